Context: an optimization exercise on an open-source flow, tuned for small area, a short achievable clock period and few clock cycles per item. The choices shown serve that exercise and are no tape-out recipe. Function was checked by simulation only, so behaviour that the tests miss may differ from the original. Runs are listed by start time; runs that overlapped did not see each other's results, and the first one shown may already differ from the original design. Some runs may be left out. An edit can pass the tests and still lose a function that they never use.

--- flow/run.sh ---
#!/bin/bash
# synth_recipe.tcl (not shown) runs the flow's synth.tcl, then flattens the netlist and writes it again
# the make line also repeats each setting of config.mk as NAME=value (left out here)
make -C /OpenROAD-flow-scripts/flow DESIGN_CONFIG=/design/flow/config.mk WORK_HOME=/design/flow/orfs CLKGATE_MAP_FILE= SYNTH_SCRIPT=/design/flow/synth_recipe.tcl finish
--- flow/config.mk ---
export PLATFORM = sky130hd
export DESIGN_NAME = ray_sphere_nearest_hit_unit
export DESIGN_NICKNAME = ray_sphere_nearest_hit_unit
export VERILOG_FILES = /design/flow/design.v
export SDC_FILE = /design/flow/constraint.sdc
export NUM_CORES = 4
export LEC_CHECK = 0
export CAP_MARGIN = 20
export CORE_MARGIN = 2
export CORE_UTILIZATION = 40
export SLEW_MARGIN = 20
--- flow/constraint.sdc ---
create_clock -name core_clock -period 11.0 [get_ports {clk}]
set_input_delay 2.2000 -clock core_clock [delete_from_list [all_inputs] [get_ports {clk}]]
set_output_delay 2.2000 -clock core_clock [all_outputs]
set_load 0.01 [all_outputs]
--- flow/design.v ---
`default_nettype none
package rsnh_pkg;
    localparam int FRAC_BITS  = 14;
    localparam int COORD_W    = 16;
    localparam int RADIUS_W   = 15;
    localparam int COLOR_W    = 8;
    localparam int SLOT_W     = 3;
    localparam int PIX_X_W    = 10;
    localparam int PIX_Y_W    = 9;
    localparam int INDEX_W    = 3;
    localparam int HIT_DIST_W = 16;
    localparam int GEOM_W = 64;
    localparam int RGB_W  = 3 * COLOR_W;
    localparam int MUL_W     = 26;
    localparam int PROD_W    = 2 * MUL_W;
    localparam int ACC_W     = 56;
    localparam int DIR_W     = 16;
    localparam int OFS_W     = COORD_W + 1;
    localparam int DIV_NUM_W = 40;
    localparam int DIV_DEN_W = 26;
    localparam int ROOT_IN_W = ACC_W;
    localparam int ROOT_W    = ROOT_IN_W / 2;
    localparam int DIST_W    = 30;
    localparam int IN_WORD_W  = 1 + SLOT_W + 3 * COORD_W + RADIUS_W + 3 * COLOR_W + PIX_X_W + PIX_Y_W;
    localparam int OUT_WORD_W = 3 * COLOR_W + 1 + INDEX_W + HIT_DIST_W;
    localparam int CFG_INDEX_W = 2;
    localparam int CFG_DATA_W  = 16;
    localparam int ACTIVE_W    = 4;
    localparam logic [CFG_INDEX_W-1:0] CFG_EYE_X  = 2'd0;
    localparam logic [CFG_INDEX_W-1:0] CFG_EYE_Y  = 2'd1;
    localparam logic [CFG_INDEX_W-1:0] CFG_EYE_Z  = 2'd2;
    localparam logic [CFG_INDEX_W-1:0] CFG_ACTIVE = 2'd3;
    localparam logic signed [COORD_W-1:0] EYE_X_RST  = 16'sd8192;
    localparam logic signed [COORD_W-1:0] EYE_Y_RST  = 16'sd8192;
    localparam logic signed [COORD_W-1:0] EYE_Z_RST  = -16'sd16384;
    localparam logic [ACTIVE_W-1:0]       ACTIVE_RST = 4'd3;
    localparam logic OP_WRITE = 1'b0;
    localparam logic OP_TRACE = 1'b1;
    typedef struct packed {
        logic                        operation;
        logic [SLOT_W-1:0]           sphere_slot;
        logic signed [COORD_W-1:0]   center_x;
        logic signed [COORD_W-1:0]   center_y;
        logic signed [COORD_W-1:0]   center_z;
        logic [RADIUS_W-1:0]         radius;
        logic [COLOR_W-1:0]          color_red;
        logic [COLOR_W-1:0]          color_green;
        logic [COLOR_W-1:0]          color_blue;
        logic [PIX_X_W-1:0]          pixel_x;
        logic [PIX_Y_W-1:0]          pixel_y;
    } in_word_t;
    typedef struct packed {
        logic [COLOR_W-1:0]    pixel_red;
        logic [COLOR_W-1:0]    pixel_green;
        logic [COLOR_W-1:0]    pixel_blue;
        logic                  sphere_hit;
        logic [INDEX_W-1:0]    hit_index;
        logic [HIT_DIST_W-1:0] hit_distance;
    } out_word_t;
    typedef struct packed {
        logic                        start;
        logic signed [DIV_NUM_W-1:0] num;
        logic [DIV_DEN_W-1:0]        den;
    } div_req_t;
    typedef struct packed {
        logic                        done;
        logic signed [DIV_NUM_W-1:0] quot;
    } div_rsp_t;
    typedef struct packed {
        logic                 start;
        logic [ROOT_IN_W-1:0] radicand;
    } root_req_t;
    typedef struct packed {
        logic              done;
        logic [ROOT_W-1:0] root;
    } root_rsp_t;
endpackage
`default_nettype wire
`default_nettype none
module rsnh_sphere_mem #(
    parameter int DEPTH  = 8,
    parameter int ADDR_W = 3
) (
    input  logic                         clk,
    input  logic                         wr_en,
    input  logic [ADDR_W-1:0]            wr_addr,
    input  logic [rsnh_pkg::GEOM_W-1:0]  wr_geom,
    input  logic [rsnh_pkg::RGB_W-1:0]   wr_rgb,
    input  logic                         geom_rd_en,
    input  logic [ADDR_W-1:0]            geom_rd_addr,
    output logic [rsnh_pkg::GEOM_W-1:0]  geom_rd,
    input  logic                         rgb_rd_en,
    input  logic [ADDR_W-1:0]            rgb_rd_addr,
    output logic [rsnh_pkg::RGB_W-1:0]   rgb_rd
);
    logic [rsnh_pkg::GEOM_W-1:0] geom_mem [DEPTH];
    logic [rsnh_pkg::RGB_W-1:0]  rgb_mem  [DEPTH];
    logic [rsnh_pkg::GEOM_W-1:0] geom_rd_reg;
    logic [rsnh_pkg::RGB_W-1:0]  rgb_rd_reg;
    always_ff @(posedge clk)
    begin
        if (wr_en)
        begin
            geom_mem[wr_addr] <= wr_geom;
            rgb_mem[wr_addr]  <= wr_rgb;
        end
        if (geom_rd_en)
        begin
            geom_rd_reg <= geom_mem[geom_rd_addr];
        end
        if (rgb_rd_en)
        begin
            rgb_rd_reg <= rgb_mem[rgb_rd_addr];
        end
    end
    assign geom_rd = geom_rd_reg;
    assign rgb_rd  = rgb_rd_reg;
endmodule
`default_nettype wire
`default_nettype none
module rsnh_divider (
    input  logic               clk,
    input  logic               rst_n,
    input  rsnh_pkg::div_req_t req,
    output rsnh_pkg::div_rsp_t rsp
);
    localparam int NUM_W = rsnh_pkg::DIV_NUM_W;
    localparam int DEN_W = rsnh_pkg::DIV_DEN_W;
    localparam int CNT_W = $clog2(NUM_W);
    logic                    busy_reg, busy_next;
    logic                    done_reg, done_next;
    logic [CNT_W-1:0]        cnt_reg, cnt_next;
    logic [NUM_W-1:0]        quo_reg, quo_next;
    logic [DEN_W-1:0]        rem_reg, rem_next;
    logic [DEN_W-1:0]        den_reg, den_next;
    logic                    neg_reg, neg_next;
    logic signed [NUM_W-1:0] res_reg, res_next;
    logic [NUM_W-1:0] num_mag;
    logic [DEN_W:0]   rem_shift;
    logic [DEN_W:0]   rem_diff;
    logic             fits;
    logic [NUM_W-1:0] quo_step;
    always_comb
    begin
        num_mag   = req.num[NUM_W-1] ? (NUM_W'(-req.num)) : (NUM_W'(req.num));
        rem_shift = {rem_reg, quo_reg[NUM_W-1]};
        rem_diff  = rem_shift - {1'b0, den_reg};
        fits      = (rem_shift >= {1'b0, den_reg});
        quo_step  = {quo_reg[NUM_W-2:0], fits};
        busy_next = busy_reg;
        done_next = 1'b0;
        cnt_next  = cnt_reg;
        quo_next  = quo_reg;
        rem_next  = rem_reg;
        den_next  = den_reg;
        neg_next  = neg_reg;
        res_next  = res_reg;
        if (busy_reg)
        begin
            quo_next = quo_step;
            rem_next = fits ? rem_diff[DEN_W-1:0] : rem_shift[DEN_W-1:0];
            cnt_next = cnt_reg + 1'b1;
            if (cnt_reg == (CNT_W'(NUM_W - 1)))
            begin
                busy_next = 1'b0;
                done_next = 1'b1;
                res_next  = neg_reg ? -$signed(quo_step) : $signed(quo_step);
            end
        end
        else if (req.start)
        begin
            busy_next = 1'b1;
            cnt_next  = '0;
            quo_next  = num_mag + (NUM_W'(req.den >> 1));
            rem_next  = '0;
            den_next  = req.den;
            neg_next  = req.num[NUM_W-1];
        end
    end
    always_ff @(posedge clk or negedge rst_n)
    begin
        if (!rst_n)
        begin
            busy_reg <= 1'b0;
            done_reg <= 1'b0;
            cnt_reg  <= '0;
        end
        else
        begin
            busy_reg <= busy_next;
            done_reg <= done_next;
            cnt_reg  <= cnt_next;
        end
    end
    always_ff @(posedge clk)
    begin
        quo_reg <= quo_next;
        rem_reg <= rem_next;
        den_reg <= den_next;
        neg_reg <= neg_next;
        res_reg <= res_next;
    end
    assign rsp.done = done_reg;
    assign rsp.quot = res_reg;
endmodule
`default_nettype wire
`default_nettype none
module rsnh_isqrt (
    input  logic                clk,
    input  logic                rst_n,
    input  rsnh_pkg::root_req_t req,
    output rsnh_pkg::root_rsp_t rsp
);
    localparam int IN_W  = rsnh_pkg::ROOT_IN_W;
    localparam int OUT_W = rsnh_pkg::ROOT_W;
    logic              busy_reg, busy_next;
    logic              done_reg, done_next;
    logic [IN_W-1:0]   val_reg, val_next;
    logic [IN_W-1:0]   acc_reg, acc_next;
    logic [IN_W-1:0]   bit_reg, bit_next;
    logic [OUT_W-1:0]  root_reg, root_next;
    logic [IN_W-1:0] trial;
    logic            fits;
    logic [IN_W-1:0] acc_step;
    always_comb
    begin
        trial    = acc_reg + bit_reg;
        fits     = (val_reg >= trial);
        acc_step = fits ? ((acc_reg >> 1) + bit_reg) : (acc_reg >> 1);
        busy_next = busy_reg;
        done_next = 1'b0;
        val_next  = val_reg;
        acc_next  = acc_reg;
        bit_next  = bit_reg;
        root_next = root_reg;
        if (busy_reg)
        begin
            val_next = fits ? (val_reg - trial) : val_reg;
            acc_next = acc_step;
            bit_next = bit_reg >> 2;
            if (bit_reg[0])
            begin
                busy_next = 1'b0;
                done_next = 1'b1;
                root_next = acc_step[OUT_W-1:0];
            end
        end
        else if (req.start)
        begin
            busy_next = 1'b1;
            val_next  = req.radicand;
            acc_next  = '0;
            bit_next  = {2'b01, {(IN_W-2){1'b0}}};
        end
    end
    always_ff @(posedge clk or negedge rst_n)
    begin
        if (!rst_n)
        begin
            busy_reg <= 1'b0;
            done_reg <= 1'b0;
        end
        else
        begin
            busy_reg <= busy_next;
            done_reg <= done_next;
        end
    end
    always_ff @(posedge clk)
    begin
        val_reg  <= val_next;
        acc_reg  <= acc_next;
        bit_reg  <= bit_next;
        root_reg <= root_next;
    end
    assign rsp.done = done_reg;
    assign rsp.root = root_reg;
endmodule
`default_nettype wire
`default_nettype none
module ray_sphere_nearest_hit_unit #(
    parameter int MAX_SPHERES  = 8,
    parameter int IMAGE_HEIGHT = 480
) (
    input  logic                                  clk,
    input  logic                                  rst_n,
    input  logic                                  in_valid,
    output logic                                  in_stall,
    input  logic [rsnh_pkg::IN_WORD_W-1:0]        in_word_bits,
    output logic                                  out_valid,
    input  logic                                  out_stall,
    output logic [rsnh_pkg::OUT_WORD_W-1:0]       out_word_bits,
    input  logic                                  cfg_we,
    input  logic [rsnh_pkg::CFG_INDEX_W-1:0]      cfg_index,
    input  logic [rsnh_pkg::CFG_DATA_W-1:0]       cfg_data
);
    localparam int ADDR_W    = (MAX_SPHERES > 1) ? $clog2(MAX_SPHERES) : 1;
    localparam int CNT_W     = ADDR_W + 1;
    localparam int MUL_W     = rsnh_pkg::MUL_W;
    localparam int PROD_W    = rsnh_pkg::PROD_W;
    localparam int ACC_W     = rsnh_pkg::ACC_W;
    localparam int DIR_W     = rsnh_pkg::DIR_W;
    localparam int OFS_W     = rsnh_pkg::OFS_W;
    localparam int NUM_W     = rsnh_pkg::DIV_NUM_W;
    localparam int DEN_W     = rsnh_pkg::DIV_DEN_W;
    localparam int DIST_W    = rsnh_pkg::DIST_W;
    localparam int COORD_W   = rsnh_pkg::COORD_W;
    localparam int FRAC_BITS = rsnh_pkg::FRAC_BITS;
    localparam int INDEX_W   = rsnh_pkg::INDEX_W;
    localparam int PIX_X_W   = rsnh_pkg::PIX_X_W;
    localparam int COLOR_W_LOCAL = rsnh_pkg::COLOR_W;
    localparam int PIX_DEN_I = 2 * IMAGE_HEIGHT;
    localparam int PIX_NUM_W = PIX_X_W + 1 + FRAC_BITS;
    localparam int PIX_SHIFT = PIX_NUM_W + $clog2(PIX_DEN_I);
    localparam int RECIP_W   = PIX_NUM_W + 2;
    localparam int PIX_PRD_W = PIX_NUM_W + RECIP_W;
    localparam logic [RECIP_W-1:0]   PIX_RECIP = (RECIP_W'(((64'd1 << PIX_SHIFT) +
                                                 64'(PIX_DEN_I) - 64'd1) / 64'(PIX_DEN_I)));
    localparam logic [PIX_NUM_W-1:0] PIX_HALF  = (PIX_NUM_W'(IMAGE_HEIGHT));
    localparam logic signed [MUL_W-1:0] ONE_FIX  = (MUL_W'(1 << FRAC_BITS));
    localparam logic [ACC_W-1:0]        HALF_LSB = (ACC_W'(1 << (FRAC_BITS - 1)));
    localparam logic [DIST_W-1:0]       DIST_MAX = (DIST_W'(16'hFFFF));
    localparam logic [4:0] ST_IDLE      = 5'd0;
    localparam logic [4:0] ST_PX_CALC   = 5'd1;
    localparam logic [4:0] ST_PY_CALC   = 5'd2;
    localparam logic [4:0] ST_LEN_MAC   = 5'd3;
    localparam logic [4:0] ST_LEN_ROOT  = 5'd4;
    localparam logic [4:0] ST_LEN_WAIT  = 5'd5;
    localparam logic [4:0] ST_DX_WAIT   = 5'd6;
    localparam logic [4:0] ST_DY_WAIT   = 5'd7;
    localparam logic [4:0] ST_DZ_WAIT   = 5'd8;
    localparam logic [4:0] ST_SPH_BEGIN = 5'd9;
    localparam logic [4:0] ST_SPH_LOAD  = 5'd10;
    localparam logic [4:0] ST_DOT_MAC   = 5'd11;
    localparam logic [4:0] ST_H_CALC    = 5'd12;
    localparam logic [4:0] ST_DISC_MAC  = 5'd13;
    localparam logic [4:0] ST_DISC_CHK  = 5'd14;
    localparam logic [4:0] ST_DISC_WAIT = 5'd15;
    localparam logic [4:0] ST_COL_RD    = 5'd16;
    localparam logic [4:0] ST_OUT       = 5'd17;
    logic [4:0]                     state_reg, state_next;
    logic signed [COORD_W-1:0]      eye_x_reg, eye_x_next;
    logic signed [COORD_W-1:0]      eye_y_reg, eye_y_next;
    logic signed [COORD_W-1:0]      eye_z_reg, eye_z_next;
    logic [rsnh_pkg::ACTIVE_W-1:0]  active_reg, active_next;
    logic                           out_valid_reg, out_valid_next;
    logic [2:0]                     mac_step_reg, mac_step_next;
    logic [CNT_W-1:0]               k_reg, k_next;
    logic [CNT_W-1:0]               n_reg, n_next;
    logic                           found_reg, found_next;
    logic [PIX_X_W-1:0]             x_reg, x_next;
    logic [rsnh_pkg::PIX_Y_W-1:0]   y_reg, y_next;
    logic signed [MUL_W-1:0]        rx_reg, rx_next;
    logic signed [MUL_W-1:0]        ry_reg, ry_next;
    logic signed [MUL_W-1:0]        rz_reg, rz_next;
    logic [DEN_W-1:0]               len_reg, len_next;
    logic signed [DIR_W-1:0]        dx_reg, dx_next;
    logic signed [DIR_W-1:0]        dy_reg, dy_next;
    logic signed [DIR_W-1:0]        dz_reg, dz_next;
    logic signed [OFS_W-1:0]        ox_reg, ox_next;
    logic signed [OFS_W-1:0]        oy_reg, oy_next;
    logic signed [OFS_W-1:0]        oz_reg, oz_next;
    logic [rsnh_pkg::RADIUS_W-1:0]  r_reg, r_next;
    logic signed [MUL_W-1:0]        h_reg, h_next;
    logic signed [PROD_W-1:0]       prod_reg, prod_next;
    logic signed [ACC_W-1:0]        acc_reg, acc_next;
    logic [CNT_W-1:0]               best_k_reg, best_k_next;
    logic signed [DIST_W-1:0]       best_t_reg, best_t_next;
    rsnh_pkg::out_word_t            out_word_reg, out_word_next;
    rsnh_pkg::div_req_t  div_req;
    rsnh_pkg::div_rsp_t  div_rsp;
    rsnh_pkg::root_req_t root_req;
    rsnh_pkg::root_rsp_t root_rsp;
    logic                          mem_wr_en;
    logic [ADDR_W-1:0]             mem_wr_addr;
    logic [rsnh_pkg::GEOM_W-1:0]   mem_wr_geom;
    logic [rsnh_pkg::RGB_W-1:0]    mem_wr_rgb;
    logic                          geom_rd_en;
    logic [rsnh_pkg::GEOM_W-1:0]   geom_rd;
    logic                          rgb_rd_en;
    logic [rsnh_pkg::RGB_W-1:0]    rgb_rd;
    rsnh_pkg::in_word_t  in_word;
    rsnh_pkg::out_word_t out_word;
    assign in_word       = in_word_bits;
    assign out_word_bits = out_word;
    logic                          in_take;
    logic                          out_free;
    logic [2:0]                    mac_last;
    logic signed [MUL_W-1:0]       op_a, op_b;
    logic signed [MUL_W-1:0]       ox_ext, oy_ext, oz_ext, r_ext;
    logic [ACC_W-1:0]              acc_mag;
    logic [ACC_W-1:0]              h_mag;
    logic signed [DIST_W-1:0]      neg_h, root_ext, t_near, t_far, t_sel;
    logic signed [COORD_W-1:0]     cen_x, cen_y, cen_z;
    logic [COLOR_W_LOCAL-1:0]      shade;
    logic [PIX_X_W-1:0]            pix_sel;
    logic [PIX_NUM_W-1:0]          pix_num;
    logic [PIX_PRD_W-1:0]          pix_prod;
    logic signed [MUL_W-1:0]       pix_quot;
    assign in_take  = in_valid && !in_stall;
    assign out_free = !out_valid_reg || !out_stall;
    assign cen_x = geom_rd[15:0];
    assign cen_y = geom_rd[31:16];
    assign cen_z = geom_rd[47:32];
    assign ox_ext = (MUL_W'(ox_reg));
    assign oy_ext = (MUL_W'(oy_reg));
    assign oz_ext = (MUL_W'(oz_reg));
    assign r_ext  = (MUL_W'(r_reg));
    always_comb
    begin
        pix_sel  = (state_reg == ST_PX_CALC) ? x_reg : (PIX_X_W'(y_reg));
        pix_num  = ((PIX_NUM_W'({pix_sel, 1'b1})) << FRAC_BITS) + PIX_HALF;
        pix_prod = (PIX_PRD_W'(pix_num)) * (PIX_PRD_W'(PIX_RECIP));
        pix_quot = (MUL_W'(pix_prod >> PIX_SHIFT));
    end
    always_comb
    begin
        mac_last = (state_reg == ST_DISC_MAC) ? 3'd5 : 3'd3;
        op_a     = '0;
        op_b     = '0;
        case (state_reg)
            ST_LEN_MAC:
            begin
                case (mac_step_reg)
                    3'd0:    begin op_a = rx_reg; op_b = rx_reg; end
                    3'd1:    begin op_a = ry_reg; op_b = ry_reg; end
                    default: begin op_a = rz_reg; op_b = rz_reg; end
                endcase
            end
            ST_DOT_MAC:
            begin
                case (mac_step_reg)
                    3'd0:    begin op_a = (MUL_W'(dx_reg)); op_b = ox_ext; end
                    3'd1:    begin op_a = (MUL_W'(dy_reg)); op_b = oy_ext; end
                    default: begin op_a = (MUL_W'(dz_reg)); op_b = oz_ext; end
                endcase
            end
            ST_DISC_MAC:
            begin
                case (mac_step_reg)
                    3'd0:    begin op_a = h_reg;   op_b = h_reg;  end
                    3'd1:    begin op_a = -ox_ext; op_b = ox_ext; end
                    3'd2:    begin op_a = -oy_ext; op_b = oy_ext; end
                    3'd3:    begin op_a = -oz_ext; op_b = oz_ext; end
                    default: begin op_a = r_ext;   op_b = r_ext;  end
                endcase
            end
            default:
            begin
                op_a = '0;
                op_b = '0;
            end
        endcase
    end
    always_comb
    begin
        acc_mag  = acc_reg[ACC_W-1] ? (ACC_W'(-acc_reg)) : (ACC_W'(acc_reg));
        h_mag    = (acc_mag + HALF_LSB) >> FRAC_BITS;
        neg_h    = -(DIST_W'(h_reg));
        root_ext = (DIST_W'(root_rsp.root));
        t_near   = neg_h - root_ext;
        t_far    = neg_h + root_ext;
        t_sel    = t_near[DIST_W-1] ? t_far : t_near;
        shade    = ry_reg[MUL_W-1] ? 8'hFF : 8'h00;
    end
    always_comb
    begin
        state_next     = state_reg;
        eye_x_next     = eye_x_reg;
        eye_y_next     = eye_y_reg;
        eye_z_next     = eye_z_reg;
        active_next    = active_reg;
        out_valid_next = out_valid_reg;
        mac_step_next  = mac_step_reg;
        k_next         = k_reg;
        n_next         = n_reg;
        found_next     = found_reg;
        x_next         = x_reg;
        y_next         = y_reg;
        rx_next        = rx_reg;
        ry_next        = ry_reg;
        rz_next        = rz_reg;
        len_next       = len_reg;
        dx_next        = dx_reg;
        dy_next        = dy_reg;
        dz_next        = dz_reg;
        ox_next        = ox_reg;
        oy_next        = oy_reg;
        oz_next        = oz_reg;
        r_next         = r_reg;
        h_next         = h_reg;
        prod_next      = prod_reg;
        acc_next       = acc_reg;
        best_k_next    = best_k_reg;
        best_t_next    = best_t_reg;
        out_word_next  = out_word_reg;
        div_req        = '0;
        root_req       = '0;
        mem_wr_en      = 1'b0;
        mem_wr_addr    = (ADDR_W'(in_word.sphere_slot));
        mem_wr_geom    = {1'b0, in_word.radius, in_word.center_z,
                          in_word.center_y, in_word.center_x};
        mem_wr_rgb     = {in_word.color_red, in_word.color_green, in_word.color_blue};
        geom_rd_en     = 1'b0;
        rgb_rd_en      = 1'b0;
        if (out_valid_reg && !out_stall)
        begin
            out_valid_next = 1'b0;
        end
        if (cfg_we)
        begin
            case (cfg_index)
                rsnh_pkg::CFG_EYE_X:  eye_x_next  = cfg_data;
                rsnh_pkg::CFG_EYE_Y:  eye_y_next  = cfg_data;
                rsnh_pkg::CFG_EYE_Z:  eye_z_next  = cfg_data;
                rsnh_pkg::CFG_ACTIVE: active_next = cfg_data[rsnh_pkg::ACTIVE_W-1:0];
                default:              active_next = active_reg;
            endcase
        end
        if (state_reg == ST_LEN_MAC || state_reg == ST_DOT_MAC ||
            state_reg == ST_DISC_MAC)
        begin
            prod_next     = op_a * op_b;
            acc_next      = (mac_step_reg == 3'd0) ? '0 :
                            acc_reg + (ACC_W'(prod_reg));
            mac_step_next = mac_step_reg + 1'b1;
        end
        case (state_reg)
            ST_IDLE:
            begin
                if (in_take)
                begin
                    if (in_word.operation == rsnh_pkg::OP_TRACE)
                    begin
                        x_next     = in_word.pixel_x;
                        y_next     = in_word.pixel_y;
                        state_next = ST_PX_CALC;
                    end
                    else if (int'(in_word.sphere_slot) < MAX_SPHERES)
                    begin
                        mem_wr_en = 1'b1;
                    end
                end
            end
            ST_PX_CALC:
            begin
                rx_next    = pix_quot - (MUL_W'(eye_x_reg));
                state_next = ST_PY_CALC;
            end
            ST_PY_CALC:
            begin
                ry_next       = ONE_FIX - pix_quot - (MUL_W'(eye_y_reg));
                rz_next       = -(MUL_W'(eye_z_reg));
                n_next        = (int'(active_reg) > MAX_SPHERES) ?
                                (CNT_W'(MAX_SPHERES)) : (CNT_W'(active_reg));
                k_next        = '0;
                found_next    = 1'b0;
                best_k_next   = '0;
                best_t_next   = '0;
                mac_step_next = 3'd0;
                state_next    = ST_LEN_MAC;
            end
            ST_LEN_MAC:
            begin
                if (mac_step_reg == mac_last)
                begin
                    mac_step_next = 3'd0;
                    state_next    = ST_LEN_ROOT;
                end
            end
            ST_LEN_ROOT:
            begin
                root_req.start    = 1'b1;
                root_req.radicand = acc_reg;
                state_next        = ST_LEN_WAIT;
            end
            ST_LEN_WAIT:
            begin
                if (root_rsp.done)
                begin
                    len_next = (DEN_W'(root_rsp.root));
                    if (root_rsp.root == '0)
                    begin
                        dx_next    = '0;
                        dy_next    = '0;
                        dz_next    = '0;
                        state_next = ST_SPH_BEGIN;
                    end
                    else
                    begin
                        div_req.start = 1'b1;
                        div_req.num   = (NUM_W'(rx_reg)) <<< FRAC_BITS;
                        div_req.den   = (DEN_W'(root_rsp.root));
                        state_next    = ST_DX_WAIT;
                    end
                end
            end
            ST_DX_WAIT:
            begin
                if (div_rsp.done)
                begin
                    dx_next       = (DIR_W'(div_rsp.quot));
                    div_req.start = 1'b1;
                    div_req.num   = (NUM_W'(ry_reg)) <<< FRAC_BITS;
                    div_req.den   = len_reg;
                    state_next    = ST_DY_WAIT;
                end
            end
            ST_DY_WAIT:
            begin
                if (div_rsp.done)
                begin
                    dy_next       = (DIR_W'(div_rsp.quot));
                    div_req.start = 1'b1;
                    div_req.num   = (NUM_W'(rz_reg)) <<< FRAC_BITS;
                    div_req.den   = len_reg;
                    state_next    = ST_DZ_WAIT;
                end
            end
            ST_DZ_WAIT:
            begin
                if (div_rsp.done)
                begin
                    dz_next    = (DIR_W'(div_rsp.quot));
                    state_next = ST_SPH_BEGIN;
                end
            end
            ST_SPH_BEGIN:
            begin
                if (k_reg == n_reg)
                begin
                    state_next = ST_COL_RD;
                end
                else
                begin
                    geom_rd_en = 1'b1;
                    state_next = ST_SPH_LOAD;
                end
            end
            ST_SPH_LOAD:
            begin
                ox_next       = (OFS_W'(eye_x_reg)) - (OFS_W'(cen_x));
                oy_next       = (OFS_W'(eye_y_reg)) - (OFS_W'(cen_y));
                oz_next       = (OFS_W'(eye_z_reg)) - (OFS_W'(cen_z));
                r_next        = geom_rd[62:48];
                mac_step_next = 3'd0;
                state_next    = ST_DOT_MAC;
            end
            ST_DOT_MAC:
            begin
                if (mac_step_reg == mac_last)
                begin
                    mac_step_next = 3'd0;
                    state_next    = ST_H_CALC;
                end
            end
            ST_H_CALC:
            begin
                h_next     = acc_reg[ACC_W-1] ? -(MUL_W'(h_mag)) : (MUL_W'(h_mag));
                state_next = ST_DISC_MAC;
            end
            ST_DISC_MAC:
            begin
                if (mac_step_reg == mac_last)
                begin
                    mac_step_next = 3'd0;
                    state_next    = ST_DISC_CHK;
                end
            end
            ST_DISC_CHK:
            begin
                if (acc_reg[ACC_W-1])
                begin
                    k_next     = k_reg + 1'b1;
                    state_next = ST_SPH_BEGIN;
                end
                else
                begin
                    root_req.start    = 1'b1;
                    root_req.radicand = acc_reg;
                    state_next        = ST_DISC_WAIT;
                end
            end
            ST_DISC_WAIT:
            begin
                if (root_rsp.done)
                begin
                    if (!t_sel[DIST_W-1] && (!found_reg || t_sel < best_t_reg))
                    begin
                        found_next  = 1'b1;
                        best_t_next = t_sel;
                        best_k_next = k_reg;
                    end
                    k_next     = k_reg + 1'b1;
                    state_next = ST_SPH_BEGIN;
                end
            end
            ST_COL_RD:
            begin
                rgb_rd_en  = 1'b1;
                state_next = ST_OUT;
            end
            ST_OUT:
            begin
                if (out_free)
                begin
                    if (found_reg)
                    begin
                        out_word_next.pixel_red    = rgb_rd[23:16];
                        out_word_next.pixel_green  = rgb_rd[15:8];
                        out_word_next.pixel_blue   = rgb_rd[7:0];
                        out_word_next.sphere_hit   = 1'b1;
                        out_word_next.hit_index    = (INDEX_W'(best_k_reg));
                        out_word_next.hit_distance = (best_t_reg > $signed(DIST_MAX)) ?
                                                     16'hFFFF : best_t_reg[15:0];
                    end
                    else
                    begin
                        out_word_next.pixel_red    = shade;
                        out_word_next.pixel_green  = shade;
                        out_word_next.pixel_blue   = shade;
                        out_word_next.sphere_hit   = 1'b0;
                        out_word_next.hit_index    = '0;
                        out_word_next.hit_distance = '0;
                    end
                    out_valid_next = 1'b1;
                    state_next     = ST_IDLE;
                end
            end
            default:
            begin
                state_next = ST_IDLE;
            end
        endcase
    end
    always_ff @(posedge clk or negedge rst_n)
    begin
        if (!rst_n)
        begin
            state_reg     <= ST_IDLE;
            eye_x_reg     <= rsnh_pkg::EYE_X_RST;
            eye_y_reg     <= rsnh_pkg::EYE_Y_RST;
            eye_z_reg     <= rsnh_pkg::EYE_Z_RST;
            active_reg    <= rsnh_pkg::ACTIVE_RST;
            out_valid_reg <= 1'b0;
            mac_step_reg  <= '0;
            k_reg         <= '0;
            n_reg         <= '0;
            found_reg     <= 1'b0;
        end
        else
        begin
            state_reg     <= state_next;
            eye_x_reg     <= eye_x_next;
            eye_y_reg     <= eye_y_next;
            eye_z_reg     <= eye_z_next;
            active_reg    <= active_next;
            out_valid_reg <= out_valid_next;
            mac_step_reg  <= mac_step_next;
            k_reg         <= k_next;
            n_reg         <= n_next;
            found_reg     <= found_next;
        end
    end
    always_ff @(posedge clk)
    begin
        x_reg        <= x_next;
        y_reg        <= y_next;
        rx_reg       <= rx_next;
        ry_reg       <= ry_next;
        rz_reg       <= rz_next;
        len_reg      <= len_next;
        dx_reg       <= dx_next;
        dy_reg       <= dy_next;
        dz_reg       <= dz_next;
        ox_reg       <= ox_next;
        oy_reg       <= oy_next;
        oz_reg       <= oz_next;
        r_reg        <= r_next;
        h_reg        <= h_next;
        prod_reg     <= prod_next;
        acc_reg      <= acc_next;
        best_k_reg   <= best_k_next;
        best_t_reg   <= best_t_next;
        out_word_reg <= out_word_next;
    end
    assign in_stall  = (state_reg != ST_IDLE);
    assign out_valid = out_valid_reg;
    assign out_word  = out_word_reg;
    rsnh_sphere_mem #(
        .DEPTH  (MAX_SPHERES),
        .ADDR_W (ADDR_W)
    ) u_mem (
        .clk          (clk),
        .wr_en        (mem_wr_en),
        .wr_addr      (mem_wr_addr),
        .wr_geom      (mem_wr_geom),
        .wr_rgb       (mem_wr_rgb),
        .geom_rd_en   (geom_rd_en),
        .geom_rd_addr (k_reg[ADDR_W-1:0]),
        .geom_rd      (geom_rd),
        .rgb_rd_en    (rgb_rd_en),
        .rgb_rd_addr  (best_k_reg[ADDR_W-1:0]),
        .rgb_rd       (rgb_rd)
    );
    rsnh_divider u_div (
        .clk   (clk),
        .rst_n (rst_n),
        .req   (div_req),
        .rsp   (div_rsp)
    );
    rsnh_isqrt u_root (
        .clk   (clk),
        .rst_n (rst_n),
        .req   (root_req),
        .rsp   (root_rsp)
    );
endmodule
`default_nettype wire
==> results of run 1 <==
-- Yosys cell counts, types with 73 or more instances --
library cell and number:
sky130_fd_sc_hd__fa_1 740, sky130_fd_sc_hd__edfxtp_1 1491, sky130_fd_sc_hd__nor2b_1 96, sky130_fd_sc_hd__o21bai_1 80, sky130_fd_sc_hd__and3_1 73, sky130_fd_sc_hd__o21ai_0 424
sky130_fd_sc_hd__mux2_2 149, sky130_fd_sc_hd__dfrtp_1 74, sky130_fd_sc_hd__clkbuf_1 314, sky130_fd_sc_hd__a21oi_1 411, sky130_fd_sc_hd__a31oi_1 92, sky130_fd_sc_hd__nor3_1 144
sky130_fd_sc_hd__nand2_1 927, sky130_fd_sc_hd__mux4_2 174, sky130_fd_sc_hd__nor2_1 840, sky130_fd_sc_hd__ha_1 659, sky130_fd_sc_hd__a21o_1 142, sky130_fd_sc_hd__xnor2_1 357
sky130_fd_sc_hd__inv_1 1237, sky130_fd_sc_hd__nand2b_1 104, sky130_fd_sc_hd__nand3_1 131, sky130_fd_sc_hd__xor2_1 218, sky130_fd_sc_hd__and2_1 203, sky130_fd_sc_hd__mux2i_1 83
-- critical path: cells and delay by family, from the launching register on --
family / cells / cell delay, ps
AND/OR/NAND/NOR: 8 / 2850
XOR/XNOR: 2 / 220
buffers and inverters: 6 / 550
adder cells (fa/ha/maj): 8 / 3620
AO/OA/AOI/OAI: 11 / 2590
flip-flops: 1 / 380
-- layer usage --
layer  vias to the layer above  wire length [µm]  track usage [%]
met1                     38800            139000             30.4
met5                         -               299                0
met3                       621             24000             4.69
met4                        48             14200             8.92
met2                      2565            154000             37.4
li1                      35600                 -                -
-- worst max path at each step --
stage                       from           end  slack, ps
floorplan              oz_reg[3]  prod_reg[50]        930
global placement    state_reg[3]  prod_reg[50]        160
detailed placement     oz_reg[3]  prod_reg[50]        290
CTS                    oz_reg[3]  prod_reg[50]        250
global route        state_reg[3]  prod_reg[50]         -2
finish                 oz_reg[3]  prod_reg[50]        470
-- cells in the final DEF, fill, tap and decap left out, drive strengths merged, types with 203 or more instances in the layout --
cell type / count
nor2: 842
edfxtp: 1491
ha: 659
buf: 243
a21oi: 414
and2: 203
xor2: 218
fa: 740
inv: 1244
xnor2: 358
nand2: 927
clkbuf: 228
o21ai: 438
-- logic make-up after synthesis --
logic type,after synthesis
AOI/OAI and AO/OA,1686
xor gates and xnor gates,576
adders and majority gates,1401
buffers and inverters,1622
DFF,1572
muxes,409
and+or+nand+nor,2809
-- cell type report --
class / count / area share (%)
antenna: 13 / 0.0261
timing repair buffer: 422 / 2.96
inverter: 1241 / 3.75
tap: 3705 / 3.73
sequential: 1572 / 37.6
clock inverter: 89 / 0.549
clock buffer: 226 / 3.88
multi-input combinational: 6881 / 47.5
-- per-stage QoR --
stage | setup WS (ps) | hold slack (ps) | cells
2_1_floorplan | 933 | 400 | 10100
3_3_place_gp | 157 | 404 | 13800
3_5_place_dp | 287 | 405 | 13800
4_1_cts | 247 | 418 | 14100
5_1_grt | -1.78 | 434 | 14100
6_report | 474 | 418 | 14100
-- repair_timing --
action	CTS	global route
setup buffers	0	0
setup endpoints to repair	0	6
gates resized for setup	0	11
==> summary.txt, run 1 <==
=================================================================================
Result of the run                                        timing/DRC/antenna clean
Average wire length per cell after detail routing                         23.4 µm
Drt via density                                                              5.49
Worst Setup Path Type                                                flop to flop
# H-tree levels                                                                 4
Fin. max-slew vios                                                              0
Clock latency (worst-skew pair)                                            860 ps
Worst Clk Skew                                                            73.4 ps
Detailed Routing Iterations Pass 1                                              6
Row Count                                                                     193
Endpoint of the worst-slack reg-to-reg timing path                   prod_reg[50]
Setup violations, final                                                         0
Final Critical Period                                                    10530 ps
Number of distinct library cells after synthesis                              108
Area used by sequential logic in the layout                             46800 µm²
TritonCTS clock tree                                                         done
Relative slew slack                                                         22.1%
Library cell used as clock root buffer                               sky130_fd_sc_hd__clkbuf_16
Die ar.                                                                283000 µm²
Adder and majority gate portion of the synthesized area                     20.7%
DRC violation total after the first TritonRoute iteration                    6363
Worst reg2reg path startpoint                                           oz_reg[3]
Routed Antenna Nets                                                             0
Sum of negative setup slack                                                  0 ps
Clock slew seen by the registers of the worst setup and hold paths          60 ps
Hold-critical path depth                                                        0
Internal reg-to-reg setup slack                                            470 ps
Share of the yosys chip area belonging to registers                         41.9%
Highest Clock Rate                                                     0.0950 GHz
Cell type with the largest total area after synthesis                sky130_fd_sc_hd__edfxtp_1
Post-synthesis xor/xnor area fraction                                       4.52%
Delay of the slowest critical-path stage                                   720 ps
Synth Flop Type                                                      sky130_fd_sc_hd__edfxtp_1
Worst-margin pin slew                                                     1160 ps
Data arrival, critical path                                              11060 ps
Share of synthesized flip-flops with an asynchronous set or reset           5.09%
Utilization after layout                                                    44.9%
First-pass GRT wire length                                                 499 mm
Share of the synthesized area in compound gates (AO/OA/AOI/OAI)             9.82%
Via count of the first global-routing pass                                  79000
Launching element type of the critical path                                  flop
Filler cell count in the final layout                                       25900
GPL Wtd Cong                                                                0.992
Average footprint of a synthesized cell                                  11.1 µm²
Largest register FFs                                                          504
Required @ worst endpoint                                                11540 ps
DRC                                                                             0
Number of synthesis warnings                                                    4
Synth top area share                                                        40.1%
HPWL reported at the end of detailed placement                             256 mm
Antenna violations before repair                                               37
Footprint of the multi-input gates                                      59100 µm²
Worst path most repeated cell                                        sky130_fd_sc_hd__fa_1
Number of enable flip-flop cells after synthesis                             1491
Num CTS Buffers                                                               177
Number of vias after detailed routing                                       77700
R2r worst-path depth                                                           35
Post-route cell area                                                   124000 µm²
Flip-flop and latch count after synthesis                                    1572
Starting Density                                                            40.3%
Endpoint of the worst hold path                                          r_reg[4]
Top area cells in the synthesized netlist                            sky130_fd_sc_hd__edfxtp_1 (40%), sky130_fd_sc_hd__fa_1 (13%), sky130_fd_sc_hd__ha_1 (7.4%)
Crit path max-delay cell type                                        sky130_fd_sc_hd__or4b_2
Number of nets in the layout                                                11800
CTS sink cnt                                                                 1572
Number of maximum-capacitance constraint violations                             0
Total detailed-routing wirelength                                          332 mm
Synthesized-area fraction occupied by and/or/nand/nor cells                 11.8%
Synth-to-layout area growth                                                 11.4%
Area of the mapped netlist                                             112000 µm²
Gr usage total                                                              23.1%
Final worst-path cycle share                                                95.7%
Post-Place Cell Area                                                   119000 µm²
Share of synthesized area spent on multiplexers                             5.79%
Die X-Extent                                                               532 µm
Number of failing hold endpoints at the final stage                             0
Worst hold path type                                                 flop to flop
Main combinational cell family by area after synthesis                adder cells
Highest net fanout along the worst path                                        10
I/O Buffers                                                                   178
HP Start                                                             u_mem.geom_rd_reg[52]
Largest buffer count on any clock path                                          4
Number of buffers added to fix hold violations after cts                        0
Die Height                                                                 532 µm
Overflow left after global routing                                              0
Fraction of layout instances using a drive strength above 1                 9.59%
CORE AREA                                                              277000 µm²
Post-Syn Nets                                                               11600
Post-synthesis cell count                                                   10100
Endpoint class of the critical path                                          flop
Largest net degree at the start of global routing                              88
Count of pins on the block boundary                                           179
=================================================================================
Testbench counts, summed over its fixed seeds: cycles 1,011,681, pixels 4,096.
Power of run 1 is not shown: the default activity estimate is doubtful for this run.
==> inputs of run 2 (changes only) <==
==> flow/design.v (replaced) <==
`default_nettype none
package rsnh_pkg;
    localparam int FRAC_BITS  = 14;
    localparam int COORD_W    = 16;
    localparam int RADIUS_W   = 15;
    localparam int COLOR_W    = 8;
    localparam int SLOT_W     = 3;
    localparam int PIX_X_W    = 10;
    localparam int PIX_Y_W    = 9;
    localparam int INDEX_W    = 3;
    localparam int HIT_DIST_W = 16;
    localparam int GEOM_W = 3 * COORD_W + RADIUS_W;
    localparam int RGB_W  = 3 * COLOR_W;
    localparam int IN_WORD_W  = 1 + SLOT_W + 3 * COORD_W + RADIUS_W + 3 * COLOR_W + PIX_X_W + PIX_Y_W;
    localparam int OUT_WORD_W = 3 * COLOR_W + 1 + INDEX_W + HIT_DIST_W;
    localparam int CFG_INDEX_W = 2;
    localparam int CFG_DATA_W  = 16;
    localparam int ACTIVE_W    = 4;
    localparam logic [CFG_INDEX_W-1:0] CFG_EYE_X  = 2'd0;
    localparam logic [CFG_INDEX_W-1:0] CFG_EYE_Y  = 2'd1;
    localparam logic [CFG_INDEX_W-1:0] CFG_EYE_Z  = 2'd2;
    localparam logic [CFG_INDEX_W-1:0] CFG_ACTIVE = 2'd3;
    localparam logic signed [COORD_W-1:0] EYE_X_RST  = 16'sd8192;
    localparam logic signed [COORD_W-1:0] EYE_Y_RST  = 16'sd8192;
    localparam logic signed [COORD_W-1:0] EYE_Z_RST  = -16'sd16384;
    localparam logic [ACTIVE_W-1:0]       ACTIVE_RST = 4'd3;
endpackage
`default_nettype wire
`default_nettype none
module rsnh_sphere_mem #(
    parameter int DEPTH  = 8,
    parameter int ADDR_W = 3
) (
    input  logic                         clk,
    input  logic                         wr_en,
    input  logic [ADDR_W-1:0]            wr_addr,
    input  logic [rsnh_pkg::GEOM_W-1:0]  wr_geom,
    input  logic [rsnh_pkg::RGB_W-1:0]   wr_rgb,
    input  logic [ADDR_W-1:0]            geom_rd_addr,
    output logic [rsnh_pkg::GEOM_W-1:0]  geom_rd,
    input  logic [ADDR_W-1:0]            rgb_rd_addr,
    output logic [rsnh_pkg::RGB_W-1:0]   rgb_rd
);
    logic [rsnh_pkg::GEOM_W-1:0] geom_mem [DEPTH];
    logic [rsnh_pkg::RGB_W-1:0]  rgb_mem  [DEPTH];
    always_ff @(posedge clk)
    begin
        if (wr_en)
        begin
            geom_mem[wr_addr] <= wr_geom;
            rgb_mem[wr_addr]  <= wr_rgb;
        end
    end
    assign geom_rd = geom_mem[geom_rd_addr];
    assign rgb_rd  = rgb_mem[rgb_rd_addr];
endmodule
`default_nettype wire
`default_nettype none
module rsnh_divider #(
    parameter int DW    = 17,
    parameter int QW    = 16,
    parameter int NSTEP = 4
) (
    input  logic [DW-1:0]    den,
    input  logic [DW-1:0]    r_in,
    input  logic [QW-1:0]    q_in,
    input  logic [NSTEP-1:0] bits_in,
    output logic [DW-1:0]    r_out,
    output logic [QW-1:0]    q_out
);
    logic [DW-1:0] r;
    logic [QW-1:0] q;
    logic [DW:0]   rp;
    logic [DW+1:0] diff;
    always_comb
    begin
        r = r_in;
        q = q_in;
        rp = '0;
        diff = '0;
        for (int i = NSTEP - 1; i >= 0; i--)
        begin
            rp   = {r, bits_in[i]};
            diff = {1'b0, rp} - {2'b00, den};
            if (!diff[DW+1])
            begin
                r = diff[DW-1:0];
                q = {q[QW-2:0], 1'b1};
            end
            else
            begin
                r = rp[DW-1:0];
                q = {q[QW-2:0], 1'b0};
            end
        end
        r_out = r;
        q_out = q;
    end
endmodule
`default_nettype wire
`default_nettype none
module rsnh_square #(
    parameter int W = 18
) (
    input  logic [W-1:0]   x,
    output logic [2*W-1:0] y
);
    logic [2*W-1:0] s;
    always_comb
    begin
        s = '0;
        for (int i = 0; i < W; i++)
            s = s + ((x[i] ? ((({{W{1'b0}}, x} >> (i + 1)) << 2) | {{(2*W-1){1'b0}}, 1'b1})
                           : {(2*W){1'b0}}) << (2 * i));
        y = s;
    end
endmodule
module rsnh_dot3 (
    input  logic signed [15:0] a0, a1, a2,
    input  logic signed [16:0] b0, b1, b2,
    output logic signed [34:0] y
);
    logic [47:0] s;
    logic [15:0] a;
    logic [16:0] b;
    logic [2:0]  g;
    logic [17:0] m;
    logic        neg;
    always_comb
    begin
        s = '0;
        a = '0;
        b = '0;
        g = '0;
        m = '0;
        neg = 1'b0;
        for (int k = 0; k < 3; k++)
        begin
            a = (k == 0) ? a0 : ((k == 1) ? a1 : a2);
            b = (k == 0) ? b0 : ((k == 1) ? b1 : b2);
            for (int i = 0; i < 8; i++)
            begin
                g = {a[2*i+1], a[2*i], (i == 0) ? 1'b0 : a[2*i-1]};
                case (g)
                    3'b001, 3'b010: begin m = {b[16], b}; neg = 1'b0; end
                    3'b011:         begin m = {b, 1'b0};  neg = 1'b0; end
                    3'b100:         begin m = {b, 1'b0};  neg = 1'b1; end
                    3'b101, 3'b110: begin m = {b[16], b}; neg = 1'b1; end
                    default:        begin m = 18'd0;      neg = 1'b0; end
                endcase
                if (neg)
                    m = ~m;
                s = s + ({30'd0, ~m[17], m[16:0]} << (2 * i)) + ({47'd0, neg} << (2 * i));
            end
        end
        for (int k = 0; k < 3; k++)
            for (int i = 0; i < 8; i++)
                s = s - (48'd1 << (17 + 2 * i));
        y = s[34:0];
    end
endmodule
`default_nettype wire
`default_nettype none
module rsnh_isqrt #(
    parameter int RW     = 21,
    parameter int QW     = 18,
    parameter int VW     = 36,
    parameter int NSTEP  = 5,
    parameter int J0     = 0,
    parameter bit MASKED = 1'b1
) (
    input  logic [RW-1:0] r_in,
    input  logic [QW-1:0] q_in,
    input  logic [VW-1:0] v_in,
    output logic [RW-1:0] r_out,
    output logic [QW-1:0] q_out,
    output logic [VW-1:0] v_out
);
    logic [RW-1:0] r;
    logic [QW-1:0] q;
    logic [VW-1:0] v;
    logic [RW+1:0] rp;
    logic [RW+1:0] t;
    logic [RW+2:0] diff;
    always_comb
    begin
        r = r_in;
        q = q_in;
        v = v_in;
        rp = '0;
        t = '0;
        diff = '0;
        for (int i = 0; i < NSTEP; i++)
        begin
            rp   = {r, v[VW-1:VW-2]};
            v    = {v[VW-3:0], 2'b00};
            t    = '0;
            t[QW+1:0] = {q, 2'b01};
            diff = {1'b0, rp} - {1'b0, t};
            if (!diff[RW+2])
            begin
                r = diff[RW-1:0];
                q = {q[QW-2:0], 1'b1};
            end
            else
            begin
                r = rp[RW-1:0];
                q = {q[QW-2:0], 1'b0};
            end
            if (MASKED)
            begin
                for (int b = 0; b < RW; b++)
                    if (b >= J0 + i + 2) r[b] = 1'b0;
                for (int b = 0; b < QW; b++)
                    if (b >= J0 + i + 1) q[b] = 1'b0;
            end
        end
        r_out = r;
        q_out = q;
        v_out = v;
    end
endmodule
`default_nettype wire
`default_nettype none
module ray_sphere_nearest_hit_unit #(
    parameter int MAX_SPHERES  = 8,
    parameter int IMAGE_HEIGHT = 480
) (
    input  logic                                  clk,
    input  logic                                  rst_n,
    input  logic                                  in_valid,
    output logic                                  in_stall,
    input  logic [rsnh_pkg::IN_WORD_W-1:0]        in_word_bits,
    output logic                                  out_valid,
    input  logic                                  out_stall,
    output logic [rsnh_pkg::OUT_WORD_W-1:0]       out_word_bits,
    input  logic                                  cfg_we,
    input  logic [rsnh_pkg::CFG_INDEX_W-1:0]      cfg_index,
    input  logic [rsnh_pkg::CFG_DATA_W-1:0]       cfg_data
);
    localparam int FIFO_D = 4;
    localparam int CAP    = FIFO_D + 1;
    logic signed [15:0] eye_x, eye_y, eye_z;
    logic [3:0]         active;
    logic               eye_we;
    assign eye_we = cfg_we && (cfg_index != rsnh_pkg::CFG_ACTIVE);
    always_ff @(posedge clk or negedge rst_n)
    begin
        if (!rst_n)
        begin
            eye_x  <= rsnh_pkg::EYE_X_RST;
            eye_y  <= rsnh_pkg::EYE_Y_RST;
            eye_z  <= rsnh_pkg::EYE_Z_RST;
            active <= rsnh_pkg::ACTIVE_RST;
        end
        else if (cfg_we)
        begin
            case (cfg_index)
                rsnh_pkg::CFG_EYE_X: eye_x  <= cfg_data;
                rsnh_pkg::CFG_EYE_Y: eye_y  <= cfg_data;
                rsnh_pkg::CFG_EYE_Z: eye_z  <= cfg_data;
                default:             active <= cfg_data[3:0];
            endcase
        end
    end
    logic [3:0] n_test;
    assign n_test = active[3] ? 4'd8 : {1'b0, active[2:0]};
    logic         s0_v;
    logic [109:0] s0_w;
    logic         s0_op;
    logic         s0_take;
    logic         wr_en;
    logic         idle_all;
    logic         adv;
    assign s0_op    = s0_w[109];
    assign in_stall = s0_v;
    logic         cj_busy;
    logic         pix_take;
    assign wr_en    = s0_v && !s0_op && idle_all && !cj_busy;
    assign pix_take = adv && s0_v && s0_op && !cj_busy;
    assign s0_take  = pix_take || wr_en;
    always_ff @(posedge clk or negedge rst_n)
    begin
        if (!rst_n)
            s0_v <= 1'b0;
        else if (!s0_v)
            s0_v <= in_valid;
        else if (s0_take)
            s0_v <= 1'b0;
    end
    always_ff @(posedge clk)
    begin
        if (!s0_v)
            s0_w <= in_word_bits;
    end
    logic [62:0] geom_rd;
    logic [23:0] rgb_rd;
    logic [2:0]  i_k;
    logic [2:0]  rgb_addr;
    logic [2:0]  cj_e;
    logic        c_we;
    logic [35:0] a_acc;
    logic [35:0] c_rd;
    logic [35:0] c_mem [8];
    always_ff @(posedge clk)
    begin
        if (c_we)
            c_mem[cj_e] <= a_acc;
    end
    assign c_rd = c_mem[i_k];
    rsnh_sphere_mem #(.DEPTH(8), .ADDR_W(3)) u_mem (
        .clk          (clk),
        .wr_en        (wr_en),
        .wr_addr      (s0_w[108:106]),
        .wr_geom      (s0_w[105:43]),
        .wr_rgb       (s0_w[42:19]),
        .geom_rd_addr (cj_busy ? cj_e : i_k),
        .geom_rd      (geom_rd),
        .rgb_rd_addr  (rgb_addr),
        .rgb_rd       (rgb_rd)
    );
    logic [1:0] phase;
    logic       a_v, b_v, c_v, i_v;
    logic       i_last;
    logic       i_take_ok;
    logic [3:0] pcount;
    assign adv = (phase == 2'd3) && !(c_v && !i_take_ok);
    always_ff @(posedge clk or negedge rst_n)
    begin
        if (!rst_n)
            phase <= 2'd0;
        else if (adv)
            phase <= 2'd0;
        else if (phase != 2'd3)
            phase <= phase + 2'd1;
    end
    logic [10:0] pa;
    logic [9:0]  pb;
    logic [11:0] pa7;
    logic [10:0] pb7;
    logic [15:0] px;
    logic [14:0] pyq;
    logic signed [17:0] rx, ry;
    logic signed [16:0] rz;
    logic [23:0] px_m;
    logic [22:0] py_m;
    logic [17:0] rx_neg, ry_neg;
    logic [16:0] rz_neg;
    assign rx_neg = 18'd0 - rx;
    assign ry_neg = 18'd0 - ry;
    assign rz_neg = 17'd0 - rz;
    always_comb
    begin
        pa  = {s0_w[18:9], 1'b1};
        pb  = {s0_w[8:0], 1'b1};
        pa7 = {1'b0, pa} + 12'd7;
        pb7 = {1'b0, pb} + 11'd7;
        px_m = {12'd0, pa7} * 24'd4370;
        px  = ({5'd0, pa} << 4) + {5'd0, pa} + {8'd0, px_m[23:16]};
        py_m = {12'd0, pb7} * 23'd4370;
        pyq = ({5'd0, pb} << 4) + {5'd0, pb} + {8'd0, py_m[22:16]};
        rx  = $signed({2'b00, px}) - {{2{eye_x[15]}}, eye_x};
        ry  = 18'sd16384 - $signed({3'b000, pyq}) - {{2{eye_y[15]}}, eye_y};
        rz  = 17'sd0 - {eye_z[15], eye_z};
    end
    logic [16:0] a_rx;
    logic [15:0] a_ry, a_rz;
    logic [14:0] a_r;
    logic [2:0]  a_s;
    logic [16:0] a_sel;
    logic [33:0] a_sq;
    logic [1:0]  a_idx;
    logic [7:0]  dirty;
    logic [2:0]  cj_step;
    logic [7:0]  cj_onehot;
    logic [16:0] j_ox, j_oy, j_oz;
    logic [16:0] j_ox_n, j_oy_n, j_oz_n;
    assign cj_busy = (dirty != 8'd0);
    assign c_we    = cj_busy && (cj_step == 3'd5);
    assign cj_onehot = dirty & (8'd0 - dirty);
    always_comb
    begin
        cj_e = 3'd0;
        for (int e = 7; e >= 0; e--)
            if (dirty[e]) cj_e = e[2:0];
    end
    assign j_ox   = {eye_x[15], eye_x} - {geom_rd[62], geom_rd[62:47]};
    assign j_oy   = {eye_y[15], eye_y} - {geom_rd[46], geom_rd[46:31]};
    assign j_oz   = {eye_z[15], eye_z} - {geom_rd[30], geom_rd[30:15]};
    assign j_ox_n = 17'd0 - j_ox;
    assign j_oy_n = 17'd0 - j_oy;
    assign j_oz_n = 17'd0 - j_oz;
    always_ff @(posedge clk or negedge rst_n)
    begin
        if (!rst_n)
        begin
            dirty   <= 8'd0;
            cj_step <= 3'd0;
        end
        else if (eye_we)
        begin
            dirty   <= 8'hFF;
            cj_step <= 3'd0;
        end
        else if (wr_en)
        begin
            dirty   <= dirty | (8'd1 << s0_w[108:106]);
            cj_step <= 3'd0;
        end
        else if (cj_busy)
        begin
            if (cj_step == 3'd5)
            begin
                dirty   <= dirty & ~cj_onehot;
                cj_step <= 3'd0;
            end
            else
                cj_step <= cj_step + 3'd1;
        end
    end
    always_comb
    begin
        a_idx = cj_busy ? (cj_step[1:0] - 2'd1) : phase;
        case (a_idx)
            2'd0:    a_sel = a_rx;
            2'd1:    a_sel = {1'b0, a_ry};
            2'd2:    a_sel = {1'b0, a_rz};
            default: a_sel = {2'b00, a_r};
        endcase
    end
    rsnh_square #(.W(17)) u_asq (.x(a_sel), .y(a_sq));
    always_ff @(posedge clk or negedge rst_n)
    begin
        if (!rst_n)
            a_v <= 1'b0;
        else if (adv)
            a_v <= pix_take;
    end
    always_ff @(posedge clk)
    begin
        if (cj_busy)
        begin
            if (cj_step == 3'd0)
            begin
                a_rx <= j_ox[16] ? j_ox_n : j_ox;
                a_ry <= j_oy[16] ? j_oy_n[15:0] : j_oy[15:0];
                a_rz <= j_oz[16] ? j_oz_n[15:0] : j_oz[15:0];
                a_r  <= geom_rd[14:0];
            end
            else if (cj_step == 3'd4)
                a_acc <= a_acc - {2'b00, a_sq};
            else if (cj_step != 3'd5)
                a_acc <= ((cj_step == 3'd1) ? 36'd0 : a_acc) + {2'b00, a_sq};
        end
        else if (adv)
        begin
            a_rx <= rx[17] ? rx_neg[16:0] : rx[16:0];
            a_ry <= ry[17] ? ry_neg[15:0] : ry[15:0];
            a_rz <= rz[16] ? rz_neg[15:0] : rz[15:0];
            a_s  <= {rx[17], ry[17], rz[16]};
        end
        else if (phase != 2'd3)
        begin
            a_acc <= ((phase == 2'd0) ? 36'd0 : a_acc) + {2'b00, a_sq};
        end
    end
    logic [21:0] b_r, bl_r, bi_r;
    logic [19:0] b_q, bl_q, bi_q;
    logic [39:0] b_vv, bl_v, bi_v;
    logic [16:0] b_rx;
    logic [15:0] b_ry, b_rz;
    logic [2:0]  b_s;
    rsnh_isqrt #(.RW(22), .QW(20), .VW(40), .NSTEP(5), .J0(0), .MASKED(1'b1)) u_bl (
        .r_in ('0), .q_in ('0), .v_in ({7'd0, a_acc[32:0]}),
        .r_out(bl_r), .q_out(bl_q), .v_out(bl_v)
    );
    rsnh_isqrt #(.RW(22), .QW(20), .VW(40), .NSTEP(5), .J0(0), .MASKED(1'b0)) u_bi (
        .r_in (b_r), .q_in (b_q), .v_in (b_vv),
        .r_out(bi_r), .q_out(bi_q), .v_out(bi_v)
    );
    always_ff @(posedge clk or negedge rst_n)
    begin
        if (!rst_n)
            b_v <= 1'b0;
        else if (adv)
            b_v <= a_v;
    end
    always_ff @(posedge clk)
    begin
        if (adv)
        begin
            b_r  <= bl_r;
            b_q  <= bl_q;
            b_vv <= bl_v;
            b_rx <= a_rx;
            b_ry <= a_ry;
            b_rz <= a_rz;
            b_s  <= a_s;
        end
        else if (phase != 2'd3)
        begin
            b_r  <= bi_r;
            b_q  <= bi_q;
            b_vv <= bi_v;
        end
    end
    logic [16:0] c_len;
    logic        c_zero;
    logic [2:0]  c_s;
    logic [2:0][16:0] c_rem;
    logic [2:0][15:0] c_quo;
    logic [2:0][16:0] ci_r;
    logic [2:0][15:0] ci_q;
    logic [2:0][16:0] c_mag_in;
    assign c_mag_in[0] = b_rx;
    assign c_mag_in[1] = {1'b0, b_ry};
    assign c_mag_in[2] = {1'b0, b_rz};
    for (genvar g = 0; g < 3; g++)
    begin : g_div
        rsnh_divider #(.DW(17), .QW(16), .NSTEP(4)) u_ci (
            .den    (adv ? b_q[16:0] : c_len),
            .r_in   (adv ? (c_mag_in[g] >> 2) : c_rem[g]),
            .q_in   (adv ? 16'd0 : c_quo[g]),
            .bits_in(adv ? {c_mag_in[g][1:0], 2'b00} : 4'b0000),
            .r_out  (ci_r[g]),
            .q_out  (ci_q[g])
        );
        always_ff @(posedge clk)
        begin
            if (adv || phase != 2'd3)
            begin
                c_rem[g] <= ci_r[g];
                c_quo[g] <= ci_q[g];
            end
        end
    end
    always_ff @(posedge clk or negedge rst_n)
    begin
        if (!rst_n)
            c_v <= 1'b0;
        else if (adv)
            c_v <= b_v;
    end
    always_ff @(posedge clk)
    begin
        if (adv)
        begin
            c_len  <= b_q[16:0];
            c_zero <= (b_q[16:0] == 17'd0);
            c_s    <= b_s;
        end
    end
    logic [2:0][15:0] c_d;
    for (genvar g = 0; g < 3; g++)
    begin : g_round
        logic [15:0] mag;
        assign mag = c_quo[g] + {15'd0, ({c_rem[g], 1'b0} >= {1'b0, c_len})};
        assign c_d[g] = c_zero ? 16'd0 : (c_s[2-g] ? (16'd0 - mag) : mag);
    end
    logic signed [15:0] i_dx, i_dy, i_dz;
    logic               i_shade;
    logic               i_null;
    assign i_null    = (n_test == 4'd0);
    assign i_last    = i_null || ({1'b0, i_k} == n_test - 4'd1);
    assign i_take_ok = (!i_v || i_last) && (pcount < CAP[3:0]);
    logic i_load;
    assign i_load = adv && c_v;
    always_ff @(posedge clk or negedge rst_n)
    begin
        if (!rst_n)
        begin
            i_v <= 1'b0;
            i_k <= 3'd0;
        end
        else if (i_load)
        begin
            i_v <= 1'b1;
            i_k <= 3'd0;
        end
        else if (i_v)
        begin
            if (i_last)
                i_v <= 1'b0;
            i_k <= i_k + 3'd1;
        end
    end
    always_ff @(posedge clk)
    begin
        if (i_load)
        begin
            i_dx    <= c_d[0];
            i_dy    <= c_d[1];
            i_dz    <= c_d[2];
            i_shade <= c_s[1];
        end
    end
    typedef struct packed {
        logic       v;
        logic       last;
        logic       nul;
        logic       shade;
        logic [2:0] k;
    } tag_t;
    tag_t e1_t, e2_t, e3_t, e4_t;
    logic signed [15:0] e1_dx, e1_dy, e1_dz;
    logic signed [16:0] e1_ox, e1_oy, e1_oz;
    logic [35:0]        e1_c;
    always_ff @(posedge clk or negedge rst_n)
    begin
        if (!rst_n)
            e1_t.v <= 1'b0;
        else
            e1_t.v <= i_v;
    end
    always_ff @(posedge clk)
    begin
        e1_t.last  <= i_last;
        e1_t.nul   <= i_null;
        e1_t.shade <= i_shade;
        e1_t.k     <= i_k;
        e1_dx      <= i_dx;
        e1_dy      <= i_dy;
        e1_dz      <= i_dz;
        e1_ox      <= {eye_x[15], eye_x} - {geom_rd[62], geom_rd[62:47]};
        e1_oy      <= {eye_y[15], eye_y} - {geom_rd[46], geom_rd[46:31]};
        e1_oz      <= {eye_z[15], eye_z} - {geom_rd[30], geom_rd[30:15]};
        e1_c       <= c_rd;
    end
    logic signed [34:0] e2_dot;
    logic signed [34:0] dot_w;
    logic [35:0]        e2_c;
    rsnh_dot3 u_dot (
        .a0(e1_dx), .a1(e1_dy), .a2(e1_dz),
        .b0(e1_ox), .b1(e1_oy), .b2(e1_oz),
        .y (dot_w)
    );
    always_ff @(posedge clk or negedge rst_n)
    begin
        if (!rst_n)
            e2_t.v <= 1'b0;
        else
            e2_t.v <= e1_t.v;
    end
    always_ff @(posedge clk)
    begin
        e2_t.last  <= e1_t.last;
        e2_t.nul   <= e1_t.nul;
        e2_t.shade <= e1_t.shade;
        e2_t.k     <= e1_t.k;
        e2_dot <= dot_w;
        e2_c   <= e1_c;
    end
    logic signed [19:0] e3_h;
    logic [35:0]        e3_c;
    logic signed [34:0] e2_dotr;
    assign e2_dotr = e2_dot + (e2_dot[34] ? 35'sd8191 : 35'sd8192);
    always_ff @(posedge clk or negedge rst_n)
    begin
        if (!rst_n)
            e3_t.v <= 1'b0;
        else
            e3_t.v <= e2_t.v;
    end
    always_ff @(posedge clk)
    begin
        e3_t.last  <= e2_t.last;
        e3_t.nul   <= e2_t.nul;
        e3_t.shade <= e2_t.shade;
        e3_t.k     <= e2_t.k;
        e3_h       <= e2_dotr[33:14];
        e3_c       <= e2_c;
    end
    logic signed [38:0] e4_disc;
    logic signed [19:0] e4_h;
    logic [17:0]        h_mag;
    logic [19:0]        h_neg;
    logic [35:0]        h_sq;
    assign h_neg = 20'd0 - e3_h;
    assign h_mag = e3_h[19] ? h_neg[17:0] : e3_h[17:0];
    rsnh_square #(.W(18)) u_hsq (.x(h_mag), .y(h_sq));
    always_ff @(posedge clk or negedge rst_n)
    begin
        if (!rst_n)
            e4_t.v <= 1'b0;
        else
            e4_t.v <= e3_t.v;
    end
    always_ff @(posedge clk)
    begin
        e4_t.last  <= e3_t.last;
        e4_t.nul   <= e3_t.nul;
        e4_t.shade <= e3_t.shade;
        e4_t.k     <= e3_t.k;
        e4_h       <= e3_h;
        e4_disc    <= {3'b000, h_sq} - {{3{e3_c[35]}}, e3_c};
    end
    localparam int NSQ = 4;
    logic [NSQ-1:0][6:0]  sq_t;
    logic [NSQ-1:0]       sq_neg;
    logic [NSQ-1:0][19:0] sq_h;
    logic [NSQ-1:0][19:0] sq_r;
    logic [NSQ-1:0][17:0] sq_q;
    logic [NSQ-1:0][35:0] sq_v;
    for (genvar s = 0; s < NSQ; s++)
    begin : g_sq
        logic [19:0] r_in, r_out;
        logic [17:0] q_in, q_out;
        logic [35:0] v_in, v_out;
        logic [6:0]  t_in;
        logic        neg_in;
        logic [19:0] h_in;
        if (s == 0)
        begin : g_first
            assign r_in   = '0;
            assign q_in   = '0;
            assign v_in   = e4_disc[35:0];
            assign t_in   = e4_t;
            assign neg_in = e4_disc[38];
            assign h_in   = e4_h;
        end
        else
        begin : g_next
            assign r_in   = sq_r[s-1];
            assign q_in   = sq_q[s-1];
            assign v_in   = sq_v[s-1];
            assign t_in   = sq_t[s-1];
            assign neg_in = sq_neg[s-1];
            assign h_in   = sq_h[s-1];
        end
        rsnh_isqrt #(.RW(20), .QW(18), .VW(36), .NSTEP((s < 2) ? 5 : 4),
                     .J0((s < 2) ? 5 * s : 10 + 4 * (s - 2)), .MASKED(1'b1)) u_sq (
            .r_in(r_in), .q_in(q_in), .v_in(v_in),
            .r_out(r_out), .q_out(q_out), .v_out(v_out)
        );
        always_ff @(posedge clk or negedge rst_n)
        begin
            if (!rst_n)
                sq_t[s] <= '0;
            else
                sq_t[s] <= t_in;
        end
        always_ff @(posedge clk)
        begin
            sq_neg[s] <= neg_in;
            sq_h[s]   <= h_in;
            sq_r[s]   <= r_out;
            sq_q[s]   <= q_out;
            sq_v[s]   <= v_out;
        end
    end
    tag_t               f_in;
    logic signed [20:0] t_near, t_far, t_sel;
    logic               hit;
    logic               f_found;
    logic [19:0]        f_t;
    logic [2:0]         f_k;
    logic               r_v;
    logic               r_shade;
    assign f_in = sq_t[NSQ-1];
    always_comb
    begin
        t_near = 21'sd0 - {sq_h[NSQ-1][19], sq_h[NSQ-1]} - $signed({3'b000, sq_q[NSQ-1]});
        t_far  = 21'sd0 - {sq_h[NSQ-1][19], sq_h[NSQ-1]} + $signed({3'b000, sq_q[NSQ-1]});
        t_sel  = t_near[20] ? t_far : t_near;
        hit    = !f_in.nul && !sq_neg[NSQ-1] && !t_sel[20];
    end
    always_ff @(posedge clk or negedge rst_n)
    begin
        if (!rst_n)
            r_v <= 1'b0;
        else
            r_v <= f_in.v && f_in.last;
    end
    always_ff @(posedge clk)
    begin
        if (f_in.v)
        begin
            if (f_in.k == 3'd0)
            begin
                f_found <= hit;
                f_t     <= t_sel[19:0];
                f_k     <= f_in.k;
            end
            else if (hit && (!f_found || t_sel[19:0] < f_t))
            begin
                f_found <= 1'b1;
                f_t     <= t_sel[19:0];
                f_k     <= f_in.k;
            end
            r_shade <= f_in.shade;
        end
    end
    typedef struct packed {
        logic        found;
        logic [2:0]  k;
        logic [15:0] dst;
        logic        shade;
    } res_t;
    logic [20:0] fifo [FIFO_D];
    logic [1:0] wp, rp;
    logic [2:0] fcount;
    res_t       push_w, head;
    logic       pop;
    logic       taken;
    assign push_w.found = f_found;
    assign push_w.k     = f_k;
    assign push_w.dst  = (f_t[19:16] != 4'd0) ? 16'hFFFF : f_t[15:0];
    assign push_w.shade = r_shade;
    assign head     = fifo[rp];
    assign rgb_addr = head.k;
    logic               out_v;
    logic [43:0]        out_w;
    assign taken = out_v && !out_stall;
    assign pop   = (fcount != 3'd0) && (!out_v || !out_stall);
    always_ff @(posedge clk)
    begin
        if (r_v)
            fifo[wp] <= push_w;
    end
    always_ff @(posedge clk or negedge rst_n)
    begin
        if (!rst_n)
        begin
            wp     <= '0;
            rp     <= '0;
            fcount <= '0;
            out_v  <= 1'b0;
            pcount <= '0;
        end
        else
        begin
            if (r_v)
                wp <= wp + 2'd1;
            if (pop)
                rp <= rp + 2'd1;
            fcount <= fcount + {2'd0, r_v} - {2'd0, pop};
            if (pop)
                out_v <= 1'b1;
            else if (taken)
                out_v <= 1'b0;
            pcount <= pcount + {3'd0, i_load} - {3'd0, taken};
        end
    end
    always_ff @(posedge clk)
    begin
        if (pop)
        begin
            if (head.found)
                out_w <= {rgb_rd, 1'b1, head.k, head.dst};
            else
                out_w <= {{24{head.shade}}, 1'b0, 3'd0, 16'd0};
        end
    end
    assign out_valid     = out_v;
    assign out_word_bits = out_w;
    assign idle_all = !a_v && !b_v && !c_v && (pcount == 4'd0);
endmodule
`default_nettype wire
==> run 2 against run 1 <==
  * The layout now fails its checks (setup timing)
  * First-iteration DRC count increased by 63%
  * Worst hold slack worse by 110 ps
  * Register-to-register slack got worse by 790 ps
  * Via count increased by 54%
  * Non-clock buffer count grew 1425
  * Sequential share of layout area down 3.8 points
  * Die area is 39% higher
  * Fmax down 7.0%
  * Critical path depth is 26 higher
  * Synthesized cell count rose by 52%
  * Sequential cell count rose by 745
  * Wire length increased by 46%
  * Largest cell class unchanged
==> summary.txt, run 2 <==
=================================================================================
Final worst-path cycle share                                                 103%
DRC                                                                             0
Area used by sequential logic in the layout                             63000 µm²
Worst Setup Path Type                                                flop to flop
Area of the mapped netlist                                             156000 µm²
HP Start                                                                  i_dz[9]
Average footprint of a synthesized cell                                  10.2 µm²
Result of the run                                                    complete, but fails checks
Count of pins on the block boundary                                           179
Utilization after layout                                                    47.9%
Number of buffers added to fix hold violations after cts                        0
Number of distinct library cells after synthesis                               99
Internal reg-to-reg setup slack                                           -320 ps
DRC violation total after the first TritonRoute iteration                   10400
Num CTS Buffers                                                               244
Checks failing in the layout checks                                  setup timing
Post-Syn Nets                                                               17400
Relative slew slack                                                         11.3%
Setup violations, final                                                        74
Number of maximum-capacitance constraint violations                             0
Drt via density                                                              5.39
Via count of the first global-routing pass                                 116000
Overflow left after global routing                                              0
Synth-to-layout area growth                                                 19.5%
Worst reg2reg path startpoint                                           active[0]
# H-tree levels                                                                 4
Clock latency (worst-skew pair)                                            990 ps
Filler cell count in the final layout                                       35900
Worst-margin pin slew                                                     1330 ps
Required @ worst endpoint                                                11660 ps
Library cell used as clock root buffer                               sky130_fd_sc_hd__clkbuf_16
Cell type with the largest total area after synthesis                sky130_fd_sc_hd__edfxtp_1
Share of synthesized flip-flops with an asynchronous set or reset           5.09%
Fin. max-slew vios                                                              0
Starting Density                                                            40.1%
Die X-Extent                                                               628 µm
Main combinational cell family by area after synthesis                adder cells
Number of vias after detailed routing                                      120000
Synth top area share                                                        30.7%
Synth Flop Type                                                      sky130_fd_sc_hd__edfxtp_1
Final critical-path setup slack                                           -316 ps
Clock slew seen by the registers of the worst setup and hold paths          70 ps
Highest net fanout along the worst path                                         8
Most instantiated cells after synthesis                              sky130_fd_sc_hd__nand2_1 (1697), sky130_fd_sc_hd__edfxtp_1 (1595), sky130_fd_sc_hd__ha_1 (1314)
Delay of the slowest critical-path stage                                   560 ps
Endpoint class of the critical path                                          flop
Fraction of layout instances using a drive strength above 1                 17.3%
Synthesized-area fraction occupied by and/or/nand/nor cells                 13.0%
Worst path most repeated cell                                        sky130_fd_sc_hd__buf_4
Detailed Routing Iterations Pass 1                                              6
Post-synthesis xor/xnor area fraction                                       7.24%
Most repeated cell in the gate-level netlist after synthesis         sky130_fd_sc_hd__nand2_1
HPWL reported at the end of detailed placement                             365 mm
CORE AREA                                                              389000 µm²
Share of the yosys chip area belonging to registers                         40.4%
Largest register FFs                                                          504
Largest buffer count on any clock path                                          4
Row Count                                                                     229
Data arrival, critical path                                              11980 ps
Largest register by flop count                                       u_mem.geom_mem
Number of failing hold endpoints at the final stage                             0
CTS sink cnt                                                                 2317
Worst Clk Skew                                                             112 ps
Routed Antenna Nets                                                             0
Footprint of the multi-input gates                                      89100 µm²
Share of the synthesized area in compound gates (AO/OA/AOI/OAI)             12.8%
RSZ-0062 raised after global routing                                         true
Share of synthesized area spent on multiplexers                             3.86%
Antenna violations before repair                                               18
Top area cells in the synthesized netlist                            sky130_fd_sc_hd__edfxtp_1 (31%), sky130_fd_sc_hd__ha_1 (11%), sky130_fd_sc_hd__dfxtp_1 (7.8%)
Most common library cell in the layout ignoring fill and taps        sky130_fd_sc_hd__nand2_1
I/O Buffers                                                                   178
GPL Wtd Cong                                                                 1.02
Launching element type of the critical path                                  flop
Gr usage total                                                              23.8%
Adder and majority gate portion of the synthesized area                     18.3%
Final Critical Period                                                    11320 ps
Die Height                                                                 628 µm
Commonest non-fill, non-tap cells in the layout                      sky130_fd_sc_hd__nand2_1 (1666), sky130_fd_sc_hd__edfxtp_1 (1595), sky130_fd_sc_hd__buf_4 (1576)
Largest net degree at the start of global routing                             127
TritonCTS clock tree                                                         done
Worst Setup SP                                                          active[0]
Number of synthesis warnings                                                   12
Die ar.                                                                395000 µm²
Number of enable flip-flop cells after synthesis                             1595
Post-synthesis cell count                                                   15300
Total detailed-routing wirelength                                          484 mm
Highest Clock Rate                                                     0.0884 GHz
Average wire length per cell after detail routing                         21.8 µm
Crit path max-delay cell type                                        sky130_fd_sc_hd__dfstp_2
Flip-flop and latch count after synthesis                                    2317
First-pass GRT wire length                                                 724 mm
Number of nets in the layout                                                18900
Worst hold path type                                                 flop to flop
=================================================================================
run 2: cell count changes after synthesis, moves of 117 or more:
cell,before,now
sky130_fd_sc_hd__a21o_1,142,259
sky130_fd_sc_hd__a21oi_1,411,808
sky130_fd_sc_hd__a22oi_1,20,219
sky130_fd_sc_hd__clkbuf_1,314,492
sky130_fd_sc_hd__dfxtp_1,1,604
sky130_fd_sc_hd__fa_1,740,601
sky130_fd_sc_hd__ha_1,659,1314
sky130_fd_sc_hd__nand2_1,927,1697
sky130_fd_sc_hd__nand3_1,131,388
sky130_fd_sc_hd__nor2_1,840,1166
sky130_fd_sc_hd__o21ai_0,424,735
sky130_fd_sc_hd__xnor2_1,357,739
sky130_fd_sc_hd__xor2_1,218,549
run 2: cell families after synthesis:
group	count (synthesis)
DFF	2317
and+or+nand+nor	4468
xor gates and xnor gates	1288
buffers and inverters	1823
muxes	406
AOI/OAI and AO/OA	3119
adders and majority gates	1921
run 2: metrics by stage:
stage	worst slack [ps]	std cells	hold WS (ps)	area (µm²)	TNS, ps
after floorplan	-875	15300	310	157000	-25230
after global placement	-459	21500	310	174000	-26280
after detailed placement	-678	21500	312	174000	-41970
after CTS	-167	22100	294	184000	-3640
after global routing	-785	22200	322	186000	-52470
final	-316	22200	307	186000	-11740
run 2: worst paths after layout:
check	to	cells past startpoint
worst min-delay path	e1_dz[9]	0
worst min register to register	e1_dz[9]	0
max in group asynchronous	i_k[1]	2
worst max-delay path	c_rem[44]	61
min in group asynchronous	pcount[0]	1
worst max register to register	c_rem[44]	61
run 2: layout make-up:
type                    instances  area share (%)
inverters                    1190            2.43
repair buffers               1847            8.03
multi-input cells           11200            47.8
diodes                         17          0.0228
clock buffers                 326            3.64
repair inverters                2         0.00941
flip-flops and latches       2317            33.8
well taps                    5197            3.49
clock inverters               126           0.737
run 2: per-layer routing:
layer | global-route usage [%] | part of all wire, % | vias to the layer above
met5 | 0 | 0.0087 | -
met4 | 8.67 | 4.2 | 6
met3 | 3.65 | 6.8 | 788
met2 | 38.9 | 46 | 3823
met1 | 31.9 | 43 | 58300
li1 | - | - | 57000
run 2: timing repair:
| action | CTS | global route |
|---|---|---|
| endpoints found under the hold margin | 0 | 0 |
| pin swaps | 149 | 184 |
| gates cloned | 8 | 2 |
| endpoints found under the setup margin | 77 | 83 |
| setup buffers | 131 | 99 |
| resized for setup | 282 | 306 |
run 2: worst max-delay path, delay by kind of cell, from the launching register on:
family,cells,cell delay (ps)
multiplexers,2,570
flip-flops,1,560
adder cells (fa/ha/maj),5,1320
XOR/XNOR,3,430
AND/OR/NAND/NOR,7,910
buffers and inverters,18,2360
AO/OA/AOI/OAI,26,4810
Testbench counts for the RTL of run 2, summed over its fixed seeds: cycles 23,656, pixels 4,096.
Power of run 2 is not shown: default switching activity piles up to over one toggle a cycle in this logic, so the estimate is an artifact.
==> inputs of run 3 (changes only) <==
--- a/flow/design.v
+++ b/flow/design.v
@@ -161,6 +161,27 @@
 endmodule
 `default_nettype wire
 `default_nettype none
+module rsnh_sqacc #(
+    parameter int W  = 18,
+    parameter int AW = 39
+) (
+    input  logic [W-1:0]  x,
+    input  logic [AW-1:0] a,
+    input  logic          cin,
+    output logic [AW-1:0] y
+);
+    logic [AW-1:0] s;
+    always_comb
+    begin
+        s = a + {{(AW-1){1'b0}}, cin};
+        for (int i = 0; i < W; i++)
+            s = s + ((x[i] ? ((({{AW{1'b0}}, x} >> (i + 1)) << 2) | {{(AW-1){1'b0}}, 1'b1})
+                           : {AW{1'b0}}) << (2 * i));
+        y = s;
+    end
+endmodule
+`default_nettype wire
+`default_nettype none
 module rsnh_isqrt #(
     parameter int RW     = 21,
     parameter int QW     = 18,
@@ -222,6 +243,226 @@
 endmodule
 `default_nettype wire
 `default_nettype none
+module rsnh_setup_lane (
+    input  logic               clk,
+    input  logic               rst_n,
+    input  logic               adv,
+    input  logic               take,
+    input  logic [9:0]         pix_x,
+    input  logic [8:0]         pix_y,
+    input  logic signed [15:0] eye_x,
+    input  logic signed [15:0] eye_y,
+    input  logic signed [15:0] eye_z,
+    input  logic               job,
+    input  logic [2:0]         job_step,
+    input  logic [16:0]        job_ox,
+    input  logic [15:0]        job_oy,
+    input  logic [15:0]        job_oz,
+    input  logic [14:0]        job_r,
+    output logic [2:0]         phase,
+    output logic               a_v,
+    output logic               b_v,
+    output logic               c_v,
+    output logic [2:0][15:0]   d,
+    output logic               shade,
+    output logic [35:0]        acc
+);
+    always_ff @(posedge clk or negedge rst_n)
+    begin
+        if (!rst_n)
+            phase <= 3'd5;
+        else if (adv)
+            phase <= 3'd0;
+        else if (phase != 3'd5)
+            phase <= phase + 3'd1;
+    end
+    logic [10:0] pa;
+    logic [9:0]  pb;
+    logic [11:0] pa7;
+    logic [10:0] pb7;
+    logic [15:0] px;
+    logic [14:0] pyq;
+    logic signed [17:0] rx, ry;
+    logic signed [16:0] rz;
+    logic [23:0] px_m;
+    logic [22:0] py_m;
+    logic [17:0] rx_neg, ry_neg;
+    logic [16:0] rz_neg;
+    always_comb
+    begin
+        pa   = {pix_x, 1'b1};
+        pb   = {pix_y, 1'b1};
+        pa7  = {1'b0, pa} + 12'd7;
+        pb7  = {1'b0, pb} + 11'd7;
+        px_m = {12'd0, pa7} * 24'd4370;
+        px   = ({5'd0, pa} << 4) + {5'd0, pa} + {8'd0, px_m[23:16]};
+        py_m = {12'd0, pb7} * 23'd4370;
+        pyq  = ({5'd0, pb} << 4) + {5'd0, pb} + {8'd0, py_m[22:16]};
+        rx   = $signed({2'b00, px}) - {{2{eye_x[15]}}, eye_x};
+        ry   = 18'sd16384 - $signed({3'b000, pyq}) - {{2{eye_y[15]}}, eye_y};
+        rz   = 17'sd0 - {eye_z[15], eye_z};
+    end
+    assign rx_neg = 18'd0 - rx;
+    assign ry_neg = 18'd0 - ry;
+    assign rz_neg = 17'd0 - rz;
+    logic [16:0] a_rx;
+    logic [15:0] a_ry, a_rz;
+    logic [14:0] a_r;
+    logic [2:0]  a_s;
+    logic [16:0] a_sel;
+    logic [1:0]  a_idx;
+    logic [35:0] a_sum;
+    logic [35:0] a_base;
+    logic        a_sub;
+    always_comb
+    begin
+        a_idx = job ? (job_step[1:0] - 2'd1) : phase[1:0];
+        case (a_idx)
+            2'd0:    a_sel = a_rx;
+            2'd1:    a_sel = {1'b0, a_ry};
+            2'd2:    a_sel = {1'b0, a_rz};
+            default: a_sel = {2'b00, a_r};
+        endcase
+    end
+    assign a_sub  = job && (job_step == 3'd4);
+    assign a_base = (job ? (job_step == 3'd1) : (phase == 3'd0)) ? 36'd0 : acc;
+    rsnh_sqacc #(.W(17), .AW(36)) u_asq (
+        .x(a_sel), .a(a_sub ? ~a_base : a_base), .cin(1'b0), .y(a_sum)
+    );
+    always_ff @(posedge clk or negedge rst_n)
+    begin
+        if (!rst_n)
+            a_v <= 1'b0;
+        else if (adv)
+            a_v <= take;
+    end
+    always_ff @(posedge clk)
+    begin
+        if (job)
+        begin
+            if (job_step == 3'd0)
+            begin
+                a_rx <= job_ox;
+                a_ry <= job_oy;
+                a_rz <= job_oz;
+                a_r  <= job_r;
+            end
+            else if (job_step != 3'd5)
+                acc <= a_sub ? ~a_sum : a_sum;
+        end
+        else if (adv)
+        begin
+            a_rx <= rx[17] ? rx_neg[16:0] : rx[16:0];
+            a_ry <= ry[17] ? ry_neg[15:0] : ry[15:0];
+            a_rz <= rz[16] ? rz_neg[15:0] : rz[15:0];
+            a_s  <= {rx[17], ry[17], rz[16]};
+        end
+        else if (phase < 3'd3)
+        begin
+            acc <= a_sum;
+        end
+    end
+    logic [19:0] b_r, bl_r, bi_r;
+    logic [17:0] b_q, bl_q, bi_q;
+    logic [35:0] b_vv, bl_v, bi_v;
+    logic [16:0] b_rx;
+    logic [15:0] b_ry, b_rz;
+    logic [2:0]  b_s;
+    rsnh_isqrt #(.RW(20), .QW(18), .VW(36), .NSTEP(3), .J0(0), .MASKED(1'b1)) u_bl (
+        .r_in ('0), .q_in ('0), .v_in ({3'd0, acc[32:0]}),
+        .r_out(bl_r), .q_out(bl_q), .v_out(bl_v)
+    );
+    rsnh_isqrt #(.RW(20), .QW(18), .VW(36), .NSTEP(3), .J0(0), .MASKED(1'b0)) u_bi (
+        .r_in (b_r), .q_in (b_q), .v_in (b_vv),
+        .r_out(bi_r), .q_out(bi_q), .v_out(bi_v)
+    );
+    always_ff @(posedge clk or negedge rst_n)
+    begin
+        if (!rst_n)
+            b_v <= 1'b0;
+        else if (adv)
+            b_v <= a_v;
+    end
+    always_ff @(posedge clk)
+    begin
+        if (adv)
+        begin
+            b_r  <= bl_r;
+            b_q  <= bl_q;
+            b_vv <= bl_v;
+            b_rx <= a_rx;
+            b_ry <= a_ry;
+            b_rz <= a_rz;
+            b_s  <= a_s;
+        end
+        else if (phase != 3'd5)
+        begin
+            b_r  <= bi_r;
+            b_q  <= bi_q;
+            b_vv <= bi_v;
+        end
+    end
+    logic [16:0] c_len;
+    logic        c_zero;
+    logic [2:0]  c_s;
+    logic [2:0][16:0] c_rem;
+    logic [2:0][17:0] c_quo;
+    logic [2:0]       c_low;
+    logic [2:0][16:0] ci_r;
+    logic [2:0][17:0] ci_q;
+    logic [2:0][16:0] c_mag_in;
+    logic c_first;
+    assign c_first = (phase == 3'd5);
+    assign c_mag_in[0] = b_rx;
+    assign c_mag_in[1] = {1'b0, b_ry};
+    assign c_mag_in[2] = {1'b0, b_rz};
+    for (genvar g = 0; g < 3; g++)
+    begin : g_div
+        rsnh_divider #(.DW(17), .QW(18), .NSTEP(3)) u_ci (
+            .den    (c_first ? b_q[16:0] : c_len),
+            .r_in   (c_first ? (c_mag_in[g] >> 4) : c_rem[g]),
+            .q_in   (c_first ? 18'd0 : c_quo[g]),
+            .bits_in(c_first ? c_mag_in[g][3:1] : ((phase == 3'd0) ? {c_low[g], 2'b00} : 3'b000)),
+            .r_out  (ci_r[g]),
+            .q_out  (ci_q[g])
+        );
+        always_ff @(posedge clk)
+        begin
+            if (adv || phase != 3'd5)
+            begin
+                c_rem[g] <= ci_r[g];
+                c_quo[g] <= ci_q[g];
+            end
+            if (adv)
+                c_low[g] <= c_mag_in[g][0];
+        end
+    end
+    always_ff @(posedge clk or negedge rst_n)
+    begin
+        if (!rst_n)
+            c_v <= 1'b0;
+        else if (adv)
+            c_v <= b_v;
+    end
+    always_ff @(posedge clk)
+    begin
+        if (adv)
+        begin
+            c_len  <= b_q[16:0];
+            c_zero <= (b_q[16:0] == 17'd0);
+            c_s    <= b_s;
+        end
+    end
+    for (genvar g = 0; g < 3; g++)
+    begin : g_round
+        logic [15:0] mag;
+        assign mag  = c_quo[g][15:0] + {15'd0, ({c_rem[g], 1'b0} >= {1'b0, c_len})};
+        assign d[g] = c_zero ? 16'd0 : (c_s[2-g] ? (16'd0 - mag) : mag);
+    end
+    assign shade = c_s[1];
+endmodule
+`default_nettype wire
+`default_nettype none
 module ray_sphere_nearest_hit_unit #(
     parameter int MAX_SPHERES  = 8,
     parameter int IMAGE_HEIGHT = 480
@@ -271,13 +512,12 @@
     logic         s0_take;
     logic         wr_en;
     logic         idle_all;
-    logic         adv;
     assign s0_op    = s0_w[109];
     assign in_stall = s0_v;
     logic         cj_busy;
     logic         pix_take;
+    logic         s0_pix;
     assign wr_en    = s0_v && !s0_op && idle_all && !cj_busy;
-    assign pix_take = adv && s0_v && s0_op && !cj_busy;
     assign s0_take  = pix_take || wr_en;
     always_ff @(posedge clk or negedge rst_n)
     begin
@@ -319,64 +559,23 @@
         .rgb_rd_addr  (rgb_addr),
         .rgb_rd       (rgb_rd)
     );
-    logic [1:0] phase;
-    logic       a_v, b_v, c_v, i_v;
-    logic       i_last;
-    logic       i_take_ok;
-    logic [3:0] pcount;
-    assign adv = (phase == 2'd3) && !(c_v && !i_take_ok);
-    always_ff @(posedge clk or negedge rst_n)
-    begin
-        if (!rst_n)
-            phase <= 2'd0;
-        else if (adv)
-            phase <= 2'd0;
-        else if (phase != 2'd3)
-            phase <= phase + 2'd1;
-    end
-    logic [10:0] pa;
-    logic [9:0]  pb;
-    logic [11:0] pa7;
-    logic [10:0] pb7;
-    logic [15:0] px;
-    logic [14:0] pyq;
-    logic signed [17:0] rx, ry;
-    logic signed [16:0] rz;
-    logic [23:0] px_m;
-    logic [22:0] py_m;
-    logic [17:0] rx_neg, ry_neg;
-    logic [16:0] rz_neg;
-    assign rx_neg = 18'd0 - rx;
-    assign ry_neg = 18'd0 - ry;
-    assign rz_neg = 17'd0 - rz;
-    always_comb
-    begin
-        pa  = {s0_w[18:9], 1'b1};
-        pb  = {s0_w[8:0], 1'b1};
-        pa7 = {1'b0, pa} + 12'd7;
-        pb7 = {1'b0, pb} + 11'd7;
-        px_m = {12'd0, pa7} * 24'd4370;
-        px  = ({5'd0, pa} << 4) + {5'd0, pa} + {8'd0, px_m[23:16]};
-        py_m = {12'd0, pb7} * 23'd4370;
-        pyq = ({5'd0, pb} << 4) + {5'd0, pb} + {8'd0, py_m[22:16]};
-        rx  = $signed({2'b00, px}) - {{2{eye_x[15]}}, eye_x};
-        ry  = 18'sd16384 - $signed({3'b000, pyq}) - {{2{eye_y[15]}}, eye_y};
-        rz  = 17'sd0 - {eye_z[15], eye_z};
-    end
-    logic [16:0] a_rx;
-    logic [15:0] a_ry, a_rz;
-    logic [14:0] a_r;
-    logic [2:0]  a_s;
-    logic [16:0] a_sel;
-    logic [33:0] a_sq;
-    logic [1:0]  a_idx;
+    logic [1:0]       adv_l, take_l, a_v_l, b_v_l, c_v_l, shade_l;
+    logic [1:0][2:0]  phase_l;
+    logic [1:0][2:0][15:0] d_l;
+    logic [1:0][35:0] acc_l;
+    logic             in_turn, out_turn;
+    logic             i_v;
+    logic             i_last;
+    logic             i_take_ok;
+    logic [3:0]       pcount;
+    logic             i_load;
     logic [7:0]  dirty;
     logic [2:0]  cj_step;
     logic [7:0]  cj_onehot;
     logic [16:0] j_ox, j_oy, j_oz;
     logic [16:0] j_ox_n, j_oy_n, j_oz_n;
-    assign cj_busy = (dirty != 8'd0);
-    assign c_we    = cj_busy && (cj_step == 3'd5);
+    assign cj_busy   = (dirty != 8'd0);
+    assign c_we      = cj_busy && (cj_step == 3'd5);
     assign cj_onehot = dirty & (8'd0 - dirty);
     always_comb
     begin
@@ -418,153 +617,65 @@
                 cj_step <= cj_step + 3'd1;
         end
     end
-    always_comb
-    begin
-        a_idx = cj_busy ? (cj_step[1:0] - 2'd1) : phase;
-        case (a_idx)
-            2'd0:    a_sel = a_rx;
-            2'd1:    a_sel = {1'b0, a_ry};
-            2'd2:    a_sel = {1'b0, a_rz};
-            default: a_sel = {2'b00, a_r};
-        endcase
-    end
-    rsnh_square #(.W(17)) u_asq (.x(a_sel), .y(a_sq));
-    always_ff @(posedge clk or negedge rst_n)
-    begin
-        if (!rst_n)
-            a_v <= 1'b0;
-        else if (adv)
-            a_v <= pix_take;
-    end
-    always_ff @(posedge clk)
-    begin
-        if (cj_busy)
-        begin
-            if (cj_step == 3'd0)
-            begin
-                a_rx <= j_ox[16] ? j_ox_n : j_ox;
-                a_ry <= j_oy[16] ? j_oy_n[15:0] : j_oy[15:0];
-                a_rz <= j_oz[16] ? j_oz_n[15:0] : j_oz[15:0];
-                a_r  <= geom_rd[14:0];
-            end
-            else if (cj_step == 3'd4)
-                a_acc <= a_acc - {2'b00, a_sq};
-            else if (cj_step != 3'd5)
-                a_acc <= ((cj_step == 3'd1) ? 36'd0 : a_acc) + {2'b00, a_sq};
-        end
-        else if (adv)
-        begin
-            a_rx <= rx[17] ? rx_neg[16:0] : rx[16:0];
-            a_ry <= ry[17] ? ry_neg[15:0] : ry[15:0];
-            a_rz <= rz[16] ? rz_neg[15:0] : rz[15:0];
-            a_s  <= {rx[17], ry[17], rz[16]};
-        end
-        else if (phase != 2'd3)
-        begin
-            a_acc <= ((phase == 2'd0) ? 36'd0 : a_acc) + {2'b00, a_sq};
-        end
+    assign s0_pix = s0_v && s0_op && !cj_busy;
+    for (genvar l = 0; l < 2; l++)
+    begin : g_lane
+        logic want;
+        logic hand_ok;
+        assign want       = s0_pix && (in_turn == l[0]);
+        assign hand_ok    = !c_v_l[l] || ((out_turn == l[0]) && i_take_ok);
+        assign adv_l[l]   = (phase_l[l] == 3'd5) && hand_ok &&
+                            (want || a_v_l[l] || b_v_l[l] || c_v_l[l]);
+        assign take_l[l]  = adv_l[l] && want;
+        rsnh_setup_lane u_lane (
+            .clk     (clk),
+            .rst_n   (rst_n),
+            .adv     (adv_l[l]),
+            .take    (take_l[l]),
+            .pix_x   (s0_w[18:9]),
+            .pix_y   (s0_w[8:0]),
+            .eye_x   (eye_x),
+            .eye_y   (eye_y),
+            .eye_z   (eye_z),
+            .job     ((l == 0) ? cj_busy : 1'b0),
+            .job_step(cj_step),
+            .job_ox  (j_ox[16] ? j_ox_n : j_ox),
+            .job_oy  (j_oy[16] ? j_oy_n[15:0] : j_oy[15:0]),
+            .job_oz  (j_oz[16] ? j_oz_n[15:0] : j_oz[15:0]),
+            .job_r   (geom_rd[14:0]),
+            .phase   (phase_l[l]),
+            .a_v     (a_v_l[l]),
+            .b_v     (b_v_l[l]),
+            .c_v     (c_v_l[l]),
+            .d       (d_l[l]),
+            .shade   (shade_l[l]),
+            .acc     (acc_l[l])
+        );
     end
-    logic [21:0] b_r, bl_r, bi_r;
-    logic [19:0] b_q, bl_q, bi_q;
-    logic [39:0] b_vv, bl_v, bi_v;
-    logic [16:0] b_rx;
-    logic [15:0] b_ry, b_rz;
-    logic [2:0]  b_s;
-    rsnh_isqrt #(.RW(22), .QW(20), .VW(40), .NSTEP(5), .J0(0), .MASKED(1'b1)) u_bl (
-        .r_in ('0), .q_in ('0), .v_in ({7'd0, a_acc[32:0]}),
-        .r_out(bl_r), .q_out(bl_q), .v_out(bl_v)
-    );
-    rsnh_isqrt #(.RW(22), .QW(20), .VW(40), .NSTEP(5), .J0(0), .MASKED(1'b0)) u_bi (
-        .r_in (b_r), .q_in (b_q), .v_in (b_vv),
-        .r_out(bi_r), .q_out(bi_q), .v_out(bi_v)
-    );
+    assign a_acc    = acc_l[0];
+    assign pix_take = take_l[0] || take_l[1];
+    assign i_load   = out_turn ? (adv_l[1] && c_v_l[1]) : (adv_l[0] && c_v_l[0]);
     always_ff @(posedge clk or negedge rst_n)
     begin
         if (!rst_n)
-            b_v <= 1'b0;
-        else if (adv)
-            b_v <= a_v;
-    end
-    always_ff @(posedge clk)
-    begin
-        if (adv)
-        begin
-            b_r  <= bl_r;
-            b_q  <= bl_q;
-            b_vv <= bl_v;
-            b_rx <= a_rx;
-            b_ry <= a_ry;
-            b_rz <= a_rz;
-            b_s  <= a_s;
-        end
-        else if (phase != 2'd3)
-        begin
-            b_r  <= bi_r;
-            b_q  <= bi_q;
-            b_vv <= bi_v;
-        end
-    end
-    logic [16:0] c_len;
-    logic        c_zero;
-    logic [2:0]  c_s;
-    logic [2:0][16:0] c_rem;
-    logic [2:0][15:0] c_quo;
-    logic [2:0][16:0] ci_r;
-    logic [2:0][15:0] ci_q;
-    logic [2:0][16:0] c_mag_in;
-    assign c_mag_in[0] = b_rx;
-    assign c_mag_in[1] = {1'b0, b_ry};
-    assign c_mag_in[2] = {1'b0, b_rz};
-    for (genvar g = 0; g < 3; g++)
-    begin : g_div
-        rsnh_divider #(.DW(17), .QW(16), .NSTEP(4)) u_ci (
-            .den    (adv ? b_q[16:0] : c_len),
-            .r_in   (adv ? (c_mag_in[g] >> 2) : c_rem[g]),
-            .q_in   (adv ? 16'd0 : c_quo[g]),
-            .bits_in(adv ? {c_mag_in[g][1:0], 2'b00} : 4'b0000),
-            .r_out  (ci_r[g]),
-            .q_out  (ci_q[g])
-        );
-        always_ff @(posedge clk)
         begin
-            if (adv || phase != 2'd3)
-            begin
-                c_rem[g] <= ci_r[g];
-                c_quo[g] <= ci_q[g];
-            end
+            in_turn  <= 1'b0;
+            out_turn <= 1'b0;
         end
-    end
-    always_ff @(posedge clk or negedge rst_n)
-    begin
-        if (!rst_n)
-            c_v <= 1'b0;
-        else if (adv)
-            c_v <= b_v;
-    end
-    always_ff @(posedge clk)
-    begin
-        if (adv)
+        else
         begin
-            c_len  <= b_q[16:0];
-            c_zero <= (b_q[16:0] == 17'd0);
-            c_s    <= b_s;
+            if (pix_take)
+                in_turn <= !in_turn;
+            if (i_load)
+                out_turn <= !out_turn;
         end
     end
-    logic [2:0][15:0] c_d;
-    for (genvar g = 0; g < 3; g++)
-    begin : g_round
-        logic [15:0] mag;
-        assign mag = c_quo[g] + {15'd0, ({c_rem[g], 1'b0} >= {1'b0, c_len})};
-        assign c_d[g] = c_zero ? 16'd0 : (c_s[2-g] ? (16'd0 - mag) : mag);
-    end
     logic signed [15:0] i_dx, i_dy, i_dz;
     logic               i_shade;
     logic               i_null;
     assign i_null    = (n_test == 4'd0);
     assign i_last    = i_null || ({1'b0, i_k} == n_test - 4'd1);
     assign i_take_ok = (!i_v || i_last) && (pcount < CAP[3:0]);
-    logic i_load;
-    assign i_load = adv && c_v;
     always_ff @(posedge clk or negedge rst_n)
     begin
         if (!rst_n)
@@ -588,10 +699,10 @@
     begin
         if (i_load)
         begin
-            i_dx    <= c_d[0];
-            i_dy    <= c_d[1];
-            i_dz    <= c_d[2];
-            i_shade <= c_s[1];
+            i_dx    <= d_l[out_turn][0];
+            i_dy    <= d_l[out_turn][1];
+            i_dz    <= d_l[out_turn][2];
+            i_shade <= shade_l[out_turn];
         end
     end
     typedef struct packed {
@@ -674,10 +785,12 @@
     logic signed [19:0] e4_h;
     logic [17:0]        h_mag;
     logic [19:0]        h_neg;
-    logic [35:0]        h_sq;
+    logic [38:0]        disc_w;
     assign h_neg = 20'd0 - e3_h;
     assign h_mag = e3_h[19] ? h_neg[17:0] : e3_h[17:0];
-    rsnh_square #(.W(18)) u_hsq (.x(h_mag), .y(h_sq));
+    rsnh_sqacc #(.W(18), .AW(39)) u_hsq (
+        .x(h_mag), .a(~{{3{e3_c[35]}}, e3_c}), .cin(1'b1), .y(disc_w)
+    );
     always_ff @(posedge clk or negedge rst_n)
     begin
         if (!rst_n)
@@ -692,9 +805,9 @@
         e4_t.shade <= e3_t.shade;
         e4_t.k     <= e3_t.k;
         e4_h       <= e3_h;
-        e4_disc    <= {3'b000, h_sq} - {{3{e3_c[35]}}, e3_c};
+        e4_disc    <= disc_w;
     end
-    localparam int NSQ = 4;
+    localparam int NSQ = 5;
     logic [NSQ-1:0][6:0]  sq_t;
     logic [NSQ-1:0]       sq_neg;
     logic [NSQ-1:0][19:0] sq_h;
@@ -727,8 +840,8 @@
             assign neg_in = sq_neg[s-1];
             assign h_in   = sq_h[s-1];
         end
-        rsnh_isqrt #(.RW(20), .QW(18), .VW(36), .NSTEP((s < 2) ? 5 : 4),
-                     .J0((s < 2) ? 5 * s : 10 + 4 * (s - 2)), .MASKED(1'b1)) u_sq (
+        rsnh_isqrt #(.RW(20), .QW(18), .VW(36), .NSTEP((s == 0) ? 5 : ((s == 1) ? 4 : 3)),
+                     .J0((s == 0) ? 0 : ((s == 1) ? 5 : 9 + 3 * (s - 2))), .MASKED(1'b1)) u_sq (
             .r_in(r_in), .q_in(q_in), .v_in(v_in),
             .r_out(r_out), .q_out(q_out), .v_out(v_out)
         );
@@ -853,6 +966,6 @@
     end
     assign out_valid     = out_v;
     assign out_word_bits = out_w;
-    assign idle_all = !a_v && !b_v && !c_v && (pcount == 4'd0);
+    assign idle_all = (a_v_l == 2'b00) && (b_v_l == 2'b00) && (c_v_l == 2'b00) && (pcount == 4'd0);
 endmodule
 `default_nettype wire
--- a/flow/config.mk
+++ b/flow/config.mk
@@ -8,4 +8,5 @@
 export CAP_MARGIN = 20
 export CORE_MARGIN = 2
 export CORE_UTILIZATION = 40
+export SETUP_SLACK_MARGIN = 1.0
 export SLEW_MARGIN = 20
==> run 3 against run 2 <==
  * Core utilization fell by 2.9 points
  * Die area rose by 16%
  * Area after synthesis rose by 16%
  * Highest routed layer unchanged
  * Now clean on timing, DRC and antenna
  * Global-route usage fell by 1.9 points
==> summary.txt, run 3 <==
=================================================================================
Result of the run                                        timing/DRC/antenna clean
R2r worst-path depth                                                           42
Most repeated cell in the gate-level netlist after synthesis         sky130_fd_sc_hd__nand2_1
Delay of the slowest critical-path stage                                   690 ps
Starting Density                                                            40.1%
HPWL reported at the end of detailed placement                             387 mm
Count of pins on the block boundary                                           179
Crit path max-delay cell type                                        sky130_fd_sc_hd__a21boi_0
Synth Flop Type                                                      sky130_fd_sc_hd__edfxtp_1
TritonCTS clock tree                                                         done
Row Count                                                                     247
Most instantiated cells after synthesis                              sky130_fd_sc_hd__nand2_1 (1958), sky130_fd_sc_hd__edfxtp_1 (1908), sky130_fd_sc_hd__ha_1 (1510)
Die X-Extent                                                               677 µm
Cell type with the largest total area after synthesis                sky130_fd_sc_hd__edfxtp_1
Worst hold path type                                                 flop to flop
Library cell used as clock root buffer                               sky130_fd_sc_hd__clkbuf_16
CORE AREA                                                              452000 µm²
Worst Setup SP                                                       g_lane[0].u_lane.phase[0]
DRC                                                                             0
Synth-to-layout area growth                                                 12.4%
Endpoint class of the critical path                                          flop
Hold-critical path depth                                                        0
Drt via density                                                              5.46
Worst Clk Skew                                                             127 ps
Average wire length per cell after detail routing                         21.6 µm
Number of maximum-capacitance constraint violations                             0
Number of vias after detailed routing                                      131000
Worst Setup Path Type                                                flop to flop
Number of distinct library cells after synthesis                              110
Average footprint of a synthesized cell                                  10.4 µm²
Final worst-path cycle share                                                87.8%
Data arrival, critical path                                              10330 ps
Post-synthesis cell count                                                   17400
Gr usage total                                                              21.9%
Post-Syn Nets                                                               19800
Sum of negative setup slack                                                  0 ps
Antenna violations before repair                                               12
Fraction of layout instances using a drive strength above 1                 10.3%
Overflow left after global routing                                              0
Worst-margin pin slew                                                     1270 ps
Flip-flop and latch count after synthesis                                    2718
# H-tree levels                                                                 5
I/O Buffers                                                                   178
Worst path most repeated cell                                        sky130_fd_sc_hd__a21oi_2
Total detailed-routing wirelength                                          516 mm
Synth top area share                                                        31.6%
Largest register by flop count                                       u_mem.geom_mem
Launching element type of the critical path                                  flop
Number of failing hold endpoints at the final stage                             0
Number of standard cells in the layout, taps in and fillers out             23900
Number of nets in the layout                                                20100
RSZ-0062 raised after global routing                                         true
Routed Antenna Nets                                                             0
CTS sink cnt                                                                 2718
Area of the mapped netlist                                             181000 µm²
Clock slew seen by the registers of the worst setup and hold paths          70 ps
Number of synthesis warnings                                                   14
Worst reg2reg path startpoint                                        g_lane[0].u_lane.phase[0]
Highest Clock Rate                                                      0.104 GHz
Share of synthesized flip-flops with an asynchronous set or reset           4.93%
Placed Instances                                                            23200
Die Height                                                                 677 µm
HP Start                                                                 e2_c[31]
Fin. max-slew vios                                                              0
Largest net degree at the start of global routing                             109
Clock latency (worst-skew pair)                                            980 ps
Top area cells in the synthesized netlist                            sky130_fd_sc_hd__edfxtp_1 (32%), sky130_fd_sc_hd__ha_1 (10%), sky130_fd_sc_hd__fa_1 (8.7%)
Most common library cell in the layout ignoring fill and taps        sky130_fd_sc_hd__nand2_1
Relative slew slack                                                         15.1%
DRC violation total after the first TritonRoute iteration                   11500
Share of the yosys chip area belonging to registers                         41.0%
Via count of the first global-routing pass                                 128000
Number of enable flip-flop cells after synthesis                             1908
GPL Wtd Cong                                                                0.942
First-pass GRT wire length                                                 781 mm
Commonest non-fill, non-tap cells in the layout                      sky130_fd_sc_hd__nand2_1 (1947), sky130_fd_sc_hd__edfxtp_1 (1908), sky130_fd_sc_hd__ha_1 (1492)
Required @ worst endpoint                                                11670 ps
Setup violations, final                                                         0
Die ar.                                                                458000 µm²
Largest register FFs                                                          504
Largest buffer count on any clock path                                          4
Final Critical Period                                                     9660 ps
Num CTS Buffers                                                               296
Highest net fanout along the worst path                                        11
Detailed Routing Iterations Pass 1                                              7
Number of buffers added to fix hold violations after cts                        0
=================================================================================
==> run 3: cell types whose count changed after synthesis, moves of 133 or more <==
cell	delta
sky130_fd_sc_hd__edfxtp_1	+313
sky130_fd_sc_hd__fa_1	+183
sky130_fd_sc_hd__mux2_2	+189
sky130_fd_sc_hd__xor2_1	+133
sky130_fd_sc_hd__inv_1	+230
sky130_fd_sc_hd__nand2_1	+261
sky130_fd_sc_hd__ha_1	+196
==> run 3: cell type report <==
type | instances | area (µm²)
Clock inverter | 152 | 1750
Clock buffer | 386 | 8170
Fill cell | 41900 | 248000
Multi-Input combinational cell | 12500 | 100000
Timing Repair Buffer | 697 | 6130
Sequential cell | 2718 | 74200
Tap cell | 5976 | 7480
Inverter | 1418 | 5360
Antenna cell | 6 | 15.0
==> run 3: routing by layer <==
metal,track usage [%],share of wire [%],vias up
met4,8.31,4.4,10
met5,0,0.011,-
met2,35.8,46,3842
met3,2.94,6.0,857
met1,29.6,44,64100
li1,-,-,61800
==> run 3: final timing paths <==
path,end,slack [ps]
setup reg to reg,g_lane[0].u_lane.c_rem[21],1340
hold reg to reg,e3_c[31],250
setup / recovery,g_lane[0].u_lane.c_rem[21],1340
max in group asynchronous,g_lane[1].u_lane.phase[1],8080
min in group asynchronous,rp[0],1290
hold / removal,e3_c[31],250
==> run 3: logic make-up (layout without fill, tap and decap cells) <==
logic type / Yosys count / in the layout / synth area share (%)
multiplexers: 610 / 610 / 4.58
XOR/XNOR: 1443 / 1443 / 6.99
flip-flops: 2718 / 2718 / 41.0
AND/OR/NAND/NOR: 4949 / 4950 / 12.3
AO/OA/AOI/OAI: 3248 / 3248 / 11.6
adder cells (fa/ha/maj): 2294 / 2294 / 19.1
buffers and inverters: 2115 / 2653 / 4.40
other: 0 / 6 / 0
==> run 3: metrics by stage <==
| stage | utilization [%] | area (µm²) | hold slack [ps] | setup slack, ps |
|---|---|---|---|---|
| final | 45.1 | 203000 | 252 | 1340 |
| after floorplan | - | 182000 | 310 | 1000 |
| after global placement | 42.4 | 191000 | 310 | 285 |
| after CTS | 44.8 | 202000 | 241 | 991 |
| after global routing | 45.1 | 203000 | 256 | 922 |
| after detailed placement | 42.4 | 192000 | 312 | 212 |
==> run 3: timing repair <==
action	4_1_cts	5_1_grt
resized for setup	79	189
hold endpoints to repair	0	0
pin swaps	26	113
cloned	4	4
setup endpoints to repair	108	151
setup buffers	43	87
==> run 3: worst max-delay path, delay by kind of cell, from the launching register on <==
kind | cells | cell delay (ps)
adders and majority gates | 4 | 1100
AOI/OAI and AO/OA | 25 | 4830
buffers and inverters | 3 | 690
muxes | 3 | 870
and+or+nand+nor | 7 | 1230
DFF | 1 | 580
Testbench counts for the RTL of run 3, summed over its fixed seeds: cycles 22,600, pixels 4,096.
Power of run 3 is left out for the same reason.
==> inputs of run 4 (changes only) <==
--- a/flow/design.v
+++ b/flow/design.v
@@ -243,226 +243,6 @@
 endmodule
 `default_nettype wire
 `default_nettype none
-module rsnh_setup_lane (
-    input  logic               clk,
-    input  logic               rst_n,
-    input  logic               adv,
-    input  logic               take,
-    input  logic [9:0]         pix_x,
-    input  logic [8:0]         pix_y,
-    input  logic signed [15:0] eye_x,
-    input  logic signed [15:0] eye_y,
-    input  logic signed [15:0] eye_z,
-    input  logic               job,
-    input  logic [2:0]         job_step,
-    input  logic [16:0]        job_ox,
-    input  logic [15:0]        job_oy,
-    input  logic [15:0]        job_oz,
-    input  logic [14:0]        job_r,
-    output logic [2:0]         phase,
-    output logic               a_v,
-    output logic               b_v,
-    output logic               c_v,
-    output logic [2:0][15:0]   d,
-    output logic               shade,
-    output logic [35:0]        acc
-);
-    always_ff @(posedge clk or negedge rst_n)
-    begin
-        if (!rst_n)
-            phase <= 3'd5;
-        else if (adv)
-            phase <= 3'd0;
-        else if (phase != 3'd5)
-            phase <= phase + 3'd1;
-    end
-    logic [10:0] pa;
-    logic [9:0]  pb;
-    logic [11:0] pa7;
-    logic [10:0] pb7;
-    logic [15:0] px;
-    logic [14:0] pyq;
-    logic signed [17:0] rx, ry;
-    logic signed [16:0] rz;
-    logic [23:0] px_m;
-    logic [22:0] py_m;
-    logic [17:0] rx_neg, ry_neg;
-    logic [16:0] rz_neg;
-    always_comb
-    begin
-        pa   = {pix_x, 1'b1};
-        pb   = {pix_y, 1'b1};
-        pa7  = {1'b0, pa} + 12'd7;
-        pb7  = {1'b0, pb} + 11'd7;
-        px_m = {12'd0, pa7} * 24'd4370;
-        px   = ({5'd0, pa} << 4) + {5'd0, pa} + {8'd0, px_m[23:16]};
-        py_m = {12'd0, pb7} * 23'd4370;
-        pyq  = ({5'd0, pb} << 4) + {5'd0, pb} + {8'd0, py_m[22:16]};
-        rx   = $signed({2'b00, px}) - {{2{eye_x[15]}}, eye_x};
-        ry   = 18'sd16384 - $signed({3'b000, pyq}) - {{2{eye_y[15]}}, eye_y};
-        rz   = 17'sd0 - {eye_z[15], eye_z};
-    end
-    assign rx_neg = 18'd0 - rx;
-    assign ry_neg = 18'd0 - ry;
-    assign rz_neg = 17'd0 - rz;
-    logic [16:0] a_rx;
-    logic [15:0] a_ry, a_rz;
-    logic [14:0] a_r;
-    logic [2:0]  a_s;
-    logic [16:0] a_sel;
-    logic [1:0]  a_idx;
-    logic [35:0] a_sum;
-    logic [35:0] a_base;
-    logic        a_sub;
-    always_comb
-    begin
-        a_idx = job ? (job_step[1:0] - 2'd1) : phase[1:0];
-        case (a_idx)
-            2'd0:    a_sel = a_rx;
-            2'd1:    a_sel = {1'b0, a_ry};
-            2'd2:    a_sel = {1'b0, a_rz};
-            default: a_sel = {2'b00, a_r};
-        endcase
-    end
-    assign a_sub  = job && (job_step == 3'd4);
-    assign a_base = (job ? (job_step == 3'd1) : (phase == 3'd0)) ? 36'd0 : acc;
-    rsnh_sqacc #(.W(17), .AW(36)) u_asq (
-        .x(a_sel), .a(a_sub ? ~a_base : a_base), .cin(1'b0), .y(a_sum)
-    );
-    always_ff @(posedge clk or negedge rst_n)
-    begin
-        if (!rst_n)
-            a_v <= 1'b0;
-        else if (adv)
-            a_v <= take;
-    end
-    always_ff @(posedge clk)
-    begin
-        if (job)
-        begin
-            if (job_step == 3'd0)
-            begin
-                a_rx <= job_ox;
-                a_ry <= job_oy;
-                a_rz <= job_oz;
-                a_r  <= job_r;
-            end
-            else if (job_step != 3'd5)
-                acc <= a_sub ? ~a_sum : a_sum;
-        end
-        else if (adv)
-        begin
-            a_rx <= rx[17] ? rx_neg[16:0] : rx[16:0];
-            a_ry <= ry[17] ? ry_neg[15:0] : ry[15:0];
-            a_rz <= rz[16] ? rz_neg[15:0] : rz[15:0];
-            a_s  <= {rx[17], ry[17], rz[16]};
-        end
-        else if (phase < 3'd3)
-        begin
-            acc <= a_sum;
-        end
-    end
-    logic [19:0] b_r, bl_r, bi_r;
-    logic [17:0] b_q, bl_q, bi_q;
-    logic [35:0] b_vv, bl_v, bi_v;
-    logic [16:0] b_rx;
-    logic [15:0] b_ry, b_rz;
-    logic [2:0]  b_s;
-    rsnh_isqrt #(.RW(20), .QW(18), .VW(36), .NSTEP(3), .J0(0), .MASKED(1'b1)) u_bl (
-        .r_in ('0), .q_in ('0), .v_in ({3'd0, acc[32:0]}),
-        .r_out(bl_r), .q_out(bl_q), .v_out(bl_v)
-    );
-    rsnh_isqrt #(.RW(20), .QW(18), .VW(36), .NSTEP(3), .J0(0), .MASKED(1'b0)) u_bi (
-        .r_in (b_r), .q_in (b_q), .v_in (b_vv),
-        .r_out(bi_r), .q_out(bi_q), .v_out(bi_v)
-    );
-    always_ff @(posedge clk or negedge rst_n)
-    begin
-        if (!rst_n)
-            b_v <= 1'b0;
-        else if (adv)
-            b_v <= a_v;
-    end
-    always_ff @(posedge clk)
-    begin
-        if (adv)
-        begin
-            b_r  <= bl_r;
-            b_q  <= bl_q;
-            b_vv <= bl_v;
-            b_rx <= a_rx;
-            b_ry <= a_ry;
-            b_rz <= a_rz;
-            b_s  <= a_s;
-        end
-        else if (phase != 3'd5)
-        begin
-            b_r  <= bi_r;
-            b_q  <= bi_q;
-            b_vv <= bi_v;
-        end
-    end
-    logic [16:0] c_len;
-    logic        c_zero;
-    logic [2:0]  c_s;
-    logic [2:0][16:0] c_rem;
-    logic [2:0][17:0] c_quo;
-    logic [2:0]       c_low;
-    logic [2:0][16:0] ci_r;
-    logic [2:0][17:0] ci_q;
-    logic [2:0][16:0] c_mag_in;
-    logic c_first;
-    assign c_first = (phase == 3'd5);
-    assign c_mag_in[0] = b_rx;
-    assign c_mag_in[1] = {1'b0, b_ry};
-    assign c_mag_in[2] = {1'b0, b_rz};
-    for (genvar g = 0; g < 3; g++)
-    begin : g_div
-        rsnh_divider #(.DW(17), .QW(18), .NSTEP(3)) u_ci (
-            .den    (c_first ? b_q[16:0] : c_len),
-            .r_in   (c_first ? (c_mag_in[g] >> 4) : c_rem[g]),
-            .q_in   (c_first ? 18'd0 : c_quo[g]),
-            .bits_in(c_first ? c_mag_in[g][3:1] : ((phase == 3'd0) ? {c_low[g], 2'b00} : 3'b000)),
-            .r_out  (ci_r[g]),
-            .q_out  (ci_q[g])
-        );
-        always_ff @(posedge clk)
-        begin
-            if (adv || phase != 3'd5)
-            begin
-                c_rem[g] <= ci_r[g];
-                c_quo[g] <= ci_q[g];
-            end
-            if (adv)
-                c_low[g] <= c_mag_in[g][0];
-        end
-    end
-    always_ff @(posedge clk or negedge rst_n)
-    begin
-        if (!rst_n)
-            c_v <= 1'b0;
-        else if (adv)
-            c_v <= b_v;
-    end
-    always_ff @(posedge clk)
-    begin
-        if (adv)
-        begin
-            c_len  <= b_q[16:0];
-            c_zero <= (b_q[16:0] == 17'd0);
-            c_s    <= b_s;
-        end
-    end
-    for (genvar g = 0; g < 3; g++)
-    begin : g_round
-        logic [15:0] mag;
-        assign mag  = c_quo[g][15:0] + {15'd0, ({c_rem[g], 1'b0} >= {1'b0, c_len})};
-        assign d[g] = c_zero ? 16'd0 : (c_s[2-g] ? (16'd0 - mag) : mag);
-    end
-    assign shade = c_s[1];
-endmodule
-`default_nettype wire
-`default_nettype none
 module ray_sphere_nearest_hit_unit #(
     parameter int MAX_SPHERES  = 8,
     parameter int IMAGE_HEIGHT = 480
@@ -559,16 +339,91 @@
         .rgb_rd_addr  (rgb_addr),
         .rgb_rd       (rgb_rd)
     );
-    logic [1:0]       adv_l, take_l, a_v_l, b_v_l, c_v_l, shade_l;
-    logic [1:0][2:0]  phase_l;
-    logic [1:0][2:0][15:0] d_l;
-    logic [1:0][35:0] acc_l;
-    logic             in_turn, out_turn;
-    logic             i_v;
-    logic             i_last;
-    logic             i_take_ok;
-    logic [3:0]       pcount;
-    logic             i_load;
+    logic [1:0] phase;
+    logic       adv;
+    logic       first;
+    logic       rr_v, a_v, b1_v, b2_v, c1_v, c2_v, i_v;
+    logic       i_last;
+    logic       i_take_ok;
+    logic [3:0] pcount;
+    logic       busy_any;
+    assign busy_any = rr_v || a_v || b1_v || b2_v || c1_v || c2_v;
+    assign first    = (phase == 2'd2);
+    assign adv      = first && !(c2_v && !i_take_ok) && (s0_pix || busy_any);
+    assign s0_pix   = s0_v && s0_op && !cj_busy;
+    assign pix_take = adv && s0_pix;
+    always_ff @(posedge clk or negedge rst_n)
+    begin
+        if (!rst_n)
+            phase <= 2'd2;
+        else if (adv)
+            phase <= 2'd0;
+        else if (phase != 2'd2)
+            phase <= phase + 2'd1;
+    end
+    always_ff @(posedge clk or negedge rst_n)
+    begin
+        if (!rst_n)
+        begin
+            rr_v  <= 1'b0;
+            a_v  <= 1'b0;
+            b1_v <= 1'b0;
+            b2_v <= 1'b0;
+            c1_v <= 1'b0;
+            c2_v <= 1'b0;
+        end
+        else if (adv)
+        begin
+            rr_v  <= pix_take;
+            a_v  <= rr_v;
+            b1_v <= a_v;
+            b2_v <= b1_v;
+            c1_v <= b2_v;
+            c2_v <= c1_v;
+        end
+    end
+    logic [10:0] pa;
+    logic [9:0]  pb;
+    logic [11:0] pa7;
+    logic [10:0] pb7;
+    logic [15:0] px;
+    logic [14:0] pyq;
+    logic signed [17:0] rx, ry;
+    logic signed [16:0] rz;
+    logic [23:0] px_m;
+    logic [22:0] py_m;
+    logic [17:0] rx_neg, ry_neg;
+    logic [16:0] rz_neg;
+    always_comb
+    begin
+        pa   = {s0_w[18:9], 1'b1};
+        pb   = {s0_w[8:0], 1'b1};
+        pa7  = {1'b0, pa} + 12'd7;
+        pb7  = {1'b0, pb} + 11'd7;
+        px_m = {12'd0, pa7} * 24'd4370;
+        px   = ({5'd0, pa} << 4) + {5'd0, pa} + {8'd0, px_m[23:16]};
+        py_m = {12'd0, pb7} * 23'd4370;
+        pyq  = ({5'd0, pb} << 4) + {5'd0, pb} + {8'd0, py_m[22:16]};
+        rx   = $signed({2'b00, px}) - {{2{eye_x[15]}}, eye_x};
+        ry   = 18'sd16384 - $signed({3'b000, pyq}) - {{2{eye_y[15]}}, eye_y};
+        rz   = 17'sd0 - {eye_z[15], eye_z};
+    end
+    assign rx_neg = 18'd0 - rx;
+    assign ry_neg = 18'd0 - ry;
+    assign rz_neg = 17'd0 - rz;
+    logic [16:0] r_rx;
+    logic [15:0] r_ry, r_rz;
+    logic [2:0]  r_s;
+    always_ff @(posedge clk)
+    begin
+        if (adv)
+        begin
+            r_rx <= rx[17] ? rx_neg[16:0] : rx[16:0];
+            r_ry <= ry[17] ? ry_neg[15:0] : ry[15:0];
+            r_rz <= rz[16] ? rz_neg[15:0] : rz[15:0];
+            r_s  <= {rx[17], ry[17], rz[16]};
+        end
+    end
     logic [7:0]  dirty;
     logic [2:0]  cj_step;
     logic [7:0]  cj_onehot;
@@ -617,65 +472,179 @@
                 cj_step <= cj_step + 3'd1;
         end
     end
-    assign s0_pix = s0_v && s0_op && !cj_busy;
-    for (genvar l = 0; l < 2; l++)
-    begin : g_lane
-        logic want;
-        logic hand_ok;
-        assign want       = s0_pix && (in_turn == l[0]);
-        assign hand_ok    = !c_v_l[l] || ((out_turn == l[0]) && i_take_ok);
-        assign adv_l[l]   = (phase_l[l] == 3'd5) && hand_ok &&
-                            (want || a_v_l[l] || b_v_l[l] || c_v_l[l]);
-        assign take_l[l]  = adv_l[l] && want;
-        rsnh_setup_lane u_lane (
-            .clk     (clk),
-            .rst_n   (rst_n),
-            .adv     (adv_l[l]),
-            .take    (take_l[l]),
-            .pix_x   (s0_w[18:9]),
-            .pix_y   (s0_w[8:0]),
-            .eye_x   (eye_x),
-            .eye_y   (eye_y),
-            .eye_z   (eye_z),
-            .job     ((l == 0) ? cj_busy : 1'b0),
-            .job_step(cj_step),
-            .job_ox  (j_ox[16] ? j_ox_n : j_ox),
-            .job_oy  (j_oy[16] ? j_oy_n[15:0] : j_oy[15:0]),
-            .job_oz  (j_oz[16] ? j_oz_n[15:0] : j_oz[15:0]),
-            .job_r   (geom_rd[14:0]),
-            .phase   (phase_l[l]),
-            .a_v     (a_v_l[l]),
-            .b_v     (b_v_l[l]),
-            .c_v     (c_v_l[l]),
-            .d       (d_l[l]),
-            .shade   (shade_l[l]),
-            .acc     (acc_l[l])
-        );
-    end
-    assign a_acc    = acc_l[0];
-    assign pix_take = take_l[0] || take_l[1];
-    assign i_load   = out_turn ? (adv_l[1] && c_v_l[1]) : (adv_l[0] && c_v_l[0]);
-    always_ff @(posedge clk or negedge rst_n)
+    logic [16:0] a_rx;
+    logic [15:0] a_ry, a_rz;
+    logic [14:0] a_r;
+    logic [2:0]  a_s;
+    logic [16:0] a_sel;
+    logic [35:0] a_sum;
+    logic [35:0] a_base;
+    logic        a_sub;
+    always_comb
     begin
-        if (!rst_n)
+        if (cj_busy)
         begin
-            in_turn  <= 1'b0;
-            out_turn <= 1'b0;
+            case (cj_step)
+                3'd1:    a_sel = a_rx;
+                3'd2:    a_sel = {1'b0, a_ry};
+                3'd3:    a_sel = {1'b0, a_rz};
+                default: a_sel = {2'b00, a_r};
+            endcase
         end
         else
         begin
-            if (pix_take)
-                in_turn <= !in_turn;
-            if (i_load)
-                out_turn <= !out_turn;
+            case (phase)
+                2'd0:    a_sel = {1'b0, a_ry};
+                2'd1:    a_sel = {1'b0, a_rz};
+                default: a_sel = r_rx;
+            endcase
+        end
+    end
+    assign a_sub  = cj_busy && (cj_step == 3'd4);
+    assign a_base = (cj_busy ? (cj_step == 3'd1) : first) ? 36'd0 : a_acc;
+    rsnh_sqacc #(.W(17), .AW(36)) u_asq (
+        .x(a_sel), .a(a_sub ? ~a_base : a_base), .cin(1'b0), .y(a_sum)
+    );
+    always_ff @(posedge clk)
+    begin
+        if (cj_busy)
+        begin
+            if (cj_step == 3'd0)
+            begin
+                a_rx <= j_ox[16] ? j_ox_n : j_ox;
+                a_ry <= j_oy[16] ? j_oy_n[15:0] : j_oy[15:0];
+                a_rz <= j_oz[16] ? j_oz_n[15:0] : j_oz[15:0];
+                a_r  <= geom_rd[14:0];
+            end
+            else if (cj_step != 3'd5)
+                a_acc <= a_sub ? ~a_sum : a_sum;
+        end
+        else if (adv)
+        begin
+            a_rx  <= r_rx;
+            a_ry  <= r_ry;
+            a_rz  <= r_rz;
+            a_s   <= r_s;
+            a_acc <= a_sum;
+        end
+        else if (phase != 2'd2)
+            a_acc <= a_sum;
+    end
+    logic [19:0] b1_r, b1l_r, b1i_r, b2_r, b2i_r;
+    logic [17:0] b1_q, b1l_q, b1i_q, b2_q, b2i_q;
+    logic [35:0] b1_vv, b1l_v, b1i_v, b2_vv, b2i_v;
+    logic [16:0] b1_rx, b2_rx;
+    logic [15:0] b1_ry, b1_rz, b2_ry, b2_rz;
+    logic [2:0]  b1_s, b2_s;
+    rsnh_isqrt #(.RW(20), .QW(18), .VW(36), .NSTEP(3), .J0(0), .MASKED(1'b1)) u_b1l (
+        .r_in ('0), .q_in ('0), .v_in ({3'd0, a_acc[32:0]}),
+        .r_out(b1l_r), .q_out(b1l_q), .v_out(b1l_v)
+    );
+    rsnh_isqrt #(.RW(20), .QW(18), .VW(36), .NSTEP(3), .J0(0), .MASKED(1'b0)) u_b1i (
+        .r_in (b1_r), .q_in (b1_q), .v_in (b1_vv),
+        .r_out(b1i_r), .q_out(b1i_q), .v_out(b1i_v)
+    );
+    rsnh_isqrt #(.RW(20), .QW(18), .VW(36), .NSTEP(3), .J0(0), .MASKED(1'b0)) u_b2i (
+        .r_in (first ? b1_r : b2_r), .q_in (first ? b1_q : b2_q), .v_in (first ? b1_vv : b2_vv),
+        .r_out(b2i_r), .q_out(b2i_q), .v_out(b2i_v)
+    );
+    always_ff @(posedge clk)
+    begin
+        if (adv)
+        begin
+            b1_r  <= b1l_r;
+            b1_q  <= b1l_q;
+            b1_vv <= b1l_v;
+            b1_rx <= a_rx;
+            b1_ry <= a_ry;
+            b1_rz <= a_rz;
+            b1_s  <= a_s;
+            b2_rx <= b1_rx;
+            b2_ry <= b1_ry;
+            b2_rz <= b1_rz;
+            b2_s  <= b1_s;
+        end
+        else if (!first)
+        begin
+            b1_r  <= b1i_r;
+            b1_q  <= b1i_q;
+            b1_vv <= b1i_v;
+        end
+        if (adv || !first)
+        begin
+            b2_r  <= b2i_r;
+            b2_q  <= b2i_q;
+            b2_vv <= b2i_v;
+        end
+    end
+    logic [16:0]      c1_len, c2_len;
+    logic             c1_zero, c2_zero;
+    logic [2:0]       c1_s, c2_s;
+    logic [2:0]       c1_low;
+    logic [2:0][16:0] c1_rem, c2_rem, c1i_r, c2i_r;
+    logic [2:0][17:0] c1_quo, c2_quo, c1i_q, c2i_q;
+    logic [2:0][16:0] c_mag_in;
+    assign c_mag_in[0] = b2_rx;
+    assign c_mag_in[1] = {1'b0, b2_ry};
+    assign c_mag_in[2] = {1'b0, b2_rz};
+    for (genvar g = 0; g < 3; g++)
+    begin : g_div
+        rsnh_divider #(.DW(17), .QW(18), .NSTEP(3)) u_c1 (
+            .den    (first ? b2_q[16:0] : c1_len),
+            .r_in   (first ? (c_mag_in[g] >> 4) : c1_rem[g]),
+            .q_in   (first ? 18'd0 : c1_quo[g]),
+            .bits_in(first ? c_mag_in[g][3:1] : ((phase == 2'd0) ? {c1_low[g], 2'b00} : 3'b000)),
+            .r_out  (c1i_r[g]),
+            .q_out  (c1i_q[g])
+        );
+        rsnh_divider #(.DW(17), .QW(18), .NSTEP(3)) u_c2 (
+            .den    (first ? c1_len : c2_len),
+            .r_in   (first ? c1_rem[g] : c2_rem[g]),
+            .q_in   (first ? c1_quo[g] : c2_quo[g]),
+            .bits_in(3'b000),
+            .r_out  (c2i_r[g]),
+            .q_out  (c2i_q[g])
+        );
+        always_ff @(posedge clk)
+        begin
+            if (adv || !first)
+            begin
+                c1_rem[g] <= c1i_r[g];
+                c1_quo[g] <= c1i_q[g];
+                c2_rem[g] <= c2i_r[g];
+                c2_quo[g] <= c2i_q[g];
+            end
+            if (adv)
+                c1_low[g] <= c_mag_in[g][0];
+        end
+    end
+    always_ff @(posedge clk)
+    begin
+        if (adv)
+        begin
+            c1_len  <= b2_q[16:0];
+            c1_zero <= (b2_q[16:0] == 17'd0);
+            c1_s    <= b2_s;
+            c2_len  <= c1_len;
+            c2_zero <= c1_zero;
+            c2_s    <= c1_s;
         end
     end
+    logic [2:0][15:0] c_d;
+    for (genvar g = 0; g < 3; g++)
+    begin : g_round
+        logic [15:0] mag;
+        assign mag    = c2_quo[g][15:0] + {15'd0, ({c2_rem[g], 1'b0} >= {1'b0, c2_len})};
+        assign c_d[g] = c2_zero ? 16'd0 : (c2_s[2-g] ? (16'd0 - mag) : mag);
+    end
     logic signed [15:0] i_dx, i_dy, i_dz;
     logic               i_shade;
     logic               i_null;
     assign i_null    = (n_test == 4'd0);
     assign i_last    = i_null || ({1'b0, i_k} == n_test - 4'd1);
     assign i_take_ok = (!i_v || i_last) && (pcount < CAP[3:0]);
+    logic i_load;
+    assign i_load = adv && c2_v;
     always_ff @(posedge clk or negedge rst_n)
     begin
         if (!rst_n)
@@ -699,10 +668,10 @@
     begin
         if (i_load)
         begin
-            i_dx    <= d_l[out_turn][0];
-            i_dy    <= d_l[out_turn][1];
-            i_dz    <= d_l[out_turn][2];
-            i_shade <= shade_l[out_turn];
+            i_dx    <= c_d[0];
+            i_dy    <= c_d[1];
+            i_dz    <= c_d[2];
+            i_shade <= c2_s[1];
         end
     end
     typedef struct packed {
@@ -966,6 +935,6 @@
     end
     assign out_valid     = out_v;
     assign out_word_bits = out_w;
-    assign idle_all = (a_v_l == 2'b00) && (b_v_l == 2'b00) && (c_v_l == 2'b00) && (pcount == 4'd0);
+    assign idle_all = !busy_any && (pcount == 4'd0);
 endmodule
 `default_nettype wire
==> run 4 against run 3 <==
  * Still clean on timing, DRC and antenna
  * Design area down 5.9%
  * Core utilization up 0.18 points
  * Area after synthesis down 6.2%
  * Worst hold slack better by 60 ps
  * Fmax down 2.5%
  * Wire length down 5.3%
  * Count of clock-buffer cells in the layout unchanged
  * Critical path depth down 1
  * Via count down 8.0%
  * First-iteration DRC count down 5.0%
  * Final cell count down 7.8%
  * Critical path type unchanged
==> summary.txt, run 4 <==
=================================================================================
Result of the run                                        timing/DRC/antenna clean
Flip-flop and latch count after synthesis                                    2661
Post-Syn Nets                                                               18000
Overflow left after global routing                                              0
Via count of the first global-routing pass                                 115000
Most common library cell in the layout ignoring fill and taps        sky130_fd_sc_hd__edfxtp_1
Final Critical Period                                                     9910 ps
Endpoint of the worst hold path                                          e4_h[18]
Number of distinct library cells after synthesis                              107
Data arrival, critical path                                              10610 ps
Die ar.                                                                430000 µm²
DRC                                                                             0
Cell class contributing the biggest share of worst-path delay        compound AO/OA/AOI/OAI gates
Worst reg2reg path startpoint                                            phase[1]
Highest net fanout along the worst path                                        14
Met2 Resource Use GR                                                        33.9%
Number of vias after detailed routing                                      120000
Layer carrying the most global-route usage                                   met2
Required @ worst endpoint                                                11700 ps
Final worst-path cycle share                                                90.1%
Hold-critical path depth                                                        0
I/O Buffers                                                                   178
Synth top area share                                                        33.4%
Die Height                                                                 656 µm
Largest net degree at the start of global routing                             138
Row Count                                                                     239
CTS sink cnt                                                                 2661
RSZ-0062 raised after global routing                                         true
Num CTS Buffers                                                               299
Endpoint class of the critical path                                          flop
Number of failing hold endpoints at the final stage                             0
Count of pins on the block boundary                                           179
Antenna violations before repair                                               36
Largest register FFs                                                          504
Worst Clk Skew                                                            85.0 ps
Launching element type of the critical path                                  flop
Internal reg-to-reg setup slack                                           1090 ps
HPWL reported at the end of detailed placement                             363 mm
Synth Flop Type                                                      sky130_fd_sc_hd__edfxtp_1
Fraction of layout instances using a drive strength above 1                 11.3%
Largest buffer count on any clock path                                          4
Worst path most repeated cell                                        sky130_fd_sc_hd__a21oi_2
Most instantiated cells after synthesis                              sky130_fd_sc_hd__edfxtp_1 (1888), sky130_fd_sc_hd__nand2_1 (1536), sky130_fd_sc_hd__ha_1 (1331)
Number of maximum-capacitance constraint violations                             0
Share of synthesized flip-flops with an asynchronous set or reset           4.81%
Worst Setup Path Type                                                flop to flop
Number of nets in the layout                                                18200
Gr usage total                                                              22.0%
Share of the yosys chip area belonging to registers                         42.9%
Setup violations, final                                                         0
Number of enable flip-flop cells after synthesis                             1888
CORE AREA                                                              423000 µm²
Number of buffers added to fix hold violations after cts                        0
Worst Setup SP                                                           phase[1]
CP bufs+invs                                                                    4
Met3 global-route usage                                                     3.70%
Largest register by flop count                                       u_mem.geom_mem
DRC violation total after the first TritonRoute iteration                   11000
# H-tree levels                                                                 5
First-pass GRT wire length                                                 726 mm
Highest Clock Rate                                                      0.101 GHz
Average footprint of a synthesized cell                                  10.7 µm²
Most repeated cell in the gate-level netlist after synthesis         sky130_fd_sc_hd__edfxtp_1
Fin. max-slew vios                                                              0
Area of the mapped netlist                                             170000 µm²
Commonest non-fill, non-tap cells in the layout                      sky130_fd_sc_hd__edfxtp_1 (1888), sky130_fd_sc_hd__nand2_1 (1532), sky130_fd_sc_hd__ha_1 (1319)
Endpoint of the worst-slack reg-to-reg timing path                     c1_rem[26]
Synth-to-layout area growth                                                 12.8%
Relative slew slack                                                         15.3%
Clock slew seen by the registers of the worst setup and hold paths          60 ps
Library cell used as clock root buffer                               sky130_fd_sc_hd__clkbuf_16
Crit path max-delay cell type                                        sky130_fd_sc_hd__dfstp_2
Delay of the slowest critical-path stage                                   560 ps
Drt via density                                                              5.45
Met1 usage                                                                  31.3%
Top area cells in the synthesized netlist                            sky130_fd_sc_hd__edfxtp_1 (33%), sky130_fd_sc_hd__ha_1 (9.8%), sky130_fd_sc_hd__fa_1 (7.9%)
Total detailed-routing wirelength                                          489 mm
TritonCTS clock tree                                                         done
R2r worst-path depth                                                           41
Clock latency (worst-skew pair)                                            960 ps
Post-synthesis cell count                                                   15800
Count of cell instances traversed by the critical path                         41
HP Start                                                                 e3_h[18]
Number of synthesis warnings                                                   13
Cell type with the largest total area after synthesis                sky130_fd_sc_hd__edfxtp_1
Detailed Routing Iterations Pass 1                                              6
Die X-Extent                                                               656 µm
Starting Density                                                            40.1%
GPL Wtd Cong                                                                0.975
Average wire length per cell after detail routing                         22.2 µm
Routed Antenna Nets                                                             0
Sum of negative setup slack                                                  0 ps
Worst-margin pin slew                                                     1270 ps
Worst hold path type                                                 flop to flop
=================================================================================
==> run 4: cell type report <==
cell class	count	area [µm²]
fill	39100	232000
multi-input combinational	11300	91200
sequential	2661	72800
clock buffer	386	8170
tap	5663	7090
timing repair buffer	656	5800
inverter	1237	4690
clock inverter	157	1670
antenna	12	30.0
timing repair inverter	2	12.5
==> run 4: worst register-to-register path: cells and delay by family, from the launching register on <==
kind / cells / cell delay (ps)
AOI/OAI and AO/OA: 28 / 5680
adders and majority gates: 4 / 1140
buffers and inverters: 4 / 730
DFF: 1 / 560
muxes: 4 / 1390
and+or+nand+nor: 1 / 150
==> run 4: cells by family (layout without fill, tap and decap cells) <==
kind of cell | Yosys count | after routing | share of synthesized area, %
xor gates and xnor gates | 1285 | 1285 | 6.64
buffers and inverters | 1914 | 2438 | 4.25
AOI/OAI and AO/OA | 2997 | 3000 | 11.5
muxes | 751 | 751 | 5.80
and+or+nand+nor | 4219 | 4220 | 11.2
DFF | 2661 | 2661 | 42.9
adders and majority gates | 1998 | 1998 | 17.7
other | 0 | 12 | 0
==> run 4: how the worst max path moves through the flow <==
stage | to
after floorplan | c1_rem[25]
after global placement | c2_rem[25]
after detailed placement | c2_rem[40]
after CTS | c1_rem[1]
after global routing | c1_rem[26]
final | c1_rem[26]
==> run 4: what timing repair did <==
action,CTS,global route
endpoints found under the setup margin,130,149
cloned,5,6
endpoints found under the hold margin,0,0
resized for setup,49,188
setup buffers,24,77
pin swaps,12,86
==> run 4: per-layer routing <==
layer | part of all wire (%) | routed length (µm) | vias to the layer above
li1 | - | - | 56700
met1 | 45 | 219000 | 58600
met2 | 44 | 215000 | 4059
met3 | 7.7 | 37500 | 751
met4 | 3.5 | 16900 | 12
met5 | 0.017 | 84 | -
==> run 4: through the flow <==
step                instance area, µm²  util [%]  cells  hold WS [ps]  setup slack, ps
global route                    191000      45.2  22000           316              664
floorplan                       170000         -  15800           310              644
CTS                             190000      44.9  21900           300             1010
finish                          191000      45.3  22000           312             1090
detailed placement              180000      42.4  21400           312              326
global placement                180000      42.4  21400           310              402
Testbench counts for the RTL of run 4, summed over its fixed seeds: cycles 22,604, pixels 4,096.
Power of run 4 is left out for the same reason.
==> inputs of run 5 (changes only) <==
--- a/flow/design.v
+++ b/flow/design.v
@@ -38,6 +38,8 @@
     input  logic [rsnh_pkg::RGB_W-1:0]   wr_rgb,
     input  logic [ADDR_W-1:0]            geom_rd_addr,
     output logic [rsnh_pkg::GEOM_W-1:0]  geom_rd,
+    input  logic [ADDR_W-1:0]            geom_rd_addr1,
+    output logic [rsnh_pkg::GEOM_W-1:0]  geom_rd1,
     input  logic [ADDR_W-1:0]            rgb_rd_addr,
     output logic [rsnh_pkg::RGB_W-1:0]   rgb_rd
 );
@@ -51,11 +53,121 @@
             rgb_mem[wr_addr]  <= wr_rgb;
         end
     end
-    assign geom_rd = geom_mem[geom_rd_addr];
+    assign geom_rd  = geom_mem[geom_rd_addr];
+    assign geom_rd1 = geom_mem[geom_rd_addr1];
     assign rgb_rd  = rgb_mem[rgb_rd_addr];
 endmodule
 `default_nettype wire
 `default_nettype none
+module rsnh_test_lane (
+    input  logic               clk,
+    input  logic signed [15:0] eye_x,
+    input  logic signed [15:0] eye_y,
+    input  logic signed [15:0] eye_z,
+    input  logic [62:0]        geom,
+    input  logic [35:0]        c_in,
+    input  logic signed [15:0] e1_dx,
+    input  logic signed [15:0] e1_dy,
+    input  logic signed [15:0] e1_dz,
+    output logic [17:0]        root,
+    output logic signed [19:0] h,
+    output logic               neg
+);
+    localparam int NSQ = 5;
+    logic signed [16:0] e1_ox, e1_oy, e1_oz;
+    logic [35:0]        e1_c;
+    always_ff @(posedge clk)
+    begin
+        e1_ox <= {eye_x[15], eye_x} - {geom[62], geom[62:47]};
+        e1_oy <= {eye_y[15], eye_y} - {geom[46], geom[46:31]};
+        e1_oz <= {eye_z[15], eye_z} - {geom[30], geom[30:15]};
+        e1_c  <= c_in;
+    end
+    logic signed [34:0] e2_dot;
+    logic signed [34:0] dot_w;
+    logic [35:0]        e2_c;
+    rsnh_dot3 u_dot (
+        .a0(e1_dx), .a1(e1_dy), .a2(e1_dz),
+        .b0(e1_ox), .b1(e1_oy), .b2(e1_oz),
+        .y (dot_w)
+    );
+    always_ff @(posedge clk)
+    begin
+        e2_dot <= dot_w;
+        e2_c   <= e1_c;
+    end
+    logic signed [19:0] e3_h;
+    logic [35:0]        e3_c;
+    logic signed [34:0] e2_dotr;
+    assign e2_dotr = e2_dot + (e2_dot[34] ? 35'sd8191 : 35'sd8192);
+    always_ff @(posedge clk)
+    begin
+        e3_h <= e2_dotr[33:14];
+        e3_c <= e2_c;
+    end
+    logic signed [38:0] e4_disc;
+    logic signed [19:0] e4_h;
+    logic [17:0]        h_mag;
+    logic [19:0]        h_neg;
+    logic [38:0]        disc_w;
+    assign h_neg = 20'd0 - e3_h;
+    assign h_mag = e3_h[19] ? h_neg[17:0] : e3_h[17:0];
+    rsnh_sqacc #(.W(18), .AW(39)) u_hsq (
+        .x(h_mag), .a(~{{3{e3_c[35]}}, e3_c}), .cin(1'b1), .y(disc_w)
+    );
+    always_ff @(posedge clk)
+    begin
+        e4_h    <= e3_h;
+        e4_disc <= disc_w;
+    end
+    logic [NSQ-1:0]       sq_neg;
+    logic [NSQ-1:0][19:0] sq_h;
+    logic [NSQ-1:0][19:0] sq_r;
+    logic [NSQ-1:0][17:0] sq_q;
+    logic [NSQ-1:0][35:0] sq_v;
+    for (genvar s = 0; s < NSQ; s++)
+    begin : g_sq
+        logic [19:0] r_in, r_out;
+        logic [17:0] q_in, q_out;
+        logic [35:0] v_in, v_out;
+        logic        neg_in;
+        logic [19:0] h_in;
+        if (s == 0)
+        begin : g_first
+            assign r_in   = '0;
+            assign q_in   = '0;
+            assign v_in   = e4_disc[35:0];
+            assign neg_in = e4_disc[38];
+            assign h_in   = e4_h;
+        end
+        else
+        begin : g_next
+            assign r_in   = sq_r[s-1];
+            assign q_in   = sq_q[s-1];
+            assign v_in   = sq_v[s-1];
+            assign neg_in = sq_neg[s-1];
+            assign h_in   = sq_h[s-1];
+        end
+        rsnh_isqrt #(.RW(20), .QW(18), .VW(36), .NSTEP((s == 0) ? 5 : ((s == 1) ? 4 : 3)),
+                     .J0((s == 0) ? 0 : ((s == 1) ? 5 : 9 + 3 * (s - 2))), .MASKED(1'b1)) u_sq (
+            .r_in(r_in), .q_in(q_in), .v_in(v_in),
+            .r_out(r_out), .q_out(q_out), .v_out(v_out)
+        );
+        always_ff @(posedge clk)
+        begin
+            sq_neg[s] <= neg_in;
+            sq_h[s]   <= h_in;
+            sq_r[s]   <= r_out;
+            sq_q[s]   <= q_out;
+            sq_v[s]   <= v_out;
+        end
+    end
+    assign root = sq_q[NSQ-1];
+    assign h    = sq_h[NSQ-1];
+    assign neg  = sq_neg[NSQ-1];
+endmodule
+`default_nettype wire
+`default_nettype none
 module rsnh_divider #(
     parameter int DW    = 17,
     parameter int QW    = 16,
@@ -320,22 +432,26 @@
     logic [2:0]  cj_e;
     logic        c_we;
     logic [35:0] a_acc;
-    logic [35:0] c_rd;
+    logic [35:0] c_rd, c_rd1;
+    logic [62:0] geom_rd1;
     logic [35:0] c_mem [8];
     always_ff @(posedge clk)
     begin
         if (c_we)
             c_mem[cj_e] <= a_acc;
     end
-    assign c_rd = c_mem[i_k];
+    assign c_rd  = c_mem[{i_k[1:0], 1'b0}];
+    assign c_rd1 = c_mem[{i_k[1:0], 1'b1}];
     rsnh_sphere_mem #(.DEPTH(8), .ADDR_W(3)) u_mem (
         .clk          (clk),
         .wr_en        (wr_en),
         .wr_addr      (s0_w[108:106]),
         .wr_geom      (s0_w[105:43]),
         .wr_rgb       (s0_w[42:19]),
-        .geom_rd_addr (cj_busy ? cj_e : i_k),
+        .geom_rd_addr (cj_busy ? cj_e : {i_k[1:0], 1'b0}),
         .geom_rd      (geom_rd),
+        .geom_rd_addr1({i_k[1:0], 1'b1}),
+        .geom_rd1     (geom_rd1),
         .rgb_rd_addr  (rgb_addr),
         .rgb_rd       (rgb_rd)
     );
@@ -640,8 +756,12 @@
     logic signed [15:0] i_dx, i_dy, i_dz;
     logic               i_shade;
     logic               i_null;
+    logic [3:0]         n_pair;
+    logic               i_v1;
+    assign n_pair    = (n_test + 4'd1) >> 1;
     assign i_null    = (n_test == 4'd0);
-    assign i_last    = i_null || ({1'b0, i_k} == n_test - 4'd1);
+    assign i_last    = i_null || ({2'b00, i_k[1:0]} == n_pair - 4'd1);
+    assign i_v1      = ({i_k[1:0], 1'b1} < n_test[2:0]) || n_test[3];
     assign i_take_ok = (!i_v || i_last) && (pcount < CAP[3:0]);
     logic i_load;
     assign i_load = adv && c2_v;
@@ -661,7 +781,7 @@
         begin
             if (i_last)
                 i_v <= 1'b0;
-            i_k <= i_k + 3'd1;
+            i_k <= {1'b0, i_k[1:0] + 2'd1};
         end
     end
     always_ff @(posedge clk)
@@ -674,202 +794,106 @@
             i_shade <= c2_s[1];
         end
     end
-    typedef struct packed {
-        logic       v;
-        logic       last;
-        logic       nul;
-        logic       shade;
-        logic [2:0] k;
-    } tag_t;
-    tag_t e1_t, e2_t, e3_t, e4_t;
-    logic signed [15:0] e1_dx, e1_dy, e1_dz;
-    logic signed [16:0] e1_ox, e1_oy, e1_oz;
-    logic [35:0]        e1_c;
+    localparam int NT = 9;
+    logic [NT-1:0][6:0]  tp;
+    logic [6:0]          tag_in;
+    logic signed [15:0]  e1_dx, e1_dy, e1_dz;
+    logic [1:0][17:0]    l_root;
+    logic [1:0][19:0]    l_h;
+    logic [1:0]          l_neg;
+    assign tag_in = {i_v, i_last, i_null, i_shade, i_k[1:0], i_v1};
     always_ff @(posedge clk or negedge rst_n)
     begin
         if (!rst_n)
-            e1_t.v <= 1'b0;
+            tp <= '0;
         else
-            e1_t.v <= i_v;
+            tp <= {tp[NT-2:0], tag_in};
     end
     always_ff @(posedge clk)
     begin
-        e1_t.last  <= i_last;
-        e1_t.nul   <= i_null;
-        e1_t.shade <= i_shade;
-        e1_t.k     <= i_k;
-        e1_dx      <= i_dx;
-        e1_dy      <= i_dy;
-        e1_dz      <= i_dz;
-        e1_ox      <= {eye_x[15], eye_x} - {geom_rd[62], geom_rd[62:47]};
-        e1_oy      <= {eye_y[15], eye_y} - {geom_rd[46], geom_rd[46:31]};
-        e1_oz      <= {eye_z[15], eye_z} - {geom_rd[30], geom_rd[30:15]};
-        e1_c       <= c_rd;
+        e1_dx <= i_dx;
+        e1_dy <= i_dy;
+        e1_dz <= i_dz;
     end
-    logic signed [34:0] e2_dot;
-    logic signed [34:0] dot_w;
-    logic [35:0]        e2_c;
-    rsnh_dot3 u_dot (
-        .a0(e1_dx), .a1(e1_dy), .a2(e1_dz),
-        .b0(e1_ox), .b1(e1_oy), .b2(e1_oz),
-        .y (dot_w)
+    rsnh_test_lane u_t0 (
+        .clk(clk), .eye_x(eye_x), .eye_y(eye_y), .eye_z(eye_z),
+        .geom(geom_rd), .c_in(c_rd),
+        .e1_dx(e1_dx), .e1_dy(e1_dy), .e1_dz(e1_dz),
+        .root(l_root[0]), .h(l_h[0]), .neg(l_neg[0])
     );
-    always_ff @(posedge clk or negedge rst_n)
-    begin
-        if (!rst_n)
-            e2_t.v <= 1'b0;
-        else
-            e2_t.v <= e1_t.v;
-    end
-    always_ff @(posedge clk)
-    begin
-        e2_t.last  <= e1_t.last;
-        e2_t.nul   <= e1_t.nul;
-        e2_t.shade <= e1_t.shade;
-        e2_t.k     <= e1_t.k;
-        e2_dot <= dot_w;
-        e2_c   <= e1_c;
-    end
-    logic signed [19:0] e3_h;
-    logic [35:0]        e3_c;
-    logic signed [34:0] e2_dotr;
-    assign e2_dotr = e2_dot + (e2_dot[34] ? 35'sd8191 : 35'sd8192);
-    always_ff @(posedge clk or negedge rst_n)
-    begin
-        if (!rst_n)
-            e3_t.v <= 1'b0;
-        else
-            e3_t.v <= e2_t.v;
-    end
-    always_ff @(posedge clk)
-    begin
-        e3_t.last  <= e2_t.last;
-        e3_t.nul   <= e2_t.nul;
-        e3_t.shade <= e2_t.shade;
-        e3_t.k     <= e2_t.k;
-        e3_h       <= e2_dotr[33:14];
-        e3_c       <= e2_c;
-    end
-    logic signed [38:0] e4_disc;
-    logic signed [19:0] e4_h;
-    logic [17:0]        h_mag;
-    logic [19:0]        h_neg;
-    logic [38:0]        disc_w;
-    assign h_neg = 20'd0 - e3_h;
-    assign h_mag = e3_h[19] ? h_neg[17:0] : e3_h[17:0];
-    rsnh_sqacc #(.W(18), .AW(39)) u_hsq (
-        .x(h_mag), .a(~{{3{e3_c[35]}}, e3_c}), .cin(1'b1), .y(disc_w)
+    rsnh_test_lane u_t1 (
+        .clk(clk), .eye_x(eye_x), .eye_y(eye_y), .eye_z(eye_z),
+        .geom(geom_rd1), .c_in(c_rd1),
+        .e1_dx(e1_dx), .e1_dy(e1_dy), .e1_dz(e1_dz),
+        .root(l_root[1]), .h(l_h[1]), .neg(l_neg[1])
     );
+    logic               fv, flast, fnul, fshade, fv1;
+    logic [1:0]         fj;
+    logic [1:0][20:0]   t_near, t_far, t_sel;
+    logic [1:0]         l_hit;
+    logic               pick1;
+    assign {fv, flast, fnul, fshade, fj, fv1} = tp[NT-1];
+    for (genvar l = 0; l < 2; l++)
+    begin : g_t
+        assign t_near[l] = 21'd0 - {l_h[l][19], l_h[l]} - {3'b000, l_root[l]};
+        assign t_far[l]  = 21'd0 - {l_h[l][19], l_h[l]} + {3'b000, l_root[l]};
+        assign t_sel[l]  = t_near[l][20] ? t_far[l] : t_near[l];
+    end
+    assign l_hit[0] = !fnul && !l_neg[0] && !t_sel[0][20];
+    assign l_hit[1] = fv1 && !l_neg[1] && !t_sel[1][20];
+    assign pick1    = l_hit[1] && (!l_hit[0] || (t_sel[1][19:0] < t_sel[0][19:0]));
+    logic        p_v, p_last, p_shade, p_hit;
+    logic [19:0] p_t;
+    logic [2:0]  p_k;
     always_ff @(posedge clk or negedge rst_n)
     begin
         if (!rst_n)
-            e4_t.v <= 1'b0;
-        else
-            e4_t.v <= e3_t.v;
-    end
-    always_ff @(posedge clk)
-    begin
-        e4_t.last  <= e3_t.last;
-        e4_t.nul   <= e3_t.nul;
-        e4_t.shade <= e3_t.shade;
-        e4_t.k     <= e3_t.k;
-        e4_h       <= e3_h;
-        e4_disc    <= disc_w;
-    end
-    localparam int NSQ = 5;
-    logic [NSQ-1:0][6:0]  sq_t;
-    logic [NSQ-1:0]       sq_neg;
-    logic [NSQ-1:0][19:0] sq_h;
-    logic [NSQ-1:0][19:0] sq_r;
-    logic [NSQ-1:0][17:0] sq_q;
-    logic [NSQ-1:0][35:0] sq_v;
-    for (genvar s = 0; s < NSQ; s++)
-    begin : g_sq
-        logic [19:0] r_in, r_out;
-        logic [17:0] q_in, q_out;
-        logic [35:0] v_in, v_out;
-        logic [6:0]  t_in;
-        logic        neg_in;
-        logic [19:0] h_in;
-        if (s == 0)
-        begin : g_first
-            assign r_in   = '0;
-            assign q_in   = '0;
-            assign v_in   = e4_disc[35:0];
-            assign t_in   = e4_t;
-            assign neg_in = e4_disc[38];
-            assign h_in   = e4_h;
-        end
-        else
-        begin : g_next
-            assign r_in   = sq_r[s-1];
-            assign q_in   = sq_q[s-1];
-            assign v_in   = sq_v[s-1];
-            assign t_in   = sq_t[s-1];
-            assign neg_in = sq_neg[s-1];
-            assign h_in   = sq_h[s-1];
-        end
-        rsnh_isqrt #(.RW(20), .QW(18), .VW(36), .NSTEP((s == 0) ? 5 : ((s == 1) ? 4 : 3)),
-                     .J0((s == 0) ? 0 : ((s == 1) ? 5 : 9 + 3 * (s - 2))), .MASKED(1'b1)) u_sq (
-            .r_in(r_in), .q_in(q_in), .v_in(v_in),
-            .r_out(r_out), .q_out(q_out), .v_out(v_out)
-        );
-        always_ff @(posedge clk or negedge rst_n)
         begin
-            if (!rst_n)
-                sq_t[s] <= '0;
-            else
-                sq_t[s] <= t_in;
+            p_v    <= 1'b0;
+            p_last <= 1'b0;
         end
-        always_ff @(posedge clk)
+        else
         begin
-            sq_neg[s] <= neg_in;
-            sq_h[s]   <= h_in;
-            sq_r[s]   <= r_out;
-            sq_q[s]   <= q_out;
-            sq_v[s]   <= v_out;
+            p_v    <= fv;
+            p_last <= flast;
         end
     end
-    tag_t               f_in;
-    logic signed [20:0] t_near, t_far, t_sel;
-    logic               hit;
-    logic               f_found;
-    logic [19:0]        f_t;
-    logic [2:0]         f_k;
-    logic               r_v;
-    logic               r_shade;
-    assign f_in = sq_t[NSQ-1];
-    always_comb
+    always_ff @(posedge clk)
     begin
-        t_near = 21'sd0 - {sq_h[NSQ-1][19], sq_h[NSQ-1]} - $signed({3'b000, sq_q[NSQ-1]});
-        t_far  = 21'sd0 - {sq_h[NSQ-1][19], sq_h[NSQ-1]} + $signed({3'b000, sq_q[NSQ-1]});
-        t_sel  = t_near[20] ? t_far : t_near;
-        hit    = !f_in.nul && !sq_neg[NSQ-1] && !t_sel[20];
+        p_shade <= fshade;
+        p_hit   <= l_hit[0] || l_hit[1];
+        p_t     <= pick1 ? t_sel[1][19:0] : t_sel[0][19:0];
+        p_k     <= {fj, pick1};
     end
+    logic        f_found;
+    logic [19:0] f_t;
+    logic [2:0]  f_k;
+    logic        r_v;
+    logic        r_shade;
     always_ff @(posedge clk or negedge rst_n)
     begin
         if (!rst_n)
             r_v <= 1'b0;
         else
-            r_v <= f_in.v && f_in.last;
+            r_v <= p_v && p_last;
     end
     always_ff @(posedge clk)
     begin
-        if (f_in.v)
+        if (p_v)
         begin
-            if (f_in.k == 3'd0)
+            if (p_k[2:1] == 2'd0)
             begin
-                f_found <= hit;
-                f_t     <= t_sel[19:0];
-                f_k     <= f_in.k;
+                f_found <= p_hit;
+                f_t     <= p_t;
+                f_k     <= p_k;
             end
-            else if (hit && (!f_found || t_sel[19:0] < f_t))
+            else if (p_hit && (!f_found || p_t < f_t))
             begin
                 f_found <= 1'b1;
-                f_t     <= t_sel[19:0];
-                f_k     <= f_in.k;
+                f_t     <= p_t;
+                f_k     <= p_k;
             end
-            r_shade <= f_in.shade;
+            r_shade <= p_shade;
         end
     end
     typedef struct packed {
--- a/flow/config.mk
+++ b/flow/config.mk
@@ -7,6 +7,6 @@
 export LEC_CHECK = 0
 export CAP_MARGIN = 20
 export CORE_MARGIN = 2
-export CORE_UTILIZATION = 40
+export CORE_UTILIZATION = 55
 export SETUP_SLACK_MARGIN = 1.0
 export SLEW_MARGIN = 20
==> run 5 against run 4 <==
  * Still clean
  * Via count is 32% higher
  * Core utilization rose by 16 points
  * Sequential cell count rose by 568
  * Register-to-register slack improved by 110 ps
  * Global-route usage up 9.5 points
  * Critical endpoint is now c1_rem[32]
  * Largest cell class unchanged
==> summary.txt, run 5 <==
=================================================================================
DRC                                                                             0
Antenna violations before repair                                               26
Worst hold path type                                                 flop to flop
Most repeated cell in the gate-level netlist after synthesis         sky130_fd_sc_hd__edfxtp_1
Die ar.                                                                410000 µm²
Detailed Routing Iterations Pass 1                                             10
Filler cell count in the final layout                                       33500
Die X-Extent                                                               640 µm
Commonest non-fill, non-tap cells in the layout                      sky130_fd_sc_hd__edfxtp_1 (1888), sky130_fd_sc_hd__inv_1 (1878), sky130_fd_sc_hd__ha_1 (1837)
Overflow left after global routing                                              0
Fin. max-slew vios                                                              0
Endpoint of the worst hold path                                      u_t0.e3_c[20]
Share of synthesized flip-flops with an asynchronous set or reset           4.74%
Hold-critical path depth                                                        0
Setup violations, final                                                         0
Number of synthesis warnings                                                   14
Average wire length per cell after detail routing                         24.6 µm
Post-Syn Nets                                                               24100
Final Critical Period                                                     9800 ps
Flip-flop and latch count after synthesis                                    3229
Data arrival, critical path                                              10520 ps
Final worst-path cycle share                                                89.1%
Area of the mapped netlist                                             223000 µm²
Synth Flop Type                                                      sky130_fd_sc_hd__edfxtp_1
Routed Antenna Nets                                                             0
Highest Clock Rate                                                      0.102 GHz
Worst Clk Skew                                                            58.8 ps
Share of the yosys chip area belonging to registers                         37.9%
Largest buffer count on any clock path                                          4
Launching element type of the critical path                                  flop
HP Start                                                             u_t0.e2_c[20]
Row Count                                                                     233
Number of standard cells in the layout, taps in and fillers out             26700
Number of buffers added to fix hold violations after cts                        0
Number of maximum-capacitance constraint violations                             0
DRC violation total after the first TritonRoute iteration                   14500
Count of pins on the block boundary                                           179
Number of nets in the layout                                                24200
Largest register FFs                                                          504
Relative slew slack                                                         13.3%
Crit path max-delay cell type                                        sky130_fd_sc_hd__dfstp_2
Clock slew seen by the registers of the worst setup and hold paths          60 ps
Fraction of layout instances using a drive strength above 1                 10.4%
Most instantiated cells after synthesis                              sky130_fd_sc_hd__edfxtp_1 (1888), sky130_fd_sc_hd__inv_1 (1885), sky130_fd_sc_hd__ha_1 (1847)
R2r worst-path depth                                                           46
Starting Density                                                            55.2%
GPL Wtd Cong                                                                0.978
Number of enable flip-flop cells after synthesis                             1888
Largest net degree at the start of global routing                             107
Average footprint of a synthesized cell                                  10.6 µm²
Total detailed-routing wirelength                                          657 mm
Endpoint class of the critical path                                          flop
# H-tree levels                                                                 5
Cell type with the largest total area after synthesis                sky130_fd_sc_hd__edfxtp_1
Gr usage total                                                              31.5%
Required @ worst endpoint                                                11710 ps
Worst reg2reg path startpoint                                            phase[1]
Num CTS Buffers                                                               342
Library cell used as clock root buffer                               sky130_fd_sc_hd__clkbuf_16
Worst-margin pin slew                                                     1300 ps
Synth top area share                                                        25.5%
Placed Instances                                                            26000
Clock latency (worst-skew pair)                                            980 ps
Endpoint of the worst-slack reg-to-reg timing path                     c1_rem[32]
Internal reg-to-reg setup slack                                           1200 ps
Top area cells in the synthesized netlist                            sky130_fd_sc_hd__edfxtp_1 (25%), sky130_fd_sc_hd__fa_1 (11%), sky130_fd_sc_hd__dfxtp_1 (11%)
Number of vias after detailed routing                                      158000
Number of failing hold endpoints at the final stage                             0
Result of the run                                        timing/DRC/antenna clean
Die Height                                                                 640 µm
Worst Setup Path Type                                                flop to flop
Synth-to-layout area growth                                                 10.0%
HPWL reported at the end of detailed placement                             500 mm
Delay of the slowest critical-path stage                                   570 ps
CORE AREA                                                              403000 µm²
Largest register by flop count                                       u_mem.geom_mem
Number of distinct library cells after synthesis                              107
TritonCTS clock tree                                                         done
First-pass GRT wire length                                                 974 mm
I/O Buffers                                                                   178
Drt via density                                                              5.92
Post-synthesis cell count                                                   21000
Highest net fanout along the worst path                                         9
CTS sink cnt                                                                 3229
Most common library cell in the layout ignoring fill and taps        sky130_fd_sc_hd__edfxtp_1
Utilization after layout                                                    60.8%
RSZ-0062 raised after global routing                                         true
Via count of the first global-routing pass                                 154000
=================================================================================
==> run 5: timing repair <==
item,CTS,global route
endpoints found under the setup margin,125,142
setup buffers,8,51
resized for setup,26,127
gates cloned,1,10
pin swaps,5,58
==> run 5: logic make-up (layout without fill, tap and decap cells) <==
kind of cell,Yosys count,count (layout),share of synthesized area [%]
simple gates,4565,4573,9.33
compound gates,4237,4237,12.5
flops,3229,3229,37.9
fa+ha+maj,3038,3038,21.1
buf+inv,2931,3240,4.96
xor+xnor,1967,1967,7.75
mux,1001,1001,6.52
other cells,0,8,0
==> run 5: area by class of cell <==
| class | instances | area, µm² | share of cell area, % |
|---|---|---|---|
| multi-input cells | 14800 | 129000 | 52.6 |
| flip-flops and latches | 3229 | 84400 | 34.5 |
| clock buffers | 433 | 9450 | 3.86 |
| inverters | 1912 | 7210 | 2.94 |
| well taps | 5405 | 6760 | 2.76 |
| repair buffers | 699 | 6040 | 2.47 |
| clock inverters | 196 | 2190 | 0.894 |
| diodes | 8 | 20.0 | 0.00818 |
==> run 5: metrics by stage <==
stage	instance area, µm²	worst slack, ps	setup TNS [ps]	hold WS (ps)
after floorplan	223000	-369	-64350	310
after global routing	245000	868	0	297
after global placement	232000	171	0	310
after detailed placement	232000	181	0	312
after CTS	244000	1000	0	279
final	245000	1200	0	294
==> run 5: worst max-delay path, delay by kind of cell, from the launching register on <==
family	cells	cell delay [ps]
AOI/OAI and AO/OA	26	4530
adders and majority gates	5	1430
buffers and inverters	3	560
DFF	1	570
muxes	3	1000
and+or+nand+nor	9	1390
==> run 5: worst max path at each step <==
stage	cells after the start	to	start
floorplan	5	u_mem.geom_mem[4][0]	dirty[0]
global placement	43	c1_rem[25]	phase[1]
detailed placement	43	c1_rem[25]	phase[1]
CTS	42	c2_rem[1]	phase[1]
global route	47	c1_rem[29]	phase[1]
finish	46	c1_rem[32]	phase[1]
==> run 5: routing by layer <==
metal	up-vias	share of wire [%]	track usage [%]
met3	1136	8.0	5.68
met4	6	4.6	12.4
met1	77500	42	42.4
li1	73800	-	-
met2	5738	46	50.6
met5	-	0.0058	0
Testbench counts for the RTL of run 5, summed over its fixed seeds: cycles 16,565, pixels 4,096.
Power of run 5 is left out for the same reason.
==> inputs of run 6 (changes only) <==
--- a/flow/config.mk
+++ b/flow/config.mk
@@ -8,5 +8,5 @@
 export CAP_MARGIN = 20
 export CORE_MARGIN = 2
 export CORE_UTILIZATION = 55
-export SETUP_SLACK_MARGIN = 1.0
+export SETUP_SLACK_MARGIN = 2.0
 export SLEW_MARGIN = 20
==> run 6 against run 5 <==
  * Wire length is 2.6% higher
  * Sequential cell count stayed put
  * Worst setup slack better by 480 ps
  * First-iteration DRC count is 2.4% higher
  * Critical endpoint unchanged
  * Synthesized cell count stayed put
  * Register-to-register slack better by 480 ps
  * Core utilization is 1.3 points higher
  * Count of clock-buffer cells in the layout is 20 higher
  * Global-route usage is 0.75 points higher
  * Still clean
==> summary.txt, run 6 <==
=================================================================================
Result of the run                                        timing/DRC/antenna clean
Final worst-path cycle share                                                84.7%
Die ar.                                                                410000 µm²
Worst Setup Path Type                                                flop to flop
Library cell used as clock root buffer                               sky130_fd_sc_hd__clkbuf_16
Clock latency (worst-skew pair)                                            980 ps
Num CTS Buffers                                                               343
Top area cells in the synthesized netlist                            sky130_fd_sc_hd__edfxtp_1 (25%), sky130_fd_sc_hd__fa_1 (11%), sky130_fd_sc_hd__dfxtp_1 (11%)
Post-Syn Nets                                                               24100
Average wire length per cell after detail routing                         25.0 µm
Data arrival, critical path                                              10050 ps
Number of distinct library cells after synthesis                              107
DRC violation total after the first TritonRoute iteration                   14800
CTS sink cnt                                                                 3229
Highest Clock Rate                                                      0.107 GHz
Commonest non-fill, non-tap cells in the layout                      sky130_fd_sc_hd__edfxtp_1 (1888), sky130_fd_sc_hd__inv_1 (1868), sky130_fd_sc_hd__ha_1 (1802)
Number of enable flip-flop cells after synthesis                             1888
Number of vias after detailed routing                                      161000
Worst-margin pin slew                                                     1260 ps
Row Count                                                                     233
Relative slew slack                                                         13.5%
Cell class contributing the biggest share of worst-path delay        compound AO/OA/AOI/OAI gates
Area of the mapped netlist                                             223000 µm²
Die Height                                                                 640 µm
Number of failing hold endpoints at the final stage                             0
DRC                                                                             0
First-pass GRT wire length                                                 995 mm
Overflow left after global routing                                              0
R2r worst-path depth                                                           49
Share of synthesized flip-flops with an asynchronous set or reset           4.74%
TritonCTS clock tree                                                         done
Utilization after layout                                                    62.0%
Largest register by flop count                                       u_mem.geom_mem
Number of synthesis warnings                                                   14
Number of standard cells in the layout, taps in and fillers out             27000
Detailed Routing Iterations Pass 1                                             10
Clock slew seen by the registers of the worst setup and hold paths          60 ps
Final hold slack                                                           282 ps
Largest net degree at the start of global routing                             113
Worst Clk Skew                                                            76.5 ps
Final Critical Period                                                     9320 ps
Required @ worst endpoint                                                11730 ps
CORE AREA                                                              403000 µm²
Highest net fanout along the worst path                                         6
I/O Buffers                                                                   178
Largest buffer count on any clock path                                          4
Flip-flop and latch count after synthesis                                    3229
Share of the yosys chip area belonging to registers                         37.9%
Gr usage total                                                              32.2%
Die X-Extent                                                               640 µm
Largest register FFs                                                          504
Count of cell instances traversed by the critical path                         49
Number of nets in the layout                                                24500
Number of maximum-capacitance constraint violations                             0
Drt via density                                                              5.95
CP bufs+invs                                                                    6
HPWL reported at the end of detailed placement                             505 mm
Crit path max-delay cell type                                        sky130_fd_sc_hd__dfstp_2
Fin. max-slew vios                                                              0
Total detailed-routing wirelength                                          675 mm
Most repeated cell in the gate-level netlist after synthesis         sky130_fd_sc_hd__edfxtp_1
Starting Density                                                            55.2%
Fraction of layout instances using a drive strength above 1                 12.7%
Synth Flop Type                                                      sky130_fd_sc_hd__edfxtp_1
Count of pins on the block boundary                                           179
Number of buffers added to fix hold violations after cts                        0
Placed Instances                                                            26000
GPL Wtd Cong                                                                0.961
Most instantiated cells after synthesis                              sky130_fd_sc_hd__edfxtp_1 (1888), sky130_fd_sc_hd__inv_1 (1885), sky130_fd_sc_hd__ha_1 (1847)
Synth-to-layout area growth                                                 12.3%
Launching element type of the critical path                                  flop
# H-tree levels                                                                 5
Synth top area share                                                        25.5%
Via count of the first global-routing pass                                 156000
Worst hold path type                                                 flop to flop
Setup violations, final                                                         0
Routed Antenna Nets                                                             0
Most common library cell in the layout ignoring fill and taps        sky130_fd_sc_hd__edfxtp_1
Hold-critical path depth                                                        0
Worst path most repeated cell                                        sky130_fd_sc_hd__o21ai_2
Cell type with the largest total area after synthesis                sky130_fd_sc_hd__edfxtp_1
Sum of negative setup slack                                                  0 ps
Endpoint class of the critical path                                          flop
Post-synthesis cell count                                                   21000
Antenna violations before repair                                               27
Delay of the slowest critical-path stage                                   550 ps
Average footprint of a synthesized cell                                  10.6 µm²
RSZ-0062 raised after global routing                                         true
=================================================================================
run 6: cell counts after synthesis:
No cell type changed its count.
run 6: final cells by class:
class	count	area [µm²]
clock inverters	181	2270
diodes	12	30.0
multi-input cells	14800	131000
inverters	1912	7270
fillers	33100	153000
flip-flops and latches	3229	84400
clock buffers	453	9550
well taps	5405	6760
repair inverters	1	8.76
repair buffers	993	9030
run 6: final timing paths:
path	start	end	slack (ps)
min reg2reg	u_t0.sq_h[51]	u_t0.sq_h[71]	280
min	u_t0.sq_h[51]	u_t0.sq_h[71]	280
min in group asynchronous	rst_n	rp[0]	1200
max in group asynchronous	rst_n	eye_z[10]	8570
max reg2reg	phase[1]	c1_rem[32]	1680
max	phase[1]	c1_rem[32]	1680
run 6: repair_timing:
item / CTS / global route
endpoints found under the hold margin: 0 / 0
cloned: 16 / 10
gates resized for setup: 221 / 310
endpoints found under the setup margin: 195 / 253
setup buffers: 184 / 160
pin swaps: 105 / 141
run 6: cells by family (layout without fill, tap and decap cells):
logic type / after synthesis / after routing / synth area share, %
buffers and inverters: 2931 / 3540 / 4.96
adders and majority gates: 3038 / 3038 / 21.1
xor gates and xnor gates: 1967 / 1967 / 7.75
muxes: 1001 / 1001 / 6.52
AOI/OAI and AO/OA: 4237 / 4238 / 12.5
other: 0 / 12 / 0
and+or+nand+nor: 4565 / 4573 / 9.33
DFF: 3229 / 3229 / 37.9
run 6: per-layer routing:
layer / track usage [%] / part of all wire (%) / vias up
met1: 43.5 / 42 / 78900
li1: - / - / 74400
met3: 5.14 / 7.5 / 1239
met4: 14.0 / 5.0 / 12
met5: 0 / 0.012 / -
met2: 51.7 / 46 / 6108
run 6: stage by stage:
stage	area, µm²	worst slack, ps
floorplan	224000	-369
global placement	232000	615
detailed placement	232000	527
CTS	247000	1750
global route	250000	1260
finish	250000	1680
Power of run 6 is left out for the same reason.
==> inputs of run 7 (changes only) <==
--- a/flow/design.v
+++ b/flow/design.v
@@ -73,7 +73,7 @@
     output logic signed [19:0] h,
     output logic               neg
 );
-    localparam int NSQ = 5;
+    localparam int NSQ = 7;
     logic signed [16:0] e1_ox, e1_oy, e1_oz;
     logic [35:0]        e1_c;
     always_ff @(posedge clk)
@@ -83,19 +83,24 @@
         e1_oz <= {eye_z[15], eye_z} - {geom[30], geom[30:15]};
         e1_c  <= c_in;
     end
-    logic signed [34:0] e2_dot;
-    logic signed [34:0] dot_w;
+    logic [24:0][34:0]  dot_rows;
+    logic [34:0]        dot_s, dot_c;
+    logic [34:0]        e2_ds, e2_dc;
     logic [35:0]        e2_c;
-    rsnh_dot3 u_dot (
+    logic signed [34:0] e2_dot;
+    rsnh_dotrows u_dot (
         .a0(e1_dx), .a1(e1_dy), .a2(e1_dz),
         .b0(e1_ox), .b1(e1_oy), .b2(e1_oz),
-        .y (dot_w)
+        .rows(dot_rows)
     );
+    rsnh_csa #(.N(25), .W(35)) u_dcs (.rows(dot_rows), .sum(dot_s), .carry(dot_c));
     always_ff @(posedge clk)
     begin
-        e2_dot <= dot_w;
-        e2_c   <= e1_c;
+        e2_ds <= dot_s;
+        e2_dc <= dot_c;
+        e2_c  <= e1_c;
     end
+    assign e2_dot = e2_ds + e2_dc;
     logic signed [19:0] e3_h;
     logic [35:0]        e3_c;
     logic signed [34:0] e2_dotr;
@@ -109,17 +114,24 @@
     logic signed [19:0] e4_h;
     logic [17:0]        h_mag;
     logic [19:0]        h_neg;
-    logic [38:0]        disc_w;
+    logic [18:0][38:0]  h_rows;
+    logic [38:0]        disc_s, disc_c;
+    logic [38:0]        e4_ds, e4_dc;
     assign h_neg = 20'd0 - e3_h;
     assign h_mag = e3_h[19] ? h_neg[17:0] : e3_h[17:0];
-    rsnh_sqacc #(.W(18), .AW(39)) u_hsq (
-        .x(h_mag), .a(~{{3{e3_c[35]}}, e3_c}), .cin(1'b1), .y(disc_w)
+    rsnh_sqrows #(.W(18), .AW(39)) u_hsq (.x(h_mag), .neg(1'b0), .rows(h_rows));
+    rsnh_csa #(.N(21), .W(39)) u_hcs (
+        .rows ({h_rows, ~{{3{e3_c[35]}}, e3_c}, 39'd1}),
+        .sum  (disc_s),
+        .carry(disc_c)
     );
     always_ff @(posedge clk)
     begin
-        e4_h    <= e3_h;
-        e4_disc <= disc_w;
+        e4_h  <= e3_h;
+        e4_ds <= disc_s;
+        e4_dc <= disc_c;
     end
+    assign e4_disc = e4_ds + e4_dc;
     logic [NSQ-1:0]       sq_neg;
     logic [NSQ-1:0][19:0] sq_h;
     logic [NSQ-1:0][19:0] sq_r;
@@ -148,8 +160,10 @@
             assign neg_in = sq_neg[s-1];
             assign h_in   = sq_h[s-1];
         end
-        rsnh_isqrt #(.RW(20), .QW(18), .VW(36), .NSTEP((s == 0) ? 5 : ((s == 1) ? 4 : 3)),
-                     .J0((s == 0) ? 0 : ((s == 1) ? 5 : 9 + 3 * (s - 2))), .MASKED(1'b1)) u_sq (
+        rsnh_isqrt #(.RW(20), .QW(18), .VW(36),
+                     .NSTEP((s == 0) ? 2 : ((s == 1) ? 4 : ((s < 4) ? 3 : 2))),
+                     .J0((s == 0) ? 0 : ((s == 1) ? 2 : ((s < 4) ? 6 + 3 * (s - 2) : 12 + 2 * (s - 4)))),
+                     .MASKED(1'b1)) u_sq (
             .r_in(r_in), .q_in(q_in), .v_in(v_in),
             .r_out(r_out), .q_out(q_out), .v_out(v_out)
         );
@@ -294,6 +308,130 @@
 endmodule
 `default_nettype wire
 `default_nettype none
+module rsnh_csa #(
+    parameter int N = 8,
+    parameter int W = 36
+) (
+    input  logic [N-1:0][W-1:0] rows,
+    output logic [W-1:0]        sum,
+    output logic [W-1:0]        carry
+);
+    logic [N-1:0][W-1:0] cur;
+    logic [N-1:0][W-1:0] nxt;
+    int                  cnt;
+    int                  nc;
+    always_comb
+    begin
+        cur = rows;
+        nxt = '0;
+        cnt = N;
+        nc  = 0;
+        for (int layer = 0; layer < 12; layer++)
+        begin
+            if (cnt > 2)
+            begin
+                nxt = '0;
+                nc  = 0;
+                for (int g = 0; g < N / 3; g++)
+                begin
+                    if (3 * g + 2 < cnt)
+                    begin
+                        nxt[nc]     = cur[3*g] ^ cur[3*g+1] ^ cur[3*g+2];
+                        nxt[nc + 1] = ((cur[3*g] & cur[3*g+1]) | (cur[3*g] & cur[3*g+2]) |
+                                       (cur[3*g+1] & cur[3*g+2])) << 1;
+                        nc = nc + 2;
+                    end
+                end
+                for (int r = 0; r < N; r++)
+                begin
+                    if ((r >= 3 * (cnt / 3)) && (r < cnt))
+                    begin
+                        nxt[nc] = cur[r];
+                        nc = nc + 1;
+                    end
+                end
+                cur = nxt;
+                cnt = nc;
+            end
+        end
+        sum   = cur[0];
+        carry = (cnt > 1) ? cur[1] : '0;
+    end
+endmodule
+module rsnh_sqrows #(
+    parameter int W  = 18,
+    parameter int AW = 39
+) (
+    input  logic [W-1:0]       x,
+    input  logic               neg,
+    output logic [W:0][AW-1:0] rows
+);
+    always_comb
+    begin
+        for (int i = 0; i < W; i++)
+        begin
+            rows[i] = (x[i] ? ((({{AW{1'b0}}, x} >> (i + 1)) << 2) | {{(AW-1){1'b0}}, 1'b1})
+                            : {AW{1'b0}}) << (2 * i);
+            if (neg)
+                rows[i] = ~rows[i];
+        end
+        rows[W] = neg ? W : '0;
+    end
+endmodule
+module rsnh_dotrows (
+    input  logic signed [15:0] a0, a1, a2,
+    input  logic signed [16:0] b0, b1, b2,
+    output logic [24:0][34:0]  rows
+);
+    logic [15:0] a;
+    logic [16:0] b;
+    logic [2:0]  g;
+    logic [17:0] m;
+    logic        neg;
+    logic        pneg;
+    logic [47:0] bias;
+    logic [47:0] row;
+    always_comb
+    begin
+        a = '0;
+        b = '0;
+        g = '0;
+        m = '0;
+        neg = 1'b0;
+        pneg = 1'b0;
+        row = '0;
+        bias = '0;
+        for (int k = 0; k < 3; k++)
+        begin
+            a = (k == 0) ? a0 : ((k == 1) ? a1 : a2);
+            b = (k == 0) ? b0 : ((k == 1) ? b1 : b2);
+            for (int i = 0; i < 8; i++)
+            begin
+                g = {a[2*i+1], a[2*i], (i == 0) ? 1'b0 : a[2*i-1]};
+                case (g)
+                    3'b001, 3'b010: begin m = {b[16], b}; neg = 1'b0; end
+                    3'b011:         begin m = {b, 1'b0};  neg = 1'b0; end
+                    3'b100:         begin m = {b, 1'b0};  neg = 1'b1; end
+                    3'b101, 3'b110: begin m = {b[16], b}; neg = 1'b1; end
+                    default:        begin m = 18'd0;      neg = 1'b0; end
+                endcase
+                if (neg)
+                    m = ~m;
+                row = ({30'd0, ~m[17], m[16:0]} << (2 * i));
+                if (i > 0)
+                    row = row | ({47'd0, pneg} << (2 * i - 2));
+                rows[8*k+i] = row[34:0];
+                if (i == 7)
+                    bias = bias + ({47'd0, neg} << 14);
+                bias = bias - (48'd1 << (17 + 2 * i));
+                pneg = neg;
+            end
+        end
+        rows[24] = bias[34:0];
+    end
+endmodule
+`default_nettype wire
+`default_nettype none
 module rsnh_isqrt #(
     parameter int RW     = 21,
     parameter int QW     = 18,
@@ -371,7 +509,7 @@
     input  logic [rsnh_pkg::CFG_INDEX_W-1:0]      cfg_index,
     input  logic [rsnh_pkg::CFG_DATA_W-1:0]       cfg_data
 );
-    localparam int FIFO_D = 4;
+    localparam int FIFO_D = 6;
     localparam int CAP    = FIFO_D + 1;
     logic signed [15:0] eye_x, eye_y, eye_z;
     logic [3:0]         active;
@@ -458,14 +596,14 @@
     logic [1:0] phase;
     logic       adv;
     logic       first;
-    logic       rr_v, a_v, b1_v, b2_v, c1_v, c2_v, i_v;
+    logic       rr_v, a_v, b1_v, b2_v, b3_v, c1_v, c2_v, c3_v, i_v;
     logic       i_last;
     logic       i_take_ok;
     logic [3:0] pcount;
     logic       busy_any;
-    assign busy_any = rr_v || a_v || b1_v || b2_v || c1_v || c2_v;
+    assign busy_any = rr_v || a_v || b1_v || b2_v || b3_v || c1_v || c2_v || c3_v;
     assign first    = (phase == 2'd2);
-    assign adv      = first && !(c2_v && !i_take_ok) && (s0_pix || busy_any);
+    assign adv      = first && !(c3_v && !i_take_ok) && (s0_pix || busy_any);
     assign s0_pix   = s0_v && s0_op && !cj_busy;
     assign pix_take = adv && s0_pix;
     always_ff @(posedge clk or negedge rst_n)
@@ -485,8 +623,10 @@
             a_v  <= 1'b0;
             b1_v <= 1'b0;
             b2_v <= 1'b0;
+            b3_v <= 1'b0;
             c1_v <= 1'b0;
             c2_v <= 1'b0;
+            c3_v <= 1'b0;
         end
         else if (adv)
         begin
@@ -494,8 +634,10 @@
             a_v  <= rr_v;
             b1_v <= a_v;
             b2_v <= b1_v;
-            c1_v <= b2_v;
+            b3_v <= b2_v;
+            c1_v <= b3_v;
             c2_v <= c1_v;
+            c3_v <= c2_v;
         end
     end
     logic [10:0] pa;
@@ -520,8 +662,8 @@
         px   = ({5'd0, pa} << 4) + {5'd0, pa} + {8'd0, px_m[23:16]};
         py_m = {12'd0, pb7} * 23'd4370;
         pyq  = ({5'd0, pb} << 4) + {5'd0, pb} + {8'd0, py_m[22:16]};
-        rx   = $signed({2'b00, px}) - {{2{eye_x[15]}}, eye_x};
-        ry   = 18'sd16384 - $signed({3'b000, pyq}) - {{2{eye_y[15]}}, eye_y};
+        rx   = $signed({2'b00, r_px}) - {{2{eye_x[15]}}, eye_x};
+        ry   = 18'sd16384 - $signed({3'b000, r_pyq}) - {{2{eye_y[15]}}, eye_y};
         rz   = 17'sd0 - {eye_z[15], eye_z};
     end
     assign rx_neg = 18'd0 - rx;
@@ -530,10 +672,17 @@
     logic [16:0] r_rx;
     logic [15:0] r_ry, r_rz;
     logic [2:0]  r_s;
+    logic [15:0] r_px;
+    logic [14:0] r_pyq;
     always_ff @(posedge clk)
     begin
         if (adv)
         begin
+            r_px  <= px;
+            r_pyq <= pyq;
+        end
+        if (phase == 2'd0)
+        begin
             r_rx <= rx[17] ? rx_neg[16:0] : rx[16:0];
             r_ry <= ry[17] ? ry_neg[15:0] : ry[15:0];
             r_rz <= rz[16] ? rz_neg[15:0] : rz[15:0];
@@ -593,9 +742,11 @@
     logic [14:0] a_r;
     logic [2:0]  a_s;
     logic [16:0] a_sel;
-    logic [35:0] a_sum;
-    logic [35:0] a_base;
+    logic [35:0] a_cs_s, a_cs_c;
+    logic [35:0] a_ns, a_nc;
+    logic        a_clr;
     logic        a_sub;
+    logic [17:0][35:0] a_rows;
     always_comb
     begin
         if (cj_busy)
@@ -616,11 +767,15 @@
             endcase
         end
     end
-    assign a_sub  = cj_busy && (cj_step == 3'd4);
-    assign a_base = (cj_busy ? (cj_step == 3'd1) : first) ? 36'd0 : a_acc;
-    rsnh_sqacc #(.W(17), .AW(36)) u_asq (
-        .x(a_sel), .a(a_sub ? ~a_base : a_base), .cin(1'b0), .y(a_sum)
+    assign a_sub = cj_busy && (cj_step == 3'd4);
+    assign a_clr = cj_busy ? (cj_step == 3'd1) : first;
+    rsnh_sqrows #(.W(17), .AW(36)) u_asq (.x(a_sel), .neg(a_sub), .rows(a_rows));
+    rsnh_csa #(.N(20), .W(36)) u_acs (
+        .rows ({a_rows, (a_clr ? 36'd0 : a_cs_s), (a_clr ? 36'd0 : a_cs_c)}),
+        .sum  (a_ns),
+        .carry(a_nc)
     );
+    assign a_acc = a_cs_s + a_cs_c;
     always_ff @(posedge clk)
     begin
         if (cj_busy)
@@ -633,37 +788,48 @@
                 a_r  <= geom_rd[14:0];
             end
             else if (cj_step != 3'd5)
-                a_acc <= a_sub ? ~a_sum : a_sum;
+            begin
+                a_cs_s <= a_ns;
+                a_cs_c <= a_nc;
+            end
         end
         else if (adv)
         begin
             a_rx  <= r_rx;
             a_ry  <= r_ry;
             a_rz  <= r_rz;
-            a_s   <= r_s;
-            a_acc <= a_sum;
+            a_s    <= r_s;
+            a_cs_s <= a_ns;
+            a_cs_c <= a_nc;
         end
         else if (phase != 2'd2)
-            a_acc <= a_sum;
+        begin
+            a_cs_s <= a_ns;
+            a_cs_c <= a_nc;
+        end
     end
-    logic [19:0] b1_r, b1l_r, b1i_r, b2_r, b2i_r;
-    logic [17:0] b1_q, b1l_q, b1i_q, b2_q, b2i_q;
-    logic [35:0] b1_vv, b1l_v, b1i_v, b2_vv, b2i_v;
-    logic [16:0] b1_rx, b2_rx;
-    logic [15:0] b1_ry, b1_rz, b2_ry, b2_rz;
-    logic [2:0]  b1_s, b2_s;
-    rsnh_isqrt #(.RW(20), .QW(18), .VW(36), .NSTEP(3), .J0(0), .MASKED(1'b1)) u_b1l (
+    logic [19:0] b1_r, b2_r, b3_r, b1l_r, b1i_r, b2i_r, b3i_r;
+    logic [17:0] b1_q, b2_q, b3_q, b1l_q, b1i_q, b2i_q, b3i_q;
+    logic [35:0] b1_vv, b2_vv, b3_vv, b1l_v, b1i_v, b2i_v, b3i_v;
+    logic [16:0] b1_rx, b2_rx, b3_rx;
+    logic [15:0] b1_ry, b1_rz, b2_ry, b2_rz, b3_ry, b3_rz;
+    logic [2:0]  b1_s, b2_s, b3_s;
+    rsnh_isqrt #(.RW(20), .QW(18), .VW(36), .NSTEP(2), .J0(0), .MASKED(1'b1)) u_b1l (
         .r_in ('0), .q_in ('0), .v_in ({3'd0, a_acc[32:0]}),
         .r_out(b1l_r), .q_out(b1l_q), .v_out(b1l_v)
     );
-    rsnh_isqrt #(.RW(20), .QW(18), .VW(36), .NSTEP(3), .J0(0), .MASKED(1'b0)) u_b1i (
+    rsnh_isqrt #(.RW(20), .QW(18), .VW(36), .NSTEP(2), .J0(0), .MASKED(1'b0)) u_b1i (
         .r_in (b1_r), .q_in (b1_q), .v_in (b1_vv),
         .r_out(b1i_r), .q_out(b1i_q), .v_out(b1i_v)
     );
-    rsnh_isqrt #(.RW(20), .QW(18), .VW(36), .NSTEP(3), .J0(0), .MASKED(1'b0)) u_b2i (
+    rsnh_isqrt #(.RW(20), .QW(18), .VW(36), .NSTEP(2), .J0(0), .MASKED(1'b0)) u_b2i (
         .r_in (first ? b1_r : b2_r), .q_in (first ? b1_q : b2_q), .v_in (first ? b1_vv : b2_vv),
         .r_out(b2i_r), .q_out(b2i_q), .v_out(b2i_v)
     );
+    rsnh_isqrt #(.RW(20), .QW(18), .VW(36), .NSTEP(2), .J0(0), .MASKED(1'b0)) u_b3i (
+        .r_in (first ? b2_r : b3_r), .q_in (first ? b2_q : b3_q), .v_in (first ? b2_vv : b3_vv),
+        .r_out(b3i_r), .q_out(b3i_q), .v_out(b3i_v)
+    );
     always_ff @(posedge clk)
     begin
         if (adv)
@@ -679,6 +845,10 @@
             b2_ry <= b1_ry;
             b2_rz <= b1_rz;
             b2_s  <= b1_s;
+            b3_rx <= b2_rx;
+            b3_ry <= b2_ry;
+            b3_rz <= b2_rz;
+            b3_s  <= b2_s;
         end
         else if (!first)
         begin
@@ -691,36 +861,47 @@
             b2_r  <= b2i_r;
             b2_q  <= b2i_q;
             b2_vv <= b2i_v;
+            b3_r  <= b3i_r;
+            b3_q  <= b3i_q;
+            b3_vv <= b3i_v;
         end
     end
-    logic [16:0]      c1_len, c2_len;
-    logic             c1_zero, c2_zero;
-    logic [2:0]       c1_s, c2_s;
-    logic [2:0]       c1_low;
-    logic [2:0][16:0] c1_rem, c2_rem, c1i_r, c2i_r;
-    logic [2:0][17:0] c1_quo, c2_quo, c1i_q, c2i_q;
+    logic [16:0]      c1_len, c2_len, c3_len;
+    logic             c1_zero, c2_zero, c3_zero;
+    logic [2:0]       c1_s, c2_s, c3_s;
+    logic [2:0][1:0]  c1_low;
+    logic [2:0][16:0] c1_rem, c2_rem, c3_rem, c1i_r, c2i_r, c3i_r;
+    logic [2:0][17:0] c1_quo, c2_quo, c3_quo, c1i_q, c2i_q, c3i_q;
     logic [2:0][16:0] c_mag_in;
-    assign c_mag_in[0] = b2_rx;
-    assign c_mag_in[1] = {1'b0, b2_ry};
-    assign c_mag_in[2] = {1'b0, b2_rz};
+    assign c_mag_in[0] = b3_rx;
+    assign c_mag_in[1] = {1'b0, b3_ry};
+    assign c_mag_in[2] = {1'b0, b3_rz};
     for (genvar g = 0; g < 3; g++)
     begin : g_div
-        rsnh_divider #(.DW(17), .QW(18), .NSTEP(3)) u_c1 (
-            .den    (first ? b2_q[16:0] : c1_len),
+        rsnh_divider #(.DW(17), .QW(18), .NSTEP(2)) u_c1 (
+            .den    (first ? b3_q[16:0] : c1_len),
             .r_in   (first ? (c_mag_in[g] >> 4) : c1_rem[g]),
             .q_in   (first ? 18'd0 : c1_quo[g]),
-            .bits_in(first ? c_mag_in[g][3:1] : ((phase == 2'd0) ? {c1_low[g], 2'b00} : 3'b000)),
+            .bits_in(first ? c_mag_in[g][3:2] : ((phase == 2'd0) ? c1_low[g] : 2'b00)),
             .r_out  (c1i_r[g]),
             .q_out  (c1i_q[g])
         );
-        rsnh_divider #(.DW(17), .QW(18), .NSTEP(3)) u_c2 (
+        rsnh_divider #(.DW(17), .QW(18), .NSTEP(2)) u_c2 (
             .den    (first ? c1_len : c2_len),
             .r_in   (first ? c1_rem[g] : c2_rem[g]),
             .q_in   (first ? c1_quo[g] : c2_quo[g]),
-            .bits_in(3'b000),
+            .bits_in(2'b00),
             .r_out  (c2i_r[g]),
             .q_out  (c2i_q[g])
         );
+        rsnh_divider #(.DW(17), .QW(18), .NSTEP(2)) u_c3 (
+            .den    (first ? c2_len : c3_len),
+            .r_in   (first ? c2_rem[g] : c3_rem[g]),
+            .q_in   (first ? c2_quo[g] : c3_quo[g]),
+            .bits_in(2'b00),
+            .r_out  (c3i_r[g]),
+            .q_out  (c3i_q[g])
+        );
         always_ff @(posedge clk)
         begin
             if (adv || !first)
@@ -729,29 +910,34 @@
                 c1_quo[g] <= c1i_q[g];
                 c2_rem[g] <= c2i_r[g];
                 c2_quo[g] <= c2i_q[g];
+                c3_rem[g] <= c3i_r[g];
+                c3_quo[g] <= c3i_q[g];
             end
             if (adv)
-                c1_low[g] <= c_mag_in[g][0];
+                c1_low[g] <= c_mag_in[g][1:0];
         end
     end
     always_ff @(posedge clk)
     begin
         if (adv)
         begin
-            c1_len  <= b2_q[16:0];
-            c1_zero <= (b2_q[16:0] == 17'd0);
-            c1_s    <= b2_s;
+            c1_len  <= b3_q[16:0];
+            c1_zero <= (b3_q[16:0] == 17'd0);
+            c1_s    <= b3_s;
             c2_len  <= c1_len;
             c2_zero <= c1_zero;
             c2_s    <= c1_s;
+            c3_len  <= c2_len;
+            c3_zero <= c2_zero;
+            c3_s    <= c2_s;
         end
     end
     logic [2:0][15:0] c_d;
     for (genvar g = 0; g < 3; g++)
     begin : g_round
         logic [15:0] mag;
-        assign mag    = c2_quo[g][15:0] + {15'd0, ({c2_rem[g], 1'b0} >= {1'b0, c2_len})};
-        assign c_d[g] = c2_zero ? 16'd0 : (c2_s[2-g] ? (16'd0 - mag) : mag);
+        assign mag    = c3_quo[g][15:0] + {15'd0, ({c3_rem[g], 1'b0} >= {1'b0, c3_len})};
+        assign c_d[g] = c3_zero ? 16'd0 : (c3_s[2-g] ? (16'd0 - mag) : mag);
     end
     logic signed [15:0] i_dx, i_dy, i_dz;
     logic               i_shade;
@@ -764,7 +950,7 @@
     assign i_v1      = ({i_k[1:0], 1'b1} < n_test[2:0]) || n_test[3];
     assign i_take_ok = (!i_v || i_last) && (pcount < CAP[3:0]);
     logic i_load;
-    assign i_load = adv && c2_v;
+    assign i_load = adv && c3_v;
     always_ff @(posedge clk or negedge rst_n)
     begin
         if (!rst_n)
@@ -791,10 +977,10 @@
             i_dx    <= c_d[0];
             i_dy    <= c_d[1];
             i_dz    <= c_d[2];
-            i_shade <= c2_s[1];
+            i_shade <= c3_s[1];
         end
     end
-    localparam int NT = 9;
+    localparam int NT = 11;
     logic [NT-1:0][6:0]  tp;
     logic [6:0]          tag_in;
     logic signed [15:0]  e1_dx, e1_dy, e1_dz;
@@ -903,7 +1089,7 @@
         logic        shade;
     } res_t;
     logic [20:0] fifo [FIFO_D];
-    logic [1:0] wp, rp;
+    logic [2:0] wp, rp;
     logic [2:0] fcount;
     res_t       push_w, head;
     logic       pop;
@@ -936,9 +1122,9 @@
         else
         begin
             if (r_v)
-                wp <= wp + 2'd1;
+                wp <= (wp == 3'd5) ? 3'd0 : wp + 3'd1;
             if (pop)
-                rp <= rp + 2'd1;
+                rp <= (rp == 3'd5) ? 3'd0 : rp + 3'd1;
             fcount <= fcount + {2'd0, r_v} - {2'd0, pop};
             if (pop)
                 out_v <= 1'b1;
--- a/flow/config.mk
+++ b/flow/config.mk
@@ -8,5 +8,5 @@
 export CAP_MARGIN = 20
 export CORE_MARGIN = 2
 export CORE_UTILIZATION = 55
-export SETUP_SLACK_MARGIN = 2.0
+export SETUP_SLACK_MARGIN = 3.0
 export SLEW_MARGIN = 20
==> run 7 against run 6 <==
  * Fmax rose by 20%
  * Worst setup slack improved by 1500 ps
  * Register-to-register slack better by 1500 ps
  * Global-route usage decreased by 1.1 points
  * Clock skew up 34 ps
  * First-iteration DRC count increased by 4.4%
  * Non-clock buffer count is 374 lower
  * Core utilization shrank 1.4 points
  * Design area up 12%
  * Critical path type unchanged
  * Highest routed layer unchanged
==> summary.txt, run 7 <==
=================================================================================
First-pass GRT wire length                                                1100 mm
HPWL reported at the end of detailed placement                             564 mm
Clock latency (worst-skew pair)                                           1050 ps
Count of pins on the block boundary                                           179
Area of the mapped netlist                                             254000 µm²
Sum of negative setup slack                                                  0 ps
# H-tree levels                                                                 5
I/O Buffers                                                                   178
Largest register by flop count                                       u_mem.geom_mem
CORE AREA                                                              460000 µm²
Final Critical Period                                                     7790 ps
Number of enable flip-flop cells after synthesis                             2226
Flip-flop and latch count after synthesis                                    3951
Crit path max-delay cell type                                        sky130_fd_sc_hd__dfstp_2
Die X-Extent                                                               684 µm
Gr usage total                                                              31.2%
Via count of the first global-routing pass                                 171000
Library cell used as clock root buffer                               sky130_fd_sc_hd__clkbuf_16
Average wire length per cell after detail routing                         24.9 µm
Filler cell count in the final layout                                       38300
Top area cells in the synthesized netlist                            sky130_fd_sc_hd__edfxtp_1 (26%), sky130_fd_sc_hd__dfxtp_1 (12%), sky130_fd_sc_hd__fa_1 (10%)
Num CTS Buffers                                                               410
Most instantiated cells after synthesis                              sky130_fd_sc_hd__inv_1 (2382), sky130_fd_sc_hd__edfxtp_1 (2226), sky130_fd_sc_hd__ha_1 (2062)
Utilization after layout                                                    60.6%
Number of maximum-capacitance constraint violations                             0
Post-synthesis cell count                                                   23400
Row Count                                                                     249
Hold-critical path depth                                                        0
DRC                                                                             0
Number of failing hold endpoints at the final stage                             0
Number of nets in the layout                                                26800
Worst path most repeated cell                                        sky130_fd_sc_hd__mux2_2
Synth top area share                                                        26.3%
Die Height                                                                 684 µm
Synth-to-layout area growth                                                 9.69%
Relative slew slack                                                         19.7%
Termination of the worst setup path                                       b2_r[4]
Worst Clk Skew                                                             111 ps
Commonest non-fill, non-tap cells in the layout                      sky130_fd_sc_hd__inv_1 (2370), sky130_fd_sc_hd__edfxtp_1 (2226), sky130_fd_sc_hd__ha_1 (2058)
Highest net fanout along the worst path                                        58
Detailed Routing Iterations Pass 1                                              7
Fraction of layout instances using a drive strength above 1                 10.7%
Footprint of the multi-input gates                                     140000 µm²
Post-route cell area                                                   279000 µm²
Number of synthesis warnings                                                   18
Most repeated cell in the gate-level netlist after synthesis         sky130_fd_sc_hd__inv_1
Data arrival, critical path                                               8520 ps
Fin. max-slew vios                                                              0
Final hold slack                                                           293 ps
Number of buffers added to fix hold violations after cts                        0
Number of distinct library cells after synthesis                              120
Most common library cell in the layout ignoring fill and taps        sky130_fd_sc_hd__inv_1
Cell Chain, Critical Path                                            ha_4, buf_12, buf_4, buf_16, mux2_2, ha_1, nor2b_1, o31a_1, o41a_1, a41oi_1, o311ai_1, and2_1, buf_4, mux2_2, ha_1, a21oi_1, nand2_1, o31ai_2, o311ai_0, o21a_1, o21a_1, o21ai_0, o211a_4, mux2_2
Antenna violations before repair                                               78
CTS sink cnt                                                                 3951
Largest net degree at the start of global routing                             141
GPL Wtd Cong                                                                0.955
Worst Setup Path Type                                                flop to flop
R2r worst-path depth                                                           24
Endpoint of the worst-slack reg-to-reg timing path                        b2_r[4]
Cell type with the largest total area after synthesis                sky130_fd_sc_hd__edfxtp_1
Largest buffer count on any clock path                                          4
Worst-margin pin slew                                                     1200 ps
Largest register FFs                                                          504
Layer carrying the most global-route usage                                   met2
Endpoint class of the critical path                                          flop
Met2 Resource Use GR                                                        49.5%
Setup violations, final                                                         0
Area used by sequential logic in the layout                            102000 µm²
Met1 usage                                                                  42.2%
Internal reg-to-reg setup slack                                           3210 ps
TritonCTS clock tree                                                         done
RSZ-0062 raised after global routing                                         true
Total detailed-routing wirelength                                          745 mm
Drt via density                                                              5.85
Die ar.                                                                467000 µm²
Share of the yosys chip area belonging to registers                         40.3%
Highest Clock Rate                                                      0.128 GHz
Synth Flop Type                                                      sky130_fd_sc_hd__edfxtp_1
Clock slew seen by the registers of the worst setup and hold paths          60 ps
Overflow left after global routing                                              0
Required @ worst endpoint                                                11730 ps
Result of the run                                        timing/DRC/antenna clean
Worst reg2reg path startpoint                                            phase[1]
Worst Setup SP                                                           phase[1]
Final worst-path cycle share                                                70.8%
DRC violation total after the first TritonRoute iteration                   15500
Post-Place Cell Area                                                   263000 µm²
Starting Density                                                            55.2%
Delay of the slowest critical-path stage                                   560 ps
Post-Syn Nets                                                               26900
Launching element type of the critical path                                  flop
Number of vias after detailed routing                                      175000
Routed Antenna Nets                                                             0
Met3 global-route usage                                                     4.97%
Average footprint of a synthesized cell                                  10.9 µm²
Worst hold path type                                                 flop to flop
Share of synthesized flip-flops with an asynchronous set or reset           4.33%
=================================================================================
## run 7: changes by cell type after synthesis, moves of 58 or more
| cell | before | now |
|---|---|---|
| sky130_fd_sc_hd__a22oi_1 | 381 | 293 |
| sky130_fd_sc_hd__inv_1 | 1885 | 2382 |
| sky130_fd_sc_hd__or2_2 | 56 | 125 |
| sky130_fd_sc_hd__a21oi_1 | 935 | 1228 |
| sky130_fd_sc_hd__mux2_2 | 435 | 623 |
| sky130_fd_sc_hd__a211oi_1 | 84 | 191 |
| sky130_fd_sc_hd__fa_1 | 1191 | 1312 |
| sky130_fd_sc_hd__nor2_1 | 1533 | 1773 |
| sky130_fd_sc_hd__edfxtp_1 | 1888 | 2226 |
| sky130_fd_sc_hd__xnor2_1 | 884 | 1008 |
| sky130_fd_sc_hd__dfxtp_1 | 1188 | 1554 |
| sky130_fd_sc_hd__and2_1 | 105 | 163 |
| sky130_fd_sc_hd__nand2_1 | 1411 | 1215 |
| sky130_fd_sc_hd__ha_1 | 1847 | 2062 |
## run 7: worst min-delay path by stage
stage / to / from / slack (ps)
final: u_t0.sq_v[9] / u_t0.e4_ds[5] / 290
after global routing: u_t0.sq_v[9] / u_t0.e4_ds[5] / 300
after CTS: u_t1.sq_h[68] / u_t1.sq_h[48] / 300
after detailed placement: u_t0.e2_c[11] / u_t0.e1_c[11] / 310
after global placement: u_t0.sq_h[44] / u_t0.sq_h[24] / 310
after floorplan: u_t0.e2_c[0] / u_t0.e1_c[0] / 310
## run 7: final cells by class
cell class	count	share of cell area [%]
inverter	2395	3.24
timing repair buffer	619	1.97
tap	6149	2.76
sequential	3951	36.7
clock inverter	223	0.940
antenna	67	0.0602
multi-input combinational	15900	50.1
clock buffer	551	4.15
## run 7: timing repair
item                                    4_1_cts  5_1_grt
pin swaps                                     5       18
setup buffers                                18       26
gates resized for setup                      21       71
cloned                                        2        7
endpoints found under the setup margin      237      276
## run 7: metal layers
metal  routed length [µm]  share of wire, %
met1               315000                42
met2               339000                45
met3                52000               7.0
met4                38700               5.2
met5                   96             0.013
## run 7: kinds of logic after synthesis
family | synth area share, %
simple gates | 8.54
compound gates | 11.9
flops | 40.3
buf+inv | 5.23
fa+ha+maj | 20.5
xor+xnor | 7.03
mux | 6.57
## run 7: critical path: cells and delay by family, from the launching register on
kind | cells | cell delay, ps
compound gates | 11 | 3320
fa+ha+maj | 3 | 810
buf+inv | 4 | 850
flops | 1 | 560
mux | 3 | 1160
simple gates | 3 | 720
## run 7: through the flow
| stage | worst slack, ps | cells |
|---|---|---|
| CTS | 2840 | 29800 |
| floorplan | 1340 | 23400 |
| detailed placement | 1760 | 29000 |
| finish | 3210 | 29900 |
| global route | 2940 | 29900 |
| global placement | 1760 | 29000 |
Testbench counts for the RTL of run 7, summed over its fixed seeds: cycles 16,465, pixels 4,096.
Power of run 7 is left out for the same reason.
==> inputs of run 8 (changes only) <==
--- a/flow/design.v
+++ b/flow/design.v
@@ -65,7 +65,7 @@
     input  logic signed [15:0] eye_y,
     input  logic signed [15:0] eye_z,
     input  logic [62:0]        geom,
-    input  logic [35:0]        c_in,
+    input  logic [35:0]        c_e3,
     input  logic signed [15:0] e1_dx,
     input  logic signed [15:0] e1_dy,
     input  logic signed [15:0] e1_dz,
@@ -75,18 +75,15 @@
 );
     localparam int NSQ = 7;
     logic signed [16:0] e1_ox, e1_oy, e1_oz;
-    logic [35:0]        e1_c;
     always_ff @(posedge clk)
     begin
         e1_ox <= {eye_x[15], eye_x} - {geom[62], geom[62:47]};
         e1_oy <= {eye_y[15], eye_y} - {geom[46], geom[46:31]};
         e1_oz <= {eye_z[15], eye_z} - {geom[30], geom[30:15]};
-        e1_c  <= c_in;
     end
     logic [24:0][34:0]  dot_rows;
     logic [34:0]        dot_s, dot_c;
     logic [34:0]        e2_ds, e2_dc;
-    logic [35:0]        e2_c;
     logic signed [34:0] e2_dot;
     rsnh_dotrows u_dot (
         .a0(e1_dx), .a1(e1_dy), .a2(e1_dz),
@@ -98,17 +95,14 @@
     begin
         e2_ds <= dot_s;
         e2_dc <= dot_c;
-        e2_c  <= e1_c;
     end
     assign e2_dot = e2_ds + e2_dc;
     logic signed [19:0] e3_h;
-    logic [35:0]        e3_c;
     logic signed [34:0] e2_dotr;
     assign e2_dotr = e2_dot + (e2_dot[34] ? 35'sd8191 : 35'sd8192);
     always_ff @(posedge clk)
     begin
         e3_h <= e2_dotr[33:14];
-        e3_c <= e2_c;
     end
     logic signed [38:0] e4_disc;
     logic signed [19:0] e4_h;
@@ -121,7 +115,7 @@
     assign h_mag = e3_h[19] ? h_neg[17:0] : e3_h[17:0];
     rsnh_sqrows #(.W(18), .AW(39)) u_hsq (.x(h_mag), .neg(1'b0), .rows(h_rows));
     rsnh_csa #(.N(21), .W(39)) u_hcs (
-        .rows ({h_rows, ~{{3{e3_c[35]}}, e3_c}, 39'd1}),
+        .rows ({h_rows, ~{{3{c_e3[35]}}, c_e3}, 39'd1}),
         .sum  (disc_s),
         .carry(disc_c)
     );
@@ -570,7 +564,6 @@
     logic [2:0]  cj_e;
     logic        c_we;
     logic [35:0] a_acc;
-    logic [35:0] c_rd, c_rd1;
     logic [62:0] geom_rd1;
     logic [35:0] c_mem [8];
     always_ff @(posedge clk)
@@ -578,8 +571,6 @@
         if (c_we)
             c_mem[cj_e] <= a_acc;
     end
-    assign c_rd  = c_mem[{i_k[1:0], 1'b0}];
-    assign c_rd1 = c_mem[{i_k[1:0], 1'b1}];
     rsnh_sphere_mem #(.DEPTH(8), .ADDR_W(3)) u_mem (
         .clk          (clk),
         .wr_en        (wr_en),
@@ -1003,13 +994,13 @@
     end
     rsnh_test_lane u_t0 (
         .clk(clk), .eye_x(eye_x), .eye_y(eye_y), .eye_z(eye_z),
-        .geom(geom_rd), .c_in(c_rd),
+        .geom(geom_rd), .c_e3(c_mem[{tp[2][2:1], 1'b0}]),
         .e1_dx(e1_dx), .e1_dy(e1_dy), .e1_dz(e1_dz),
         .root(l_root[0]), .h(l_h[0]), .neg(l_neg[0])
     );
     rsnh_test_lane u_t1 (
         .clk(clk), .eye_x(eye_x), .eye_y(eye_y), .eye_z(eye_z),
-        .geom(geom_rd1), .c_in(c_rd1),
+        .geom(geom_rd1), .c_e3(c_mem[{tp[2][2:1], 1'b1}]),
         .e1_dx(e1_dx), .e1_dy(e1_dy), .e1_dz(e1_dz),
         .root(l_root[1]), .h(l_h[1]), .neg(l_neg[1])
     );
==> run 8 against run 7 <==
  * Critical path depth rose by 4
  * Worst setup slack gained 120 ps
  * Critical path type unchanged
  * Sequential share of layout area is 1.0 points lower
  * Count of clock-buffer cells in the layout shrank 39
  * Wire length is 0.50% higher
  * Via count grew 0.80%
  * Die area decreased by 1.1%
==> summary.txt, run 8 <==
=================================================================================
Result of the run                                        timing/DRC/antenna clean
Clock slew seen by the registers of the worst setup and hold paths          70 ps
Worst-margin pin slew                                                     1230 ps
Setup violations, final                                                         0
HP Start                                                             u_t0.sq_h[89]
Synth Flop Type                                                      sky130_fd_sc_hd__edfxtp_1
Overflow left after global routing                                              0
Synth top area share                                                        26.6%
R2r worst-path depth                                                           28
Number of synthesis warnings                                                   18
Die Height                                                                 680 µm
Count of pins on the block boundary                                           179
Number of maximum-capacitance constraint violations                             0
Number of enable flip-flop cells after synthesis                             2226
Total detailed-routing wirelength                                          748 mm
Worst hold path type                                                 flop to flop
TritonCTS clock tree                                                         done
Share of synthesized area spent on multiplexers                             6.73%
CP bufs+invs                                                                    4
Gr usage total                                                              31.8%
Data arrival, critical path                                               8410 ps
Highest Clock Rate                                                      0.130 GHz
Filler cell count in the final layout                                       37800
Starting Density                                                            55.1%
Row Count                                                                     248
Post-synthesis xor/xnor area fraction                                       7.28%
Drt via density                                                              5.96
Main combinational cell family by area after synthesis                adder cells
Clock latency (worst-skew pair)                                           1050 ps
Cell class contributing the biggest share of worst-path delay        compound AO/OA/AOI/OAI gates
Area of the mapped netlist                                             251000 µm²
Crit path max-delay cell type                                        sky130_fd_sc_hd__or3b_2
Endpoint of the worst hold path                                      u_t0.sq_h[109]
Antenna violations before repair                                               56
Share of the yosys chip area belonging to registers                         39.0%
Commonest non-fill, non-tap cells in the layout                      sky130_fd_sc_hd__inv_1 (2339), sky130_fd_sc_hd__edfxtp_1 (2226), sky130_fd_sc_hd__ha_1 (2058)
Most instantiated cells after synthesis                              sky130_fd_sc_hd__inv_1 (2344), sky130_fd_sc_hd__edfxtp_1 (2226), sky130_fd_sc_hd__ha_1 (2062)
Required @ worst endpoint                                                11730 ps
Average footprint of a synthesized cell                                  10.8 µm²
Largest net degree at the start of global routing                             136
Final worst-path cycle share                                                69.8%
Detailed Routing Iterations Pass 1                                              8
Final Critical Period                                                     7680 ps
Synth-to-layout area growth                                                 9.32%
CTS sink cnt                                                                 3735
Endpoint of the worst-slack reg-to-reg timing path                      c1_rem[6]
Worst Setup Path Type                                                flop to flop
I/O Buffers                                                                   178
HPWL reported at the end of detailed placement                             565 mm
Largest register by flop count                                       u_mem.geom_mem
DRC                                                                             0
# H-tree levels                                                                 5
Number of vias after detailed routing                                      176000
Post-synthesis cell count                                                   23300
Number of distinct library cells after synthesis                              127
Cell type with the largest total area after synthesis                sky130_fd_sc_hd__edfxtp_1
Average wire length per cell after detail routing                         25.3 µm
Delay of the slowest critical-path stage                                   510 ps
Adder and majority gate portion of the synthesized area                     20.7%
Largest buffer count on any clock path                                          4
Largest register FFs                                                          504
GPL Wtd Cong                                                                0.976
Hold-critical path depth                                                        0
CORE AREA                                                              456000 µm²
Number of failing hold endpoints at the final stage                             0
Share of synthesized flip-flops with an asynchronous set or reset           4.58%
Number of nets in the layout                                                26700
Endpoint class of the critical path                                          flop
Die X-Extent                                                               680 µm
Via count of the first global-routing pass                                 171000
DRC violation total after the first TritonRoute iteration                   16700
Routed Antenna Nets                                                             0
Flip-flop and latch count after synthesis                                    3735
First-pass GRT wire length                                                1100 mm
Launching element type of the critical path                                  flop
Library cell used as clock root buffer                               sky130_fd_sc_hd__clkbuf_16
Die ar.                                                                462000 µm²
Worst reg2reg path startpoint                                            phase[0]
Internal reg-to-reg setup slack                                           3320 ps
Synthesized-area fraction occupied by and/or/nand/nor cells                 8.87%
Post-Syn Nets                                                               26800
Most repeated cell in the gate-level netlist after synthesis         sky130_fd_sc_hd__inv_1
Worst Clk Skew                                                             105 ps
RSZ-0062 raised after global routing                                         true
Fin. max-slew vios                                                              0
Sum of negative setup slack                                                  0 ps
Num CTS Buffers                                                               400
Highest net fanout along the worst path                                        21
Most common library cell in the layout ignoring fill and taps        sky130_fd_sc_hd__inv_1
Relative slew slack                                                         18.1%
Fraction of layout instances using a drive strength above 1                 10.7%
Share of the synthesized area in compound gates (AO/OA/AOI/OAI)             12.2%
Worst Setup SP                                                           phase[0]
Top area cells in the synthesized netlist                            sky130_fd_sc_hd__edfxtp_1 (27%), sky130_fd_sc_hd__dfxtp_1 (11%), sky130_fd_sc_hd__fa_1 (10%)
=================================================================================
run 8: cell count changes after synthesis, sizes merged, moves of 34 or more:
cell,change
xor2,+42
nand2,-49
inv,-38
nand3,+34
dfxtp,-216
o21ai,-36
run 8: worst max path at each step:
stage,cells after the start,slack (ps),to
floorplan,4,630,u_mem.geom_mem[0][0]
global placement,26,2110,c3_rem[39]
global route,17,2910,a_cs_s[22]
CTS,25,3000,b2_r[13]
detailed placement,28,2230,c1_rem[6]
finish,28,3320,c1_rem[6]
run 8: worst register-to-register path: cells and delay by family (launching register included):
family | cells | cell delay, ps
AO/OA/AOI/OAI | 12 | 2720
AND/OR/NAND/NOR | 5 | 1330
adder cells (fa/ha/maj) | 4 | 1190
multiplexers | 3 | 1050
buffers and inverters | 4 | 720
flip-flops | 1 | 400
run 8: area by class of cell:
| type | count | area, µm² | area share (%) |
|---|---|---|---|
| diodes | 20 | 50.0 | 0.0182 |
| clock buffers | 512 | 10900 | 3.98 |
| clock inverters | 237 | 2890 | 1.05 |
| inverters | 2360 | 8890 | 3.24 |
| multi-input cells | 16100 | 141000 | 51.4 |
| flip-flops and latches | 3735 | 98000 | 35.7 |
| well taps | 6000 | 7510 | 2.73 |
| repair buffers | 594 | 5190 | 1.89 |
run 8: kinds of logic (layout without fill, tap and decap cells):
logic type | after synthesis | after routing
AOI/OAI and AO/OA | 4669 | 4670
xor gates and xnor gates | 2087 | 2087
adders and majority gates | 3375 | 3375
buffers and inverters | 3480 | 3703
DFF | 3735 | 3735
muxes | 1214 | 1214
other | 0 | 20
and+or+nand+nor | 4769 | 4770
run 8: what timing repair did:
action                                  CTS  global route
setup buffers                             4             9
hold buffers                              0             0
endpoints found under the setup margin  145           189
resized for setup                         8            44
pin swaps                                 4             2
gates cloned                              1             1
run 8: routing by layer:
metal	GRT usage (%)	routed length, µm
met1	43.6	317000
met3	5.88	59100
met2	49.3	331000
met4	14.5	40400
met5	0	271
run 8: through the flow:
stage / setup slack [ps] / area, µm² / hold WS, ps / std cells / util, %
after global placement: 2110 / 260000 / 310 / 28800 / 57.1
after CTS: 3000 / 274000 / 283 / 29500 / 60.2
after floorplan: 635 / 251000 / 310 / 23300 / -
after global routing: 2910 / 275000 / 293 / 29600 / 60.3
after detailed placement: 2230 / 260000 / 312 / 28800 / 57.1
final: 3320 / 275000 / 287 / 29600 / 60.3
Testbench counts for the RTL of run 8, summed over its fixed seeds: cycles 16,465, pixels 4,096.
Power of run 8 is left out for the same reason.
==> inputs of run 9 (changes only) <==
--- a/flow/design.v
+++ b/flow/design.v
@@ -73,7 +73,7 @@
     output logic signed [19:0] h,
     output logic               neg
 );
-    localparam int NSQ = 7;
+    localparam int NSQ = 5;
     logic signed [16:0] e1_ox, e1_oy, e1_oz;
     always_ff @(posedge clk)
     begin
@@ -81,22 +81,17 @@
         e1_oy <= {eye_y[15], eye_y} - {geom[46], geom[46:31]};
         e1_oz <= {eye_z[15], eye_z} - {geom[30], geom[30:15]};
     end
-    logic [24:0][34:0]  dot_rows;
-    logic [34:0]        dot_s, dot_c;
-    logic [34:0]        e2_ds, e2_dc;
     logic signed [34:0] e2_dot;
-    rsnh_dotrows u_dot (
+    logic signed [34:0] dot_w;
+    rsnh_dot3 u_dot (
         .a0(e1_dx), .a1(e1_dy), .a2(e1_dz),
         .b0(e1_ox), .b1(e1_oy), .b2(e1_oz),
-        .rows(dot_rows)
+        .y (dot_w)
     );
-    rsnh_csa #(.N(25), .W(35)) u_dcs (.rows(dot_rows), .sum(dot_s), .carry(dot_c));
     always_ff @(posedge clk)
     begin
-        e2_ds <= dot_s;
-        e2_dc <= dot_c;
+        e2_dot <= dot_w;
     end
-    assign e2_dot = e2_ds + e2_dc;
     logic signed [19:0] e3_h;
     logic signed [34:0] e2_dotr;
     assign e2_dotr = e2_dot + (e2_dot[34] ? 35'sd8191 : 35'sd8192);
@@ -108,24 +103,17 @@
     logic signed [19:0] e4_h;
     logic [17:0]        h_mag;
     logic [19:0]        h_neg;
-    logic [18:0][38:0]  h_rows;
-    logic [38:0]        disc_s, disc_c;
-    logic [38:0]        e4_ds, e4_dc;
+    logic [38:0]        disc_w;
     assign h_neg = 20'd0 - e3_h;
     assign h_mag = e3_h[19] ? h_neg[17:0] : e3_h[17:0];
-    rsnh_sqrows #(.W(18), .AW(39)) u_hsq (.x(h_mag), .neg(1'b0), .rows(h_rows));
-    rsnh_csa #(.N(21), .W(39)) u_hcs (
-        .rows ({h_rows, ~{{3{c_e3[35]}}, c_e3}, 39'd1}),
-        .sum  (disc_s),
-        .carry(disc_c)
+    rsnh_sqacc #(.W(18), .AW(39)) u_hsq (
+        .x(h_mag), .a(~{{3{c_e3[35]}}, c_e3}), .cin(1'b1), .y(disc_w)
     );
     always_ff @(posedge clk)
     begin
-        e4_h  <= e3_h;
-        e4_ds <= disc_s;
-        e4_dc <= disc_c;
+        e4_h    <= e3_h;
+        e4_disc <= disc_w;
     end
-    assign e4_disc = e4_ds + e4_dc;
     logic [NSQ-1:0]       sq_neg;
     logic [NSQ-1:0][19:0] sq_h;
     logic [NSQ-1:0][19:0] sq_r;
@@ -154,10 +142,8 @@
             assign neg_in = sq_neg[s-1];
             assign h_in   = sq_h[s-1];
         end
-        rsnh_isqrt #(.RW(20), .QW(18), .VW(36),
-                     .NSTEP((s == 0) ? 2 : ((s == 1) ? 4 : ((s < 4) ? 3 : 2))),
-                     .J0((s == 0) ? 0 : ((s == 1) ? 2 : ((s < 4) ? 6 + 3 * (s - 2) : 12 + 2 * (s - 4)))),
-                     .MASKED(1'b1)) u_sq (
+        rsnh_isqrt #(.RW(20), .QW(18), .VW(36), .NSTEP((s == 0) ? 5 : ((s == 1) ? 4 : 3)),
+                     .J0((s == 0) ? 0 : ((s == 1) ? 5 : 9 + 3 * (s - 2))), .MASKED(1'b1)) u_sq (
             .r_in(r_in), .q_in(q_in), .v_in(v_in),
             .r_out(r_out), .q_out(q_out), .v_out(v_out)
         );
@@ -302,130 +288,6 @@
 endmodule
 `default_nettype wire
 `default_nettype none
-module rsnh_csa #(
-    parameter int N = 8,
-    parameter int W = 36
-) (
-    input  logic [N-1:0][W-1:0] rows,
-    output logic [W-1:0]        sum,
-    output logic [W-1:0]        carry
-);
-    logic [N-1:0][W-1:0] cur;
-    logic [N-1:0][W-1:0] nxt;
-    int                  cnt;
-    int                  nc;
-    always_comb
-    begin
-        cur = rows;
-        nxt = '0;
-        cnt = N;
-        nc  = 0;
-        for (int layer = 0; layer < 12; layer++)
-        begin
-            if (cnt > 2)
-            begin
-                nxt = '0;
-                nc  = 0;
-                for (int g = 0; g < N / 3; g++)
-                begin
-                    if (3 * g + 2 < cnt)
-                    begin
-                        nxt[nc]     = cur[3*g] ^ cur[3*g+1] ^ cur[3*g+2];
-                        nxt[nc + 1] = ((cur[3*g] & cur[3*g+1]) | (cur[3*g] & cur[3*g+2]) |
-                                       (cur[3*g+1] & cur[3*g+2])) << 1;
-                        nc = nc + 2;
-                    end
-                end
-                for (int r = 0; r < N; r++)
-                begin
-                    if ((r >= 3 * (cnt / 3)) && (r < cnt))
-                    begin
-                        nxt[nc] = cur[r];
-                        nc = nc + 1;
-                    end
-                end
-                cur = nxt;
-                cnt = nc;
-            end
-        end
-        sum   = cur[0];
-        carry = (cnt > 1) ? cur[1] : '0;
-    end
-endmodule
-module rsnh_sqrows #(
-    parameter int W  = 18,
-    parameter int AW = 39
-) (
-    input  logic [W-1:0]       x,
-    input  logic               neg,
-    output logic [W:0][AW-1:0] rows
-);
-    always_comb
-    begin
-        for (int i = 0; i < W; i++)
-        begin
-            rows[i] = (x[i] ? ((({{AW{1'b0}}, x} >> (i + 1)) << 2) | {{(AW-1){1'b0}}, 1'b1})
-                            : {AW{1'b0}}) << (2 * i);
-            if (neg)
-                rows[i] = ~rows[i];
-        end
-        rows[W] = neg ? W : '0;
-    end
-endmodule
-module rsnh_dotrows (
-    input  logic signed [15:0] a0, a1, a2,
-    input  logic signed [16:0] b0, b1, b2,
-    output logic [24:0][34:0]  rows
-);
-    logic [15:0] a;
-    logic [16:0] b;
-    logic [2:0]  g;
-    logic [17:0] m;
-    logic        neg;
-    logic        pneg;
-    logic [47:0] bias;
-    logic [47:0] row;
-    always_comb
-    begin
-        a = '0;
-        b = '0;
-        g = '0;
-        m = '0;
-        neg = 1'b0;
-        pneg = 1'b0;
-        row = '0;
-        bias = '0;
-        for (int k = 0; k < 3; k++)
-        begin
-            a = (k == 0) ? a0 : ((k == 1) ? a1 : a2);
-            b = (k == 0) ? b0 : ((k == 1) ? b1 : b2);
-            for (int i = 0; i < 8; i++)
-            begin
-                g = {a[2*i+1], a[2*i], (i == 0) ? 1'b0 : a[2*i-1]};
-                case (g)
-                    3'b001, 3'b010: begin m = {b[16], b}; neg = 1'b0; end
-                    3'b011:         begin m = {b, 1'b0};  neg = 1'b0; end
-                    3'b100:         begin m = {b, 1'b0};  neg = 1'b1; end
-                    3'b101, 3'b110: begin m = {b[16], b}; neg = 1'b1; end
-                    default:        begin m = 18'd0;      neg = 1'b0; end
-                endcase
-                if (neg)
-                    m = ~m;
-                row = ({30'd0, ~m[17], m[16:0]} << (2 * i));
-                if (i > 0)
-                    row = row | ({47'd0, pneg} << (2 * i - 2));
-                rows[8*k+i] = row[34:0];
-                if (i == 7)
-                    bias = bias + ({47'd0, neg} << 14);
-                bias = bias - (48'd1 << (17 + 2 * i));
-                pneg = neg;
-            end
-        end
-        rows[24] = bias[34:0];
-    end
-endmodule
-`default_nettype wire
-`default_nettype none
 module rsnh_isqrt #(
     parameter int RW     = 21,
     parameter int QW     = 18,
@@ -503,7 +365,7 @@
     input  logic [rsnh_pkg::CFG_INDEX_W-1:0]      cfg_index,
     input  logic [rsnh_pkg::CFG_DATA_W-1:0]       cfg_data
 );
-    localparam int FIFO_D = 6;
+    localparam int FIFO_D = 4;
     localparam int CAP    = FIFO_D + 1;
     logic signed [15:0] eye_x, eye_y, eye_z;
     logic [3:0]         active;
@@ -587,14 +449,14 @@
     logic [1:0] phase;
     logic       adv;
     logic       first;
-    logic       rr_v, a_v, b1_v, b2_v, b3_v, c1_v, c2_v, c3_v, i_v;
+    logic       rr_v, a_v, b1_v, b2_v, c1_v, c2_v, i_v;
     logic       i_last;
     logic       i_take_ok;
     logic [3:0] pcount;
     logic       busy_any;
-    assign busy_any = rr_v || a_v || b1_v || b2_v || b3_v || c1_v || c2_v || c3_v;
+    assign busy_any = rr_v || a_v || b1_v || b2_v || c1_v || c2_v;
     assign first    = (phase == 2'd2);
-    assign adv      = first && !(c3_v && !i_take_ok) && (s0_pix || busy_any);
+    assign adv      = first && !(c2_v && !i_take_ok) && (s0_pix || busy_any);
     assign s0_pix   = s0_v && s0_op && !cj_busy;
     assign pix_take = adv && s0_pix;
     always_ff @(posedge clk or negedge rst_n)
@@ -614,10 +476,8 @@
             a_v  <= 1'b0;
             b1_v <= 1'b0;
             b2_v <= 1'b0;
-            b3_v <= 1'b0;
             c1_v <= 1'b0;
             c2_v <= 1'b0;
-            c3_v <= 1'b0;
         end
         else if (adv)
         begin
@@ -625,10 +485,8 @@
             a_v  <= rr_v;
             b1_v <= a_v;
             b2_v <= b1_v;
-            b3_v <= b2_v;
-            c1_v <= b3_v;
+            c1_v <= b2_v;
             c2_v <= c1_v;
-            c3_v <= c2_v;
         end
     end
     logic [10:0] pa;
@@ -653,8 +511,8 @@
         px   = ({5'd0, pa} << 4) + {5'd0, pa} + {8'd0, px_m[23:16]};
         py_m = {12'd0, pb7} * 23'd4370;
         pyq  = ({5'd0, pb} << 4) + {5'd0, pb} + {8'd0, py_m[22:16]};
-        rx   = $signed({2'b00, r_px}) - {{2{eye_x[15]}}, eye_x};
-        ry   = 18'sd16384 - $signed({3'b000, r_pyq}) - {{2{eye_y[15]}}, eye_y};
+        rx   = $signed({2'b00, px}) - {{2{eye_x[15]}}, eye_x};
+        ry   = 18'sd16384 - $signed({3'b000, pyq}) - {{2{eye_y[15]}}, eye_y};
         rz   = 17'sd0 - {eye_z[15], eye_z};
     end
     assign rx_neg = 18'd0 - rx;
@@ -663,17 +521,10 @@
     logic [16:0] r_rx;
     logic [15:0] r_ry, r_rz;
     logic [2:0]  r_s;
-    logic [15:0] r_px;
-    logic [14:0] r_pyq;
     always_ff @(posedge clk)
     begin
         if (adv)
         begin
-            r_px  <= px;
-            r_pyq <= pyq;
-        end
-        if (phase == 2'd0)
-        begin
             r_rx <= rx[17] ? rx_neg[16:0] : rx[16:0];
             r_ry <= ry[17] ? ry_neg[15:0] : ry[15:0];
             r_rz <= rz[16] ? rz_neg[15:0] : rz[15:0];
@@ -733,11 +584,9 @@
     logic [14:0] a_r;
     logic [2:0]  a_s;
     logic [16:0] a_sel;
-    logic [35:0] a_cs_s, a_cs_c;
-    logic [35:0] a_ns, a_nc;
-    logic        a_clr;
+    logic [35:0] a_sum;
+    logic [35:0] a_base;
     logic        a_sub;
-    logic [17:0][35:0] a_rows;
     always_comb
     begin
         if (cj_busy)
@@ -758,15 +607,11 @@
             endcase
         end
     end
-    assign a_sub = cj_busy && (cj_step == 3'd4);
-    assign a_clr = cj_busy ? (cj_step == 3'd1) : first;
-    rsnh_sqrows #(.W(17), .AW(36)) u_asq (.x(a_sel), .neg(a_sub), .rows(a_rows));
-    rsnh_csa #(.N(20), .W(36)) u_acs (
-        .rows ({a_rows, (a_clr ? 36'd0 : a_cs_s), (a_clr ? 36'd0 : a_cs_c)}),
-        .sum  (a_ns),
-        .carry(a_nc)
+    assign a_sub  = cj_busy && (cj_step == 3'd4);
+    assign a_base = (cj_busy ? (cj_step == 3'd1) : first) ? 36'd0 : a_acc;
+    rsnh_sqacc #(.W(17), .AW(36)) u_asq (
+        .x(a_sel), .a(a_sub ? ~a_base : a_base), .cin(1'b0), .y(a_sum)
     );
-    assign a_acc = a_cs_s + a_cs_c;
     always_ff @(posedge clk)
     begin
         if (cj_busy)
@@ -779,48 +624,37 @@
                 a_r  <= geom_rd[14:0];
             end
             else if (cj_step != 3'd5)
-            begin
-                a_cs_s <= a_ns;
-                a_cs_c <= a_nc;
-            end
+                a_acc <= a_sub ? ~a_sum : a_sum;
         end
         else if (adv)
         begin
             a_rx  <= r_rx;
             a_ry  <= r_ry;
             a_rz  <= r_rz;
-            a_s    <= r_s;
-            a_cs_s <= a_ns;
-            a_cs_c <= a_nc;
+            a_s   <= r_s;
+            a_acc <= a_sum;
         end
         else if (phase != 2'd2)
-        begin
-            a_cs_s <= a_ns;
-            a_cs_c <= a_nc;
-        end
+            a_acc <= a_sum;
     end
-    logic [19:0] b1_r, b2_r, b3_r, b1l_r, b1i_r, b2i_r, b3i_r;
-    logic [17:0] b1_q, b2_q, b3_q, b1l_q, b1i_q, b2i_q, b3i_q;
-    logic [35:0] b1_vv, b2_vv, b3_vv, b1l_v, b1i_v, b2i_v, b3i_v;
-    logic [16:0] b1_rx, b2_rx, b3_rx;
-    logic [15:0] b1_ry, b1_rz, b2_ry, b2_rz, b3_ry, b3_rz;
-    logic [2:0]  b1_s, b2_s, b3_s;
-    rsnh_isqrt #(.RW(20), .QW(18), .VW(36), .NSTEP(2), .J0(0), .MASKED(1'b1)) u_b1l (
+    logic [19:0] b1_r, b1l_r, b1i_r, b2_r, b2i_r;
+    logic [17:0] b1_q, b1l_q, b1i_q, b2_q, b2i_q;
+    logic [35:0] b1_vv, b1l_v, b1i_v, b2_vv, b2i_v;
+    logic [16:0] b1_rx, b2_rx;
+    logic [15:0] b1_ry, b1_rz, b2_ry, b2_rz;
+    logic [2:0]  b1_s, b2_s;
+    rsnh_isqrt #(.RW(20), .QW(18), .VW(36), .NSTEP(3), .J0(0), .MASKED(1'b1)) u_b1l (
         .r_in ('0), .q_in ('0), .v_in ({3'd0, a_acc[32:0]}),
         .r_out(b1l_r), .q_out(b1l_q), .v_out(b1l_v)
     );
-    rsnh_isqrt #(.RW(20), .QW(18), .VW(36), .NSTEP(2), .J0(0), .MASKED(1'b0)) u_b1i (
+    rsnh_isqrt #(.RW(20), .QW(18), .VW(36), .NSTEP(3), .J0(0), .MASKED(1'b0)) u_b1i (
         .r_in (b1_r), .q_in (b1_q), .v_in (b1_vv),
         .r_out(b1i_r), .q_out(b1i_q), .v_out(b1i_v)
     );
-    rsnh_isqrt #(.RW(20), .QW(18), .VW(36), .NSTEP(2), .J0(0), .MASKED(1'b0)) u_b2i (
+    rsnh_isqrt #(.RW(20), .QW(18), .VW(36), .NSTEP(3), .J0(0), .MASKED(1'b0)) u_b2i (
         .r_in (first ? b1_r : b2_r), .q_in (first ? b1_q : b2_q), .v_in (first ? b1_vv : b2_vv),
         .r_out(b2i_r), .q_out(b2i_q), .v_out(b2i_v)
     );
-    rsnh_isqrt #(.RW(20), .QW(18), .VW(36), .NSTEP(2), .J0(0), .MASKED(1'b0)) u_b3i (
-        .r_in (first ? b2_r : b3_r), .q_in (first ? b2_q : b3_q), .v_in (first ? b2_vv : b3_vv),
-        .r_out(b3i_r), .q_out(b3i_q), .v_out(b3i_v)
-    );
     always_ff @(posedge clk)
     begin
         if (adv)
@@ -836,10 +670,6 @@
             b2_ry <= b1_ry;
             b2_rz <= b1_rz;
             b2_s  <= b1_s;
-            b3_rx <= b2_rx;
-            b3_ry <= b2_ry;
-            b3_rz <= b2_rz;
-            b3_s  <= b2_s;
         end
         else if (!first)
         begin
@@ -852,47 +682,36 @@
             b2_r  <= b2i_r;
             b2_q  <= b2i_q;
             b2_vv <= b2i_v;
-            b3_r  <= b3i_r;
-            b3_q  <= b3i_q;
-            b3_vv <= b3i_v;
         end
     end
-    logic [16:0]      c1_len, c2_len, c3_len;
-    logic             c1_zero, c2_zero, c3_zero;
-    logic [2:0]       c1_s, c2_s, c3_s;
-    logic [2:0][1:0]  c1_low;
-    logic [2:0][16:0] c1_rem, c2_rem, c3_rem, c1i_r, c2i_r, c3i_r;
-    logic [2:0][17:0] c1_quo, c2_quo, c3_quo, c1i_q, c2i_q, c3i_q;
+    logic [16:0]      c1_len, c2_len;
+    logic             c1_zero, c2_zero;
+    logic [2:0]       c1_s, c2_s;
+    logic [2:0]       c1_low;
+    logic [2:0][16:0] c1_rem, c2_rem, c1i_r, c2i_r;
+    logic [2:0][17:0] c1_quo, c2_quo, c1i_q, c2i_q;
     logic [2:0][16:0] c_mag_in;
-    assign c_mag_in[0] = b3_rx;
-    assign c_mag_in[1] = {1'b0, b3_ry};
-    assign c_mag_in[2] = {1'b0, b3_rz};
+    assign c_mag_in[0] = b2_rx;
+    assign c_mag_in[1] = {1'b0, b2_ry};
+    assign c_mag_in[2] = {1'b0, b2_rz};
     for (genvar g = 0; g < 3; g++)
     begin : g_div
-        rsnh_divider #(.DW(17), .QW(18), .NSTEP(2)) u_c1 (
-            .den    (first ? b3_q[16:0] : c1_len),
+        rsnh_divider #(.DW(17), .QW(18), .NSTEP(3)) u_c1 (
+            .den    (first ? b2_q[16:0] : c1_len),
             .r_in   (first ? (c_mag_in[g] >> 4) : c1_rem[g]),
             .q_in   (first ? 18'd0 : c1_quo[g]),
-            .bits_in(first ? c_mag_in[g][3:2] : ((phase == 2'd0) ? c1_low[g] : 2'b00)),
+            .bits_in(first ? c_mag_in[g][3:1] : ((phase == 2'd0) ? {c1_low[g], 2'b00} : 3'b000)),
             .r_out  (c1i_r[g]),
             .q_out  (c1i_q[g])
         );
-        rsnh_divider #(.DW(17), .QW(18), .NSTEP(2)) u_c2 (
+        rsnh_divider #(.DW(17), .QW(18), .NSTEP(3)) u_c2 (
             .den    (first ? c1_len : c2_len),
             .r_in   (first ? c1_rem[g] : c2_rem[g]),
             .q_in   (first ? c1_quo[g] : c2_quo[g]),
-            .bits_in(2'b00),
+            .bits_in(3'b000),
             .r_out  (c2i_r[g]),
             .q_out  (c2i_q[g])
         );
-        rsnh_divider #(.DW(17), .QW(18), .NSTEP(2)) u_c3 (
-            .den    (first ? c2_len : c3_len),
-            .r_in   (first ? c2_rem[g] : c3_rem[g]),
-            .q_in   (first ? c2_quo[g] : c3_quo[g]),
-            .bits_in(2'b00),
-            .r_out  (c3i_r[g]),
-            .q_out  (c3i_q[g])
-        );
         always_ff @(posedge clk)
         begin
             if (adv || !first)
@@ -901,34 +720,29 @@
                 c1_quo[g] <= c1i_q[g];
                 c2_rem[g] <= c2i_r[g];
                 c2_quo[g] <= c2i_q[g];
-                c3_rem[g] <= c3i_r[g];
-                c3_quo[g] <= c3i_q[g];
             end
             if (adv)
-                c1_low[g] <= c_mag_in[g][1:0];
+                c1_low[g] <= c_mag_in[g][0];
         end
     end
     always_ff @(posedge clk)
     begin
         if (adv)
         begin
-            c1_len  <= b3_q[16:0];
-            c1_zero <= (b3_q[16:0] == 17'd0);
-            c1_s    <= b3_s;
+            c1_len  <= b2_q[16:0];
+            c1_zero <= (b2_q[16:0] == 17'd0);
+            c1_s    <= b2_s;
             c2_len  <= c1_len;
             c2_zero <= c1_zero;
             c2_s    <= c1_s;
-            c3_len  <= c2_len;
-            c3_zero <= c2_zero;
-            c3_s    <= c2_s;
         end
     end
     logic [2:0][15:0] c_d;
     for (genvar g = 0; g < 3; g++)
     begin : g_round
         logic [15:0] mag;
-        assign mag    = c3_quo[g][15:0] + {15'd0, ({c3_rem[g], 1'b0} >= {1'b0, c3_len})};
-        assign c_d[g] = c3_zero ? 16'd0 : (c3_s[2-g] ? (16'd0 - mag) : mag);
+        assign mag    = c2_quo[g][15:0] + {15'd0, ({c2_rem[g], 1'b0} >= {1'b0, c2_len})};
+        assign c_d[g] = c2_zero ? 16'd0 : (c2_s[2-g] ? (16'd0 - mag) : mag);
     end
     logic signed [15:0] i_dx, i_dy, i_dz;
     logic               i_shade;
@@ -941,7 +755,7 @@
     assign i_v1      = ({i_k[1:0], 1'b1} < n_test[2:0]) || n_test[3];
     assign i_take_ok = (!i_v || i_last) && (pcount < CAP[3:0]);
     logic i_load;
-    assign i_load = adv && c3_v;
+    assign i_load = adv && c2_v;
     always_ff @(posedge clk or negedge rst_n)
     begin
         if (!rst_n)
@@ -968,10 +782,10 @@
             i_dx    <= c_d[0];
             i_dy    <= c_d[1];
             i_dz    <= c_d[2];
-            i_shade <= c3_s[1];
+            i_shade <= c2_s[1];
         end
     end
-    localparam int NT = 11;
+    localparam int NT = 9;
     logic [NT-1:0][6:0]  tp;
     logic [6:0]          tag_in;
     logic signed [15:0]  e1_dx, e1_dy, e1_dz;
@@ -1080,7 +894,7 @@
         logic        shade;
     } res_t;
     logic [20:0] fifo [FIFO_D];
-    logic [2:0] wp, rp;
+    logic [1:0] wp, rp;
     logic [2:0] fcount;
     res_t       push_w, head;
     logic       pop;
@@ -1113,9 +927,9 @@
         else
         begin
             if (r_v)
-                wp <= (wp == 3'd5) ? 3'd0 : wp + 3'd1;
+                wp <= wp + 2'd1;
             if (pop)
-                rp <= (rp == 3'd5) ? 3'd0 : rp + 3'd1;
+                rp <= rp + 2'd1;
             fcount <= fcount + {2'd0, r_v} - {2'd0, pop};
             if (pop)
                 out_v <= 1'b1;
--- a/flow/config.mk
+++ b/flow/config.mk
@@ -8,5 +8,5 @@
 export CAP_MARGIN = 20
 export CORE_MARGIN = 2
 export CORE_UTILIZATION = 55
-export SETUP_SLACK_MARGIN = 3.0
+export SETUP_SLACK_MARGIN = 2.0
 export SLEW_MARGIN = 20
==> run 9 against run 8 <==
  * Register-to-register slack worse by 2600 ps
  * Critical path type unchanged
  * Sequential share of layout area shrank 3.1 points
  * Worst setup slack worse by 2600 ps
  * Final cell count decreased by 9.8%
  * Core utilization up 2.0 points
  * Highest routed layer unchanged
  * Clock skew fell by 16 ps
==> summary.txt, run 9 <==
=================================================================================
Sum of negative setup slack                                                  0 ps
CORE AREA                                                              395000 µm²
Data arrival, critical path                                              10990 ps
Via count of the first global-routing pass                                 156000
Fin. max-slew vios                                                              0
Worst path most repeated cell                                        sky130_fd_sc_hd__o21ai_2
# H-tree levels                                                                 5
Final worst-path cycle share                                                93.5%
Main combinational cell family by area after synthesis                adder cells
Required @ worst endpoint                                                11710 ps
Worst-margin pin slew                                                     1210 ps
Routed Antenna Nets                                                             0
Largest buffer count on any clock path                                          4
Share of synthesized area spent on multiplexers                             6.92%
Largest register by flop count                                       u_mem.geom_mem
Number of distinct library cells after synthesis                              105
Detailed Routing Iterations Pass 1                                             10
Cell type with the largest total area after synthesis                sky130_fd_sc_hd__edfxtp_1
Placed Instances                                                            25600
Pre-CTS setup slack                                                       53.8 ps
Highest net fanout along the worst path                                         8
Row Count                                                                     231
Synth Flop Type                                                      sky130_fd_sc_hd__edfxtp_1
Fraction of layout instances using a drive strength above 1                 14.0%
I/O Buffers                                                                   178
Flip-flop and latch count after synthesis                                    3013
Number of standard cells in the layout, taps in and fillers out             26700
Result of the run                                        timing/DRC/antenna clean
HPWL reported at the end of detailed placement                             507 mm
Share of the synthesized area in compound gates (AO/OA/AOI/OAI)             12.6%
Share of the yosys chip area belonging to registers                         36.7%
Synth top area share                                                        26.0%
DRC                                                                             0
Clock latency (worst-skew pair)                                            980 ps
Most repeated cell in the gate-level netlist after synthesis         sky130_fd_sc_hd__edfxtp_1
Number of nets in the layout                                                24300
Share of synthesized flip-flops with an asynchronous set or reset           5.08%
Final Critical Period                                                    10280 ps
First-pass GRT wire length                                                 997 mm
Worst Setup Path Type                                                flop to flop
CTS sink cnt                                                                 3013
Top area cells in the synthesized netlist                            sky130_fd_sc_hd__edfxtp_1 (26%), sky130_fd_sc_hd__fa_1 (11%), sky130_fd_sc_hd__ha_1 (11%)
Average wire length per cell after detail routing                         25.4 µm
Highest Clock Rate                                                     0.0973 GHz
Number of synthesis warnings                                                   14
TritonCTS clock tree                                                         done
Largest register FFs                                                          504
DRC violation total after the first TritonRoute iteration                   15100
Gr usage total                                                              33.1%
Relative slew slack                                                         19.4%
Adder and majority gate portion of the synthesized area                     21.5%
Number of enable flip-flop cells after synthesis                             1888
Num CTS Buffers                                                               323
Die X-Extent                                                               633 µm
Overflow left after global routing                                              0
Crit path max-delay cell type                                        sky130_fd_sc_hd__dfstp_2
Die Height                                                                 633 µm
Final critical-path setup slack                                            717 ps
Count of pins on the block boundary                                           179
Total detailed-routing wirelength                                          679 mm
Largest net degree at the start of global routing                              95
Die ar.                                                                401000 µm²
Post-synthesis xor/xnor area fraction                                       7.74%
Number of vias after detailed routing                                      160000
Endpoint class of the critical path                                          flop
Most common library cell in the layout ignoring fill and taps        sky130_fd_sc_hd__edfxtp_1
Setup violations, final                                                         0
Average footprint of a synthesized cell                                  10.5 µm²
Most instantiated cells after synthesis                              sky130_fd_sc_hd__edfxtp_1 (1888), sky130_fd_sc_hd__ha_1 (1843), sky130_fd_sc_hd__inv_1 (1826)
Number of maximum-capacitance constraint violations                             0
Synth-to-layout area growth                                                 12.9%
Synthesized-area fraction occupied by and/or/nand/nor cells                 9.56%
Delay of the slowest critical-path stage                                   560 ps
GPL Wtd Cong                                                                 1.00
Number of buffers added to fix hold violations after cts                        0
Post-Syn Nets                                                               23900
Antenna violations before repair                                               33
Area of the mapped netlist                                             218000 µm²
Post-synthesis cell count                                                   20700
Number of failing hold endpoints at the final stage                             0
Launching element type of the critical path                                  flop
Drt via density                                                              6.01
Worst Clk Skew                                                            89.5 ps
RSZ-0062 raised after global routing                                         true
Clock slew seen by the registers of the worst setup and hold paths          60 ps
Starting Density                                                            55.1%
Library cell used as clock root buffer                               sky130_fd_sc_hd__clkbuf_16
Worst hold path type                                                 flop to flop
Commonest non-fill, non-tap cells in the layout                      sky130_fd_sc_hd__edfxtp_1 (1888), sky130_fd_sc_hd__inv_1 (1806), sky130_fd_sc_hd__ha_1 (1770)
=================================================================================
run 9: changes by cell type after synthesis, sizes merged, moves of 125 or more:
cell,change
a21oi,-249
dfxtp,-366
edfxtp,-338
fa,-125
ha,-219
inv,-518
mux2,-188
nand2,+269
nor2,-193
run 9: logic make-up (layout without fill, tap and decap cells):
logic type / Yosys count / count (layout)
other: 0 / 12
xor gates and xnor gates: 1924 / 1924
buffers and inverters: 2868 / 3595
AOI/OAI and AO/OA: 4211 / 4211
DFF: 3013 / 3013
adders and majority gates: 3030 / 3030
muxes: 1051 / 1051
and+or+nand+nor: 4592 / 4596
run 9: path summary, 6_finish.rpt:
path | startpoint | endpoint | slack (ps) | cells after the start
setup / recovery | phase[1] | c1_rem[39] | 720 | 53
hold / removal | u_t0.sq_v[20] | u_t0.sq_v[64] | 280 | 0
setup reg to reg | phase[1] | c1_rem[39] | 720 | 53
hold reg to reg | u_t0.sq_v[20] | u_t0.sq_v[64] | 280 | 0
max in group asynchronous | rst_n | eye_x[12] | 8180 | 3
min in group asynchronous | rst_n | fcount[1] | 1180 | 1
run 9: what timing repair did:
| action | 4_1_cts | 5_1_grt |
|---|---|---|
| setup buffers | 224 | 208 |
| gates cloned | 12 | 8 |
| resized for setup | 256 | 500 |
| pin swaps | 119 | 200 |
| endpoints found under the setup margin | 179 | 233 |
run 9: through the flow:
stage	util, %	cell area (µm²)	hold WS, ps
global placement	57.6	228000	310
detailed placement	57.6	228000	312
global route	62.3	246000	291
floorplan	-	219000	310
finish	62.3	246000	283
CTS	61.2	242000	285
run 9: metal layers:
| metal | track usage, % | part of all wire (%) |
|---|---|---|
| met5 | 0 | 0.0084 |
| met2 | 52.8 | 46 |
| met4 | 14.9 | 5.3 |
| met1 | 44.1 | 41 |
| met3 | 5.88 | 8.2 |
run 9: area by class of cell:
| type | count | area, µm² |
|---|---|---|
| fill | 32300 | 149000 |
| multi-input combinational | 14800 | 131000 |
| sequential | 3013 | 80100 |
| timing repair buffer | 1153 | 10300 |
| clock buffer | 412 | 8900 |
| inverter | 1848 | 7000 |
| tap | 5242 | 6560 |
| clock inverter | 179 | 2120 |
| antenna | 12 | 30.0 |
| timing repair inverter | 3 | 21.3 |
run 9: worst max-delay path: cells and delay by family, from the launching register on:
kind	cells	cell delay [ps]
buffers and inverters	10	1170
AND/OR/NAND/NOR	11	1520
multiplexers	4	990
AO/OA/AOI/OAI	24	4610
flip-flops	1	560
adder cells (fa/ha/maj)	4	1120
Testbench counts for the RTL of run 9, summed over its fixed seeds: cycles 16,565, pixels 4,096.
Power of run 9 is left out for the same reason.

[port drivers added, routing unchanged]
How much do the figures lean on ideal ports? The routed layouts below were timed once more, with nothing changed but the port constraints. Step 1, drivers: a clkbuf_16 drives clk and a buf_2 each remaining input, both assumed. Step 2 moves the port delays by t, midway between the first and last clock arrival at a register: inputs arrive t later, outputs are due t later. That takes back most of the time a late clock gives input paths. Slacks: ideal ports / drivers / drivers and shift; pairs: ideal ports / drivers.
run	t, ns	setup WS [ns]	worst setup path after step 2
run 1	0.936	0.474 / 0.474 / 0.474	register to register
run 2	1.056	-0.316 / -0.316 / -0.316	register to register
run 3	1.044	1.338 / 1.338 / 1.338	register to register
run 4	1.045	1.088 / 1.088 / 1.088	register to register
run 5	1.070	1.197 / 1.197 / 1.197	register to register
run 6	1.056	1.678 / 1.678 / 1.678	register to register
run 7	1.132	3.207 / 3.207 / 3.207	register to register
run 8	1.123	3.322 / 3.322 / 3.322	register to register
run 9	1.048	0.717 / 0.717 / 0.717	register to register
